Background: an optimization exercise with open tools, aiming at small area and a short achievable clock period. Do not read the settings as production practice.
Where RTL was checked, it was by simulation tests only, not by an equivalence proof against the original.
Order is by start time. A run may have started before the one above it ended, and the first run may already hold edits.
Not every run is shown, and edits may drop behaviour that the tests do not exercise.
For runs 11, 13 to 16 and 23 to 25, only the layout was checked, not whether the RTL still works.
Power and IR drop assume default switching activity.

==> design/flow/design.v <==
`default_nettype none
package fcb_pkg;
    typedef struct packed {
        logic [2:0]  address;
        logic [31:0] data;
        logic [3:0]  select;
        logic        stb;
        logic        we;
        logic        cyc;
    } wb_req_t;
    typedef struct packed {
        logic [29:0] reserved;
        logic        readback_en;
        logic        program_en;    
    } fcb_ctrl_t;
    typedef union packed {
        logic [31:0] raw;
        fcb_ctrl_t   fields;
    } fcb_ctrl_u;
    typedef struct packed {
        logic [26:0] reserved;
        logic        overrun;
        logic        checksum_mismatch;
        logic        checksum_match;
        logic        bitstream_done;
        logic        word_done;     
    } fcb_status_t;
    typedef struct packed {
        logic cfg_bit;
        logic shift;
    } chain_t;
endpackage
`default_nettype wire
`timescale 1ns/1ps
`default_nettype none
module fcb_regs (
    input  wire                    clk,
    input  wire                    reset,
    input  fcb_pkg::wb_req_t       bus,
    output logic [31:0]            rd_data,
    output fcb_pkg::fcb_ctrl_u     ctrl,
    output logic [31:0]            length,
    output logic [31:0]            expected,
    output logic [31:0]            data_word,
    output logic                   data_wr,
    input  wire                    word_done_p,
    input  wire                    done_p,
    input  wire                    match_p,
    input  wire                    mismatch_p,
    input  wire                    overrun_p,
    input  wire [31:0]             rdbk_word,
    output logic                   bitstream_done
);
    fcb_pkg::fcb_status_t status;
    logic                 wr_en;
    logic                 prog_q;
    logic                 rb_q;
    logic                 prog_rise;
    logic                 rb_rise;
    function automatic logic [31:0] merge_bytes(input logic [31:0] old_val,
                                                input logic [31:0] new_val,
                                                input logic [3:0]  sel);
        logic [31:0] res;
        res = old_val;
        for (int i = 0; i < 4; i++) begin
            if (sel[i])
                res[8*i +: 8] = new_val[8*i +: 8];
        end
        merge_bytes = res;
    endfunction
    assign wr_en          = bus.stb & bus.we & bus.cyc;
    assign prog_rise      = ctrl.fields.program_en & ~prog_q;
    assign rb_rise        = ctrl.fields.readback_en & ~rb_q;
    assign bitstream_done = status.bitstream_done;
    always_ff @(posedge clk or negedge reset) begin
        if (!reset) begin
            ctrl.raw <= '0;
            data_word <= '0;
            length   <= '0;
            expected <= '0;
            data_wr  <= 1'b0;
            status   <= '0;
            prog_q   <= 1'b0;
            rb_q     <= 1'b0;
        end else begin
            prog_q  <= ctrl.fields.program_en;
            rb_q    <= ctrl.fields.readback_en;
            data_wr <= wr_en && (bus.address == 3'd1);
            if (wr_en && (bus.address == 3'd1))
                data_word <= merge_bytes(data_word, bus.data, bus.select);
            if (wr_en) begin
                case (bus.address)
                    3'd0: ctrl.raw <= merge_bytes(ctrl.raw, bus.data, bus.select);
                    3'd2:  length   <= merge_bytes(length, bus.data, bus.select);
                    3'd3:  expected <= merge_bytes(expected, bus.data, bus.select);
                    default: ;
                endcase
            end
            if (word_done_p)
                status.word_done <= 1'b1;
            else if (prog_rise || data_wr)
                status.word_done <= 1'b0;    
            if (done_p)
                status.bitstream_done <= 1'b1;
            else if (prog_rise)
                status.bitstream_done <= 1'b0;
            if (match_p)
                status.checksum_match <= 1'b1;
            else if (prog_rise || rb_rise)
                status.checksum_match <= 1'b0;
            if (mismatch_p)
                status.checksum_mismatch <= 1'b1;
            else if (prog_rise || rb_rise)
                status.checksum_mismatch <= 1'b0;
            if (overrun_p)
                status.overrun <= 1'b1;
            else if (prog_rise)
                status.overrun <= 1'b0;
        end
    end
    always_comb begin
        rd_data = '0;
        if (bus.stb && !bus.we) begin
            case (bus.address)
                3'd0:   rd_data = ctrl.raw;
                3'd1:   rd_data = data_word;
                3'd2:    rd_data = length;
                3'd3:    rd_data = expected;
                3'd4: rd_data = status;
                3'd5:   rd_data = rdbk_word;
                default:          rd_data = '0;
            endcase
        end
    end
endmodule
`default_nettype wire
`timescale 1ns/1ps
`default_nettype none
module config_tile #(
    parameter int TILE_BITS = 32
) (
    input  wire                  clk,
    input  wire                  reset,
    input  fcb_pkg::chain_t      chain_in,
    input  wire                  load,
    output fcb_pkg::chain_t      chain_out,
    output logic [TILE_BITS-1:0] config_bits
);
    logic [TILE_BITS-1:0] cells;
    always_ff @(posedge clk or negedge reset) begin
        if (!reset)
            cells <= '0;
        else if (chain_in.shift)
            cells <= {cells[TILE_BITS-2:0], chain_in.cfg_bit};
    end
    assign chain_out.cfg_bit = cells[TILE_BITS-1];
    assign chain_out.shift   = chain_in.shift;    
    always_ff @(posedge clk or negedge reset) begin
        if (!reset)
            config_bits <= '0;
        else if (load)
            config_bits <= cells;    
    end
endmodule
`default_nettype wire
`timescale 1ns/1ps
`default_nettype none
module bitstream_shifter (
    input  wire                 clk,
    input  wire                 reset,
    input  fcb_pkg::fcb_ctrl_u  ctrl,
    input  wire [31:0]          data_word,
    input  wire [31:0]          length,
    input  wire                 data_wr,
    input  wire                 recirc_bit,
    input  wire                 recirc_shift,
    output fcb_pkg::chain_t     head,
    output logic                load,
    output logic                word_done_p,
    output logic                done_p,
    output logic                overrun_p
);
    typedef enum logic [1:0] {
        S_IDLE,
        S_SHIFT,
        S_DONE
    } state_t;
    state_t      state;
    logic [31:0] shift_word;
    logic [5:0]  word_cnt;
    logic [31:0] total_cnt;
    logic        prog_q;
    logic        prog_rise;
    logic        start;
    logic        shift_now;
    logic        shift_bit;
    logic        last_bit;
    logic        word_end;
    always_comb begin
        prog_rise = ctrl.fields.program_en & ~prog_q;
        start     = data_wr & ctrl.fields.program_en & (state == S_IDLE);
        shift_now = start | (state == S_SHIFT);
        shift_bit = start ? data_word[31] : shift_word[31];    
        last_bit  = (total_cnt + 32'd1) == length;
        word_end  = word_cnt == 6'd31;
        if (state == S_DONE) begin
            head.cfg_bit = recirc_bit;    
            head.shift   = recirc_shift;
        end else begin
            head.cfg_bit = shift_bit;
            head.shift   = shift_now;
        end
    end
    always_ff @(posedge clk or negedge reset) begin
        if (!reset) begin
            state       <= S_IDLE;
            word_cnt    <= '0;
            total_cnt   <= '0;
            prog_q      <= 1'b0;
            load        <= 1'b0;
            word_done_p <= 1'b0;
            done_p      <= 1'b0;
            overrun_p   <= 1'b0;
        end else begin
            prog_q      <= ctrl.fields.program_en;
            word_done_p <= shift_now & (word_end | last_bit);
            done_p      <= shift_now & last_bit;
            load        <= shift_now & last_bit;
            overrun_p   <= data_wr & (state == S_SHIFT);    
            if (shift_now) begin
                total_cnt <= total_cnt + 32'd1;
                word_cnt  <= (word_end || last_bit) ? 6'd0 : word_cnt + 6'd1;
            end
            case (state)
                S_IDLE: begin
                    if (prog_rise)
                        total_cnt <= '0;
                    else if (start)
                        state <= last_bit ? S_DONE : S_SHIFT;
                end
                S_SHIFT: begin
                    if (last_bit)
                        state <= S_DONE;
                    else if (word_end)
                        state <= S_IDLE;
                end
                S_DONE: begin
                    if (prog_rise) begin    
                        state     <= S_IDLE;
                        total_cnt <= '0;
                    end
                end
                default: state <= S_IDLE;
            endcase
        end
    end
    always_ff @(posedge clk) begin
        if (start)
            shift_word <= {data_word[30:0], 1'b0};
        else if (state == S_SHIFT)
            shift_word <= shift_word << 1;
    end
endmodule
`default_nettype wire
`timescale 1ns/1ps
`default_nettype none
module readback_checker (
    input  wire                 clk,
    input  wire                 reset,
    input  fcb_pkg::fcb_ctrl_u  ctrl,
    input  wire                 bitstream_done,
    input  wire [31:0]          length,
    input  wire [31:0]          expected,
    input  wire                 tail,
    output logic                recirc_bit,
    output logic                recirc_shift,
    output logic [31:0]         rdbk_word,
    output logic                match_p,
    output logic                mismatch_p
);
    logic        running;
    logic        rb_q;
    logic        rb_start;
    logic        last;
    logic [31:0] cnt;
    logic [2:0]  bit_idx;
    logic [6:0]  byte_sr;
    logic [7:0]  byte_q;
    logic        byte_vld;
    logic [15:0] sum_a;
    logic [15:0] sum_b;
    logic [16:0] a_sum;
    logic [16:0] a_red;
    logic [17:0] b_sum;
    logic [17:0] b_red;
    logic [2:0]  fin;
    logic [31:0] result_q;
    assign recirc_bit   = tail;
    assign recirc_shift = running;
    always_comb begin
        rb_start = ctrl.fields.readback_en & ~rb_q & bitstream_done & ~running & (length != 0);
        last     = cnt == (length - 32'd1);
        a_sum    = {1'b0, sum_a} + {9'd0, byte_q};
        a_red    = (a_sum >= 17'(65521)) ? a_sum - 17'(65521) : a_sum;
        b_sum    = {2'b00, sum_b} + {1'b0, a_red};
        b_red    = (b_sum >= 18'(65521)) ? b_sum - 18'(65521) : b_sum;
    end
    always_ff @(posedge clk or negedge reset) begin
        if (!reset) begin
            running    <= 1'b0;
            rb_q       <= 1'b0;
            cnt        <= '0;
            bit_idx    <= '0;
            byte_vld   <= 1'b0;
            sum_a      <= 16'd1;
            sum_b      <= '0;
            fin        <= '0;
            match_p    <= 1'b0;
            mismatch_p <= 1'b0;
            rdbk_word  <= '0;
        end else begin
            if (running)
                rdbk_word <= {rdbk_word[30:0], tail};
            rb_q     <= ctrl.fields.readback_en;
            byte_vld <= running & ((bit_idx == 3'd7) | last);
            fin      <= {fin[1:0], running & last};
            if (rb_start) begin
                running <= 1'b1;
                cnt     <= '0;
                bit_idx <= '0;
                sum_a   <= 16'd1;
                sum_b   <= '0;
            end else if (running) begin
                cnt     <= cnt + 32'd1;
                bit_idx <= bit_idx + 3'd1;
                if (last)
                    running <= 1'b0;
            end
            if (byte_vld) begin
                sum_a <= a_red[15:0];
                sum_b <= b_red[15:0];
            end
            match_p    <= fin[2] & (result_q == expected);
            mismatch_p <= fin[2] & (result_q != expected);
        end
    end
    always_ff @(posedge clk) begin
        if (running) begin
            byte_sr   <= {byte_sr[5:0], tail};
            if (bit_idx == 3'd7 || last)
                byte_q <= {byte_sr, tail} << (3'd7 - bit_idx);
        end
        if (fin[1])
            result_q <= {sum_b, sum_a};
    end
endmodule
`default_nettype wire
`timescale 1ns/1ps
`default_nettype none
module fcb_top (
    input  wire                                       clk,
    input  wire                                       reset,
    input  wire [2:0]                                 bus_address,
    input  wire [31:0]                                bus_data,
    input  wire [3:0]                                 bus_select,
    input  wire                                       bus_stb,
    input  wire                                       bus_we,
    input  wire                                       bus_cyc,
    output logic [31:0]                               rd_data,
    output logic [8*32-1:0]  config_bits,
    output logic                                      global_reset
);
    fcb_pkg::wb_req_t   bus;
    fcb_pkg::fcb_ctrl_u ctrl;
    logic [2*8+1:0] chain;    
    logic [31:0]        length;
    logic [31:0]        expected;
    logic [31:0]        data_word;
    logic [31:0]        rdbk_word;
    logic               data_wr;
    logic               word_done_p;
    logic               done_p;
    logic               match_p;
    logic               mismatch_p;
    logic               overrun_p;
    logic               bitstream_done;
    logic               load;
    logic               recirc_bit;
    logic               recirc_shift;
    assign bus.address = bus_address;
    assign bus.data    = bus_data;
    assign bus.select  = bus_select;
    assign bus.stb     = bus_stb;
    assign bus.we      = bus_we;
    assign bus.cyc     = bus_cyc;
    fcb_regs i_regs (
        .clk            (clk),
        .reset          (reset),
        .bus            (bus),
        .rd_data        (rd_data),
        .ctrl           (ctrl),
        .length         (length),
        .expected       (expected),
        .data_word      (data_word),
        .data_wr        (data_wr),
        .word_done_p    (word_done_p),
        .done_p         (done_p),
        .match_p        (match_p),
        .mismatch_p     (mismatch_p),
        .overrun_p      (overrun_p),
        .rdbk_word      (rdbk_word),
        .bitstream_done (bitstream_done)
    );
    bitstream_shifter i_shifter (
        .clk          (clk),
        .reset        (reset),
        .ctrl         (ctrl),
        .data_word    (data_word),
        .length       (length),
        .data_wr      (data_wr),
        .recirc_bit   (recirc_bit),
        .recirc_shift (recirc_shift),
        .head         (chain[1:0]),
        .load         (load),
        .word_done_p  (word_done_p),
        .done_p       (done_p),
        .overrun_p    (overrun_p)
    );
    for (genvar k = 0; k < 8; k++) begin : g_tile
        config_tile #(
            .TILE_BITS (32)
        ) i_tile (
            .clk         (clk),
            .reset       (reset),
            .chain_in    (chain[2*k +: 2]),
            .load        (load),
            .chain_out   (chain[2*k+2 +: 2]),
            .config_bits (config_bits[k*32 +: 32])
        );
    end
    readback_checker i_checker (
        .clk            (clk),
        .reset          (reset),
        .ctrl           (ctrl),
        .bitstream_done (bitstream_done),
        .length         (length),
        .expected       (expected),
        .tail           (chain[2*8+1]),
        .recirc_bit     (recirc_bit),
        .recirc_shift   (recirc_shift),
        .rdbk_word      (rdbk_word),
        .match_p        (match_p),
        .mismatch_p     (mismatch_p)
    );
    assign global_reset = bitstream_done;    
endmodule
`default_nettype wire
==> design/flow/run.sh <==
#!/bin/bash
# synth_recipe.tcl (not shown) runs the flow's synth.tcl, then flattens the netlist and writes it again
# the make line also repeats each setting of config.mk as NAME=value (left out here)
make -C /OpenROAD-flow-scripts/flow DESIGN_CONFIG=/design/flow/config.mk WORK_HOME=/design/flow/orfs CLKGATE_MAP_FILE= SYNTH_SCRIPT=/design/flow/synth_recipe.tcl finish
==> design/flow/config.mk <==
export PLATFORM = sky130hd
export DESIGN_NAME = fcb_top
export DESIGN_NICKNAME = fcb_top
export VERILOG_FILES = /design/flow/design.v
export SDC_FILE = /design/flow/constraint.sdc
export NUM_CORES = 4
export LEC_CHECK = 0
export CAP_MARGIN = 20
export CORE_MARGIN = 2
export CORE_UTILIZATION = 40
export SLEW_MARGIN = 20
==> design/flow/constraint.sdc <==
create_clock -name core_clock -period 8.0 [get_ports {clk}]
set_input_delay 1.6000 -clock core_clock [delete_from_list [all_inputs] [get_ports {clk}]]
set_output_delay 1.6000 -clock core_clock [all_outputs]
set_load 0.01 [all_outputs]
==> results list, run 1 <==
- Yosys mapped a number of flops with a built-in enable equal to about 80.
- Post-CTS repair changed the size of 0 cells.
* Type of the worst min-delay path: reg2reg
* Asr flop ratio synth: between 90% and 100%
* Run status: timing/DRC/antenna clean
* Peak supply drop: roughly 160 uV
- Die width: between 300 and 400 um
- Setup repair after global routing left no endpoint under its margin.
* Total via count after detailed routing: 25200
- Power spread over the standard cell area amounts to 204 nW/um^2.
- CTS clk-pin slew, worst paths: 60 ps
* Biggest regs: g_tile.i_tile.cells (256), g_tile.i_tile.config_bits (256)
* Gate count of the mapped netlist: slightly above 3000
- The die is between 300 and 400 um tall.
- The largest total area in the synthesized netlist belongs to dfrtp_1.
* Relative area change from synthesis to final layout: 19.5%
* Syn_area_per_cell: about 13 sq um
- CP max FO: 12
- The worst setup path is of the reg2reg kind.
- Final core utilization: between 40% and 50%
* Dpl hpwl: just under 70000 um
- The multi-input combinational cells in the finished layout cover a total of between 15000 and 20000 sq um.
- Once detail routing completed, the nets flagged for antenna violations numbered 0.
- The worst pin sits at a relative slew slack of between 20 and 30%.
* Sinks on Clock Net: approximately 900
* Final net count: about 3400
- Clock insertion delay at the later pin of the skew report: about 680 ps
- Routed wire length per instance: between 20 and 25 um
- The initialized floorplan defines between 100 and 150 standard-cell rows.
* Leading cell type by number of instances after synthesis: dfrtp_1
* Fraction of layout instances using a drive strength above 1: ~28%
- Part of the cycle the worst path needs: between 90% and 100%
* Leading register cell type out of synthesis: dfrtp_1
- Counting along the longest clock path gives a buffer depth of 3.
- TritonCTS built the clock tree.
- Via/cell ratio: roughly 5.3
- The tightest hold path in the finished design has a slack of roughly 350 ps.
- First-pass iteration count of the detailed router: 5
- Detailed-route DRC error count: 0
* Drt initial violations: between 1500 and 2000
- Global placer's final weighted congestion: roughly 0.84
* Number of register bits inferred by synthesis: roughly 900
- The number of clock buffers added by TritonCTS is 96.
* Minimum setup slack after placement: between 700 and 800 ps
* Final slew viol count: 0
- Post-Route Skew: roughly 44 ps
* GRT Resource Usage Total: between 10% and 20%
* Number of violations of the max-capacitance limit: 0
- Endpoint arrival time on the critical path: between 7000 and 8000 ps
* Final Hold Fails: 0
- Cells taking the most area after synthesis: dfrtp_1 50%, mux2_2 20%, edfxtp_1 5.9%
- Post-synth cell types: slightly below 100
- The total area inside the core boundary comes to slightly below 100000 sq um.
- Filler cell count in the final layout: slightly below 9000
* Hold_buf cts: 0
- H-tree depth reported by CTS: 3
- The share of synthesized area in the top cell type comes to 50.2%.
* Area used by sequential logic in the layout: 22300 sq um
- Subtracting the final worst setup slack from the clock period gives roughly 7400 ps.
* Final setup margin: about 600 ps
- Worst slew pin tran: around 1100 ps
* Initial Util: between 40 and 50%
* Pin count of the biggest net entering global routing: 171
* Clock Tree Root: clkbuf_16
- Once the clock tree was built, the setup fixing pass inserted 0 buffers.
- Synthesis warning total: 4
* Nature of the critical path startpoint: flip-flop
- The analysis attributes to cell leakage a power of 0.0213 uW.
- For this block, the routed nets add up to ~100000 um of wire.
* Full die area: a little over 100000 sq um
- The worst setup path is captured at a flip-flop.
- I/O pin count: between 300 and 400
- Number of antenna violations at the first check in global routing: 1
- Static timing analysis puts the maximum clock frequency at between 100 and 150 MHz.
- Setup_tns: 0 ps
- The first global-routing pass estimated 155000 um of wire.
- The via count of the first global-routing pass came to between 20000 and 30000.
* Fraction of the yosys area taken by sequential cells: between 50% and 60%
- Final setup violating endpoints: 0
* Area of the mapped netlist: between 30000 and 40000 sq um
- Reg2Reg Setup Slack: 600 ps
- Global routing finished with a remaining overflow of 0.
- Sorting the synthesized cells by how often they occur yields 796 x dfrtp_1, 705 x mux2_2, 180 x nor2_1.
- Number of I/O port buffers: ~330
- Data on the critical path is required at its endpoint by approximately 8600 ps.
## worst paths after layout
check,from,endpoint,depth (start not counted)
worst min register to register,i_checker.fin[0],i_checker.fin[1],0
worst max register to register,i_checker.sum_a[0],i_checker.sum_b[13],21
worst min-delay path,i_checker.fin[0],i_checker.fin[1],0
max in group asynchronous,reset,i_shifter.total_cnt[18],3
worst max-delay path,i_checker.sum_a[0],i_checker.sum_b[13],21
min in group asynchronous,reset,i_checker.rdbk_word[18],1
## power breakdown
group | internal [uW] | leakage, uW | switching [uW]
Sequential | 4570 | 0.0118 | 142
Combinational | 252 | 0.00798 | 296
Clock | 2550 | 0.00157 | 1860
Total | 7380 | 0.0213 | 2300
## cells by family (layout without fill, tap and decap cells)
family / Yosys count / in the layout / synth area share, %
flops: 875 / 875 / 56.1
mux: 757 / 757 / 22.2
simple gates: 660 / 660 / 8.32
compound gates: 337 / 337 / 5.82
buf+inv: 202 / 579 / 2.06
xor+xnor: 192 / 192 / 4.24
fa+ha+maj: 37 / 37 / 1.20
other cells: 0 / 1 / 0
## per-layer routing
metal	vias up	part of all wire, %	track usage [%]
met2	525	46	30.4
met5	-	0	0
met3	136	6.5	5.03
met4	0	2.9	6.43
li1	11600	-	-
met1	12900	44	26.3
## through the flow
step                std cells  total power (uW)  instance area [sq um]
floorplan                3060              5070                  39700
CTS                      4724              9820                  47500
detailed placement       4546              5350                  44300
finish                   4725              9670                  47500
global route             4725             10100                  47500
global placement         4546              5340                  44300
## critical path: stages, from the launching register on
cell	delay (ps)
dfstp_2	540
ha_1	220
fa_1	240
a211oi_2	130
o41a_4	500
o21a_4	260
xnor2_1	250
a2111oi_4	450
o2111ai_1	250
a2111oi_0	530
xor2_1	250
ha_1	350
and2_1	220
a221oi_2	390
nand2_1	150
a211oi_1	550
and4_1	370
nand4_2	190
nor4_1	470
a21oi_2	200
or4_1	510
a32o_1	260
## layout make-up
| class | instances | share of cell area, % |
|---|---|---|
| Inverter | 37 | 0.293 |
| Clock inverter | 41 | 0.883 |
| Timing Repair Buffer | 364 | 7.60 |
| Tap cell | 1287 | 3.39 |
| Sequential cell | 875 | 47.0 |
| Antenna cell | 1 | 0.00527 |
| Clock buffer | 137 | 5.83 |
| Multi-Input combinational cell | 1983 | 35.0 |
## layout by cell type, fill, tap and decap left out, drive strengths merged, types with 20 or more instances in the layout
master,count
a21oi,98
and3,23
buf,35
clkbuf,137
clkdlybuf4s50,329
clkinv,28
dfrtp,796
edfxtp,78
ha,35
inv,44
mux2,705
mux2i,23
mux4,29
nand2,142
nand3,74
nand4,32
nor2,180
nor2b,39
nor3,39
nor4,23
o21ai,73
or3,20
xnor2,117
xor2,75
==> inputs of run 2 (changes only) <==
==> design/flow/design.v (replaced) <==
`default_nettype none
package fcb_pkg;
    typedef struct packed {
        logic [2:0]  address;
        logic [31:0] data;
        logic [3:0]  select;
        logic        stb;
        logic        we;
        logic        cyc;
    } wb_req_t;
    typedef struct packed {
        logic [29:0] reserved;
        logic        readback_en;
        logic        program_en;    
    } fcb_ctrl_t;
    typedef union packed {
        logic [31:0] raw;
        fcb_ctrl_t   fields;
    } fcb_ctrl_u;
    typedef struct packed {
        logic [26:0] reserved;
        logic        overrun;
        logic        checksum_mismatch;
        logic        checksum_match;
        logic        bitstream_done;
        logic        word_done;     
    } fcb_status_t;
    typedef struct packed {
        logic cfg_bit;
        logic shift;
    } chain_t;
endpackage
`default_nettype wire
`timescale 1ns/1ps
`default_nettype none
module fcb_top (
    input  wire                                       clk,
    input  wire                                       reset,
    input  wire [2:0]                                 bus_address,
    input  wire [31:0]                                bus_data,
    input  wire [3:0]                                 bus_select,
    input  wire                                       bus_stb,
    input  wire                                       bus_we,
    input  wire                                       bus_cyc,
    output logic [31:0]                               rd_data,
    output logic [8*32-1:0]  config_bits,
    output logic                                      global_reset
);
    localparam int NB = 8*32;
    localparam logic [1:0] S_IDLE = 2'd0, S_SHIFT = 2'd1, S_DONE = 2'd2;
    logic [31:0] ctrl, data_word, length, expected, rdbk_word;
    logic        prog_q, rb_q, data_wr;
    logic        st_word_done, st_done, st_match, st_mismatch, st_overrun;
    logic        word_done_p, done_p, overrun_p, match_p, mismatch_p;
    wire wr_en     = bus_stb & bus_we & bus_cyc;
    wire prog_rise = ctrl[0] & ~prog_q;
    wire rb_rise   = ctrl[1] & ~rb_q;
    function automatic logic [31:0] merge_bytes(input logic [31:0] old_val,
                                                input logic [31:0] new_val,
                                                input logic [3:0]  sel);
        logic [31:0] res;
        for (int i = 0; i < 4; i++)
            res[8*i +: 8] = sel[i] ? new_val[8*i +: 8] : old_val[8*i +: 8];
        merge_bytes = res;
    endfunction
    always_ff @(posedge clk or negedge reset) begin
        if (!reset) begin
            ctrl      <= '0;
            data_word <= '0;
            length    <= '0;
            expected  <= '0;
            data_wr   <= 1'b0;
            prog_q    <= 1'b0;
            rb_q      <= 1'b0;
            st_word_done <= 1'b0;
            st_done      <= 1'b0;
            st_match     <= 1'b0;
            st_mismatch  <= 1'b0;
            st_overrun   <= 1'b0;
        end else begin
            prog_q  <= ctrl[0];
            rb_q    <= ctrl[1];
            data_wr <= wr_en && (bus_address == 3'd1);
            if (wr_en && (bus_address == 3'd0)) ctrl      <= merge_bytes(ctrl, bus_data, bus_select);
            if (wr_en && (bus_address == 3'd1)) data_word <= merge_bytes(data_word, bus_data, bus_select);
            if (wr_en && (bus_address == 3'd2))  length    <= merge_bytes(length, bus_data, bus_select);
            if (wr_en && (bus_address == 3'd3))  expected  <= merge_bytes(expected, bus_data, bus_select);
            st_word_done <= word_done_p | (st_word_done & ~(prog_rise | data_wr));
            st_done      <= done_p      | (st_done      & ~prog_rise);
            st_match     <= match_p     | (st_match     & ~(prog_rise | rb_rise));
            st_mismatch  <= mismatch_p  | (st_mismatch  & ~(prog_rise | rb_rise));
            st_overrun   <= overrun_p   | (st_overrun   & ~prog_rise);
        end
    end
    always_comb begin
        rd_data = '0;
        if (bus_stb && !bus_we) begin
            case (bus_address)
                3'd0:   rd_data = ctrl;
                3'd1:   rd_data = data_word;
                3'd2:    rd_data = length;
                3'd3:    rd_data = expected;
                3'd4: rd_data = {27'd0, st_overrun, st_mismatch, st_match, st_done, st_word_done};
                3'd5:   rd_data = rdbk_word;
                default:          rd_data = '0;
            endcase
        end
    end
    assign global_reset = st_done;
    logic [1:0]  state;
    logic [31:0] tc1;
    logic [31:1] shift_word;
    logic        load;
    logic        running;
    logic        head_bit, head_shift;
    logic [NB-1:0] chain;
    wire st_idle   = (state == S_IDLE);
    wire st_shift  = (state == S_SHIFT);
    wire st_dn     = (state == S_DONE);
    wire start     = data_wr & ctrl[0] & st_idle;
    wire shift_now = start | st_shift;
    wire last_bit  = (tc1 == length);
    wire word_end  = (tc1[4:0] == 5'd0);
    assign load = done_p;
    always_ff @(posedge clk or negedge reset) begin
        if (!reset) begin
            state       <= S_IDLE;
            word_done_p <= 1'b0;
            done_p      <= 1'b0;
            overrun_p   <= 1'b0;
        end else begin
            word_done_p <= shift_now & (word_end | last_bit);
            done_p      <= shift_now & last_bit;
            overrun_p   <= data_wr & st_shift;
            case (state)
                S_IDLE:  if (!prog_rise && start) state <= last_bit ? S_DONE : S_SHIFT;
                S_SHIFT: if (last_bit) state <= S_DONE;
                         else if (word_end) state <= S_IDLE;
                S_DONE:  if (prog_rise) state <= S_IDLE;
                default: state <= S_IDLE;
            endcase
        end
    end
    always_ff @(posedge clk) begin
        if (prog_rise && !st_shift)
            tc1 <= 32'd1;
        else if (shift_now)
            tc1 <= tc1 + 32'd1;
        shift_word <= st_idle ? data_word[30:0] : {shift_word[30:1], 1'b0};
    end
    assign head_bit   = st_dn ? chain[NB-1] : (st_idle ? data_word[31] : shift_word[31]);
    assign head_shift = st_dn ? running : shift_now;
    always_ff @(posedge clk or negedge reset) begin
        if (!reset)
            chain <= '0;
        else if (head_shift)
            chain <= {chain[NB-2:0], head_bit};
    end
    always_ff @(posedge clk or negedge reset) begin
        if (!reset)
            config_bits <= '0;
        else if (load)
            config_bits <= chain;
    end
    logic [31:0] cnt1;
    logic        byte_vld, pf, fresh;
    logic [2:0]  fin;
    logic [7:0]  bacc;
    logic [15:0] sum_a, sum_bp;
    logic [7:0]  bval;
    wire tail     = chain[NB-1];
    wire rb_start = ctrl[1] & ~rb_q & st_done & ~running & (length != 32'd0);
    wire last     = (cnt1 == length);
    wire [2:0] bit_idx = cnt1[2:0] - 3'd1;
    always_comb begin
        for (int j = 0; j < 8; j++) begin
            if (bit_idx == 3'(7 - j))
                bval[j] = tail;
            else if (bit_idx > 3'(7 - j))
                bval[j] = bacc[j];
            else
                bval[j] = 1'b0;
        end
    end
    logic [16:0] a_s, a_t, b_s, b_t;
    logic [15:0] a_mod, b_mod, b_true;
    always_comb begin
        a_s   = {1'b0, sum_a} + {9'd0, bacc};
        a_t   = a_s - 17'(65521);
        a_mod = a_t[16] ? a_s[15:0] : a_t[15:0];
        b_s   = {1'b0, sum_bp} + {1'b0, sum_a};
        b_t   = b_s - 17'(65521);
        b_mod = b_t[16] ? b_s[15:0] : b_t[15:0];
        b_true = pf ? b_mod : sum_bp;
    end
    always_ff @(posedge clk or negedge reset) begin
        if (!reset) begin
            running    <= 1'b0;
            byte_vld   <= 1'b0;
            fin        <= '0;
            match_p    <= 1'b0;
            mismatch_p <= 1'b0;
            rdbk_word  <= '0;
            pf         <= 1'b0;
            fresh      <= 1'b1;
        end else begin
            if (running)
                rdbk_word <= {rdbk_word[30:0], tail};
            byte_vld <= running & ((bit_idx == 3'd7) | last);
            fin      <= {fin[1:0], running & last};
            if (rb_start)
                running <= 1'b1;
            else if (running & last)
                running <= 1'b0;
            pf <= byte_vld;
            if (byte_vld)
                fresh <= 1'b0;
            else if (rb_start)
                fresh <= 1'b1;
            match_p    <= fin[2] & ({sum_bp, sum_a} == expected);
            mismatch_p <= fin[2] & ({sum_bp, sum_a} != expected);
        end
    end
    always_ff @(posedge clk) begin
        if (rb_start)
            cnt1 <= 32'd1;
        else if (running)
            cnt1 <= cnt1 + 32'd1;
        if (running)
            bacc <= bval;
        if (byte_vld)
            sum_a <= fresh ? {8'd0, bacc} + 16'd1 : a_mod;
        if (byte_vld && fresh)
            sum_bp <= '0;
        else if (pf)
            sum_bp <= b_mod;
    end
endmodule
`default_nettype wire
==> results list, run 2 <==
- The run finished with no timing, DRC or antenna violations.
* Final cell count without fillers: 4250 (-10%)
- Largest stage delay, worst path: 630 ps (+80 ps)
* Clock Tree Root: clkbuf_16
- Total setup buffers inserted after CTS: 0 (unchanged)
* Internal: 7260 uW (-1.6%)
- The largest registers in the layout are chain (256), config_bits (256).
- Leading register cell type out of synthesis: dfrtp_1
- In the post-synthesis netlist, the cell with the most instances is mux2_2.
- The wire length of the first global-routing pass was 144000 um (-6.9%).
- The filler cell count in the final layout came to 7691 (-13%).
- The ratio of routed vias to standard cells came to 5.38 (+1.1%).
* Area used by sequential logic in the layout: 20300 sq um (-8.9%)
* Setup repair after global routing missed its margin: false
- The half-perimeter wire length after placement was 67100 um (-0.77%).
- CP max FO: 19 (+7)
- The post-layout utilization of the core is 49.2% (+0.97 points).
* Fraction of layout instances using a drive strength above 1: 30.6% (+2.2 points)
* Power density over the cells: 222 nW/um^2 (+8.8%)
- Global placer's final weighted congestion: 0.894 (+7.0%)
- Sum of buffers and inverters on the critical path: 5 (+5)
* Peak Freq: 163 MHz (+20%)
- The number of synthesized register bits was 829 (-5.3%).
- Setup_tns: 0 ps (unchanged)
- Placed cells: 4080 (-10%)
* Final setup violating endpoints: 0 (unchanged)
- The core box area is 88500 sq um (-10%).
* Hold_buf cts: 0 (unchanged)
- The CTS buffer count is 91 (-5.2%).
* Pin count of the biggest net entering global routing: 160 (-6.4%)
* Combinational cell fraction of total power: 8.9% (+3.2 points)
- Clock insertion delay at the later pin of the skew report: 650 ps (-30 ps)
- Commonest cells post-synth: 716 x mux2_2, 693 x dfrtp_1, 127 x xnor2_1
- Proportion of power drawn by flip-flops and latches: 46.8% (-1.9 points)
- Switching Share: 24.8% (+1.1 points)
- Pleak: 0.0198 uW (-7.3%)
- Req. time, crit path: 6400 ps (-2160 ps)
- Post-route minimum period: 6150 ps (-1250 ps)
- Number of I/O port buffers: 332 (unchanged)
* Post-synth cell types: 91 (-6.2%)
- Net switching component of the power: 2400 uW (+4.3%)
- Proportion of netlist area held by the largest area contributor: 48.4% (-1.8 points)
- Sorting the synthesized cells by area gives the leading types as dfrtp_1 48%, mux2_2 23%, dfxtp_1 6.2%.
- The share of async-settable or async-resettable flops after synthesis came to 83.7% (-7.4 points).
- Nature of the critical path startpoint: input port
* Critical path startpoint: bus_address[2]
- Total via count after detailed routing: 22900 (-9.0%)
* Number of violations of the max-capacitance limit: 0 (unchanged)
- The overall track demand over capacity in global routing is 20.5% (+1.1 points).
* Antenna-violating nets left: 0 (unchanged)
* Overflow left after global routing: 0 (unchanged)
- Endpoint arrival time on the critical path: 4550 ps (-3410 ps)
- The number of instances in the synthesized netlist came to 2677 (-13%).
- The sink count of the clock tree was 829 (-5.3%).
* Count of flip-flops with a built-in enable after synthesis: 24 (-69%)
* Clk pwr share: 44.3% (-1.3 points)
- The fraction of the yosys area taken by sequential cells was 56.7% (+0.56 points).
- The worst relative slew slack is 25.7% (-1.6 points).
- The count of unresolved DRC violations after routing is 0 (unchanged).
- The share of the cycle needed by the critical path after routing was 76.8% (-16 points).
* Element type at the critical path end: output port
- The floorplan die height is 303 um (-4.9%).
- The post-cts sizing count came to 0 (unchanged).
- The worst hold path begins at fin[1].
* Area of the mapped netlist: 35800 sq um (-9.8%)
* Class of the most critical setup path: in2out
* H-tree depth reported by CTS: 3 (unchanged)
* Routed wire length per instance: 22.2 um (+6.6%)
- Top library cells by usage in the layout, fill and taps aside: 716 x mux2_2, 691 x dfrtp_1, 329 x clkdlybuf4s50_1
- The library cell used most frequently in the layout, excluding fill and tap cells, is mux2_2.
- The mean area per synthesized cell is 13.4 sq um (+3.1%).
- Type of the worst min-delay path: reg2reg
- Synthesis warning total: 1 (-3)
* Full die area: 92000 sq um (-9.7%)
- The overall routed net length was 94500 um (-4.1%).
- CTS clk-pin slew, worst paths: 60 ps (about the same)
- TritonCTS built the clock tree.
- The total number of placement rows was 109 (-5.2%).
- Final slew viol count: 0 (unchanged)
* Final Hold Fails: 0 (unchanged)
- Clock tree buffer depth: 3 (unchanged)
* Area of the multi-input gates: 15000 sq um (-9.9%)
- Of all cell types, the one taking the most synthesized area is dfrtp_1.
- From synthesis to final layout, the design area changed by 21.5%.
- The largest individual stage delay along the critical path comes from the cell clkdlybuf4s50_1.
- Number of antenna violations at the first check in global routing: 3 (+2)
- Final net count: 3090 (-10%)
- Reg2Reg Launch Point: bacc[3]
- The die width came to 303 um (-4.9%).
* Drt initial violations: 1428 (-5.2%)
* Cell class contributing the biggest share of worst-path delay: buffers and inverters
* Ordered cell list for the critical path: clkdlybuf4s50_1, clkinv_1, buf_4, nand2_1, nor2_1, buf_4, a22oi_1, a21oi_1, clkdlybuf4s50_1
* Worst slew pin tran: 1110 ps (+25.3 ps)
- The effective utilization at floorplan was 40.5% (+0.13 points).
- I/O pin count: 333 (unchanged)
* Via count of the first global-routing pass: 23900 (-5.3%)
- The clock skew after layout was 35.0 ps (-8.74 ps).
- The first-pass detailed-route iteration total was 5 (unchanged).
* Peak supply drop: 171 uV (+6.4%)
==> run 2: worst paths after layout <==
| kind | end | slack [ps] | cells after the start |
|---|---|---|---|
| max reg2reg | sum_a[5] | 3660 | 10 |
| max | rd_data[5] | 1850 | 9 |
| min reg2reg | fin[2] | 350 | 0 |
| max in group asynchronous | done_p | 5570 | 2 |
| min in group asynchronous | config_bits[54] | 960 | 1 |
| min | fin[2] | 350 | 0 |
==> run 2: per-layer routing <==
| layer | track usage [%] | up-vias | routed length [um] |
|---|---|---|---|
| met5 | 0 | - | 8 |
| met4 | 5.58 | 2 | 2110 |
| met3 | 7.30 | 117 | 8320 |
| met2 | 33.0 | 623 | 44600 |
| met1 | 26.1 | 11800 | 39400 |
| li1 | - | 10400 | - |
==> run 2: layout make-up <==
class,count,share of cell area (%)
inverters,33,0.284
diodes,1,0.00575
well taps,1165,3.35
multi-input cells,1698,34.4
clock buffers,139,6.20
clock inverters,29,0.874
flip-flops and latches,829,46.7
repair buffers,356,8.22
==> run 2: cells by family (layout without fill, tap and decap cells) <==
kind of cell    Yosys count  count (layout)  share of synthesized area (%)
simple gates            470             470                           6.92
fa+ha+maj                37              37                           1.33
other cells               0               1                              0
xor+xnor                174             174                           4.29
compound gates          272             272                           5.23
mux                     745             745                           23.9
buf+inv                 150             557                           1.65
flops                   829             829                           56.7
==> run 2: power by group through the flow <==
stage	Sequential (uW)	Combinational (uW)	Clock, uW
final	4520	858	4280
after global routing	4530	946	4570
after CTS	4520	861	4390
after floorplan	4490	586	0
after global placement	4600	843	0
after detailed placement	4600	854	0
==> run 2: per-stage QoR <==
| stage | total power (uW) | instance area, sq um | worst slack [ps] | hold slack [ps] |
|---|---|---|---|---|
| 5_1_grt | 10000 | 43500 | 1700 | 368 |
| 6_report | 9660 | 43500 | 1850 | 353 |
| 3_5_place_dp | 5450 | 40400 | 1780 | 336 |
| 2_1_floorplan | 5080 | 35800 | 3330 | 331 |
| 3_3_place_gp | 5440 | 40400 | 1820 | 331 |
| 4_1_cts | 9770 | 43500 | 1760 | 359 |
==> inputs of run 3 (changes only) <==
--- a/design/flow/config.mk
+++ b/design/flow/config.mk
@@ -8,4 +8,5 @@
 export CAP_MARGIN = 20
 export CORE_MARGIN = 2
 export CORE_UTILIZATION = 40
+export SETUP_SLACK_MARGIN = 3.4
 export SLEW_MARGIN = 20
==> results list, run 3 <==
- The run finished with no timing, DRC or antenna violations.
- The fmax is 219 MHz (+34%).
- Gate count of the mapped netlist: 2677 (unchanged)
- Cells taking the most area after synthesis: dfrtp_1 48%, mux2_2 23%, dfxtp_1 6.2%
- The half-perimeter wire length after placement was 66600 um (-0.63%).
- The fraction of the yosys area taken by sequential cells came to 56.7% (unchanged).
- Standard cell core area: 88500 sq um (unchanged)
- The sink count of the clock tree came to 829 (unchanged).
- The final number of hold-violating endpoints came to 0 (unchanged).
- Clock Tree Root: clkbuf_16
- The critical path data required time was 6400 ps (about the same).
- Full die area: 92000 sq um (unchanged)
- First-pass iteration count of the detailed router: 5 (unchanged)
- The number of synthesized flops with an enable pin was 24 (unchanged).
- Setup_tns: 0 ps (unchanged)
- Biggest area consumer among synthesized cells: dfrtp_1
- The clock skew after layout is 34.9 ps (-0.109 ps).
- The post-detailed-placement cell area is 40400 sq um (about the same).
- Sum of buffers and inverters on the critical path: 3 (-2)
* Fraction of layout instances using a drive strength above 1: 32.8% (+2.1 points)
- The library cells used most frequently in the layout, excluding fill and tap cells, are 716 x mux2_2, 691 x dfrtp_1, 295 x clkdlybuf4s50_1.
- Drt initial violations: 1316 (-7.8%)
- Critical path startpoint: bus_we
- In this run the critical register-to-register path is launched from sum_a[0].
- Synthesis warning total: 1 (unchanged)
- The ratio of routed vias to standard cells was 5.35 (-0.65%).
* Part of the cycle the worst path needs: 57.1% (-20 points)
* Final net count: 3111 (+0.68%)
- The shortest period the worst path allows was 4570 ps (-1580 ps).
- The count of unresolved DRC violations after routing is 0 (unchanged).
* GRT Resource Usage Total: 21.1% (+0.64 points)
* Final cell count without fillers: 4272 (+0.52%)
- By startpoint and endpoint, the worst setup path is classified as in2out.
- The residual overflow from global routing was 0 (unchanged).
* Final slew viol count: 0 (unchanged)
- CP max FO: 25 (+6)
- H-tree depth reported by CTS: 3 (unchanged)
- Biggest regs: chain (256), config_bits (256)
* Total via count after detailed routing: 22900 (-0.13%)
* Number of CTS-inserted buffers: 91 (unchanged)
- The number of distinct library cell variants in the gate-level netlist after synthesis was 91 (unchanged).
* Peak supply drop: 169 uV (-1.5%)
- For this design, the slowest cell found on the critical path is clkdlybuf4s50_1.
- The post-layout instance area is 44100 sq um (+1.3%).
- Number of antenna violations at the first check in global routing: 4 (+1)
- The effective utilization at floorplan is 40.5% (unchanged).
- In this design, the largest share of critical-path delay is due to buffers and inverters.
- The post-synth design cell area was 35800 sq um (unchanged).
* Power density over the cells: 224 nW/um^2 (+0.97%)
- The remaining number of nets flagged by the antenna check after routing came to 0 (unchanged).
- The measured slew at the worst slew-check pin was 1150 ps (+36.4 ps).
* Number of placement rows: 109 (unchanged)
- Element type at the critical path end: output port
- The worst setup path is launched from an input port.
- Placed cells: 4080 (unchanged)
- Final setup violating endpoints: 0 (unchanged)
* Number of violations of the max-capacitance limit: 0 (unchanged)
- The area share of the largest cell type after synthesis came to 48.4% (unchanged).
* Number of register bits inferred by synthesis: 829 (unchanged)
- Setup repair after global routing could not meet its margin everywhere.
- Among all flip-flop cells after synthesis, the most frequent one is dfrtp_1.
- Yosys instantiated no cell more often than mux2_2.
* Final setup margin: 3430 ps (+1580 ps)
- Pleak: 0.0201 uW (+1.9%)
- Clock tree buffer depth: 3 (unchanged)
- Detailed-route wire length: 96500 um (+2.2%)
* Final core utilization: 49.9% (+0.66 points)
- Endpoint arrival time on the critical path: 2970 ps (-1580 ps)
* Height of the die: 303 um (unchanged)
- Leaving out fill and tap cells, the most frequent cell in the layout is mux2_2.
- CTS clk-pin slew, worst paths: 60 ps (about the same)
- The per-cell routed wire length is 22.6 um (+1.7%).
- In this run the most critical hold path is launched from fin[1].
* CTS tree: done
* Type of the worst min-delay path: reg2reg
- Largest stage delay, worst path: 440 ps (-190 ps)
* Pin count of the biggest net entering global routing: 180 (+13%)
- The number of port buffers was 332 (unchanged).
* Minimum setup slack after placement: 1920 ps (+142 ps)
- Ordered cell list for the critical path: clkdlybuf4s50_1, nand2b_4, a21o_1, buf_12, nor2_1, clkdlybuf4s15_2
* Wire length of the first global-routing pass: 148000 um (+2.8%)
- The clock insertion delay at the later pin of the skew report was 660 ps (about the same).
- Slew margin rel.: 22.6% (-3.1 points)
* I/O pin count: 333 (unchanged)
* Via count of the first global-routing pass: 24400 (+1.9%)
- The share of async-settable or async-resettable flops after synthesis came to 83.7% (unchanged).
- The die width came to 303 um (unchanged).
- Syn_area_per_cell: 13.4 sq um (unchanged)
- Ranked by instance count, the synthesized netlist is headed by 716 x mux2_2, 693 x dfrtp_1, 127 x xnor2_1.
- Relative to the synthesized area, the layout overhead comes to 23.2%.
* Global placer's final weighted congestion: 0.870 (-2.7%)
run 3: layer usage:
| metal | wire [um] | share of wire (%) | GRT usage, % | vias to the layer above |
|---|---|---|---|---|
| met2 | 45200 | 47 | 33.8 | 578 |
| met3 | 8550 | 8.9 | 7.83 | 170 |
| met1 | 39800 | 41 | 26.3 | 11700 |
| met4 | 3030 | 3.1 | 7.37 | 6 |
| li1 | - | - | - | 10400 |
| met5 | 33 | 0.034 | 0 | - |
run 3: final timing paths:
path	to	slack (ps)	depth (start not counted)
max in group asynchronous	config_bits[17]	5450	2
setup / recovery	rd_data[11]	3430	6
setup reg to reg	sum_a[5]	3830	12
hold / removal	fin[2]	350	0
hold reg to reg	fin[2]	350	0
min in group asynchronous	chain[117]	1010	1
run 3: kinds of logic after synthesis:
logic type,Yosys count,share of synthesized area [%]
adder cells (fa/ha/maj),37,1.33
AND/OR/NAND/NOR,470,6.92
AO/OA/AOI/OAI,272,5.23
flip-flops,829,56.7
buffers and inverters,150,1.65
multiplexers,745,23.9
XOR/XNOR,174,4.29
run 3: worst reg2reg max path, delay by kind of cell (launching register included):
kind / cells / cell delay [ps]
buffers and inverters: 1 / 60
AO/OA/AOI/OAI: 8 / 2660
adder cells (fa/ha/maj): 2 / 610
flip-flops: 1 / 460
AND/OR/NAND/NOR: 1 / 120
run 3: stage by stage:
step | total power, uW | hold WS, ps
after floorplan | 5080 | 331
after global placement | 5440 | 332
after detailed placement | 5450 | 335
after CTS | 10000 | 348
after global routing | 10300 | 355
final | 9880 | 347
run 3: repair_timing:
action / in CTS / in global routing
setup buffers: 15 / 1
hold buffers: 0 / 0
pin swaps: 9 / 3
hold endpoints to repair: 0 / 0
gates resized for setup: 124 / 33
gates cloned: 6 / 0
endpoints found under the setup margin: 32 / 30
run 3: final cells by class:
cell class	count	area [sq um]
inverter	33	128
sequential	829	20300
multi-input combinational	1698	15100
clock buffer	131	2660
tap	1165	1460
fill	7627	44400
timing repair buffer	377	3880
antenna	2	5.00
clock inverter	37	601
run 3: power breakdown:
| group | total, uW | switching [uW] | internal (uW) |
|---|---|---|---|
| Sequential | 4520 | 193 | 4330 |
| Clock | 4470 | 1780 | 2690 |
| Combinational | 884 | 497 | 387 |
==> inputs of run 4 (changes only) <==
--- a/design/flow/config.mk
+++ b/design/flow/config.mk
@@ -8,5 +8,5 @@
 export CAP_MARGIN = 20
 export CORE_MARGIN = 2
 export CORE_UTILIZATION = 40
-export SETUP_SLACK_MARGIN = 3.4
+export SETUP_SLACK_MARGIN = 3.8
 export SLEW_MARGIN = 20
==> results list, run 4 <==
- Run status: timing/DRC/antenna clean
* Sinks on Clock Net: 829 (unchanged)
- The area growth from synthesis to layout is 24.1%.
* Internal: 7240 uW (-2.3%)
* Number of CTS-inserted buffers: 90 (-1.1%)
- Full die area: 92000 sq um (unchanged)
- In the layout the commonest cells are 716 x mux2_2, 691 x dfrtp_1, 294 x clkdlybuf4s50_1.
- Peak Freq: 224 MHz (+2.3%)
* Fraction of the yosys area taken by sequential cells: 56.7% (unchanged)
- Die width: 303 um (unchanged)
* Overflow left after global routing: 0 (unchanged)
* Combinational cell fraction of total power: 9.4% (+0.5 points)
* Wire length of the first global-routing pass: 149000 um (+0.35%)
- Class of the most critical setup path: in2out
* Pin count of the biggest net entering global routing: 180 (unchanged)
* I/O pin count: 333 (unchanged)
* Total via count after detailed routing: 23100 (+1.2%)
- Type of the worst min-delay path: reg2reg
- The final number of hold-violating endpoints came to 0 (unchanged).
- The root buffer cell chosen for the clock tree is clkbuf_16.
* Biggest area consumer among synthesized cells: dfrtp_1
- Height of the die: 303 um (unchanged)
- The number of cell instances on the worst register-to-register path is 11 (-1).
- The proportion of power drawn by the clock network was 44.0% (-1.3 points).
- Setup_tns: 0 ps (unchanged)
* Placed cells: 4078 (-0.049%)
* Via/cell ratio: 5.39 (+0.75%)
- Drt initial violations: 1568 (+19%)
* Net switching component of the power: 2470 uW (+0.20%)
- Initial Util: 40.5% (unchanged)
- Post-synth cell types: 91 (unchanged)
* Global placer's final weighted congestion: 0.901 (+3.6%)
- The measured slew at the worst slew-check pin is 1240 ps (+90.0 ps).
- Filler cell count in the final layout: 7550 (-1.0%)
* Reg2Reg Launch Point: sum_a[0]
* Leading register cell type out of synthesis: dfrtp_1
- Element type at the critical path end: output port
- The number of port buffers is 332 (unchanged).
* Final cell count without fillers: 4289 (+0.40%)
* Leading cell type by number of instances after synthesis: mux2_2
* Cells taking the most area after synthesis: dfrtp_1 48%, mux2_2 23%, dfxtp_1 6.2%
- The power density over cell area was 219 nW/um^2 (-2.4%).
* Post-route minimum period: 4470 ps (-101 ps)
- CP max FO: 7 (-72%)
* Fraction of layout instances using a drive strength above 1: 34.7% (+1.9 points)
- The via count of the first global-routing pass came to 24300 (-0.41%).
* Setup repair after global routing missed its margin: true
- Counting instances in the post-synthesis netlist gives the leading cell types as 716 x mux2_2, 693 x dfrtp_1, 127 x xnor2_1.
- The register-to-register setup slack was 4010 ps (+180 ps).
* Detailed-route DRC error count: 0 (unchanged)
* Switching Share: 25.5% (+0.48 points)
- In this run the worst setup path begins at bus_address[0].
- Gate count of the mapped netlist: 2677 (unchanged)
- CTS clk-pin slew, worst paths: 60 ps (about the same)
- The library cell used most frequently in the layout, excluding fill and tap cells, is mux2_2.
- Pleak: 0.0202 uW (+0.43%)
- Number of placement rows: 109 (unchanged)
* Antenna-violating nets left: 0 (unchanged)
- The clock skew after layout came to 31.5 ps (-3.36 ps).
- The initial antenna violation count came to 4 (unchanged).
- The share of async-settable or async-resettable flops after synthesis was 83.7% (unchanged).
* Endpoint of the most critical register-to-register path: sum_bp[13]
* First-pass iteration count of the detailed router: 5 (unchanged)
* Final slew viol count: 0 (unchanged)
- In the final layout, the registers with the most flip-flops are chain (256), config_bits (256).
- H-tree depth reported by CTS: 3 (unchanged)
* Nature of the critical path startpoint: input port
- The mean area per synthesized cell was 13.4 sq um (unchanged).
- The arrival time at the worst endpoint came to 2870 ps (-100 ps).
- The max capacitance violation total came to 0 (unchanged).
- Number of register bits inferred by synthesis: 829 (unchanged)
* CTS tree: done
- Proportion of power drawn by flip-flops and latches: 46.6% (+0.8 points)
- Routed wire length per instance: 22.7 um (+0.36%)
- Peak supply drop: 162 uV (-4.1%)
* Dpl hpwl: 66000 um (-0.93%)
- Area of the mapped netlist: 35800 sq um (unchanged)
- Synthesis warning total: 1 (unchanged)
- The clock insertion delay at the later pin of the skew report came to 650 ps (about the same).
- The number of synthesized flops with an enable pin was 24 (unchanged).
- Clock tree buffer depth: 3 (unchanged)
* Final core utilization: 50.2% (+0.35 points)
* Proportion of netlist area held by the largest area contributor: 48.4% (unchanged)
- Final setup violating endpoints: 0 (unchanged)
- Slew margin rel.: 16.5% (-6.1 points)
- Standard cell core area: 88500 sq um (unchanged)
* Req. time, crit path: 6400 ps (about the same)
* Final net count: 3131 (+0.64%)
- GRT Resource Usage Total: 21.0% (-0.11 points)
* Detailed-route wire length: 97300 um (+0.76%)
- Final hold slack: 352 ps (+5.42 ps)
* Part of the cycle the worst path needs: 55.9% (-1.3 points)
- End of the critical path: rd_data[28]
## run 4: power by group through the flow
stage                     Sequential [uW]  Combinational [uW]  Clock [uW]
after floorplan                      4490                 592           0
after global placement               4610                 831           0
after detailed placement             4600                 849           0
after CTS                            4530                 890        4380
after global routing                 4540                 997        4560
final                                4530                 913        4270
## run 4: repair_timing
action,4_1_cts,5_1_grt
hold buffers,0,0
setup buffers,20,16
cloned,7,2
gates resized for setup,208,39
pin swaps,18,13
setup endpoints to repair,32,55
## run 4: how the worst min path moves through the flow
stage / from / to / slack [ps] / cells past startpoint
after floorplan: fin[0] / fin[1] / 330 / 0
after global placement: fin[0] / fin[1] / 340 / 0
after detailed placement: fin[0] / fin[1] / 340 / 0
after CTS: fin[0] / fin[1] / 360 / 0
after global routing: fin[0] / fin[1] / 380 / 0
final: fin[1] / fin[2] / 350 / 0
## run 4: final cells by class
type / count / area [sq um] / area share (%)
Timing Repair Buffer: 397 / 4090 / 9.20
Clock buffer: 133 / 2690 / 6.04
Clock inverter: 32 / 432 / 0.971
Inverter: 33 / 140 / 0.315
Sequential cell: 829 / 20300 / 45.7
Antenna cell: 1 / 2.50 / 0.00563
Tap cell: 1165 / 1460 / 3.28
Multi-Input combinational cell: 1699 / 15300 / 34.5
## run 4: critical path, stage by stage
cell,delay [ps]
buf_16,120
clkinvlp_4,100
buf_6,140
nor3_4,240
buf_6,240
a22oi_2,90
a21oi_4,190
buf_6,130
## run 4: logic make-up after synthesis
kind of cell    share of synthesized area (%)
simple gates                             6.92
mux                                      23.9
xor+xnor                                 4.29
compound gates                           5.23
fa+ha+maj                                1.33
flops                                    56.7
buf+inv                                  1.65
## run 4: metal layers
layer | wire [um] | vias up | track usage [%]
met5 | 23 | - | 0
met4 | 3590 | 4 | 7.51
met3 | 7410 | 185 | 6.00
met2 | 45700 | 604 | 33.4
met1 | 40500 | 11900 | 27.4
li1 | - | 10400 | -
## run 4: per-stage QoR
stage	instance area, sq um	setup WS (ps)	power (uW)
6_report	44400	3530	9720
5_1_grt	44400	3510	10100
4_1_cts	44100	3560	9800
3_5_place_dp	40500	1820	5450
3_3_place_gp	40500	1870	5440
2_1_floorplan	35900	3810	5080
==> inputs of run 5 (changes only) <==
--- a/design/flow/config.mk
+++ b/design/flow/config.mk
@@ -7,6 +7,7 @@
 export LEC_CHECK = 0
 export CAP_MARGIN = 20
 export CORE_MARGIN = 2
-export CORE_UTILIZATION = 40
+export CORE_UTILIZATION = 60
+export PLACE_DENSITY = 0.75
 export SETUP_SLACK_MARGIN = 3.8
 export SLEW_MARGIN = 20
==> results list, run 5 <==
- Run status: timing/DRC/antenna clean
- Number of register bits inferred by synthesis: 829 (unchanged)
- The share of the cycle needed by the critical path after routing came to 55.3% (-0.54 points).
* Peak supply drop: 197 uV (+22%)
- The total internal power came to 7140 uW (-1.4%).
* Combinational cell fraction of total power: 9.3% (about the same)
- Via count of the first global-routing pass: 24000 (-1.1%)
- Pleak: 0.0200 uW (-0.89%)
- The number of instances in the synthesized netlist was 2677 (unchanged).
* Antenna-violating nets left: 0 (unchanged)
* Net switching component of the power: 2350 uW (-5.0%)
- Biggest area consumer among synthesized cells: dfrtp_1
* CTS clk-pin slew, worst paths: 60 ps (about the same)
- The maximum clock insertion buffer count is 3 (unchanged).
- Clock Tree Root: clkbuf_16
- The effective utilization at floorplan came to 60.7% (+20 points).
- Full die area: 61700 sq um (-33%)
- The area share of the largest cell type after synthesis came to 48.4% (unchanged).
- The number of synthesized flops with an enable pin is 24 (unchanged).
- TritonCTS built the clock tree.
* CP max FO: 7 (unchanged)
* Type of the worst min-delay path: reg2reg
* Final slew viol count: 0 (unchanged)
* Class of the most critical setup path: in2out
- Routed wire length per instance: 23.4 um (+3.1%)
* Final Hold Fails: 0 (unchanged)
* Endpoint arrival time on the critical path: 2830 ps (-40 ps)
* Power density over the cells: 218 nW/um^2 (-0.39%)
- STA classifies the critical path endpoint as an output port.
* Slew margin rel.: 7.61% (-8.9 points)
- The number of port buffers was 332 (unchanged).
* Clk pwr share: 42.9% (-1.1 points)
- Dpl hpwl: 60300 um (-8.6%)
* Fraction of layout instances using a drive strength above 1: 34.2% (-0.44 points)
* Post-synth cell types: 91 (unchanged)
- Peak Freq: 226 MHz (+0.97%)
* Biggest regs: chain (256), config_bits (256)
- Final net count: 3117 (-0.45%)
- The library cell used most frequently in the layout, excluding fill and tap cells, is mux2_2.
* Number of violations of the max-capacitance limit: 0 (unchanged)
- By area the synthesized netlist is led by dfrtp_1 48%, mux2_2 23%, dfxtp_1 6.2%.
- Clock insertion delay at the later pin of the skew report: 630 ps (-20 ps)
- The clock skew after layout is 22.6 ps (-8.90 ps).
- Setup repair after global routing missed its margin: true
- The maximum level of the CTS H-tree is 3 (unchanged).
- Detailed-route wire length: 90800 um (-6.7%)
- The wire length of the first global-routing pass came to 140000 um (-5.8%).
- The count of unresolved DRC violations after routing came to 0 (unchanged).
* Nature of the critical path startpoint: input port
* Switching Share: 24.8% (-0.70 points)
* GRT Resource Usage Total: 29.6% (+8.5 points)
- The die width came to 248 um (-18%).
- Fraction of the yosys area taken by sequential cells: 56.7% (unchanged)
* Standard cell core area: 59000 sq um (-33%)
* Synthesis warning total: 1 (unchanged)
- The cts-stage hold buffer count came to 0 (unchanged).
- The share of async-settable or async-resettable flops after synthesis came to 83.7% (unchanged).
* Height of the die: 248 um (-18%)
- First-pass iteration count of the detailed router: 5 (unchanged)
- Drt initial violations: 1562 (-0.38%)
- The top-level port count came to 333 (unchanged).
* Pin count of the biggest net entering global routing: 178 (-1.1%)
- Via/cell ratio: 5.99 (+11%)
- The CTS buffer count is 84 (-6.7%).
* Syn_area_per_cell: 13.4 sq um (unchanged)
* Number of placement rows: 89 (-18%)
* Req. time, crit path: 6400 ps (about the same)
* Commonest cells post-synth: 716 x mux2_2, 693 x dfrtp_1, 127 x xnor2_1
- Setup_tns: 0 ps (unchanged)
- Sinks on Clock Net: 829 (unchanged)
- From synthesis to final layout, the design area changed by 21.7%.
* Global placer's final weighted congestion: 0.902 (about the same)
- The shortest period the worst path allows is 4430 ps (-42.9 ps).
- Proportion of power drawn by flip-flops and latches: 47.8% (+1.2 points)
- Leading cell type by number of instances after synthesis: mux2_2
- In the layout the commonest cells are 716 x mux2_2, 692 x dfrtp_1, 294 x clkdlybuf4s50_1.
- The count of vias placed by the detailed router came to 23200 (+0.57%).
* Area of the mapped netlist: 35800 sq um (unchanged)
* Final setup violating endpoints: 0 (unchanged)
- The residual overflow from global routing is 0 (unchanged).
- The measured slew at the worst slew-check pin is 1390 ps (+144 ps).
* Leading register cell type out of synthesis: dfrtp_1
- The initial antenna violation count was 7 (+3).
- The worst hold slack after final layout came to 363 ps (+10.8 ps).
-- run 5: cell counts after synthesis --
No cell type changed its count.
-- run 5: cell families (layout without fill, tap and decap cells) --
group	count (synthesis)	in the layout	synth area share [%]
AOI/OAI and AO/OA	272	275	5.23
xor gates and xnor gates	174	174	4.29
adders and majority gates	37	37	1.33
buffers and inverters	150	574	1.65
DFF	829	829	56.7
muxes	745	745	23.9
other	0	3	0
and+or+nand+nor	470	471	6.92
-- run 5: timing repair --
action                                  CTS  global route
gates resized for setup                 202            27
endpoints found under the setup margin   37            47
pin swaps                                27            21
setup buffers                            27             8
cloned                                    8             0
-- run 5: final timing paths --
kind / from / endpoint / slack, ps / depth (start not counted)
setup / recovery: bus_address[0] / rd_data[28] / 3570 / 9
hold / removal: fin[0] / fin[1] / 360 / 0
setup reg to reg: sum_a[0] / sum_bp[6] / 4020 / 11
hold reg to reg: fin[0] / fin[1] / 360 / 0
max in group asynchronous: reset / chain[157] / 5390 / 2
min in group asynchronous: reset / config_bits[108] / 1040 / 1
-- run 5: worst max-delay path, cell delays in order --
cell        delay, ps
buf_16            110
clkinvlp_4        110
buf_6             140
nor3_4            130
buf_6             180
buf_16            130
a22oi_2            80
a21oi_4           210
buf_6             130
-- run 5: power by group through the flow --
stage / registers (uW) / clock network [uW] / logic (uW)
after floorplan: 4490 / 0 / 592
after global placement: 4600 / 0 / 798
after detailed placement: 4600 / 0 / 821
after CTS: 4530 / 4140 / 870
after global routing: 4540 / 4310 / 961
final: 4540 / 4070 / 884
-- run 5: final cells by class --
cell class / instances / area, sq um
diodes: 3 / 7.51
repair buffers: 386 / 3910
flip-flops and latches: 829 / 20300
well taps: 773 / 967
fillers: 3844 / 15400
clock inverters: 38 / 464
multi-input cells: 1702 / 15400
clock buffers: 117 / 2420
inverters: 33 / 140
-- run 5: metal layers --
metal / part of all wire (%) / vias to the layer above / GRT usage, %
li1: - / 10500 / -
met1: 41 / 11900 / 39.1
met2: 48 / 678 / 47.5
met3: 6.2 / 226 / 6.36
met4: 4.1 / 8 / 12.6
met5: 0.055 / - / 0
-- run 5: stage by stage --
step                      power [uW]  std cells  cell area [sq um]  setup WS [ps]  utilization, %
after floorplan                 5080       2677              35900           3810               -
after global placement          5400       3680              39900           1770            67.6
after detailed placement        5420       3680              39900           1680            67.6
after CTS                       9540       3870              43400           3600            73.6
after global routing            9820       3881              43600           3540            73.8
final                           9490       3881              43600           3570            73.8
==> inputs of run 6 (changes only) <==
--- a/design/flow/config.mk
+++ b/design/flow/config.mk
@@ -8,6 +8,9 @@
 export CAP_MARGIN = 20
 export CORE_MARGIN = 2
 export CORE_UTILIZATION = 60
+export CTS_BUF_LIST = sky130_fd_sc_hd__clkbuf_16
+export CTS_CLUSTER_DIAMETER = 80
+export CTS_CLUSTER_SIZE = 30
 export PLACE_DENSITY = 0.75
 export SETUP_SLACK_MARGIN = 3.8
 export SLEW_MARGIN = 20
==> results list, run 6 <==
* Syn_area_per_cell: 13.4 sq um (unchanged)
* Detailed-route wire length: 88700 um (-2.3%)
* Standard cell core area: 59000 sq um (unchanged)
- The final number of hold-violating endpoints came to 0 (unchanged).
* Type of the worst min-delay path: reg2reg
- Dpl hpwl: 60300 um (unchanged)
- TritonCTS built the clock tree.
* Pin count of the biggest net entering global routing: 178 (unchanged)
- The clock insertion delay at the later pin of the skew report came to 620 ps (about the same).
- The overall track demand over capacity in global routing came to 28.7% (-0.87 points).
- Setup repair after global routing could not meet its margin everywhere.
- Relative area change from synthesis to final layout: 17.5%
- The final-report setup violation count was 0 (unchanged).
- Number of register bits inferred by synthesis: 829 (unchanged)
- By area the synthesized netlist is led by dfrtp_1 48%, mux2_2 23%, dfxtp_1 6.2%.
- Req. time, crit path: 6400 ps (about the same)
* Switching Share: 26.9% (+2.1 points)
- Element type at the critical path end: output port
- Number of antenna violations at the first check in global routing: 8 (+1)
* Peak supply drop: 227 uV (+15%)
- The clock skew after layout came to 39.2 ps (+16.6 ps).
- Proportion of power drawn by flip-flops and latches: 57.8% (+10 points)
- Wire length of the first global-routing pass: 137000 um (-2.4%)
- First-pass iteration count of the detailed router: 7 (+2)
- The effective utilization at floorplan is 60.7% (unchanged).
* Top library cells by usage in the layout, fill and taps aside: 716 x mux2_2, 692 x dfrtp_1, 294 x clkdlybuf4s50_1
- Height of the die: 248 um (unchanged)
* Most frequent cell on the critical path: buf_6
- Drt initial violations: 1573 (+0.70%)
- Power density over the cells: 186 nW/um^2 (-14%)
- Biggest regs: chain (256), config_bits (256)
* Leading register cell type out of synthesis: dfrtp_1
- Setup_tns: 0 ps (unchanged)
- The share of the cycle needed by the critical path after routing was 55.2% (-0.18 points).
- The leakage power is 0.0193 uW (-3.5%).
- H-tree depth reported by CTS: 2 (-1)
* Cell with the largest stage delay on the worst path: nor3_4
- Combinational cell fraction of total power: 11.3% (+2.0 points)
- Commonest cells post-synth: 716 x mux2_2, 693 x dfrtp_1, 127 x xnor2_1
- The overall die area was 61700 sq um (unchanged).
- Die width: 248 um (unchanged)
* Synthesis warning total: 1 (unchanged)
- Asr flop ratio synth: 83.7% (unchanged)
- The maximum clock insertion buffer count was 3 (unchanged).
* Leading cell type by number of instances after synthesis: mux2_2
- The number of distinct library cell variants in the gate-level netlist after synthesis was 91 (unchanged).
- Hold_buf cts: 0 (unchanged)
- Global placer's final weighted congestion: 0.902 (unchanged)
* Sinks on Clock Net: 829 (unchanged)
- Number of placement rows: 89 (unchanged)
- STA classifies the critical path startpoint as an input port.
* Routed wire length per instance: 23.3 um (-0.29%)
- The largest incremental delay on the critical path is 220 ps (about the same).
- Gate count of the mapped netlist: 2677 (unchanged)
- The shortest period the worst path allows was 4410 ps (-14.3 ps).
- Internal: 5730 uW (-20%)
- Via/cell ratio: 6.02 (+0.43%)
* I/O pin count: 333 (unchanged)
- Biggest area consumer among synthesized cells: dfrtp_1
- Net switching component of the power: 2110 uW (-10%)
* Ordered cell list for the critical path: buf_16, buf_4, nor3_4, buf_6, clkbuf_16, a22oi_2, a21oi_4, buf_6
* Number of violations of the max-capacitance limit: 0 (unchanged)
* Detailed-route DRC error count: 0 (unchanged)
- Proportion of netlist area held by the largest area contributor: 48.4% (unchanged)
* CTS clk-pin slew, worst paths: 90 ps (+30 ps)
- The via count of the first global-routing pass was 23300 (-2.9%).
- CP max FO: 8 (+1)
- The residual overflow from global routing came to 0 (unchanged).
* Peak Freq: 227 MHz (+0.32%)
- Design Power: 7840 uW (-17%)
- The proportion of power drawn by the clock network was 30.9% (-12 points).
- Final net count: 3077 (-1.3%)
* Run status: timing/DRC/antenna clean
* Area of the mapped netlist: 35800 sq um (unchanged)
- Total via count after detailed routing: 22900 (-1.6%)
* Most common cell after layout, fill and taps aside: mux2_2
* Number of I/O port buffers: 332 (unchanged)
- Class of the most critical setup path: in2out
- The layout cell share with drive strength beyond 1 came to 32.4% (-1.8 points).
* Clock Tree Root: clkbuf_16
* Slew margin rel.: 21.3% (+14 points)
- Fraction of the yosys area taken by sequential cells: 56.7% (unchanged)
- The number of synthesized flops with an enable pin is 24 (unchanged).
* Final slew viol count: 0 (unchanged)
- The CTS buffer count is 40 (-52%).
* Endpoint arrival time on the critical path: 2810 ps (-20 ps)
* Antenna-violating nets left: 0 (unchanged)
- Worst slew pin tran: 1180 ps (-206 ps)
## run 6: layer usage
metal  global-route usage (%)  vias up  wire [um]
li1                         -    10300          -
met1                     38.6    11800      37100
met2                     46.5      633      42900
met3                     5.72      173       5410
met4                     10.3        8       3120
met5                        0        -         53
## run 6: worst paths after layout
kind	startpoint	to	slack, ps	cells after the start
setup / recovery	bus_address[2]	rd_data[28]	3590	8
setup reg to reg	sum_a[0]	sum_bp[6]	3980	11
min in group asynchronous	reset	config_bits[108]	1060	1
max in group asynchronous	reset	pf	5360	2
hold / removal	fin[0]	fin[1]	370	0
hold reg to reg	fin[0]	fin[1]	370	0
## run 6: final cells by class
cell class | count | area, sq um
Tap cell | 773 | 967
Timing Repair Buffer | 390 | 4010
Inverter | 33 | 140
Antenna cell | 4 | 10.0
Clock inverter | 30 | 240
Fill cell | 4056 | 16900
Sequential cell | 829 | 20300
Multi-Input combinational cell | 1702 | 15300
Clock buffer | 42 | 1050
## run 6: metrics by stage
step                instance area (sq um)  setup WS [ps]  hold slack, ps  cells  utilization [%]
floorplan                           35900           3810             331   2677                -
detailed placement                  39900           1680             351   3680             67.6
CTS                                 41900           3610             371   3795             71.0
global route                        42100           3560             379   3803             71.3
global placement                    39900           1770             336   3680             67.6
finish                              42100           3590             367   3803             71.3
## run 6: power by group through the flow
stage          Combinational (uW)  Clock [uW]  Sequential [uW]
2_1_floorplan                 592           0             4490
5_1_grt                       966        2630             4540
3_3_place_gp                  798           0             4600
4_1_cts                       873        2480             4520
3_5_place_dp                  821           0             4600
6_report                      890        2420             4530
## run 6: logic make-up (layout without fill, tap and decap cells)
family,Yosys count,in the layout,share of synthesized area (%)
and+or+nand+nor,470,471,6.92
adders and majority gates,37,37,1.33
xor gates and xnor gates,174,174,4.29
DFF,829,829,56.7
other,0,4,0
AOI/OAI and AO/OA,272,275,5.23
buffers and inverters,150,495,1.65
muxes,745,745,23.9
## run 6: worst max-delay path: cells and delay by family
family                 cells  cell delay [ps]
and+or+nand+nor            1              220
buffers and inverters      5              750
AOI/OAI and AO/OA          2              240
## run 6: repair_timing
| item | 4_1_cts | 5_1_grt |
|---|---|---|
| setup buffers | 36 | 3 |
| resized for setup | 212 | 20 |
| gates cloned | 7 | 1 |
| pin swaps | 24 | 20 |
| setup endpoints to repair | 37 | 48 |
==> inputs of run 7 (changes only) <==
--- a/design/flow/config.mk
+++ b/design/flow/config.mk
@@ -8,9 +8,9 @@
 export CAP_MARGIN = 20
 export CORE_MARGIN = 2
 export CORE_UTILIZATION = 60
-export CTS_BUF_LIST = sky130_fd_sc_hd__clkbuf_16
-export CTS_CLUSTER_DIAMETER = 80
-export CTS_CLUSTER_SIZE = 30
+export CTS_BUF_LIST = sky130_fd_sc_hd__clkbuf_8
+export CTS_CLUSTER_DIAMETER = 50
+export CTS_CLUSTER_SIZE = 20
 export PLACE_DENSITY = 0.75
 export SETUP_SLACK_MARGIN = 3.8
 export SLEW_MARGIN = 20
==> results list, run 7 <==
- Run status: timing/DRC/antenna clean
* Endpoint of the most critical register-to-register path: sum_bp[12]
- The number of cell instances on the worst register-to-register path is 11 (unchanged).
- The tightest min-delay check is of the reg2reg type.
- The global-route met1 utilization came to 38.6% (about the same).
- Clock tree buffer depth: 3 (unchanged)
- Routed wire length per instance: 23.0 um (-1.2%)
- Synthesis warning total: 1 (unchanged)
- Proportion of netlist area held by the largest area contributor: 48.4% (unchanged)
- Tracing the worst setup path back leads to its startpoint at bus_address[0].
* Fraction of the yosys area taken by sequential cells: 56.7% (unchanged)
- Proportion of power drawn by flip-flops and latches: 54.3% (-3.5 points)
* Post-Route Skew: 47.8 ps (+8.57 ps)
- The residual overflow from global routing was 0 (unchanged).
* Reg2Reg Launch Point: sum_a[0]
* Final Hold Fails: 0 (unchanged)
- By count the netlist is led by 716 x mux2_2, 693 x dfrtp_1, 127 x xnor2_1.
* Setup_tns: 0 ps (unchanged)
- The number of max-slew violations in the final report came to 0 (unchanged).
- Via count of the first global-routing pass: 23600 (+1.5%)
- The logic gate share of total power came to 10.6% (-0.7 points).
- The leakage power is 0.0196 uW (+1.1%).
- Clock Tree Root: clkbuf_8
* Biggest regs: chain (256), config_bits (256)
* Clk pwr share: 35.1% (+4.2 points)
- Wire length of the first global-routing pass: 138000 um (+0.45%)
- The count of unresolved DRC violations after routing is 0 (unchanged).
* Leading cell type by number of instances after synthesis: mux2_2
- Fraction of layout instances using a drive strength above 1: 34.1% (+1.7 points)
- The number of placed instances with taps included was 3680 (unchanged).
- The fmax is 229 MHz (+1.0%).
* Full die area: 61700 sq um (unchanged)
- The maximum level of the CTS H-tree was 3 (+1).
- Gate count of the mapped netlist: 2677 (unchanged)
- Final setup margin: 3630 ps (+45.2 ps)
* Clock insertion delay at the later pin of the skew report: 720 ps (+100 ps)
* Peak supply drop: 233 uV (+2.2%)
* Filler cell count in the final layout: 4032 (-0.59%)
- Adder and majority gate portion of the synthesized area: 1.33% (unchanged)
- Layer with the highest usage: met2
- For this run, the leading register cell type out of synthesis is dfrtp_1.
- Compound-cell area share of the yosys netlist: 5.23% (unchanged)
- The worst setup path is launched from an input port.
- The post-synth design cell area came to 35800 sq um (unchanged).
- The first-pass detailed-route iteration total came to 5 (-2).
* Top library cells by usage in the layout, fill and taps aside: 716 x mux2_2, 692 x dfrtp_1, 294 x clkdlybuf4s50_1
- The top-level port count is 333 (unchanged).
* Relative area change from synthesis to final layout: 18.7%
- The overall routed net length was 89000 um (+0.40%).
- After synthesis, the largest family of logic cells by area is multiplexers.
- The share of the cycle needed by the critical path after routing was 54.6% (-0.57 points).
- Post-synth cell types: 91 (unchanged)
- Most common cell after layout, fill and taps aside: mux2_2
- Final setup violating endpoints: 0 (unchanged)
* Via/cell ratio: 6.00 (-0.25%)
- Req. time, crit path: 6400 ps (about the same)
- Internal: 5980 uW (+4.3%)
* Element type at the critical path end: output port
- Total via count after detailed routing: 23200 (+1.3%)
- The die width was 248 um (unchanged).
- The worst relative slew slack was 15.4% (-5.9 points).
- Setup repair after global routing could not meet its margin everywhere.
- CP max FO: 10 (+2)
- Summed over all instances, the cell type with the most area after synthesis is dfrtp_1.
- Switching Share: 28.3% (+1.4 points)
- Height of the die: 248 um (unchanged)
* Reg2Reg Setup Slack: 4050 ps (+70 ps)
- The half-perimeter wire length after placement was 60300 um (unchanged).
* Asr flop ratio synth: 83.7% (unchanged)
- The remaining number of nets flagged by the antenna check after routing is 0 (unchanged).
- Worst slew pin tran: 1270 ps (+88.6 ps)
* Count of flip-flops with a built-in enable after synthesis: 24 (unchanged)
- The clock-pin slew on the worst setup and hold paths was 100 ps (about the same).
- CTS tree: done
- The total number of placement rows is 89 (unchanged).
* Number of violations of the max-capacitance limit: 0 (unchanged)
* Pin count of the biggest net entering global routing: 178 (unchanged)
* Standard cell core area: 59000 sq um (unchanged)
* Sinks on Clock Net: 829 (unchanged)
* Minimum setup slack after placement: 1680 ps (unchanged)
- The CTS buffer count came to 78 (+95%).
* Number of antenna violations at the first check in global routing: 7 (-1)
- Power density over the cells: 196 nW/um^2 (+5.3%)
- End of the critical path: rd_data[26]
- The DRC violation total after the first TritonRoute iteration is 1569 (-0.25%).
- Global placer's final weighted congestion: 0.902 (unchanged)
- The overall track demand over capacity in global routing came to 28.9% (+0.18 points).
- Number of I/O port buffers: 332 (unchanged)
* Xor and xnor area share after synthesis: 4.29% (unchanged)
- The cts-stage hold buffer count was 0 (unchanged).
- Class of the most critical setup path: in2out
* Global Route met2 Usage: 46.7% (+0.13 points)
- Endpoint arrival time on the critical path: 2770 ps (-40 ps)
- The post-layout instance count excluding filler cells is 3863 (+1.6%).
- Initial Util: 60.7% (unchanged)
- The area fraction in and, or, nand and nor cells after synthesis was 6.92% (unchanged).
- The fraction of met3 tracks used by global routing was 6.51% (+0.79 points).
* Syn_area_per_cell: 13.4 sq um (unchanged)
- Final net count: 3106 (+0.94%)
* Post-route minimum period: 4370 ps (-45.2 ps)
- Net switching component of the power: 2360 uW (+12%)
- The multiplexer share of the synthesized area came to 23.9% (unchanged).
- The number of synthesized register bits was 829 (unchanged).
- Cells taking the most area after synthesis: dfrtp_1 48%, mux2_2 23%, dfxtp_1 6.2%
run 7: worst max-delay path, stage by stage:
cell and delay (ps):
buf_16 110, clkinvlp_4 90, buf_6 140, nor3_4 140
buf_6 130, buf_12 130, a22oi_2 60, a21oi_2 190
buf_2 160
run 7: worst min-delay path by stage:
stage	endpoint	depth (start not counted)	startpoint	slack (ps)
floorplan	fin[1]	0	fin[0]	330
global placement	fin[1]	0	fin[0]	340
detailed placement	fin[1]	0	fin[0]	350
CTS	fin[2]	0	fin[1]	370
global route	fin[2]	0	fin[1]	370
finish	fin[2]	0	fin[1]	360
run 7: final cells by class:
cell class | count | area [sq um] | area share [%]
tap | 773 | 967 | 2.28
timing repair buffer | 381 | 3880 | 9.13
antenna | 3 | 7.51 | 0.0177
multi-input combinational | 1702 | 15300 | 36.1
inverter | 33 | 140 | 0.330
clock buffer | 88 | 1210 | 2.85
sequential | 829 | 20300 | 47.8
clock inverter | 54 | 641 | 1.51
run 7: cells by family after synthesis:
group,after synthesis
muxes,745
xor gates and xnor gates,174
adders and majority gates,37
and+or+nand+nor,470
buffers and inverters,150
AOI/OAI and AO/OA,272
DFF,829
run 7: metal layers:
layer,up-vias,routed length [um]
met2,668,43100
met4,8,2880
li1,10400,-
met3,190,5790
met5,-,50
met1,11900,37200
run 7: through the flow:
stage,util [%],hold slack [ps],total power [uW],cell area [sq um]
after global routing,72.0,375,8650,42500
after floorplan,-,331,5080,35900
after global placement,67.6,336,5400,39900
final,72.0,362,8340,42500
after detailed placement,67.6,351,5420,39900
after CTS,71.8,366,8380,42400
run 7: timing repair:
item	4_1_cts	5_1_grt
cloned	7	0
setup endpoints to repair	37	48
gates resized for setup	203	23
setup buffers	27	4
pin swaps	21	18
run 7: power groups by stage:
stage,Sequential (uW),Clock [uW],Combinational (uW)
finish,4530,2930,885
global route,4540,3160,960
CTS,4520,3000,867
detailed placement,4600,0,821
global placement,4600,0,798
floorplan,4490,0,592
==> inputs of run 8 (changes only) <==
==> design/flow/flow/run.sh (new file) <==
#!/bin/bash
# The standard layout (standard.sh), with two changes:
#  - port buffers are buf_1 cells (buffer_ports -buffer_cell)
#  - clock tree synthesis inserts no dummy loads
# Each tool's output is kept in this folder: standard.log (make) and the
# ORFS logs under orfs/logs/.
export BUFFER_PORTS_ARGS="-buffer_cell sky130_fd_sc_hd__buf_1"
export CTS_ARGS="-sink_clustering_enable -repair_clock_nets -sink_clustering_size 20 -sink_clustering_max_diameter 50 -buf_list sky130_fd_sc_hd__clkbuf_8 -dont_use_dummy_load"
bash standard.sh > standard.log 2>&1
==> design/flow/standard.sh (new file) <==
#!/bin/bash
# synth_recipe.tcl (not shown) runs the flow's synth.tcl, then flattens the netlist and writes it again
# the make line also repeats each setting of config.mk as NAME=value (left out here)
make -C /OpenROAD-flow-scripts/flow DESIGN_CONFIG=/design/flow/config.mk WORK_HOME=/design/flow/orfs CLKGATE_MAP_FILE= SYNTH_SCRIPT=/design/flow/synth_recipe.tcl "${@:-finish}"
--- a/design/flow/config.mk
+++ b/design/flow/config.mk
@@ -8,9 +8,6 @@
 export CAP_MARGIN = 20
 export CORE_MARGIN = 2
 export CORE_UTILIZATION = 60
-export CTS_BUF_LIST = sky130_fd_sc_hd__clkbuf_8
-export CTS_CLUSTER_DIAMETER = 50
-export CTS_CLUSTER_SIZE = 20
 export PLACE_DENSITY = 0.75
 export SETUP_SLACK_MARGIN = 3.8
 export SLEW_MARGIN = 20
removed: design/flow/run.sh
==> results list, run 8 <==
- Post-route minimum period: 4580 ps (+216 ps)
- The share of the cycle needed by the critical path after routing is 57.3% (+2.7 points).
* Total via count after detailed routing: 22800 (-1.5%)
* Syn_area_per_cell: 13.4 sq um (unchanged)
- Hold_buf cts: 0 (unchanged)
* Initial Util: 60.7% (unchanged)
* Nature of the critical path startpoint: input port
- Number of I/O port buffers: 332 (unchanged)
* Final setup violating endpoints: 0 (unchanged)
- Wire length of the first global-routing pass: 131000 um (-4.5%)
- Full die area: 61700 sq um (unchanged)
- The fraction of the yosys area taken by sequential cells is 56.7% (unchanged).
* I/O pin count: 333 (unchanged)
- The floorplan die height is 248 um (unchanged).
- The largest incremental delay on the critical path was 380 ps (+190 ps).
* Clock tree buffer depth: 3 (unchanged)
- Total number of cells along the worst setup path: 6 (-3)
- The post-layout utilization of the core came to 67.1% (-4.9 points).
- The measured slew at the worst slew-check pin was 1260 ps (-5.63 ps).
- H-tree depth reported by CTS: 3 (unchanged)
- The per-cell routed wire length came to 22.1 um (-4.1%).
* End of the critical path: rd_data[7]
- The area share of the largest cell type after synthesis was 48.4% (unchanged).
* R2r worst-path depth: 11 (unchanged)
- GRT Resource Usage Total: 27.3% (-1.6 points)
- mux2_2 is the most common cell in the netlist.
- Setup repair after global routing could not meet its margin everywhere.
* Die width: 248 um (unchanged)
* Clock insertion delay at the later pin of the skew report: 690 ps (-30 ps)
- Pin count of the biggest net entering global routing: 189 (+6.2%)
- The count of unresolved DRC violations after routing is 0 (unchanged).
- Endpoint of the most critical register-to-register path: sum_bp[3]
- Endpoint arrival time on the critical path: 2980 ps (+210 ps)
- Slew margin rel.: 15.8% (+0.38 points)
* Gate count of the mapped netlist: 2677 (unchanged)
- Leading register cell type out of synthesis: dfrtp_1
* Ordered cell list for the critical path: clkbuf_8, bufbuf_16, mux2_2, a22oi_1, a21oi_1, buf_2
- The worst-case vdd ir drop was 199 uV (-15%).
* Commonest cells post-synth: 716 x mux2_2, 693 x dfrtp_1, 127 x xnor2_1
- Top library cells by usage in the layout, fill and taps aside: 716 x mux2_2, 692 x dfrtp_1, 300 x buf_1
- Drt initial violations: 1652 (+5.3%)
- The fmax came to 218 MHz (-4.7%).
- The ratio of routed vias to standard cells is 6.02 (+0.26%).
* Antenna-violating nets left: 0 (unchanged)
* Synthesis warning total: 1 (unchanged)
* Fraction of layout instances using a drive strength above 1: 32.2% (-1.9 points)
- The residual overflow from global routing is 0 (unchanged).
- The critical path data required time is 6400 ps (about the same).
- The total number of placement rows came to 89 (unchanged).
* Sinks on Clock Net: 829 (unchanged)
- Reg2Reg Launch Point: sum_a[0]
* Run status: timing/DRC/antenna clean
- Clock Tree Root: clkbuf_8
* Setup_tns: 0 ps (unchanged)
- Number of CTS-inserted buffers: 74 (-5.1%)
- On the critical path, the stage with the largest delay is an instance of mux2_2.
- CTS tree: done
* Global placer's final weighted congestion: 0.935 (+3.7%)
- Relative area change from synthesis to final layout: 10.6%
* Count of flip-flops with a built-in enable after synthesis: 24 (unchanged)
* Power density over the cells: 189 nW/um^2 (-3.7%)
- Number of antenna violations at the first check in global routing: 6 (-1)
* Detailed-route wire length: 83900 um (-5.8%)
- Element type at the critical path end: output port
- The critical path starts at bus_address[1].
- Dpl hpwl: 58700 um (-2.7%)
- The leakage power is 0.0184 uW (-6.0%).
* Standard cell core area: 59000 sq um (unchanged)
- Most common cell after layout, fill and taps aside: mux2_2
- The min-delay analysis places its worst path in the category reg2reg.
* Asr flop ratio synth: 83.7% (unchanged)
- The number of nets in the final layout was 3099 (-0.23%).
- Biggest regs: chain (256), config_bits (256)
- The post-synth design cell area is 35800 sq um (unchanged).
- Final Hold Fails: 0 (unchanged)
- Biggest area consumer among synthesized cells: dfrtp_1
- The clock-pin slew on the worst setup and hold paths came to 60 ps (-40 ps).
* Via count of the first global-routing pass: 23400 (-0.84%)
* CP max FO: 10 (unchanged)
* Cell class contributing the biggest share of worst-path delay: buffers and inverters
- Cells taking the most area after synthesis: dfrtp_1 48%, mux2_2 23%, dfxtp_1 6.2%
* Class of the most critical setup path: in2out
- Sum of buffers and inverters on the critical path: 3 (-3)
- The max capacitance violation total was 0 (unchanged).
- The number of distinct library cell variants in the gate-level netlist after synthesis was 91 (unchanged).
- Post-Route Skew: 94.2 ps (+46.5 ps)
* Final slew viol count: 0 (unchanged)
- The number of synthesized register bits was 829 (unchanged).
- Reg2Reg Setup Slack: 3950 ps (-100 ps)
- First-pass iteration count of the detailed router: 5 (unchanged)
## run 8: cell types whose count changed in the layout (fill, tap and decap cells not counted), sizes merged
cell,change
a21o,-3
buf,+286
bufbuf,+1
bufinv,-4
clkbuf,-5
clkdlybuf4s15,-1
clkdlybuf4s50,-294
clkinv,-13
clkinvlp,-7
diode,+4
dlygate4sd2,-1
inv,-30
## run 8: logic make-up (layout without fill, tap and decap cells)
| kind of cell | count (synthesis) | in the layout | share of synthesized area (%) |
|---|---|---|---|
| buffers and inverters | 150 | 488 | 1.65 |
| AO/OA/AOI/OAI | 272 | 272 | 5.23 |
| AND/OR/NAND/NOR | 470 | 471 | 6.92 |
| adder cells (fa/ha/maj) | 37 | 37 | 1.33 |
| flip-flops | 829 | 829 | 56.7 |
| XOR/XNOR | 174 | 174 | 4.29 |
| other | 0 | 7 | 0 |
| multiplexers | 745 | 745 | 23.9 |
## run 8: worst reg2reg max path, delay by kind of cell (launching register included)
family	cells	cell delay, ps
flip-flops	1	500
adder cells (fa/ha/maj)	2	730
AND/OR/NAND/NOR	6	1830
AO/OA/AOI/OAI	3	930
## run 8: repair_timing
| item | 4_1_cts | 5_1_grt |
|---|---|---|
| setup endpoints to repair | 32 | 52 |
| setup buffers | 22 | 4 |
| gates cloned | 4 | 0 |
| gates resized for setup | 64 | 28 |
| pin swaps | 9 | 5 |
## run 8: report_power, final
| group | leakage, uW | internal [uW] | switching [uW] |
|---|---|---|---|
| registers | 0.0107 | 4330 | 193 |
| clock network | 0.000532 | 827 | 1280 |
| logic | 0.00713 | 377 | 479 |
| total | 0.0184 | 5530 | 1950 |
## run 8: worst min path at each step
stage	slack, ps	to	depth (start not counted)	startpoint
floorplan	330	fin[1]	0	fin[0]
global placement	340	fin[1]	0	fin[0]
detailed placement	340	fin[1]	0	fin[0]
CTS	350	fin[1]	0	fin[0]
global route	360	fin[1]	0	fin[0]
finish	350	fin[1]	0	fin[0]
## run 8: layout make-up
type	instances	area (sq um)
sequential	829	20300
fill	4339	19400
multi-input combinational	1699	15200
timing repair buffer	381	1960
clock buffer	74	1020
tap	773	967
inverter	33	140
antenna	7	17.5
## run 8: through the flow
step | cell area (sq um) | power (uW) | setup slack (ps) | hold slack (ps) | cells
2_1_floorplan | 35900 | 5080 | 3810 | 331 | 2677
3_3_place_gp | 37900 | 5380 | 2510 | 339 | 3685
3_5_place_dp | 37900 | 5400 | 2460 | 337 | 3685
4_1_cts | 39500 | 7540 | 3460 | 352 | 3785
5_1_grt | 39600 | 7800 | 3410 | 357 | 3794
6_report | 39600 | 7480 | 3420 | 350 | 3796
## run 8: metal layers
metal	vias up	global-route usage, %	share of wire, %
met2	701	43.5	48
met4	2	9.91	3.5
met5	-	0	0.012
li1	10300	-	-
met1	11600	37.3	42
met3	196	5.59	6.2
==> inputs of run 9 (changes only) <==
==> design/flow/flow/run.sh (replaced) <==
#!/bin/bash
# The standard layout (standard.sh), with two changes:
#  - port buffers are buf_1 cells (buffer_ports -buffer_cell)
#  - clock tree synthesis inserts no dummy loads
# Each tool's output is kept in this folder: standard.log (make) and the
# ORFS logs under orfs/logs/.
export BUFFER_PORTS_ARGS="-buffer_cell sky130_fd_sc_hd__buf_1"
export CTS_ARGS="-sink_clustering_enable -repair_clock_nets -sink_clustering_size 24 -sink_clustering_max_diameter 60 -buf_list sky130_fd_sc_hd__clkbuf_16 -dont_use_dummy_load"
bash standard.sh > standard.log 2>&1
--- a/design/flow/config.mk
+++ b/design/flow/config.mk
@@ -7,7 +7,7 @@
 export LEC_CHECK = 0
 export CAP_MARGIN = 20
 export CORE_MARGIN = 2
-export CORE_UTILIZATION = 60
-export PLACE_DENSITY = 0.75
-export SETUP_SLACK_MARGIN = 3.8
+export CORE_UTILIZATION = 70
+export PLACE_DENSITY = 0.85
+export SETUP_SLACK_MARGIN = 4.3
 export SLEW_MARGIN = 20
==> results list, run 9 <==
* Drt initial violations: 1960 (+19%)
* Number of placement rows: 82 (-7.9%)
- The core box area came to 50400 sq um (-15%).
- The weighted congestion reported at the end of routability-driven placement came to 0.951 (+1.7%).
* Endpoint arrival time on the critical path: 2940 ps (-40 ps)
* Ordered cell list for the critical path: clkbuf_16, buf_12, clkinvlp_4, buf_6, nor3_4, buf_12, a22oi_1, a21oi_2, buf_2
* Cell with the largest stage delay on the worst path: nor3_4
- Among the stages of the critical path, the cell type that occurs most often is buf_12.
- The worst relative slew slack was 13.7% (-2.0 points).
* Req. time, crit path: 6400 ps (about the same)
- Worst slew pin tran: 1290 ps (+30.7 ps)
- The sink count of the clock tree was 829 (unchanged).
* Count of flip-flops with a built-in enable after synthesis: 24 (unchanged)
- The clock insertion delay at the later pin of the skew report is 630 ps (-60 ps).
- The worst hold path belongs to the class reg2reg.
- Final cell count without fillers: 3688 (-2.8%)
- Antenna-violating nets left: 0 (unchanged)
- The number of nets in the final layout came to 3099 (unchanged).
* Number of I/O port buffers: 332 (unchanged)
- The count of vias placed by the detailed router came to 23400 (+2.3%).
- Clock Tree Root: clkbuf_16
* Reg2Reg Launch Point: sum_a[0]
- The overall track demand over capacity in global routing was 33.8% (+6.5 points).
* Overflow left after global routing: 0 (unchanged)
* Critical path startpoint: bus_address[0]
* Gate count of the mapped netlist: 2677 (unchanged)
* Most common cell after layout, fill and taps aside: mux2_2
- H-tree depth reported by CTS: 2 (-1)
- Fraction of the yosys area taken by sequential cells: 56.7% (unchanged)
- The final sum of negative setup slack was 0 ps (unchanged).
* Clock tree buffer depth: 3 (unchanged)
* Via/cell ratio: 6.33 (+5.3%)
- Full die area: 53000 sq um (-14%)
* Peak Freq: 220 MHz (+1.0%)
* Synthesis warning total: 1 (unchanged)
- Routed wire length per instance: 24.2 um (+9.5%)
- Endpoint of the most critical register-to-register path: sum_a[6]
* Post-Route Skew: 45.9 ps (-48.4 ps)
- Largest stage delay, worst path: 220 ps (-160 ps)
- Final hold slack: 368 ps (+17.3 ps)
* Dpl hpwl: 59800 um (+1.9%)
- Reg2Reg Setup Slack: 4450 ps (+500 ps)
* Detailed-route DRC error count: 0 (unchanged)
- Part of the cycle the worst path needs: 56.7% (-0.57 points)
* CP max FO: 9 (-1)
* Element type at the critical path end: output port
* Area of the mapped netlist: 35800 sq um (unchanged)
- Design Power: 7860 uW (+5.1%)
- Leading register cell type out of synthesis: dfrtp_1
* Proportion of netlist area held by the largest area contributor: 48.4% (unchanged)
- The clock-pin slew on the worst setup and hold paths was 90 ps (+30 ps).
- Commonest cells post-synth: 716 x mux2_2, 693 x dfrtp_1, 127 x xnor2_1
- The power density over cell area came to 195 nW/um^2 (+3.4%).
- CTS tree: done
- Relative area change from synthesis to final layout: 12.3%
- The worst-case vdd ir drop was 194 uV (-2.3%).
* Placed cells: 3581 (-2.8%)
* Cells taking the most area after synthesis: dfrtp_1 48%, mux2_2 23%, dfxtp_1 6.2%
* Biggest regs: chain (256), config_bits (256)
- Syn_area_per_cell: 13.4 sq um (unchanged)
* Post-synth cell types: 91 (unchanged)
- Setup repair after global routing missed its margin: true
- Nature of the critical path startpoint: input port
- The max capacitance violation total was 0 (unchanged).
* Class of the most critical setup path: in2out
* Final slew viol count: 0 (unchanged)
- Fraction of layout instances using a drive strength above 1: 33.9% (+1.7 points)
* Pin count of the biggest net entering global routing: 187 (-1.1%)
- Post-route minimum period: 4540 ps (-45.2 ps)
- Number of register bits inferred by synthesis: 829 (unchanged)
* End of the critical path: rd_data[21]
* Count of inserted antenna diode cells: 0 (-7)
- Die width: 230 um (-7.3%)
* Pleak: 0.0187 uW (+1.5%)
- Height of the die: 230 um (-7.3%)
* Final Hold Fails: 0 (unchanged)
- The biggest area contributor in the post-synthesis netlist is dfrtp_1.
- Wire length of the first global-routing pass: 139000 um (+6.0%)
- Leading cell type by number of instances after synthesis: mux2_2
- The via count of the first global-routing pass came to 24200 (+3.4%).
* Number of antenna violations at the first check in global routing: 0 (-6)
* Number of CTS-inserted buffers: 50 (-32%)
- The final-report setup violation count is 0 (unchanged).
- Detailed-route wire length: 89200 um (+6.4%)
- R2r worst-path depth: 13 (+2)
* Asr flop ratio synth: 83.7% (unchanged)
- The flow ran to the end and the layout has no timing, DRC or antenna violations.
* Initial Util: 71.1% (+10 points)
* Hold_buf cts: 0 (unchanged)
- First-pass iteration count of the detailed router: 7 (+2)
- I/O pin count: 333 (unchanged)
- Top library cells by usage in the layout, fill and taps aside: 716 x mux2_2, 692 x dfrtp_1, 297 x buf_1
run 9: worst min path at each step:
stage	startpoint	end	slack [ps]	cells after the start
final	fin[0]	fin[1]	370	0
after global routing	fin[0]	fin[1]	380	0
after CTS	fin[0]	fin[1]	370	0
after detailed placement	fin[0]	fin[1]	350	0
after global placement	fin[0]	fin[1]	330	0
after floorplan	fin[0]	fin[1]	330	0
run 9: worst max-delay path: cells and delay by family:
family,cells,cell delay (ps)
buf+inv,6,820
compound gates,2,280
simple gates,1,220
run 9: cells by family (layout without fill, tap and decap cells):
logic type	Yosys count	after routing	synth area share, %
flops	829	829	56.7
mux	745	745	23.9
simple gates	470	471	6.92
compound gates	272	272	5.23
xor+xnor	174	174	4.29
buf+inv	150	488	1.65
fa+ha+maj	37	37	1.33
run 9: per-stage QoR:
| stage | cell area (sq um) | util (%) | setup WS, ps |
|---|---|---|---|
| global route | 40200 | 79.9 | 3380 |
| detailed placement | 37900 | 75.2 | 2680 |
| CTS | 40000 | 79.4 | 3530 |
| floorplan | 36200 | - | 3920 |
| global placement | 37900 | 75.2 | 2760 |
| finish | 40200 | 79.9 | 3460 |
run 9: power by group:
group          switching [uW]  leakage, uW  total, uW  internal, uW
clock                    1310     0.000616       2420          1110
sequential                208       0.0107       4530          4320
combinational             511      0.00733        915           404
total                    2030       0.0187       7860          5830
run 9: repair_timing:
item	4_1_cts	5_1_grt
cloned	6	0
pin swaps	25	30
setup buffers	38	13
resized for setup	92	36
setup endpoints to repair	60	65
run 9: per-layer routing:
metal  track usage (%)  wire, um  vias to the layer above
li1                  -         -                    10300
met1              43.4     34500                    11800
met2              54.7     42600                      930
met3              8.13      7010                      284
met4              15.7      5080                        0
met5                 0         0                        -
run 9: final cells by class:
class	instances	area, sq um
clock buffers	50	1250
inverters	33	140
flip-flops and latches	829	20300
repair buffers	405	2260
fillers	2872	10100
well taps	672	841
multi-input cells	1699	15400
==> inputs of run 10 (changes only) <==
==> design/flow/flow/run.sh (replaced) <==
#!/bin/bash
# The standard layout (standard.sh), with two changes:
#  - port buffers are buf_1 cells (buffer_ports -buffer_cell)
#  - clock tree synthesis inserts no dummy loads
# Each tool's output is kept in this folder: standard.log (make) and the
# ORFS logs under orfs/logs/.
export BUFFER_PORTS_ARGS="-buffer_cell sky130_fd_sc_hd__buf_1"
export CTS_ARGS="-sink_clustering_enable -repair_clock_nets -sink_clustering_size 16 -sink_clustering_max_diameter 50 -buf_list sky130_fd_sc_hd__clkbuf_8 -dont_use_dummy_load"
bash standard.sh > standard.log 2>&1
--- a/design/flow/config.mk
+++ b/design/flow/config.mk
@@ -7,7 +7,7 @@
 export LEC_CHECK = 0
 export CAP_MARGIN = 20
 export CORE_MARGIN = 2
-export CORE_UTILIZATION = 70
-export PLACE_DENSITY = 0.85
+export CORE_UTILIZATION = 60
+export PLACE_DENSITY = 0.75
 export SETUP_SLACK_MARGIN = 4.3
 export SLEW_MARGIN = 20
==> results list, run 10 <==
* Run status: timing/DRC/antenna clean
- The fraction of the yosys area taken by sequential cells was 56.7% (unchanged).
* Clock tree buffer depth: 3 (unchanged)
* Number of I/O port buffers: 332 (unchanged)
- The effective utilization at floorplan is 60.7% (-10 points).
* Final slew viol count: 0 (unchanged)
- Element type at the critical path end: output port
- First-pass iteration count of the detailed router: 7 (unchanged)
* Slew margin rel.: 20.7% (+6.9 points)
- Biggest regs: chain (256), config_bits (256)
- Count of flip-flops with a built-in enable after synthesis: 24 (unchanged)
- Type of the worst min-delay path: reg2reg
- The total power draw came to 7620 uW (-3.0%).
- The via count of the first global-routing pass is 23400 (-3.2%).
* Power density over the cells: 189 nW/um^2 (-3.2%)
* Detailed-route DRC error count: 0 (unchanged)
* Height of the die: 248 um (+7.9%)
- CTS tree: done
* Proportion of netlist area held by the largest area contributor: 48.4% (unchanged)
- The arrival time at the worst endpoint was 2990 ps (+50 ps).
* Number of violations of the max-capacitance limit: 0 (unchanged)
- Routed wire length per instance: 22.3 um (-8.0%)
- Final Hold Fails: 0 (unchanged)
- Peak Freq: 218 MHz (-1.1%)
- The remaining number of nets flagged by the antenna check after routing came to 0 (unchanged).
- Part of the cycle the worst path needs: 57.3% (+0.61 points)
- For this run, the leading register cell type out of synthesis is dfrtp_1.
- Setup repair after global routing missed its margin: true
* Most frequent cell on the critical path: clkbuf_16
* Area of the multi-input gates: 15500 sq um (+0.36%)
- Post-Route Skew: 88.7 ps (+42.9 ps)
* Commonest cells post-synth: 716 x mux2_2, 693 x dfrtp_1, 127 x xnor2_1
* Gate count of the mapped netlist: 2677 (unchanged)
- Post-synth cell types: 91 (unchanged)
- The maximum level of the CTS H-tree was 3 (+1).
- Setup_tns: 0 ps (unchanged)
- The filler cell count in the final layout was 4229 (+47%).
- Clock Tree Root: clkbuf_8
- Final setup violating endpoints: 0 (unchanged)
- Standard cell core area: 59000 sq um (+17%)
- Detailed-route wire length: 85400 um (-4.3%)
* Worst slew pin tran: 1190 ps (-104 ps)
- Area of the mapped netlist: 35800 sq um (unchanged)
* Final net count: 3141 (+1.4%)
* Nature of the critical path startpoint: input port
* Area used by sequential logic in the layout: 20300 sq um (unchanged)
- The layout cell share with drive strength beyond 1 came to 34.8% (+0.91 points).
- The synthesis warning total is 1 (unchanged).
- Leading cell type by number of instances after synthesis: mux2_2
- The wire length of the first global-routing pass came to 132000 um (-5.5%).
- The sink count of the clock tree is 829 (unchanged).
* Most common cell after layout, fill and taps aside: mux2_2
- The count of vias placed by the detailed router was 23100 (-1.3%).
- Relative area change from synthesis to final layout: 12.6%
* Drt initial violations: 1776 (-9.4%)
* Dpl hpwl: 58500 um (-2.3%)
- Syn_area_per_cell: 13.4 sq um (unchanged)
- Cell class contributing the biggest share of worst-path delay: buffers and inverters
* Cells taking the most area after synthesis: dfrtp_1 48%, mux2_2 23%, dfxtp_1 6.2%
* Class of the most critical setup path: in2out
* Post-route cell area: 40300 sq um (+0.21%)
* Pleak: 0.0187 uW (+0.19%)
- The overall track demand over capacity in global routing is 27.5% (-6.3 points).
* Via/cell ratio: 6.01 (-5.1%)
- The top-level port count was 333 (unchanged).
- The weighted congestion reported at the end of routability-driven placement is 0.911 (-4.1%).
- Top library cells by usage in the layout, fill and taps aside: 716 x mux2_2, 692 x dfrtp_1, 296 x buf_1
* Number of placement rows: 89 (+8.5%)
* Number of CTS-inserted buffers: 78 (+56%)
- The clock-pin slew on the worst setup and hold paths is 90 ps (about the same).
- The number of synthesized register bits is 829 (unchanged).
- The die width is 248 um (+7.9%).
* Clock insertion delay at the later pin of the skew report: 680 ps (+50 ps)
- Biggest area consumer among synthesized cells: dfrtp_1
* Largest stage delay, worst path: 220 ps (about the same)
- The critical path data required time came to 6400 ps (about the same).
- Area after detailed placement: 38000 sq um (+0.41%)
* Cell with the largest stage delay on the worst path: clkbuf_16
* Peak supply drop: 148 uV (-24%)
- Full die area: 61700 sq um (+16%)
- The number of buffer and inverter stages on the critical path was 6 (unchanged).
- Overflow left after global routing: 0 (unchanged)
- The share of async-settable or async-resettable flops after synthesis is 83.7% (unchanged).
* Number of antenna violations at the first check in global routing: 3 (+3)
- The signal on the critical path passes through clkbuf_16, buf_12, clkinvlp_4, buf_6, nor2_4, clkbuf_16, a22oi_2, a21oi_2, buf_2.
- The largest driver fanout on the critical path is 7 (-2).
* Pin count of the biggest net entering global routing: 181 (-3.2%)
- Post-route minimum period: 4590 ps (+48.9 ps)
==> run 10: cell types whose count changed in the layout (fill, tap and decap cells not counted), moves of 3 or more <==
cell       previous run  this run
a22oi_1              13        21
mux2i_1              13         9
buf_4                39        58
clkbuf_16            51         2
buf_6                13        10
clkbuf_8              1        78
a22oi_2              25        17
diode_2               0         4
mux2i_2               0         3
==> run 10: routing by layer <==
layer / share of wire [%] / vias to the layer above / GRT usage (%)
met2: 49 / 780 / 45.4
li1: - / 10400 / -
met5: 0 / - / 0
met4: 3.7 / 0 / 9.61
met3: 7.5 / 194 / 6.84
met1: 40 / 11700 / 35.3
==> run 10: final cells by class <==
type,instances,area share (%)
sequential,829,50.4
multi-input combinational,1699,38.4
timing repair buffer,419,5.78
clock buffer,78,2.66
tap,773,2.40
inverter,33,0.348
antenna,4,0.0248
==> run 10: worst register-to-register path, cell delays in order (launching register included) <==
cell	delay, ps
edfxtp_1	410
buf_4	140
ha_1	160
inv_1	60
fa_1	400
nor2b_1	130
o21ai_1	120
a211oi_2	430
o21a_1	290
a21oi_1	90
a21oi_1	330
o21ai_4	90
buf_12	150
buf_4	140
or4_1	400
nand3_1	90
==> run 10: path summary, 6_finish.rpt <==
path	from	cells past startpoint	slack, ps	to
max	bus_address[0]	9	3410	rd_data[7]
min	fin[0]	0	360	fin[1]
max reg2reg	sum_a[0]	15	4430	sum_a[8]
min reg2reg	fin[0]	0	360	fin[1]
max in group asynchronous	reset	3	5240	config_bits[112]
min in group asynchronous	reset	1	960	config_bits[160]
==> run 10: repair_timing <==
action                                  4_1_cts  5_1_grt
setup buffers                                24       37
hold buffers                                  0        0
endpoints found under the setup margin       60       59
pin swaps                                    15       39
resized for setup                            72       63
cloned                                        5        1
==> run 10: report_power, final <==
group,switching [uW],total [uW],leakage (uW),internal [uW]
sequential,200,4530,0.0107,4330
clock,1320,2190,0.000561,870
combinational,506,914,0.00742,407
total,2020,7620,0.0187,5600
==> run 10: cell families (layout without fill, tap and decap cells) <==
group | after synthesis | after routing | share of synthesized area, %
other | 0 | 4 | 0
adder cells (fa/ha/maj) | 37 | 37 | 1.33
XOR/XNOR | 174 | 174 | 4.29
buffers and inverters | 150 | 530 | 1.65
multiplexers | 745 | 745 | 23.9
flip-flops | 829 | 829 | 56.7
AND/OR/NAND/NOR | 470 | 471 | 6.92
AO/OA/AOI/OAI | 272 | 272 | 5.23
==> run 10: per-stage QoR <==
step           instances  hold WS [ps]  utilization (%)  worst slack, ps
6_report            3835           357             68.3             3410
5_1_grt             3834           380             68.3             3450
2_1_floorplan       2677           331                -             3920
4_1_cts             3793           357             67.3             3500
3_5_place_dp        3686           336             64.4             2490
3_3_place_gp        3686           338             64.4             2560
==> inputs of run 11 (changes only) <==
--- a/design/flow/design.v
+++ b/design/flow/design.v
@@ -92,20 +92,12 @@
             st_overrun   <= overrun_p   | (st_overrun   & ~prog_rise);
         end
     end
-    always_comb begin
-        rd_data = '0;
-        if (bus_stb && !bus_we) begin
-            case (bus_address)
-                3'd0:   rd_data = ctrl;
-                3'd1:   rd_data = data_word;
-                3'd2:    rd_data = length;
-                3'd3:    rd_data = expected;
-                3'd4: rd_data = {27'd0, st_overrun, st_mismatch, st_match, st_done, st_word_done};
-                3'd5:   rd_data = rdbk_word;
-                default:          rd_data = '0;
-            endcase
-        end
-    end
+    wire [31:0] status_w = {27'd0, st_overrun, st_mismatch, st_match, st_done, st_word_done};
+    wire        rd_en = bus_stb & ~bus_we;
+    wire [7:0]  rsel  = rd_en ? (8'd1 << bus_address) : 8'd0;
+    assign rd_data = ({32{rsel[0]}} & ctrl) | ({32{rsel[1]}} & data_word) |
+                     ({32{rsel[2]}} & length) | ({32{rsel[3]}} & expected) |
+                     ({32{rsel[4]}} & status_w) | ({32{rsel[5]}} & rdbk_word);
     assign global_reset = st_done;
     logic [1:0]  state;
     logic [31:0] tc1;
==> design/flow/flow/run.sh (replaced) <==
#!/bin/bash
# The standard layout (standard.sh), with two changes:
#  - port buffers are buf_1 cells (buffer_ports -buffer_cell)
#  - clock tree synthesis inserts no dummy loads
# Each tool's output is kept in this folder: standard.log (make) and the
# ORFS logs under orfs/logs/.
export BUFFER_PORTS_ARGS="-buffer_cell sky130_fd_sc_hd__buf_1"
export CTS_ARGS="-sink_clustering_enable -repair_clock_nets -sink_clustering_size 24 -sink_clustering_max_diameter 60 -buf_list sky130_fd_sc_hd__clkbuf_16 -dont_use_dummy_load"
bash standard.sh > standard.log 2>&1
--- a/design/flow/config.mk
+++ b/design/flow/config.mk
@@ -7,7 +7,7 @@
 export LEC_CHECK = 0
 export CAP_MARGIN = 20
 export CORE_MARGIN = 2
-export CORE_UTILIZATION = 60
-export PLACE_DENSITY = 0.75
-export SETUP_SLACK_MARGIN = 4.3
+export CORE_UTILIZATION = 70
+export PLACE_DENSITY = 0.85
+export SETUP_SLACK_MARGIN = 3.8
 export SLEW_MARGIN = 20
==> results list, run 11 <==
- Run status: timing/DRC/antenna clean
- Number of antenna violations at the first check in global routing: 3 (unchanged)
* Proportion of netlist area held by the largest area contributor: 49.0% (+0.59 points)
- In the post-synthesis netlist, the biggest area contributors are dfrtp_1 49%, mux2_2 23%, dfxtp_1 6.3%.
- The depth of the worst hold-timing path came to 0 (unchanged).
* Internal: 5710 uW (+2.0%)
- The overall track demand over capacity in global routing is 33.5% (+6.0 points).
* Count of flip-flops with a built-in enable after synthesis: 24 (unchanged)
- Via count of the first global-routing pass: 23700 (+1.1%)
- Class of the most critical setup path: in2out
- Number of CTS-inserted buffers: 48 (-38%)
- The first-pass detailed-route iteration total was 8 (+1).
* Setup_tns: 0 ps (unchanged)
- The residual overflow from global routing came to 0 (unchanged).
- Filler cell count in the final layout: 3031 (-28%)
* Final net count: 3023 (-3.8%)
* Endpoint of the most critical register-to-register path: sum_bp[9]
- Most common cell after layout, fill and taps aside: mux2_2
- Routed wire length per instance: 24.0 um (+8.0%)
- The total number of placement rows is 82 (-7.9%).
- The DRC violation total after the first TritonRoute iteration came to 1768 (-0.45%).
- TritonCTS built the clock tree.
- The startpoint identified for the worst register-to-register timing path is sum_a[0].
- The final number of hold-violating endpoints came to 0 (unchanged).
- The post-layout worst setup margin came to 3420 ps (+4.51 ps).
- The layout cell share with drive strength beyond 1 came to 32.2% (-2.6 points).
- Among all flip-flop cells after synthesis, the most frequent one is dfrtp_1.
- The power density over cell area was 193 nW/um^2 (+2.3%).
- The proportion of power drawn by the clock network is 31.0% (+2.3 points).
- Die width: 229 um (-7.8%)
- Nature of the critical path startpoint: input port
- The global-route met1 utilization is 43.7% (+8.4 points).
- Fraction of the yosys area taken by sequential cells: 57.4% (+0.69 points)
* Area of the mapped netlist: 35400 sq um (-1.2%)
- Full die area: 52400 sq um (-15%)
- The number of synthesized register bits came to 829 (unchanged).
- The number of instances in the synthesized netlist is 2623 (-2.0%).
- I/O pin count: 333 (unchanged)
- Global Route met2 Usage: 53.5% (+8.1 points)
* Post-Route Skew: 68.8 ps (-19.9 ps)
* Peak Freq: 218 MHz (about the same)
- The sink count of the clock tree came to 829 (unchanged).
- Area used by sequential logic in the layout: 20300 sq um (unchanged)
- Number of I/O port buffers: 332 (unchanged)
- The share of async-settable or async-resettable flops after synthesis came to 83.7% (unchanged).
- The fraction of met3 tracks used by global routing was 8.25% (+1.4 points).
- Peak supply drop: 201 uV (+36%)
* Pin count of the biggest net entering global routing: 189 (+4.4%)
* Worst slew pin tran: 1120 ps (-65.4 ps)
- CP max FO: 7 (unchanged)
- The arrival time at the worst endpoint is 2980 ps (about the same).
- The proportion of total power due to net switching is 24.6% (-1.9 points).
* Detailed-route wire length: 86900 um (+1.8%)
* Clock insertion delay at the later pin of the skew report: 620 ps (-60 ps)
- The logic gate share of total power is 9.5% (-2.5 points).
- Setup repair after global routing missed its margin: true
- R2r worst-path depth: 12 (-3)
- Clock tree synthesis selected as its root buffer the cell clkbuf_16.
- Top library cells by usage in the layout, fill and taps aside: 732 x mux2_2, 692 x dfrtp_1, 294 x buf_1
- Post-synth cell types: 90 (-1.1%)
* Final slew viol count: 0 (unchanged)
* Proportion of power drawn by flip-flops and latches: 59.5% (+0.2 points)
- Global placer's final weighted congestion: 0.939 (+3.0%)
- The ratio of routed vias to standard cells was 6.29 (+4.7%).
* Area of the multi-input gates: 14800 sq um (-4.7%)
- The number of placed instances with taps included came to 3535 (-4.1%).
- The half-perimeter wire length after placement is 60000 um (+2.6%).
- Layer with the highest usage: met2
- The largest registers in the layout are chain (256), config_bits (256).
- Pleak: 0.0184 uW (-1.8%)
* Net switching component of the power: 1870 uW (-7.7%)
* Req. time, crit path: 6400 ps (about the same)
- Slew margin rel.: 25.0% (+4.4 points)
* Number of violations of the max-capacitance limit: 0 (unchanged)
- Leading cell type by number of instances after synthesis: mux2_2
- H-tree depth reported by CTS: 2 (-1)
* Initial Util: 70.7% (+10 points)
- The register-to-register setup slack is 4120 ps (-310 ps).
- The count of vias placed by the detailed router was 22700 (-1.3%).
- Design Power: 7580 uW (-0.57%)
- Hold_buf cts: 0 (unchanged)
- The worst hold path terminates at fin[2].
- The shortest period the worst path allows was 4580 ps (-4.51 ps).
- The biggest area contributor in the post-synthesis netlist is dfrtp_1.
- The final-report setup violation count came to 0 (unchanged).
* Antenna-violating nets left: 0 (unchanged)
* Part of the cycle the worst path needs: 57.3% (about the same)
- The synthesis warning total is 1 (unchanged).
- The worst hold path begins at fin[1].
* CTS clk-pin slew, worst paths: 90 ps (about the same)
- The pre-CTS worst setup slack was 2720 ps (+239 ps).
- The mean area per synthesized cell is 13.5 sq um (+0.84%).
* Wire length of the first global-routing pass: 137000 um (+3.9%)
- Relative area change from synthesis to final layout: 10.8%
- The floorplan die height is 229 um (-7.8%).
- The commonest cells after synthesis are 732 x mux2_2, 693 x dfrtp_1, 130 x xnor2_1.
* Standard cell core area: 50100 sq um (-15%)
- Type of the worst min-delay path: reg2reg
* Detailed-route DRC error count: 0 (unchanged)
- The post-layout instance count excluding filler cells is 3614 (-5.8%).
- The worst setup path is captured at an output port.
- The maximum clock insertion buffer count is 3 (unchanged).
run 11: cell types whose count changed after synthesis, moves of 7 or more:
cell	delta
nand3_1	+7
nand2b_1	-7
or3_1	-13
mux2i_1	-8
mux2_2	+16
nor2_1	-13
mux4_2	-13
o21ai_0	+28
nand2_1	-8
a21oi_1	-19
a22oi_1	+19
xor2_1	+19
run 11: kinds of logic (layout without fill, tap and decap cells):
family                     Yosys count  count (layout)  share of synthesized area [%]
buffers and inverters              141             456                           1.59
adders and majority gates           37              37                           1.35
AOI/OAI and AO/OA                  261             261                           4.95
xor gates and xnor gates           196             196                           4.87
DFF                                829             829                           57.4
other                                0               2                              0
and+or+nand+nor                    418             420                           6.18
muxes                              741             741                           23.7
run 11: through the flow:
stage          hold WS [ps]  cell area, sq um  utilization [%]
4_1_cts                 347             39100             78.1
6_report                333             39200             78.3
3_5_place_dp            338             37300             74.4
2_1_floorplan           331             35500                -
3_3_place_gp            335             37300             74.4
5_1_grt                 346             39200             78.3
run 11: worst max-delay path by stage:
| stage | from | to | slack, ps | cells after the start |
|---|---|---|---|---|
| after detailed placement | bus_address[0] | rd_data[6] | 2720 | 6 |
| after CTS | bus_address[1] | rd_data[4] | 3500 | 7 |
| after floorplan | bus_address[2] | rd_data[21] | 3670 | 7 |
| after global routing | bus_we | rd_data[24] | 3380 | 8 |
| after global placement | bus_address[0] | rd_data[1] | 2810 | 6 |
| final | bus_we | rd_data[24] | 3420 | 8 |
run 11: routing by layer:
metal / up-vias / part of all wire, %
met5: - / 0.025
met4: 4 / 4.8
met3: 245 / 8.1
met2: 861 / 47
met1: 11600 / 40
li1: 10000 / -
run 11: timing repair:
| item | 4_1_cts | 5_1_grt |
|---|---|---|
| pin swaps | 23 | 6 |
| gates resized for setup | 101 | 22 |
| setup buffers | 20 | 3 |
| cloned | 6 | 0 |
| setup endpoints to repair | 32 | 36 |
run 11: cell type report:
class | count | area share (%)
multi-input combinational | 1655 | 37.6
timing repair buffer | 377 | 5.04
clock buffer | 48 | 3.06
inverter | 31 | 0.297
tap | 672 | 2.14
sequential | 829 | 51.8
antenna | 2 | 0.0128
run 11: critical path: stages:
cell and delay, ps:
buf_12 100, or3b_4 450, buf_6 150, nor2_4 120
buf_6 160, a22oi_1 120, o21ai_1 120, buf_2 160
run 11: power by group through the flow:
stage               clock network [uW]  logic, uW  registers (uW)
floorplan                            0        498            4480
global placement                     0        657            4580
detailed placement                   0        681            4580
CTS                               2390        709            4500
global route                      2540        790            4520
finish                            2350        720            4510
==> inputs of run 12 (changes only) <==
--- a/design/flow/design.v
+++ b/design/flow/design.v
@@ -93,11 +93,17 @@
         end
     end
     wire [31:0] status_w = {27'd0, st_overrun, st_mismatch, st_match, st_done, st_word_done};
-    wire        rd_en = bus_stb & ~bus_we;
-    wire [7:0]  rsel  = rd_en ? (8'd1 << bus_address) : 8'd0;
-    assign rd_data = ({32{rsel[0]}} & ctrl) | ({32{rsel[1]}} & data_word) |
-                     ({32{rsel[2]}} & length) | ({32{rsel[3]}} & expected) |
-                     ({32{rsel[4]}} & status_w) | ({32{rsel[5]}} & rdbk_word);
+    logic [31:0] rd_lo, rd_hi;
+    always_comb begin
+        case (bus_address[1:0])
+            2'd0: rd_lo = ctrl;
+            2'd1: rd_lo = data_word;
+            2'd2: rd_lo = length;
+            default: rd_lo = expected;
+        endcase
+        rd_hi = bus_address[1] ? 32'd0 : (bus_address[0] ? rdbk_word : status_w);
+        rd_data = (bus_stb & ~bus_we) ? (bus_address[2] ? rd_hi : rd_lo) : 32'd0;
+    end
     assign global_reset = st_done;
     logic [1:0]  state;
     logic [31:0] tc1;
==> results list, run 12 <==
- Number of placement rows: 82 (unchanged)
- Total via count after detailed routing: 23200 (+2.1%)
* Type of the worst min-delay path: reg2reg
* Number of antenna violations at the first check in global routing: 5 (+2)
* Endpoint arrival time on the critical path: 2910 ps (-70 ps)
- Setup repair after global routing missed its margin: true
- The largest total area in the synthesized netlist belongs to dfrtp_1.
- The residual overflow from global routing came to 0 (unchanged).
- The per-cell routed wire length came to 23.9 um (-0.65%).
* Antenna-violating nets left: 0 (unchanged)
* Post-synth cell types: 77 (-14%)
- Final Hold Fails: 0 (unchanged)
* CP max FO: 4 (-3)
- Post-Route Skew: 50.3 ps (-18.6 ps)
* Peak Freq: 222 MHz (+1.6%)
* Global placer's final weighted congestion: 0.968 (+3.2%)
* Most common cell after layout, fill and taps aside: mux2_2
- The DRC violation total after the first TritonRoute iteration was 1988 (+12%).
* Met3 wire length: 7290 um (+4.3%)
* Power density over the cells: 188 nW/um^2 (-2.5%)
- The sequential cell area came to 20300 sq um (unchanged).
- Highest metal layer with signal wires: met5
* Fraction of layout instances using a drive strength above 1: 31.6% (-0.56 points)
- Number of register bits inferred by synthesis: 829 (unchanged)
- The number of nets in the final layout was 3110 (+2.9%).
- The area share of the largest cell type after synthesis was 48.7% (-0.33 points).
- The overall track demand over capacity in global routing came to 33.6% (+0.12 points).
- Clock Tree Root: clkbuf_16
* Via count of the first global-routing pass: 23800 (+0.31%)
- Pleak: 0.0185 uW (+0.63%)
- The die width was 230 um (+0.33%).
- Final setup violating endpoints: 0 (unchanged)
* Peak supply drop: 205 uV (+1.8%)
- In the synthesized netlist the dominant register cell turns out to be dfrtp_1.
- Leaving out fill and tap cells, the most frequent cells in the layout are 735 x mux2_2, 692 x dfrtp_1, 306 x buf_1.
* Standard cell core area: 50200 sq um (+0.20%)
- In this run the critical register-to-register path is launched from sum_a[0].
- The largest registers in the layout are chain (256), config_bits (256).
- The mean area per synthesized cell was 13.1 sq um (-2.8%).
- Full die area: 52700 sq um (+0.66%)
- The maximum level of the CTS H-tree was 2 (unchanged).
* Slew margin rel.: 20.8% (-4.2 points)
- Routed met2 length: 41700 um (+1.5%)
- The depth of the worst hold-timing path came to 0 (unchanged).
* Endpoint of the most critical register-to-register path: sum_bp[9]
* Clock tree buffer depth: 3 (unchanged)
- Reg2Reg Setup Slack: 3960 ps (-160 ps)
- The synthesis warning total was 1 (unchanged).
- Req. time, crit path: 6400 ps (about the same)
* Part of the cycle the worst path needs: 56.4% (-0.91 points)
- The effective utilization at floorplan came to 71.0% (+0.33 points).
* Area of the multi-input gates: 15000 sq um (+1.8%)
- Height of the die: 230 um (+0.33%)
- Placed cells: 3617 (+2.3%)
- The number of synthesized flops with an enable pin was 24 (unchanged).
* Post-route minimum period: 4510 ps (-72.6 ps)
- The post-layout instance count excluding filler cells was 3703 (+2.5%).
- The overall routed net length is 88500 um (+1.8%).
- Asr flop ratio synth: 83.7% (unchanged)
- The worst setup path is launched from an input port.
- The largest net degree at the start of global routing is 201 (+6.3%).
- STA classifies the critical path endpoint as an output port.
* Dpl hpwl: 60700 um (+1.2%)
- Run status: timing/DRC/antenna clean
* Class of the most critical setup path: in2out
- Via/cell ratio: 6.27 (-0.33%)
- Area of the mapped netlist: 35600 sq um (+0.67%)
- The sink count of the clock tree was 829 (unchanged).
- First-pass iteration count of the detailed router: 7 (-1)
- From synthesis to final layout, the design area changed by 11.1%.
* Worst Hold End: fin[1]
* Gate count of the mapped netlist: 2717 (+3.6%)
- The final sum of negative setup slack is 0 ps (unchanged).
- The fraction of the yosys area taken by sequential cells is 57.0% (-0.38 points).
- The filler cell count in the final layout is 2972 (-1.9%).
- The max capacitance violation total was 0 (unchanged).
* Detailed-route DRC error count: 0 (unchanged)
- The worst hold path begins at fin[0].
- Number of I/O port buffers: 332 (unchanged)
- I/O pin count: 333 (unchanged)
- Worst slew pin tran: 1190 ps (+62.6 ps)
- Commonest cells post-synth: 736 x mux2_2, 693 x dfrtp_1, 133 x xnor2_1
* Final slew viol count: 0 (unchanged)
- The number of cell instances on the worst register-to-register path was 12 (unchanged).
* Cells taking the most area after synthesis: dfrtp_1 49%, mux2_2 23%, dfxtp_1 6.2%
* Clock insertion delay at the later pin of the skew report: 610 ps (about the same)
* CTS clk-pin slew, worst paths: 90 ps (about the same)
- TritonCTS built the clock tree.
* Wire length of the first global-routing pass: 138000 um (+0.61%)
* Leading cell type by number of instances after synthesis: mux2_2
- Number of CTS-inserted buffers: 48 (unchanged)
* Wl on met1: 35100 um (+1.4%)
- Final core utilization: 78.9% (+0.56 points)
run 12: changes by cell type in the layout (fill, tap and decap cells not counted), moves of 12 or more:
cell | before | now
buf_1 | 294 | 306
inv_1 | 31 | 43
a22oi_1 | 32 | 0
o21ai_1 | 25 | 7
a21oi_1 | 50 | 99
a21oi_2 | 3 | 26
o21ai_0 | 41 | 69
o22ai_2 | 0 | 20
a22oi_2 | 25 | 0
run 12: cells by family (layout without fill, tap and decap cells):
kind of cell,count (synthesis),after routing,synth area share (%)
flip-flops,829,829,57.0
multiplexers,746,746,23.5
AND/OR/NAND/NOR,439,440,6.34
AO/OA/AOI/OAI,309,309,5.33
XOR/XNOR,190,190,4.67
buffers and inverters,167,476,1.77
adder cells (fa/ha/maj),37,37,1.34
other,0,4,0
run 12: how the worst max path moves through the flow:
stage	slack, ps	from	endpoint
floorplan	3800	bus_address[1]	rd_data[11]
global placement	2360	bus_address[2]	rd_data[16]
detailed placement	2290	bus_address[2]	rd_data[18]
CTS	3500	bus_address[0]	rd_data[30]
global route	3460	bus_address[0]	rd_data[30]
finish	3490	bus_address[0]	rd_data[30]
run 12: per-layer routing:
layer	up-vias	global-route usage, %
met5	-	0
met4	2	15.0
met3	249	7.59
met2	884	53.1
met1	11800	45.0
li1	10300	-
run 12: repair_timing:
item	4_1_cts	5_1_grt
gates cloned	7	0
endpoints found under the hold margin	0	0
setup endpoints to repair	54	44
pin swaps	12	9
setup buffers	9	18
hold buffers	0	0
gates resized for setup	77	16
run 12: critical path, stage by stage:
cell	delay, ps
buf_12	110
buf_12	120
mux2_4	290
o221a_4	260
a31oi_1	150
o21ai_1	80
and2_1	150
buf_2	140
run 12: layout make-up:
| cell class | count | area share (%) |
|---|---|---|
| Antenna cell | 4 | 0.0253 |
| Clock buffer | 48 | 3.04 |
| Inverter | 45 | 0.503 |
| Multi-Input combinational cell | 1722 | 38.0 |
| Sequential cell | 829 | 51.3 |
| Tap cell | 672 | 2.12 |
| Timing Repair Buffer | 383 | 5.00 |
run 12: report_power, final:
group | switching, uW | leakage (uW) | internal, uW
sequential | 197 | 0.0107 | 4310
clock | 1300 | 0.000592 | 1070
combinational | 313 | 0.00717 | 276
run 12: through the flow:
step	hold slack, ps	worst slack [ps]	power, uW	area, sq um
CTS	359	3500	7460	39400
global placement	338	2360	5090	37600
finish	360	3490	7460	39600
global route	364	3460	7690	39600
floorplan	331	3800	4830	35700
detailed placement	339	2290	5110	37600
==> inputs of run 13 (changes only) <==
--- a/design/flow/design.v
+++ b/design/flow/design.v
@@ -30,6 +30,27 @@
         logic shift;
     } chain_t;
 endpackage
+`default_nettype wire
+`timescale 1ns/1ps
+`default_nettype none
+module fcb_rdmux (
+    input  wire [2:0]   bus_address,
+    input  wire         bus_stb,
+    input  wire         bus_we,
+    input  wire [31:0]  ctrl,
+    input  wire [31:0]  data_word,
+    input  wire [31:0]  length,
+    input  wire [31:0]  expected,
+    input  wire [31:0]  status,
+    input  wire [31:0]  rdbk_word,
+    output logic [31:0] rd_data
+);
+    wire       rd_en = bus_stb & ~bus_we;
+    wire [7:0] rsel  = rd_en ? (8'd1 << bus_address) : 8'd0;
+    assign rd_data = ({32{rsel[0]}} & ctrl) | ({32{rsel[1]}} & data_word) |
+                     ({32{rsel[2]}} & length) | ({32{rsel[3]}} & expected) |
+                     ({32{rsel[4]}} & status) | ({32{rsel[5]}} & rdbk_word);
+endmodule
 `default_nettype wire
 `timescale 1ns/1ps
 `default_nettype none
@@ -92,18 +113,18 @@
             st_overrun   <= overrun_p   | (st_overrun   & ~prog_rise);
         end
     end
-    wire [31:0] status_w = {27'd0, st_overrun, st_mismatch, st_match, st_done, st_word_done};
-    logic [31:0] rd_lo, rd_hi;
-    always_comb begin
-        case (bus_address[1:0])
-            2'd0: rd_lo = ctrl;
-            2'd1: rd_lo = data_word;
-            2'd2: rd_lo = length;
-            default: rd_lo = expected;
-        endcase
-        rd_hi = bus_address[1] ? 32'd0 : (bus_address[0] ? rdbk_word : status_w);
-        rd_data = (bus_stb & ~bus_we) ? (bus_address[2] ? rd_hi : rd_lo) : 32'd0;
-    end
+    fcb_rdmux i_rdmux (
+        .bus_address (bus_address),
+        .bus_stb     (bus_stb),
+        .bus_we      (bus_we),
+        .ctrl        (ctrl),
+        .data_word   (data_word),
+        .length      (length),
+        .expected    (expected),
+        .status      ({27'd0, st_overrun, st_mismatch, st_match, st_done, st_word_done}),
+        .rdbk_word   (rdbk_word),
+        .rd_data     (rd_data)
+    );
     assign global_reset = st_done;
     logic [1:0]  state;
     logic [31:0] tc1;
--- a/design/flow/config.mk
+++ b/design/flow/config.mk
@@ -11,3 +11,5 @@
 export PLACE_DENSITY = 0.85
 export SETUP_SLACK_MARGIN = 3.8
 export SLEW_MARGIN = 20
+export SYNTH_HIERARCHICAL = 1
+export SYNTH_MINIMUM_KEEP_SIZE = 0
==> results list, run 13 <==
- For this run, the leading register cell type out of synthesis is dfrtp_1.
- Worst slew pin tran: 1050 ps (-137 ps)
- The number of instances in the synthesized netlist came to 2727 (+0.37%).
- The number of max-slew violations in the final report was 0 (unchanged).
- Area of the mapped netlist: 36500 sq um (+2.5%)
- In the post-synthesis netlist, the biggest area contributors are dfrtp_1 47%, mux2_2 22%, dfxtp_1 6.1%.
* Commonest cells post-synth: 706 x mux2_2, 693 x dfrtp_1, 132 x xnor2_1
* Drt initial violations: 2066 (+3.9%)
- Setup_tns: 0 ps (unchanged)
- The die width was 232 um (+1.2%).
- STA classifies the critical path startpoint as an input port.
- The fmax came to 227 MHz (+2.3%).
- The total number of placement rows is 83 (+1.2%).
- The per-cell routed wire length came to 25.3 um (+6.0%).
- Final cell count without fillers: 3746 (+1.2%)
- The number of synthesized register bits is 829 (unchanged).
- The critical path in this run is classified as in2out.
- The number of placed instances with taps included was 3659 (+1.2%).
- Detailed-route DRC error count: 0 (unchanged)
- The sum of routed wire segments on met1 came to 36900 um (+5.0%).
- The final-report setup violation count was 0 (unchanged).
- The critical path data required time is 6400 ps (about the same).
* Slew margin rel.: 30.0% (+9.1 points)
- The area growth from synthesis to layout is 11.2%.
- Initial Util: 71.1% (about the same)
- The overall die area came to 54000 sq um (+2.5%).
- Overflow left after global routing: 0 (unchanged)
- Height of the die: 232 um (+1.2%)
- Antenna-violating nets left: 0 (unchanged)
- The logic gate share of total power was 8.0% (about the same).
- The library cells used most frequently in the layout, excluding fill and tap cells, are 706 x mux2_2, 691 x dfrtp_1, 294 x buf_1.
- Biggest area consumer among synthesized cells: dfrtp_1
* Filler cell count in the final layout: 2937 (-1.2%)
* Run status: timing/DRC/antenna clean
- The tree is rooted in a clkbuf_16.
* Biggest regs: chain (256), config_bits (256)
* Total via count after detailed routing: 23900 (+3.0%)
- Wire length of the first global-routing pass: 144000 um (+4.6%)
- The first-pass detailed-route iteration total is 6 (-1).
- Count of flip-flops with a built-in enable after synthesis: 24 (unchanged)
* Asr flop ratio synth: 83.7% (unchanged)
- Dpl hpwl: 62800 um (+3.5%)
- Hold_buf cts: 0 (unchanged)
- Power density over the cells: 185 nW/um^2 (-1.8%)
- H-tree depth reported by CTS: 2 (unchanged)
* Number of violations of the max-capacitance limit: 0 (unchanged)
- Pin count of the biggest net entering global routing: 195 (-3.0%)
- Fraction of layout instances using a drive strength above 1: 32.1% (+0.44 points)
- The largest driver fanout on the critical path is 34 (+30).
- Element type at the critical path end: output port
- The core box area was 51400 sq um (+2.5%).
- The maximum clock insertion buffer count came to 3 (unchanged).
* Proportion of netlist area held by the largest area contributor: 47.5% (-1.2 points)
- Final Hold Fails: 0 (unchanged)
- The overall track demand over capacity in global routing came to 35.0% (+1.4 points).
- The weighted congestion reported at the end of routability-driven placement is 0.911 (-5.9%).
- Leaving out fill and tap cells, the most frequent cell in the layout is mux2_2.
- Number of CTS-inserted buffers: 50 (+4.2%)
* Detailed-route wire length: 94800 um (+7.2%)
- Setup repair after global routing could not meet its margin everywhere.
* Peak supply drop: 191 uV (-6.7%)
- The mean area per synthesized cell was 13.4 sq um (+2.1%).
* Met3 wire length: 8330 um (+14%)
- The clock skew after layout was 65.6 ps (+15.4 ps).
- The top-level port count was 333 (unchanged).
* Pleak: 0.0191 uW (+3.2%)
- The total net switching power came to 1830 uW (+1.4%).
* Sinks on Clock Net: 829 (unchanged)
* Clk pwr share: 32.4% (+0.7 points)
- Post-route minimum period: 4410 ps (-102 ps)
- Clock insertion delay at the later pin of the skew report: 620 ps (about the same)
- Internal: 5690 uW (+0.66%)
* Post-synth cell types: 87 (+13%)
- Via/cell ratio: 6.39 (+1.8%)
- CTS clk-pin slew, worst paths: 80 ps (about the same)
- The number of port buffers is 332 (unchanged).
* Endpoint arrival time on the critical path: 2810 ps (-100 ps)
- Fraction of the yosys area taken by sequential cells: 55.6% (-1.4 points)
* Leading cell type by number of instances after synthesis: mux2_2
- Routed met2 length: 44600 um (+6.9%)
* Number of antenna violations at the first check in global routing: 4 (-1)
* Part of the cycle the worst path needs: 55.1% (-1.3 points)
- Synthesis warning total: 7 (+6)
- The via count of the first global-routing pass is 24600 (+3.3%).
- The proportion of total power due to net switching came to 24.4% (+0.14 points).
- Final net count: 3146 (+1.2%)
- Type of the worst min-delay path: reg2reg
- Highest metal layer with signal wires: met5
- Proportion of power drawn by flip-flops and latches: 59.6% (-0.8 points)
* CTS tree: done
[run 13: layout make-up]
class / instances / area (sq um) / area share, %
well taps: 680 / 851 / 2.09
repair buffers: 382 / 2080 / 5.12
clock buffers: 50 / 1250 / 3.08
diodes: 3 / 7.51 / 0.0185
multi-input cells: 1769 / 16000 / 39.4
flip-flops and latches: 829 / 20300 / 50.0
inverters: 33 / 124 / 0.305
[run 13: worst max-delay path, stage by stage]
cell	delay, ps
clkbuf_16	120
buf_16	260
mux2i_1	480
o221ai_4	170
buf_6	150
[run 13: path summary, 6_finish.rpt]
path | startpoint | end | slack, ps | cells past startpoint
worst min-delay path | fin[0] | fin[1] | 350 | 0
min in group asynchronous | reset | data_word[23] | 1120 | 1
worst max-delay path | bus_address[1] | rd_data[19] | 3590 | 5
worst max register to register | sum_a[0] | sum_bp[2] | 3940 | 12
max in group asynchronous | reset | config_bits[88] | 4950 | 3
worst min register to register | fin[0] | fin[1] | 350 | 0
[run 13: metal layers]
| layer | GRT usage [%] | vias to the layer above |
|---|---|---|
| li1 | - | 10400 |
| met1 | 45.6 | 12200 |
| met2 | 55.3 | 973 |
| met3 | 8.69 | 295 |
| met4 | 16.9 | 4 |
| met5 | 0 | - |
[run 13: cell families (layout without fill, tap and decap cells)]
family	Yosys count	after routing	synth area share (%)
other	1	30	0.0103
flip-flops	829	829	55.6
buffers and inverters	159	465	2.00
XOR/XNOR	181	181	4.34
adder cells (fa/ha/maj)	37	37	1.31
AND/OR/NAND/NOR	496	500	7.02
multiplexers	805	805	24.9
AO/OA/AOI/OAI	219	219	4.83
[run 13: repair_timing]
action / in CTS / in global routing
gates cloned: 11 / 1
setup buffers: 14 / 6
resized for setup: 109 / 37
hold endpoints to repair: 0 / 0
pin swaps: 9 / 4
setup endpoints to repair: 41 / 49
[run 13: per-stage QoR]
| stage | util [%] | setup slack [ps] | area, sq um | hold WS [ps] | power [uW] |
|---|---|---|---|---|---|
| after floorplan | - | 4060 | 36600 | 331 | 4840 |
| after global placement | 74.6 | 2300 | 38400 | 337 | 5070 |
| after detailed placement | 74.6 | 2220 | 38400 | 336 | 5090 |
| after CTS | 78.5 | 3700 | 40300 | 356 | 7490 |
| after global routing | 79.0 | 3570 | 40600 | 360 | 7750 |
| final | 79.0 | 3590 | 40600 | 354 | 7520 |
[run 13: per-module statistics from Yosys, one instance, submodules excluded]
module	copies in the design	area [sq um]	flip-flops and latches
fcb_rdmux	1	1940	0
fcb_top	1	34600	829
[run 13: power groups by stage]
stage               Combinational, uW  Clock [uW]  Sequential [uW]
floorplan                         378           0             4470
global placement                  517           0             4550
detailed placement                539           0             4560
CTS                               578        2450             4470
global route                      651        2610             4490
finish                            599        2440             4490
==> inputs of run 14 (changes only) <==
--- a/design/flow/design.v
+++ b/design/flow/design.v
@@ -201,15 +201,17 @@
                 bval[j] = 1'b0;
         end
     end
-    logic [16:0] a_s, a_t, b_s, b_t;
+    logic [16:0] a_s, a_t, b_s, b_u, cs_s, cs_c;
     logic [15:0] a_mod, b_mod, b_true;
     always_comb begin
         a_s   = {1'b0, sum_a} + {9'd0, bacc};
         a_t   = a_s - 17'(65521);
         a_mod = a_t[16] ? a_s[15:0] : a_t[15:0];
         b_s   = {1'b0, sum_bp} + {1'b0, sum_a};
-        b_t   = b_s - 17'(65521);
-        b_mod = b_t[16] ? b_s[15:0] : b_t[15:0];
+        cs_s  = {1'b0, sum_bp ^ sum_a ^ 16'd15};
+        cs_c  = {(sum_bp & sum_a) | ((sum_bp | sum_a) & 16'd15), 1'b0};
+        b_u   = cs_s + cs_c;
+        b_mod = b_u[16] ? b_u[15:0] : b_s[15:0];
         b_true = pf ? b_mod : sum_bp;
     end
     always_ff @(posedge clk or negedge reset) begin
==> results list, run 14 <==
- Commonest cells post-synth: 707 x mux2_2, 693 x dfrtp_1, 145 x xnor2_1
- The remaining number of nets flagged by the antenna check after routing is 0 (unchanged).
* Number of antenna violations at the first check in global routing: 4 (unchanged)
- The DRC violation total after the first TritonRoute iteration came to 2050 (-0.77%).
* Global placer's final weighted congestion: 0.939 (+3.0%)
* Cells taking the most area after synthesis: dfrtp_1 47%, mux2_2 22%, dfxtp_1 6.1%
- The number of nets in the final layout is 3144 (-0.064%).
- Proportion of netlist area held by the largest area contributor: 47.3% (-0.18 points)
* Most common cell after layout, fill and taps aside: mux2_2
- Sinks on Clock Net: 829 (unchanged)
- Class of the most critical setup path: in2out
- Synthesis warning total: 7 (unchanged)
- The maximum clock insertion buffer count was 3 (unchanged).
* Leading cell type by number of instances after synthesis: mux2_2
- Pin count of the biggest net entering global routing: 205 (+5.1%)
* Area share of and/or/nand/nor cells after synthesis: 5.43% (-1.6 points)
- The final number of hold-violating endpoints is 0 (unchanged).
* Die width: 233 um (+0.18%)
- The overall track demand over capacity in global routing came to 32.1% (-2.9 points).
- The synthesized design spends more area on one cell type than any other, namely dfrtp_1.
* Setup_tns: 0 ps (unchanged)
* Power density over the cells: 192 nW/um^2 (+3.6%)
- Fraction of layout instances using a drive strength above 1: 31.1% (-0.96 points)
* Xor and xnor area share after synthesis: 4.73% (+0.39 points)
* Number of placement rows: 83 (unchanged)
* Post-route minimum period: 4390 ps (-22.5 ps)
* Final setup violating endpoints: 0 (unchanged)
- Dominant combinational cell family by area after synthesis: multiplexers
* Dpl hpwl: 58200 um (-7.3%)
- CP max FO: 8 (-76%)
* Endpoint arrival time on the critical path: 2790 ps (-20 ps)
- Compound-cell area share of the yosys netlist: 4.63% (-0.20 points)
* CTS clk-pin slew, worst paths: 90 ps (about the same)
- Post-synth cell types: 78 (-10%)
- The worst setup path is captured at an output port.
- Area of the mapped netlist: 36700 sq um (+0.37%)
- Portion of netlist area occupied by mux cells: 25.1% (+0.21 points)
- The clock insertion delay at the later pin of the skew report is 620 ps (about the same).
* Setup repair after global routing missed its margin: true
- Req. time, crit path: 6400 ps (about the same)
- Relative area change from synthesis to final layout: 10.3%
* Count of flip-flops with a built-in enable after synthesis: 24 (unchanged)
- Overflow left after global routing: 0 (unchanged)
* Gate count of the mapped netlist: 2706 (-0.77%)
* Peak supply drop: 200 uV (+4.9%)
- The measured slew at the worst slew-check pin was 1070 ps (+15.0 ps).
* Nature of the critical path startpoint: input port
- The leakage power came to 0.0191 uW (+0.18%).
- The effective utilization at floorplan was 71.2% (+0.12 points).
* Asr flop ratio synth: 83.7% (unchanged)
* Filler cell count in the final layout: 2990 (+1.8%)
- The overall routed net length came to 86800 um (-8.4%).
* Peak Freq: 228 MHz (+0.51%)
- The first-pass detailed-route iteration total came to 5 (-1).
* Wire length of the first global-routing pass: 135000 um (-6.6%)
- Top library cells by usage in the layout, fill and taps aside: 707 x mux2_2, 692 x dfrtp_1, 294 x buf_1
* Type of the worst min-delay path: reg2reg
* Adder and majority gate portion of the synthesized area: 2.52% (+1.2 points)
- I/O pin count: 333 (unchanged)
* Slew margin rel.: 29.0% (-1.0 points)
* Run status: timing/DRC/antenna clean
* Standard cell core area: 51500 sq um (+0.20%)
- Height of the die: 233 um (+0.18%)
- The number of synthesized register bits came to 829 (unchanged).
* Total via count after detailed routing: 22800 (-4.6%)
- For this run, the leading register cell type out of synthesis is dfrtp_1.
- H-tree depth reported by CTS: 2 (unchanged)
- Detailed-route DRC error count: 0 (unchanged)
* Via/cell ratio: 6.15 (-3.7%)
- In the final layout, the registers with the most flip-flops are chain (256), config_bits (256).
- The number of port buffers is 332 (unchanged).
* Final slew viol count: 0 (unchanged)
- The via count of the first global-routing pass is 23800 (-3.2%).
- The fraction of the yosys area taken by sequential cells is 55.4% (-0.21 points).
- Routed wire length per instance: 23.4 um (-7.6%)
- Design Power: 7750 uW (+3.1%)
* Part of the cycle the worst path needs: 54.8% (-0.28 points)
* Syn_area_per_cell: 13.5 sq um (+1.2%)
- Number of CTS-inserted buffers: 49 (-2.0%)
- The max capacitance violation total came to 0 (unchanged).
* Post-Route Skew: 61.1 ps (-4.56 ps)
* Clock Tree Root: clkbuf_16
- Full die area: 54200 sq um (+0.37%)
- TritonCTS built the clock tree.
==> run 14: cell count changes after synthesis, moves of 17 or more <==
cell / before / now
ha_1: 35 / 53
nor3_1: 34 / 17
clkbuf_1: 99 / 63
buf_2: 2 / 30
==> run 14: cell families after synthesis <==
family,after synthesis
other,1
AND/OR/NAND/NOR,405
XOR/XNOR,197
flip-flops,829
buffers and inverters,168
adder cells (fa/ha/maj),66
multiplexers,816
AO/OA/AOI/OAI,224
==> run 14: power breakdown <==
| group | leakage [uW] | total [uW] | switching, uW | internal [uW] |
|---|---|---|---|---|
| Clock | 0.000604 | 2390 | 1300 | 1090 |
| Sequential | 0.0107 | 4520 | 195 | 4330 |
| Combinational | 0.00778 | 847 | 459 | 387 |
| Total | 0.0191 | 7750 | 1960 | 5800 |
==> run 14: timing repair <==
item / CTS / global route
hold endpoints to repair: 0 / 0
setup buffers: 8 / 2
hold buffers: 0 / 0
gates resized for setup: 90 / 16
pin swaps: 8 / 6
setup endpoints to repair: 32 / 38
gates cloned: 9 / 1
==> run 14: worst paths after layout <==
path / from / end / slack [ps] / cells after the start
min in group asynchronous: reset / length[11] / 1070 / 1
setup reg to reg: sum_a[0] / sum_a[9] / 4190 / 10
max in group asynchronous: reset / chain[240] / 5170 / 3
hold reg to reg: fin[0] / fin[1] / 360 / 0
hold / removal: fin[0] / fin[1] / 360 / 0
setup / recovery: bus_address[2] / rd_data[21] / 3610 / 7
==> run 14: layer usage <==
metal  share of wire, %  track usage (%)  vias to the layer above
met5              0.035                0                        -
li1                   -                -                    10200
met4                4.6             14.2                        4
met3                7.9             8.03                      216
met2                 47             51.2                      784
met1                 40             41.9                    11600
==> run 14: modules after synthesis (local to each module, per instance) <==
module     area [sq um]  cells
fcb_top           34700   2521
fcb_rdmux          1940    185
==> run 14: area by class of cell <==
type / count / area [sq um] / share of cell area (%)
inverter: 45 / 169 / 0.418
clock buffer: 49 / 1230 / 3.03
multi-input combinational: 1740 / 15900 / 39.4
timing repair buffer: 369 / 1960 / 4.84
sequential: 829 / 20300 / 50.2
tap: 680 / 851 / 2.10
antenna: 1 / 2.50 / 0.00619
==> run 14: stage by stage <==
stage	util [%]	setup slack (ps)	std cells	instance area [sq um]	hold slack [ps]
floorplan	-	4060	2732	36800	331
global placement	74.7	2490	3638	38500	333
detailed placement	74.8	2410	3641	38500	341
CTS	78.2	3690	3707	40300	362
global route	78.5	3590	3712	40400	365
finish	78.5	3610	3713	40400	360
==> run 14: worst max-delay path: stages <==
cell      delay (ps)
buf_8            100
nor3b_4          230
buf_6            170
buf_12           110
nand2b_4         170
o221ai_2         220
buf_2            170
==> inputs of run 15 (changes only) <==
==> design/flow/config.mk (replaced) <==
export PLATFORM = sky130hd
export DESIGN_NAME = fcb_top
export DESIGN_NICKNAME = fcb_top
export VERILOG_FILES = /design/flow/design.v
export SDC_FILE = /design/flow/constraint.sdc
export NUM_CORES = 4
export LEC_CHECK = 0
export CAP_MARGIN = 5
export CORE_MARGIN = 2
export CORE_UTILIZATION = 70
export PLACE_DENSITY = 0.85
export SETUP_SLACK_MARGIN = 3.8
export SLEW_MARGIN = 5
export SYNTH_HIERARCHICAL = 1
export SYNTH_MINIMUM_KEEP_SIZE = 0
==> results list, run 15 <==
- The number of instances in the synthesized netlist came to 2706 (unchanged).
* Proportion of netlist area held by the largest area contributor: 47.3% (unchanged)
- Switching Share: 25.6% (+0.41 points)
- Detailed-route wire length: 90800 um (+4.6%)
* Via count of the first global-routing pass: 24000 (+0.98%)
* Element type at the critical path end: output port
- The min-delay analysis places its worst path in the category reg2reg.
* Part of the cycle the worst path needs: 58.4% (+3.6 points)
* Setup repair after global routing missed its margin: true
- The core box area was 51500 sq um (unchanged).
- Peak supply drop: 165 uV (-18%)
* Overflow left after global routing: 0 (unchanged)
- The clock skew after layout came to 81.2 ps (+20.1 ps).
- Most frequent cell on the critical path: buf_6
- Final net count: 3150 (+0.19%)
* Wire length of the first global-routing pass: 136000 um (+1.3%)
- Synthesis warning total: 7 (unchanged)
- The half-perimeter wire length after placement came to 58100 um (-0.28%).
- The number of port buffers was 332 (unchanged).
* Pleak: 0.0192 uW (+0.54%)
- Clock insertion delay at the later pin of the skew report: 630 ps (about the same)
- The measured slew at the worst slew-check pin is 1270 ps (+208 ps).
- The post-layout instance count excluding filler cells was 3719 (+0.16%).
- By area the synthesized netlist is led by dfrtp_1 47%, mux2_2 22%, dfxtp_1 6.1%.
- In the synthesized netlist the dominant register cell turns out to be dfrtp_1.
* Cell with the largest stage delay on the worst path: nor4bb_4
- Endpoint arrival time on the critical path: 3070 ps (+280 ps)
- Syn_area_per_cell: 13.5 sq um (unchanged)
- The initial antenna violation count was 2 (-2).
- TritonCTS built the clock tree.
- Leaving out fill and tap cells, the most frequent cell in the layout is mux2_2.
- Area after detailed placement: 38500 sq um (about the same)
- Count of flip-flops with a built-in enable after synthesis: 24 (unchanged)
- Clock tree buffer depth: 3 (unchanged)
- Top library cells by usage in the layout, fill and taps aside: 707 x mux2_2, 692 x dfrtp_1, 294 x buf_1
- The remaining number of nets flagged by the antenna check after routing came to 0 (unchanged).
- The clock-pin slew on the worst setup and hold paths came to 100 ps (about the same).
- The cell count along the critical path is 8 (+1).
- Detailed-route DRC error count: 0 (unchanged)
- The maximum level of the CTS H-tree is 2 (unchanged).
* Setup_tns: 0 ps (unchanged)
* Clock Tree Root: clkbuf_16
- Clk pwr share: 30.8% (about the same)
- Number of violations of the max-capacitance limit: 0 (unchanged)
- From synthesis to final layout, the design area changed by 11.0%.
- The share of async-settable or async-resettable flops after synthesis came to 83.7% (unchanged).
* Worst Hold Path Cells: 0 (unchanged)
* Number of register bits inferred by synthesis: 829 (unchanged)
- Commonest cells post-synth: 707 x mux2_2, 693 x dfrtp_1, 145 x xnor2_1
- Post-route cell area: 40700 sq um (+0.67%)
- The sink count of the clock tree was 829 (unchanged).
* Proportion of power drawn by flip-flops and latches: 58.0% (-0.3 points)
* Routed wire length per instance: 24.4 um (+4.4%)
* Power density over the cells: 192 nW/um^2 (about the same)
* Class of the most critical setup path: in2out
- Fraction of the yosys area taken by sequential cells: 55.4% (unchanged)
* Hold_buf cts: 0 (unchanged)
- Net switching component of the power: 2000 uW (+2.4%)
- The number of cell instances on the worst register-to-register path is 10 (unchanged).
- The total number of placement rows is 83 (unchanged).
- The largest driver fanout on the critical path is 6 (-2).
- Biggest area consumer among synthesized cells: dfrtp_1
- The number of placed instances with taps included is 3638 (-0.082%).
- The number of distinct library cell variants in the gate-level netlist after synthesis was 78 (unchanged).
* Fraction of layout instances using a drive strength above 1: 32.0% (+0.83 points)
- Via/cell ratio: 6.23 (+1.4%)
- The overall die area came to 54200 sq um (unchanged).
- Design Power: 7810 uW (+0.74%)
* Combinational cell fraction of total power: 11.2% (+0.3 points)
- Reg2Reg Setup Slack: 4200 ps (about the same)
- GRT Resource Usage Total: 32.6% (+0.47 points)
- Sum of buffers and inverters on the critical path: 5 (+1)
- The first-pass detailed-route iteration total was 5 (unchanged).
- The run finished with no timing, DRC or antenna violations.
- The count of vias placed by the detailed router came to 23200 (+1.6%).
- Largest stage delay, worst path: 440 ps (+210 ps)
- The shortest period the worst path allows came to 4670 ps (+287 ps).
* Global placer's final weighted congestion: 0.939 (unchanged)
* Internal: 5810 uW (+0.18%)
- Cell class contributing the biggest share of worst-path delay: buffers and inverters
- Drt initial violations: 2259 (+10%)
* Req. time, crit path: 6400 ps (about the same)
* Peak Freq: 214 MHz (-6.1%)
- In the final layout, the registers with the most flip-flops are chain (256), config_bits (256).
* Ordered cell list for the critical path: buf_8, buf_6, nor4bb_4, buf_6, buf_12, nand2_4, o221ai_2, buf_2
- The CTS buffer count was 49 (unchanged).
- The largest net degree at the start of global routing was 205 (unchanged).
- Height of the die: 233 um (unchanged)
* Nature of the critical path startpoint: input port
- I/O pin count: 333 (unchanged)
* Leading cell type by number of instances after synthesis: mux2_2
- The post-synth design cell area was 36700 sq um (unchanged).
* Die width: 233 um (unchanged)
* Final Hold Fails: 0 (unchanged)
* Final slew viol count: 0 (unchanged)
- Final setup violating endpoints: 0 (unchanged)
* Initial Util: 71.2% (unchanged)
* Slew margin rel.: 15.1% (-14 points)
## run 15: power by group through the flow
stage	combinational (uW)	sequential [uW]	clock [uW]
final	878	4530	2400
after global placement	771	4590	0
after global routing	959	4540	2590
after detailed placement	798	4590	0
after floorplan	590	4500	0
after CTS	837	4510	2430
## run 15: cell type report
class,instances,area [sq um]
diodes,1,2.50
clock buffers,49,1230
fillers,2980,10800
inverters,45,169
multi-input cells,1742,16100
flip-flops and latches,829,20300
well taps,680,851
repair buffers,373,2040
## run 15: stage by stage
stage          util [%]  setup WS, ps  hold WS [ps]
6_report           79.0          3330           368
5_1_grt            79.0          3370           369
4_1_cts            78.2          3710           365
3_5_place_dp       74.7          2430           341
3_3_place_gp       74.7          2490           333
2_1_floorplan         -          4060           331
## run 15: cells by family after synthesis
family | after synthesis | share of synthesized area, %
flops | 829 | 55.4
mux | 816 | 25.1
simple gates | 405 | 5.43
compound gates | 224 | 4.63
xor+xnor | 197 | 4.73
buf+inv | 168 | 2.19
fa+ha+maj | 66 | 2.52
other cells | 1 | 0.0102
## run 15: path summary, 6_finish.rpt
kind                                      from          endpoint
worst max-delay path            bus_address[2]       rd_data[21]
worst min-delay path                    fin[1]            fin[2]
worst max register to register        sum_a[0]          sum_a[9]
worst min register to register          fin[1]            fin[2]
max in group asynchronous                reset  config_bits[233]
min in group asynchronous                reset     data_word[10]
## run 15: modules after synthesis, one instance, submodules excluded
module     flops+latches  cells
fcb_rdmux              0    185
fcb_top              829   2521
## run 15: timing repair
item / CTS / global route
pin swaps: 14 / 6
resized for setup: 92 / 57
endpoints found under the setup margin: 32 / 37
setup buffers: 11 / 4
gates cloned: 11 / 5
## run 15: routing by layer
metal | up-vias | wire [um] | share of wire [%] | GRT usage (%)
met2 | 867 | 43200 | 48 | 51.5
met5 | - | 16 | 0.018 | 0
met3 | 265 | 7750 | 8.5 | 8.76
met4 | 2 | 4720 | 5.2 | 15.6
li1 | 10200 | - | - | -
met1 | 11800 | 35100 | 39 | 42.0
==> inputs of run 16 (changes only) <==
==> design/flow/config.mk (replaced) <==
export PLATFORM = sky130hd
export DESIGN_NAME = fcb_top
export DESIGN_NICKNAME = fcb_top
export VERILOG_FILES = /design/flow/design.v
export SDC_FILE = /design/flow/constraint.sdc
export NUM_CORES = 4
export LEC_CHECK = 0
export CAP_MARGIN = 20
export CORE_MARGIN = 2
export CORE_UTILIZATION = 80
export PLACE_DENSITY = 0.9
export SETUP_SLACK_MARGIN = 3.8
export SLEW_MARGIN = 20
export SYNTH_HIERARCHICAL = 1
export SYNTH_MINIMUM_KEEP_SIZE = 0
==> results list, run 16 <==
- Setup repair after global routing missed its margin: true
- The floorplan die height came to 218 um (-6.3%).
* Number of I/O port buffers: 332 (unchanged)
* Worst slew pin tran: 1050 ps (-224 ps)
- GR Util met1: 51.2% (+9.2 points)
- The per-cell routed wire length was 28.0 um (+15%).
- The power density over cell area is 194 nW/um^2 (+0.88%).
- First-pass iteration count of the detailed router: 6 (+1)
- Final net count: 3138 (-0.38%)
- Count of flip-flops with a built-in enable after synthesis: 24 (unchanged)
* Cells taking the most area after synthesis: dfrtp_1 47%, mux2_2 22%, dfxtp_1 6.1%
- Final setup margin: 3540 ps (+208 ps)
* Run status: timing/DRC/antenna clean
* Gate count of the mapped netlist: 2706 (unchanged)
- Final setup violating endpoints: 0 (unchanged)
* Number of antenna violations at the first check in global routing: 5 (+3)
- Reg2Reg Setup Slack: 4140 ps (-60 ps)
- mux2_2 is the most common cell in the netlist.
- Peak supply drop: 210 uV (+27%)
* Reg2Reg Launch Point: sum_a[0]
- CTS clk-pin slew, worst paths: 90 ps (about the same)
- Post-Route Skew: 68.5 ps (-12.7 ps)
* Post-synth cell types: 78 (unchanged)
- The worst hold path terminates at fin[1].
- Leading register cell type out of synthesis: dfrtp_1
- The final number of hold-violating endpoints is 0 (unchanged).
- The share of the cycle needed by the critical path after routing came to 55.8% (-2.6 points).
- The residual overflow from global routing came to 0 (unchanged).
- Class of the most critical setup path: in2out
* Total via count after detailed routing: 24400 (+5.2%)
- Of all cell types, the one taking the most synthesized area is dfrtp_1.
* Global placer's final weighted congestion: 0.927 (-1.2%)
- The layout cell share with drive strength beyond 1 was 31.4% (-0.60 points).
* Number of violations of the max-capacitance limit: 0 (unchanged)
* Type of the worst min-delay path: reg2reg
- Setup_tns: 0 ps (unchanged)
- Req. time, crit path: 6400 ps (about the same)
* Pin count of the biggest net entering global routing: 189 (-7.8%)
* H-tree depth reported by CTS: 2 (unchanged)
- The largest registers in the layout are chain (256), config_bits (256).
- CTS tree: done
- Via count of the first global-routing pass: 25400 (+5.7%)
- The area share of the largest cell type after synthesis came to 47.3% (unchanged).
* Global Route met2 Usage: 67.8% (+16 points)
- Via/cell ratio: 6.72 (+7.7%)
* Final hold slack: 341 ps (-27.5 ps)
- I/O pin count: 333 (unchanged)
* Peak Freq: 224 MHz (+4.7%)
- Nature of the critical path startpoint: input port
* Number of CTS-inserted buffers: 47 (-4.1%)
- The synthesis warning total came to 7 (unchanged).
* Relative area change from synthesis to final layout: 9.79%
* Number of register bits inferred by synthesis: 829 (unchanged)
- The number of max-slew violations in the final report came to 0 (unchanged).
- Top library cells by usage in the layout, fill and taps aside: 707 x mux2_2, 692 x dfrtp_1, 294 x buf_1
* Standard cell core area: 45300 sq um (-12%)
* Number of placement rows: 78 (-6.0%)
- Wire length of the first global-routing pass: 149000 um (+9.1%)
- Syn_area_per_cell: 13.5 sq um (unchanged)
- Most common cell after layout, fill and taps aside: mux2_2
- The post-synth design cell area was 36700 sq um (unchanged).
- Endpoint of the most critical register-to-register path: sum_a[3]
- The clock insertion delay at the later pin of the skew report is 630 ps (about the same).
* Element type at the critical path end: output port
- The cts-stage hold buffer count came to 0 (unchanged).
* Detailed-route DRC error count: 0 (unchanged)
* Detailed-route wire length: 102000 um (+12%)
* Antenna-violating nets left: 0 (unchanged)
* GRT Resource Usage Total: 41.1% (+8.6 points)
- The worst hold path begins at fin[0].
- Pleak: 0.0191 uW (-0.38%)
* Initial Util: 81.0% (+9.8 points)
- The total power draw is 7790 uW (-0.25%).
- The global routing stage identified its most utilized layer as met2.
* Commonest cells post-synth: 707 x mux2_2, 693 x dfrtp_1, 145 x xnor2_1
- The shortest period the worst path allows is 4460 ps (-208 ps).
- Full die area: 47600 sq um (-12%)
- The fraction of the yosys area taken by sequential cells came to 55.4% (unchanged).
* Worst Hold Path Cells: 0 (unchanged)
- The sink count of the clock tree is 829 (unchanged).
- The maximum clock insertion buffer count came to 3 (unchanged).
* CP max FO: 10 (+4)
- The DRC violation total after the first TritonRoute iteration is 2750 (+22%).
- The arrival time at the worst endpoint was 2860 ps (-210 ps).
- The fraction of met3 tracks used by global routing was 10.1% (+1.4 points).
- Asr flop ratio synth: 83.7% (unchanged)
- The worst relative slew slack is 30.0% (+15 points).
- Die width: 218 um (-6.3%)
- R2r worst-path depth: 10 (unchanged)
- The pre-CTS worst setup slack is 2530 ps (+104 ps).
* Clock Tree Root: clkbuf_16
- Dpl hpwl: 62100 um (+6.9%)
-- run 16: cell counts after synthesis --
No cell type changed its count.
-- run 16: how the worst max path moves through the flow --
stage / start / endpoint / slack [ps]
finish: bus_address[2] / rd_data[0] / 3540
global route: bus_address[2] / rd_data[0] / 3510
CTS: bus_address[1] / rd_data[0] / 3680
detailed placement: bus_address[0] / rd_data[0] / 2530
global placement: bus_address[0] / rd_data[0] / 2620
floorplan: bus_address[0] / rd_data[1] / 4060
-- run 16: modules after synthesis (local to each module, per instance) --
module / cells / cell area, sq um / times used
fcb_top: 2521 / 34700 / 1
fcb_rdmux: 185 / 1940 / 1
-- run 16: layer usage --
| metal | routed length (um) | part of all wire [%] | vias to the layer above |
|---|---|---|---|
| met2 | 49300 | 48 | 1429 |
| met3 | 9730 | 9.6 | 456 |
| met1 | 36300 | 36 | 12300 |
| met5 | 13 | 0.013 | - |
| li1 | - | - | 10200 |
| met4 | 6350 | 6.2 | 2 |
-- run 16: critical path, cell delays in order --
cell and delay, ps:
buf_8 110, nor3b_4 220, buf_6 180, nand2b_4 130
buf_12 190, o221ai_2 220, buf_2 200
-- run 16: repair_timing --
action	CTS	global route
gates resized for setup	51	83
endpoints found under the setup margin	32	37
pin swaps	4	5
setup buffers	5	4
gates cloned	6	3
-- run 16: kinds of logic after synthesis --
| group | synth area share [%] |
|---|---|
| multiplexers | 25.1 |
| XOR/XNOR | 4.73 |
| AND/OR/NAND/NOR | 5.43 |
| AO/OA/AOI/OAI | 4.63 |
| flip-flops | 55.4 |
| buffers and inverters | 2.19 |
| adder cells (fa/ha/maj) | 2.52 |
| other | 0.0102 |
-- run 16: stage by stage --
stage          instance area (sq um)  instances  utilization (%)
2_1_floorplan                  36800       2732                -
3_3_place_gp                   38400       3559             84.7
3_5_place_dp                   38400       3561             84.8
5_1_grt                        40200       3627             88.9
6_report                       40300       3631             88.9
4_1_cts                        39900       3619             88.1
-- run 16: power breakdown --
group,total [uW],switching (uW),leakage [uW],internal [uW]
sequential,4550,222,0.0107,4320
clock,2370,1330,0.000579,1050
combinational,871,486,0.00784,385
total,7790,2040,0.0191,5760
-- run 16: layout make-up --
type	count	area, sq um
Tap cell	600	751
Timing Repair Buffer	366	1870
Clock buffer	47	1180
Multi-Input combinational cell	1739	16000
Sequential cell	829	20300
Inverter	45	169
Antenna cell	5	12.5
Fill cell	1858	5030
==> inputs of run 17 (changes only) <==
--- a/design/flow/design.v
+++ b/design/flow/design.v
@@ -45,11 +45,20 @@
     input  wire [31:0]  rdbk_word,
     output logic [31:0] rd_data
 );
-    wire       rd_en = bus_stb & ~bus_we;
-    wire [7:0] rsel  = rd_en ? (8'd1 << bus_address) : 8'd0;
-    assign rd_data = ({32{rsel[0]}} & ctrl) | ({32{rsel[1]}} & data_word) |
-                     ({32{rsel[2]}} & length) | ({32{rsel[3]}} & expected) |
-                     ({32{rsel[4]}} & status) | ({32{rsel[5]}} & rdbk_word);
+    always_comb begin
+        rd_data = '0;
+        if (bus_stb && !bus_we) begin
+            case (bus_address)
+                3'd0:   rd_data = ctrl;
+                3'd1:   rd_data = data_word;
+                3'd2:    rd_data = length;
+                3'd3:    rd_data = expected;
+                3'd4: rd_data = status;
+                3'd5:   rd_data = rdbk_word;
+                default:          rd_data = '0;
+            endcase
+        end
+    end
 endmodule
 `default_nettype wire
 `timescale 1ns/1ps
@@ -201,17 +210,15 @@
                 bval[j] = 1'b0;
         end
     end
-    logic [16:0] a_s, a_t, b_s, b_u, cs_s, cs_c;
+    logic [16:0] a_s, a_t, b_s, b_t;
     logic [15:0] a_mod, b_mod, b_true;
     always_comb begin
         a_s   = {1'b0, sum_a} + {9'd0, bacc};
         a_t   = a_s - 17'(65521);
         a_mod = a_t[16] ? a_s[15:0] : a_t[15:0];
         b_s   = {1'b0, sum_bp} + {1'b0, sum_a};
-        cs_s  = {1'b0, sum_bp ^ sum_a ^ 16'd15};
-        cs_c  = {(sum_bp & sum_a) | ((sum_bp | sum_a) & 16'd15), 1'b0};
-        b_u   = cs_s + cs_c;
-        b_mod = b_u[16] ? b_u[15:0] : b_s[15:0];
+        b_t   = b_s - 17'(65521);
+        b_mod = b_t[16] ? b_s[15:0] : b_t[15:0];
         b_true = pf ? b_mod : sum_bp;
     end
     always_ff @(posedge clk or negedge reset) begin
--- a/design/flow/config.mk
+++ b/design/flow/config.mk
@@ -7,8 +7,8 @@
 export LEC_CHECK = 0
 export CAP_MARGIN = 20
 export CORE_MARGIN = 2
-export CORE_UTILIZATION = 80
-export PLACE_DENSITY = 0.9
+export CORE_UTILIZATION = 70
+export PLACE_DENSITY = 0.85
 export SETUP_SLACK_MARGIN = 3.8
 export SLEW_MARGIN = 20
 export SYNTH_HIERARCHICAL = 1
==> results list, run 17 <==
* Total via count after detailed routing: 23500 (-3.6%)
- Setup_tns: 0 ps (unchanged)
- Cell class contributing the biggest share of worst-path delay: simple AND/OR/NAND/NOR gates
* Via count of the first global-routing pass: 23900 (-5.8%)
- The max capacitance violation total was 0 (unchanged).
* Antenna-violating nets left: 0 (unchanged)
- Area of the mapped netlist: 36100 sq um (-1.5%)
- Leading register cell type out of synthesis: dfrtp_1
- Synthesis warning total: 8 (+1)
- The flow ran to the end and the layout has no timing, DRC or antenna violations.
* Internal: 5660 uW (-1.7%)
- The area share of the largest cell type after synthesis came to 48.0% (+0.73 points).
* Count of inserted antenna diode cells: 0 (-5)
* Asr flop ratio synth: 83.7% (unchanged)
- The overall die area was 53400 sq um (+12%).
* Most common cell after layout, fill and taps aside: mux2_2
- The post-layout utilization of the core came to 78.2% (-11 points).
* I/O pin count: 333 (unchanged)
- Via/cell ratio: 6.31 (-6.0%)
* Final Hold Fails: 0 (unchanged)
- The die width was 231 um (+6.0%).
* Clock insertion delay at the later pin of the skew report: 620 ps (about the same)
- CP max FO: 5 (-5)
- Power density over the cells: 186 nW/um^2 (-3.9%)
- The proportion of power drawn by the clock network came to 31.7% (+1.2 points).
- Initial Util: 70.5% (-10 points)
* Number of I/O port buffers: 332 (unchanged)
- Biggest regs: chain (256), config_bits (256)
* Class of the most critical setup path: in2out
- Height of the die: 231 um (+6.0%)
- The maximum clock insertion buffer count is 3 (unchanged).
- Setup repair after global routing could not meet its margin everywhere.
* Final setup violating endpoints: 0 (unchanged)
- The initial antenna violation count is 1 (-4).
* Number of CTS-inserted buffers: 48 (+2.1%)
- The overall track demand over capacity in global routing is 33.3% (-7.8 points).
- The wire length of the first global-routing pass was 138000 um (-7.2%).
- Leaving out fill and tap cells, the most frequent cells in the layout are 707 x mux2_2, 691 x dfrtp_1, 297 x buf_1.
- The number of nets in the final layout came to 3124 (-0.45%).
- The path with the worst hold slack has its endpoint at fin[1].
* Leading cell type by number of instances after synthesis: mux2_2
* Combinational cell fraction of total power: 7.9% (-3.3 points)
- Worst Hold Path Cells: 0 (unchanged)
- The filler cell count in the final layout was 3011 (+62%).
* Cell with the largest stage delay on the worst path: nor2b_4
- Nature of the critical path startpoint: input port
* CTS clk-pin slew, worst paths: 90 ps (about the same)
- Gate count of the mapped netlist: 2714 (+0.30%)
* Syn_area_per_cell: 13.3 sq um (-1.8%)
- Of all cell types, the one taking the most synthesized area is dfrtp_1.
- Slew margin rel.: 24.8% (-5.2 points)
- The clock skew after layout came to 39.9 ps (-28.7 ps).
- The share of the cycle needed by the critical path after routing is 54.7% (-1.1 points).
- The residual overflow from global routing came to 0 (unchanged).
- The layout cell share with drive strength beyond 1 was 30.8% (-0.55 points).
- Walking the worst path, the cells encountered are buf_12, buf_12, nor2b_4, nor2b_4, a21oi_2, a21oi_2, buf_2.
- The leakage power is 0.0186 uW (-2.6%).
- The overall routed net length was 89600 um (-12%).
- Peak supply drop: 191 uV (-8.8%)
- Endpoint arrival time on the critical path: 2780 ps (-80 ps)
* Routed wire length per instance: 24.1 um (-14%)
- Relative area change from synthesis to final layout: 10.8%
- Commonest cells post-synth: 707 x mux2_2, 693 x dfrtp_1, 127 x xnor2_1
- The worst register-to-register path ends at sum_a[0].
* Clock Tree Root: clkbuf_16
* Cells taking the most area after synthesis: dfrtp_1 48%, mux2_2 22%, dfxtp_1 6.2%
- The largest incremental delay on the critical path came to 290 ps (+70 ps).
- Number of placement rows: 83 (+6.4%)
- The weighted congestion reported at the end of routability-driven placement came to 0.983 (+6.0%).
- The total net switching power is 1790 uW (-12%).
- First-pass iteration count of the detailed router: 7 (+1)
- The half-perimeter wire length after placement is 60000 um (-3.3%).
* Startpoint of the worst hold path: fin[0]
* Drt initial violations: 2049 (-25%)
- Hold_buf cts: 0 (unchanged)
- The number of distinct library cell variants in the gate-level netlist after synthesis was 86 (+10%).
- Type of the worst min-delay path: reg2reg
- The maximum level of the CTS H-tree is 2 (unchanged).
- Element type at the critical path end: output port
- The post-layout instance area was 40000 sq um (-0.60%).
* Detailed-route DRC error count: 0 (unchanged)
- The number of buffer and inverter stages on the critical path came to 3 (-1).
- The measured slew at the worst slew-check pin was 1130 ps (+77.8 ps).
- Reg2Reg Launch Point: bacc[0]
- Req. time, crit path: 6400 ps (about the same)
- R2r worst-path depth: 11 (+1)
- Number of register bits inferred by synthesis: 829 (unchanged)
- Pin count of the biggest net entering global routing: 181 (-4.2%)
* Final slew viol count: 0 (unchanged)
* Peak Freq: 228 MHz (+2.0%)
- Reg2Reg Setup Slack: 3970 ps (-170 ps)
- Switching Share: 24.0% (-2.1 points)
- Proportion of power drawn by flip-flops and latches: 60.4% (+2.0 points)
- TritonCTS built the clock tree.
* Sinks on Clock Net: 829 (unchanged)
- Area after detailed placement: 37900 sq um (-1.2%)
- The number of synthesized flops with an enable pin came to 24 (unchanged).
- The shortest period the worst path allows was 4380 ps (-86.4 ps).
* Standard cell core area: 51200 sq um (+13%)
- The fraction of the yosys area taken by sequential cells is 56.2% (+0.85 points).
## run 17: cell count changes after synthesis, moves of 18 or more
cell      delta
nor3_1      +18
mux2_4      -24
buf_2       -22
nor2_1      +26
o22ai_1     +23
mux4_2      +23
ha_1        -18
clkbuf_1    +30
nand2_1     -28
xnor2_1     -18
o221ai_2    -30
mux2i_1     -47
clkinv_1    +18
## run 17: area by class of cell
class	count	area [sq um]	share of cell area, %
timing repair buffer	376	2060	5.15
inverter	48	183	0.457
multi-input combinational	1740	15400	38.5
sequential	829	20300	50.8
tap	680	851	2.13
clock buffer	48	1200	3.00
## run 17: routing by layer
layer	global-route usage (%)	wire length [um]	vias up
li1	-	-	10300
met1	44.1	35200	12000
met2	53.1	42700	953
met3	8.55	7800	245
met4	13.7	3970	0
met5	0	0	-
## run 17: repair_timing
item	CTS	global route
gates cloned	10	4
resized for setup	89	40
pin swaps	14	10
setup buffers	9	8
endpoints found under the setup margin	46	57
## run 17: logic make-up after synthesis
group,Yosys count,share of synthesized area [%]
fa+ha+maj,37,1.32
flops,829,56.2
other cells,1,0.0104
simple gates,479,6.85
xor+xnor,177,4.29
compound gates,250,4.49
buf+inv,173,2.16
mux,768,24.6
## run 17: worst max path at each step
stage,startpoint,end,slack (ps),cells past startpoint
floorplan,bus_address[0],rd_data[23],3870,7
global route,bus_address[2],rd_data[26],3610,7
global placement,bus_address[0],rd_data[11],2740,6
CTS,bus_address[2],rd_data[1],3660,7
finish,bus_address[2],rd_data[1],3620,7
detailed placement,bus_address[0],rd_data[12],2670,6
## run 17: per-module statistics from Yosys, one instance, submodules excluded
module | cells | area, sq um | flip-flops and latches | times used
fcb_rdmux | 192 | 1700 | 0 | 1
fcb_top | 2522 | 34400 | 829 | 1
## run 17: power by group through the flow
stage	clock (uW)	sequential (uW)	combinational, uW
floorplan	0	4460	363
global placement	0	4560	499
detailed placement	0	4570	520
CTS	2390	4480	560
global route	2540	4500	635
finish	2360	4500	585
## run 17: worst reg2reg max path, stage by stage, from the launching register on
cell and delay [ps]:
edfxtp_1 490, ha_1 290, fa_1 420, a21o_1 210, a21o_1 210, a2111o_1 420
nand3_2 140, o211ai_4 120, or4_4 530, or3_4 460, a211oi_1 370, a211oi_1 110
## run 17: metrics by stage
stage | std cells | hold slack, ps | total power, uW | setup slack (ps)
finish | 3721 | 336 | 7440 | 3620
global route | 3721 | 344 | 7670 | 3610
CTS | 3709 | 339 | 7430 | 3660
detailed placement | 3642 | 350 | 5090 | 2670
global placement | 3642 | 341 | 5060 | 2740
floorplan | 2740 | 331 | 4830 | 3870
==> inputs of run 18 (changes only) <==
--- a/design/flow/design.v
+++ b/design/flow/design.v
@@ -37,28 +37,19 @@
     input  wire [2:0]   bus_address,
     input  wire         bus_stb,
     input  wire         bus_we,
-    input  wire [31:0]  ctrl,
-    input  wire [31:0]  data_word,
-    input  wire [31:0]  length,
-    input  wire [31:0]  expected,
-    input  wire [31:0]  status,
-    input  wire [31:0]  rdbk_word,
-    output logic [31:0] rd_data
+    input  wire [7:0]  ctrl,
+    input  wire [7:0]  data_word,
+    input  wire [7:0]  length,
+    input  wire [7:0]  expected,
+    input  wire [7:0]  status,
+    input  wire [7:0]  rdbk_word,
+    output logic [7:0] rd_data
 );
-    always_comb begin
-        rd_data = '0;
-        if (bus_stb && !bus_we) begin
-            case (bus_address)
-                3'd0:   rd_data = ctrl;
-                3'd1:   rd_data = data_word;
-                3'd2:    rd_data = length;
-                3'd3:    rd_data = expected;
-                3'd4: rd_data = status;
-                3'd5:   rd_data = rdbk_word;
-                default:          rd_data = '0;
-            endcase
-        end
-    end
+    wire       rd_en = bus_stb & ~bus_we;
+    wire [7:0] rsel  = rd_en ? (8'd1 << bus_address) : 8'd0;
+    assign rd_data = ({8{rsel[0]}} & ctrl) | ({8{rsel[1]}} & data_word) |
+                     ({8{rsel[2]}} & length) | ({8{rsel[3]}} & expected) |
+                     ({8{rsel[4]}} & status) | ({8{rsel[5]}} & rdbk_word);
 endmodule
 `default_nettype wire
 `timescale 1ns/1ps
@@ -122,18 +113,21 @@
             st_overrun   <= overrun_p   | (st_overrun   & ~prog_rise);
         end
     end
-    fcb_rdmux i_rdmux (
-        .bus_address (bus_address),
-        .bus_stb     (bus_stb),
-        .bus_we      (bus_we),
-        .ctrl        (ctrl),
-        .data_word   (data_word),
-        .length      (length),
-        .expected    (expected),
-        .status      ({27'd0, st_overrun, st_mismatch, st_match, st_done, st_word_done}),
-        .rdbk_word   (rdbk_word),
-        .rd_data     (rd_data)
-    );
+    wire [31:0] status_w = {27'd0, st_overrun, st_mismatch, st_match, st_done, st_word_done};
+    for (genvar g = 0; g < 4; g++) begin : g_rd
+        fcb_rdmux i_rdmux (
+            .bus_address (bus_address),
+            .bus_stb     (bus_stb),
+            .bus_we      (bus_we),
+            .ctrl        (ctrl[8*g +: 8]),
+            .data_word   (data_word[8*g +: 8]),
+            .length      (length[8*g +: 8]),
+            .expected    (expected[8*g +: 8]),
+            .status      (status_w[8*g +: 8]),
+            .rdbk_word   (rdbk_word[8*g +: 8]),
+            .rd_data     (rd_data[8*g +: 8])
+        );
+    end
     assign global_reset = st_done;
     logic [1:0]  state;
     logic [31:0] tc1;
@@ -210,15 +204,17 @@
                 bval[j] = 1'b0;
         end
     end
-    logic [16:0] a_s, a_t, b_s, b_t;
+    logic [16:0] a_s, a_t, b_s, b_u, cs_s, cs_c;
     logic [15:0] a_mod, b_mod, b_true;
     always_comb begin
         a_s   = {1'b0, sum_a} + {9'd0, bacc};
         a_t   = a_s - 17'(65521);
         a_mod = a_t[16] ? a_s[15:0] : a_t[15:0];
         b_s   = {1'b0, sum_bp} + {1'b0, sum_a};
-        b_t   = b_s - 17'(65521);
-        b_mod = b_t[16] ? b_s[15:0] : b_t[15:0];
+        cs_s  = {1'b0, sum_bp ^ sum_a ^ 16'd15};
+        cs_c  = {(sum_bp & sum_a) | ((sum_bp | sum_a) & 16'd15), 1'b0};
+        b_u   = cs_s + cs_c;
+        b_mod = b_u[16] ? b_u[15:0] : b_s[15:0];
         b_true = pf ? b_mod : sum_bp;
     end
     always_ff @(posedge clk or negedge reset) begin
==> results list, run 18 <==
- The flow ran to the end and the layout has no timing, DRC or antenna violations.
- Wire length of the first global-routing pass: 133000 um (-4.0%)
- The post-synth design cell area was 36500 sq um (+1.1%).
- Final core utilization: 77.9% (-0.26 points)
- The tightest min-delay check is of the reg2reg type.
- The CTS buffer count is 49 (+2.1%).
- Leaving out fill and tap cells, the most frequent cell in the layout is mux2_2.
- Antenna-violating nets left: 0 (unchanged)
- The proportion of power drawn by the clock network is 31.4% (-0.3 points).
* Final slew viol count: 0 (unchanged)
- Summed over all instances, the cell type with the most area after synthesis is dfrtp_1.
- The total net switching power was 1890 uW (+5.8%).
- Proportion of netlist area held by the largest area contributor: 47.5% (-0.53 points)
- Asr flop ratio synth: 83.7% (unchanged)
* Routed met2 length: 41100 um (-3.7%)
* Endpoint arrival time on the critical path: 2630 ps (-150 ps)
* Post-route minimum period: 4230 ps (-147 ps)
* H-tree depth reported by CTS: 2 (unchanged)
- The worst relative slew slack was 5.71% (-19 points).
* Highest metal layer with signal wires: met4
* Dpl hpwl: 58600 um (-2.4%)
* Critical path startpoint: bus_address[2]
* First-pass iteration count of the detailed router: 5 (-2)
* Post-Route Skew: 74.2 ps (+34.3 ps)
- Peak Freq: 236 MHz (+3.5%)
- Final setup violating endpoints: 0 (unchanged)
- Clock Tree Root: clkbuf_16
- The number of synthesized register bits was 829 (unchanged).
- The number of distinct library cell variants in the gate-level netlist after synthesis was 73 (-15%).
- Number of I/O port buffers: 332 (unchanged)
* Clock insertion delay at the later pin of the skew report: 620 ps (about the same)
- The library cells used most frequently in the layout, excluding fill and tap cells, are 736 x mux2_2, 691 x dfrtp_1, 302 x buf_1.
- The number of instances in the synthesized netlist came to 2720 (+0.22%).
* Switching Share: 24.8% (+0.77 points)
* Cell with the largest stage delay on the worst path: nor3b_4
- The per-cell routed wire length is 22.9 um (-5.1%).
- The final number of hold-violating endpoints came to 0 (unchanged).
- Internal: 5740 uW (+1.5%)
- Count of inserted antenna diode cells: 0 (unchanged)
- The number of buffer and inverter stages on the critical path came to 2 (-1).
- Setup_tns: 0 ps (unchanged)
- Startpoint of the worst hold path: fin[0]
- The critical path is of the in2out type.
- Power density over the cells: 191 nW/um^2 (+2.5%)
- Number of placement rows: 83 (unchanged)
- The clock-pin slew on the worst setup and hold paths is 70 ps (-20 ps).
- Synthesis warning total: 7 (-1)
- Wl on met1: 35200 um (-0.12%)
* Element type at the critical path end: output port
* Largest stage delay, worst path: 320 ps (+30 ps)
- The depth of the worst hold-timing path was 0 (unchanged).
- Final net count: 3138 (+0.45%)
* CTS tree: done
* Initial Util: 71.0% (+0.50 points)
- R2r worst-path depth: 12 (+1)
- Via count of the first global-routing pass: 23600 (-1.1%)
- Die width: 232 um (+0.55%)
* Overflow left after global routing: 0 (unchanged)
- The DRC violation total after the first TritonRoute iteration came to 1666 (-19%).
- The critical path data required time is 6400 ps (about the same).
- The sequential power share was 59.1% (-1.3 points).
- Nature of the critical path startpoint: input port
* Endpoint of the most critical register-to-register path: sum_bp[5]
- Full die area: 54000 sq um (+1.1%)
- The worst-case vdd ir drop is 186 uV (-3.0%).
- Commonest cells post-synth: 736 x mux2_2, 693 x dfrtp_1, 147 x xnor2_1
* Fraction of the yosys area taken by sequential cells: 55.6% (-0.62 points)
- The layout cell share with drive strength beyond 1 was 29.7% (-1.1 points).
- The top-level port count is 333 (unchanged).
* CP max FO: 8 (+3)
- The overall track demand over capacity in global routing was 31.4% (-1.9 points).
* Cell class contributing the biggest share of worst-path delay: simple AND/OR/NAND/NOR gates
- Relative to the synthesized area, the layout overhead comes to 9.66%.
* Worst Hold End: fin[1]
- The sink count of the clock tree came to 829 (unchanged).
* Total via count after detailed routing: 22800 (-3.1%)
- Leading cell type by number of instances after synthesis: mux2_2
- Combinational cell fraction of total power: 9.5% (+1.6 points)
* Via/cell ratio: 6.14 (-2.7%)
- Leading register cell type out of synthesis: dfrtp_1
- Number of antenna violations at the first check in global routing: 0 (-1)
* Count of flip-flops with a built-in enable after synthesis: 24 (unchanged)
- The largest net degree at the start of global routing came to 198 (+9.4%).
- Pleak: 0.0188 uW (+0.92%)
- The weighted congestion reported at the end of routability-driven placement was 0.945 (-3.9%).
- The mean area per synthesized cell is 13.4 sq um (+0.90%).
- Setup repair after global routing could not meet its margin everywhere.
- Height of the die: 232 um (+0.55%)
- The measured slew at the worst slew-check pin was 1410 ps (+287 ps).
* Detailed-route DRC error count: 0 (unchanged)
* Detailed-route wire length: 84700 um (-5.5%)
* Standard cell core area: 51400 sq um (+0.41%)
* Reg2Reg Setup Slack: 4170 ps (+200 ps)
* Met3 wire length: 5680 um (-27%)
- The critical path goes through buf_12, nor3b_4, nand2_4, o221ai_2, clkbuf_2.
- Hold_buf cts: 0 (unchanged)
- The max capacitance violation total was 0 (unchanged).
- The largest registers in the layout are chain (256), config_bits (256).
* Part of the cycle the worst path needs: 52.9% (-1.8 points)
- Reg2Reg Launch Point: sum_a[1]
- By area the synthesized netlist is led by dfrtp_1 47%, mux2_2 23%, dfxtp_1 6.1%.
* Clock tree buffer depth: 3 (unchanged)
-- run 18: cell families after synthesis --
group	share of synthesized area [%]
AO/OA/AOI/OAI	3.95
XOR/XNOR	4.77
adder cells (fa/ha/maj)	2.53
buffers and inverters	2.06
flip-flops	55.6
multiplexers	24.9
other	0.0103
AND/OR/NAND/NOR	6.18
-- run 18: how the worst max path moves through the flow --
stage | to | slack, ps | cells after the start
after floorplan | rd_data[14] | 4140 | 4
after global placement | rd_data[7] | 2970 | 4
after detailed placement | rd_data[1] | 2910 | 4
after CTS | rd_data[7] | 3790 | 5
after global routing | rd_data[1] | 3730 | 5
final | rd_data[30] | 3770 | 5
-- run 18: modules after synthesis, one instance, submodules excluded --
module / flip-flops and latches / cells
fcb_rdmux: 0 / 49
fcb_top: 829 / 2524
-- run 18: per-layer routing --
| metal | up-vias | global-route usage (%) |
|---|---|---|
| met5 | - | 0 |
| met4 | 0 | 10.1 |
| met3 | 163 | 6.48 |
| met2 | 681 | 51.6 |
| met1 | 11700 | 42.4 |
| li1 | 10200 | - |
-- run 18: through the flow --
step	hold slack (ps)	std cells	power [uW]	setup slack [ps]	instance area (sq um)
2_1_floorplan	331	2746	4990	4140	36600
3_3_place_gp	338	3651	5250	2970	38300
3_5_place_dp	367	3651	5280	2910	38300
4_1_cts	402	3704	7650	3790	39800
5_1_grt	412	3706	7900	3730	40000
6_report	401	3706	7630	3770	40000
-- run 18: repair_timing --
action,in CTS,in global routing
cloned,4,1
endpoints found under the setup margin,32,37
gates resized for setup,60,46
pin swaps,9,14
endpoints found under the hold margin,0,0
setup buffers,0,0
-- run 18: power by group through the flow --
| stage | clock [uW] | combinational (uW) | sequential [uW] |
|---|---|---|---|
| floorplan | 0 | 502 | 4490 |
| global placement | 0 | 663 | 4590 |
| detailed placement | 0 | 690 | 4590 |
| CTS | 2430 | 714 | 4500 |
| global route | 2580 | 805 | 4520 |
| finish | 2400 | 727 | 4510 |
-- run 18: layout make-up --
class | instances | area (sq um)
Clock buffer | 49 | 1230
Fill cell | 3119 | 11400
Inverter | 39 | 146
Multi-Input combinational cell | 1756 | 15800
Sequential cell | 829 | 20300
Tap cell | 680 | 851
Timing Repair Buffer | 353 | 1690
==> inputs of run 19 (changes only) <==
--- a/design/flow/config.mk
+++ b/design/flow/config.mk
@@ -9,7 +9,7 @@
 export CORE_MARGIN = 2
 export CORE_UTILIZATION = 70
 export PLACE_DENSITY = 0.85
-export SETUP_SLACK_MARGIN = 3.8
+export SETUP_SLACK_MARGIN = 4.05
 export SLEW_MARGIN = 20
 export SYNTH_HIERARCHICAL = 1
 export SYNTH_MINIMUM_KEEP_SIZE = 0
==> results list, run 19 <==
- Routed wire length per instance: 22.9 um (+0.20%)
- The global-route met1 utilization is 42.4% (about the same).
- The arrival time at the worst endpoint came to 2690 ps (+60 ps).
- STA classifies the critical path endpoint as an output port.
- The wire length of the first global-routing pass is 133000 um (+0.13%).
* I/O pin count: 333 (unchanged)
- The worst relative slew slack came to 7.31% (+1.6 points).
- In the layout the commonest cells are 736 x mux2_2, 691 x dfrtp_1, 294 x buf_1.
* Peak Freq: 233 MHz (-1.4%)
- H-tree depth reported by CTS: 2 (unchanged)
* Cell class contributing the biggest share of worst-path delay: simple AND/OR/NAND/NOR gates
* Fraction of layout instances using a drive strength above 1: 30.2% (+0.49 points)
- The number of buffer and inverter stages on the critical path was 2 (unchanged).
- The effective utilization at floorplan is 71.0% (unchanged).
- The count of unresolved DRC violations after routing is 0 (unchanged).
* Final core utilization: 78.0% (+0.14 points)
* Asr flop ratio synth: 83.7% (unchanged)
* Dpl hpwl: 58600 um (unchanged)
- In this run the worst hold path is classified as reg2reg.
- The sink count of the clock tree came to 829 (unchanged).
* Req. time, crit path: 6400 ps (about the same)
- Reg2Reg Setup Slack: 4260 ps (+90 ps)
- Dominant combinational cell family by area after synthesis: multiplexers
- The number of nets in the final layout was 3139 (+0.032%).
* Standard cell core area: 51400 sq um (unchanged)
* Leading register cell type out of synthesis: dfrtp_1
- The fraction of met3 tracks used by global routing is 6.50% (+0.012 points).
- Run status: timing/DRC/antenna clean
- Ordered cell list for the critical path: buf_12, nor3b_4, nand2_4, o221ai_1, clkbuf_2
* Worst Hold End: fin[1]
- The count of antenna diodes in the layout was 0 (unchanged).
- The overall die area was 54000 sq um (unchanged).
- The max capacitance violation total was 0 (unchanged).
* Hold_buf cts: 0 (unchanged)
- The initial antenna violation count came to 0 (unchanged).
* Power density over the cells: 190 nW/um^2 (-0.11%)
- Pleak: 0.0189 uW (+0.32%)
- Relative area change from synthesis to final layout: 9.86%
- The first-pass detailed-route iteration total came to 5 (unchanged).
- Largest stage delay, worst path: 330 ps (about the same)
- The post-layout worst setup margin was 3710 ps (-61.4 ps).
- Biggest area consumer among synthesized cells: dfrtp_1
* Overflow left after global routing: 0 (unchanged)
- The number of distinct library cell variants in the gate-level netlist after synthesis was 73 (unchanged).
- Height of the die: 232 um (unchanged)
* Cell with the largest stage delay on the worst path: nor3b_4
* Count of flip-flops with a built-in enable after synthesis: 24 (unchanged)
- The remaining number of nets flagged by the antenna check after routing is 0 (unchanged).
* Startpoint of the worst hold path: fin[0]
- CP max FO: 8 (unchanged)
* Clock tree buffer depth: 3 (unchanged)
- By instance count, the leading cell after synthesis is mux2_2.
- The total number of placement rows came to 83 (unchanged).
- The number of synthesized register bits came to 829 (unchanged).
* Via/cell ratio: 6.15 (+0.13%)
* CTS tree: done
- Biggest regs: chain (256), config_bits (256)
- Post-route cell area: 40100 sq um (+0.18%)
* Gate count of the mapped netlist: 2720 (unchanged)
- The overall routed net length is 84900 um (+0.23%).
- Commonest cells post-synth: 736 x mux2_2, 693 x dfrtp_1, 147 x xnor2_1
- CTS clk-pin slew, worst paths: 70 ps (about the same)
* Xor and xnor area share after synthesis: 4.77% (unchanged)
- After synthesis, the cell types taking the most area are dfrtp_1 47%, mux2_2 23%, dfxtp_1 6.1%.
* Global Route met2 Usage: 51.6% (about the same)
- Compound-cell area share of the yosys netlist: 3.95% (unchanged)
* Minimum setup slack after placement: 2910 ps (unchanged)
* Area share of and/or/nand/nor cells after synthesis: 6.18% (unchanged)
- Number of I/O port buffers: 332 (unchanged)
- R2r worst-path depth: 13 (+1)
- The multiplexer share of the synthesized area came to 24.9% (unchanged).
- Area of the mapped netlist: 36500 sq um (unchanged)
- The count of vias placed by the detailed router came to 22800 (+0.16%).
- Clock insertion delay at the later pin of the skew report: 620 ps (about the same)
- Pin count of the biggest net entering global routing: 198 (unchanged)
* Post-Route Skew: 74.5 ps (+0.233 ps)
* Setup repair after global routing missed its margin: true
- Nature of the critical path startpoint: input port
- Post-route minimum period: 4290 ps (+61.4 ps)
- The critical path is of the in2out type.
- The via count of the first global-routing pass came to 23700 (+0.41%).
* Number of CTS-inserted buffers: 49 (unchanged)
* Reg2Reg Launch Point: sum_a[1]
- The number of max-slew violations in the final report was 0 (unchanged).
- The worst-case vdd ir drop is 185 uV (-0.14%).
- The synthesis warning total is 7 (unchanged).
- GRT Resource Usage Total: 31.5% (about the same)
- The share of the cycle needed by the critical path after routing is 53.7% (+0.77 points).
- The final sum of negative setup slack is 0 ps (unchanged).
- Worst slew pin tran: 1390 ps (-23.9 ps)
* Final setup violating endpoints: 0 (unchanged)
* Clock Tree Root: clkbuf_16
* Final Hold Fails: 0 (unchanged)
- Proportion of netlist area held by the largest area contributor: 47.5% (unchanged)
* Layer with the highest usage: met2
* Area after detailed placement: 38300 sq um (unchanged)
- Endpoint of the most critical register-to-register path: sum_bp[15]
- The post-synthesis share of cell area spent on full adders, half adders and majority gates is 2.53% (unchanged).
- The weighted congestion reported at the end of routability-driven placement came to 0.945 (unchanged).
- The library cell used most frequently in the layout, excluding fill and tap cells, is mux2_2.
* Syn_area_per_cell: 13.4 sq um (unchanged)
- The fraction of the yosys area taken by sequential cells is 55.6% (unchanged).
- The die width was 232 um (unchanged).
- Worst Hold Path Cells: 0 (unchanged)
- The DRC violation total after the first TritonRoute iteration is 1683 (+1.0%).
-- run 19: cells by family (layout without fill, tap and decap cells) --
| family | after synthesis | after routing |
|---|---|---|
| AOI/OAI and AO/OA | 205 | 205 |
| xor gates and xnor gates | 199 | 199 |
| adders and majority gates | 66 | 66 |
| buffers and inverters | 161 | 442 |
| DFF | 829 | 829 |
| muxes | 815 | 815 |
| other | 1 | 27 |
| and+or+nand+nor | 444 | 444 |
-- run 19: worst max path at each step --
stage               slack, ps          end      startpoint  depth (start not counted)
global placement         2970   rd_data[7]  bus_address[0]                          4
CTS                      3800   rd_data[7]  bus_address[2]                          5
finish                   3710  rd_data[19]  bus_address[2]                          5
floorplan                4140  rd_data[14]  bus_address[0]                          4
detailed placement       2910   rd_data[1]  bus_address[0]                          4
global route             3710  rd_data[17]  bus_address[2]                          5
-- run 19: report_power, final --
group | internal (uW) | switching [uW]
clock network | 1090 | 1310
logic | 336 | 397
registers | 4320 | 189
total | 5740 | 1900
-- run 19: layer usage --
metal,vias up,routed length (um)
li1,10200,-
met4,0,2760
met3,156,5650
met2,687,41000
met5,-,0
met1,11700,35500
-- run 19: final cells by class --
| type | instances | area, sq um |
|---|---|---|
| Tap cell | 680 | 851 |
| Multi-Input combinational cell | 1756 | 15900 |
| Inverter | 39 | 146 |
| Clock buffer | 49 | 1230 |
| Sequential cell | 829 | 20300 |
| Timing Repair Buffer | 354 | 1700 |
| Fill cell | 3123 | 11300 |
-- run 19: worst reg2reg max path, delay by kind of cell (launching register included) --
kind	cells	cell delay [ps]
DFF	1	560
adders and majority gates	3	1050
and+or+nand+nor	3	610
AOI/OAI and AO/OA	5	1120
buffers and inverters	2	200
-- run 19: per-stage QoR --
stage                     instances  total power (uW)  hold WS (ps)
after floorplan                2746              4990           331
after global placement         3651              5250           338
after detailed placement       3651              5280           367
after CTS                      3704              7650           402
after global routing           3707              7910           412
final                          3707              7640           399
-- run 19: modules after synthesis, one instance, submodules excluded --
module	area [sq um]	cells
fcb_top	34800	2524
fcb_rdmux	439	49
-- run 19: what timing repair did --
item                                    4_1_cts  5_1_grt
setup buffers                                 0        1
gates cloned                                  4        1
endpoints found under the setup margin       35       41
hold endpoints to repair                      0        0
gates resized for setup                      76       52
pin swaps                                    16       23
==> inputs of run 20 (changes only) <==
--- a/design/flow/design.v
+++ b/design/flow/design.v
@@ -37,19 +37,19 @@
     input  wire [2:0]   bus_address,
     input  wire         bus_stb,
     input  wire         bus_we,
-    input  wire [7:0]  ctrl,
-    input  wire [7:0]  data_word,
-    input  wire [7:0]  length,
-    input  wire [7:0]  expected,
-    input  wire [7:0]  status,
-    input  wire [7:0]  rdbk_word,
-    output logic [7:0] rd_data
+    input  wire [3:0]  ctrl,
+    input  wire [3:0]  data_word,
+    input  wire [3:0]  length,
+    input  wire [3:0]  expected,
+    input  wire [3:0]  status,
+    input  wire [3:0]  rdbk_word,
+    output logic [3:0] rd_data
 );
     wire       rd_en = bus_stb & ~bus_we;
     wire [7:0] rsel  = rd_en ? (8'd1 << bus_address) : 8'd0;
-    assign rd_data = ({8{rsel[0]}} & ctrl) | ({8{rsel[1]}} & data_word) |
-                     ({8{rsel[2]}} & length) | ({8{rsel[3]}} & expected) |
-                     ({8{rsel[4]}} & status) | ({8{rsel[5]}} & rdbk_word);
+    assign rd_data = ({4{rsel[0]}} & ctrl) | ({4{rsel[1]}} & data_word) |
+                     ({4{rsel[2]}} & length) | ({4{rsel[3]}} & expected) |
+                     ({4{rsel[4]}} & status) | ({4{rsel[5]}} & rdbk_word);
 endmodule
 `default_nettype wire
 `timescale 1ns/1ps
@@ -114,18 +114,18 @@
         end
     end
     wire [31:0] status_w = {27'd0, st_overrun, st_mismatch, st_match, st_done, st_word_done};
-    for (genvar g = 0; g < 4; g++) begin : g_rd
+    for (genvar g = 0; g < 8; g++) begin : g_rd
         fcb_rdmux i_rdmux (
             .bus_address (bus_address),
             .bus_stb     (bus_stb),
             .bus_we      (bus_we),
-            .ctrl        (ctrl[8*g +: 8]),
-            .data_word   (data_word[8*g +: 8]),
-            .length      (length[8*g +: 8]),
-            .expected    (expected[8*g +: 8]),
-            .status      (status_w[8*g +: 8]),
-            .rdbk_word   (rdbk_word[8*g +: 8]),
-            .rd_data     (rd_data[8*g +: 8])
+            .ctrl        (ctrl[4*g +: 4]),
+            .data_word   (data_word[4*g +: 4]),
+            .length      (length[4*g +: 4]),
+            .expected    (expected[4*g +: 4]),
+            .status      (status_w[4*g +: 4]),
+            .rdbk_word   (rdbk_word[4*g +: 4]),
+            .rd_data     (rd_data[4*g +: 4])
         );
     end
     assign global_reset = st_done;
--- a/design/flow/config.mk
+++ b/design/flow/config.mk
@@ -9,7 +9,7 @@
 export CORE_MARGIN = 2
 export CORE_UTILIZATION = 70
 export PLACE_DENSITY = 0.85
-export SETUP_SLACK_MARGIN = 4.05
+export SETUP_SLACK_MARGIN = 3.9
 export SLEW_MARGIN = 20
 export SYNTH_HIERARCHICAL = 1
 export SYNTH_MINIMUM_KEEP_SIZE = 0
==> results list, run 20 <==
- R2r worst-path depth: 13 (unchanged)
* Global placer's final weighted congestion: 1.00 (+5.9%)
- Via/cell ratio: 6.21 (+0.90%)
* Final setup violating endpoints: 0 (unchanged)
* Endpoint of the most critical register-to-register path: sum_bp[11]
* Peak supply drop: 184 uV (-0.94%)
* Power density over the cells: 191 nW/um^2 (+0.31%)
- Leading register cell type out of synthesis: dfrtp_1
- Full die area: 53800 sq um (-0.39%)
* First-pass iteration count of the detailed router: 5 (unchanged)
* Die width: 232 um (-0.20%)
- The worst hold slack after final layout is 354 ps (-45.2 ps).
- The residual overflow from global routing was 0 (unchanged).
* CTS tree: done
- The layer flagged by global routing as most heavily used is met2.
- The half-perimeter wire length after placement came to 61400 um (+4.9%).
* Slew margin rel.: 33.5% (+26 points)
- Endpoint arrival time on the critical path: 2660 ps (-30 ps)
- The post-layout instance count excluding filler cells was 3652 (-1.5%).
- In the post-synthesis netlist, the biggest area contributors are dfrtp_1 48%, mux2_2 23%, dfxtp_1 6.1%.
* Req. time, crit path: 6400 ps (about the same)
- The sink count of the clock tree is 829 (unchanged).
* Proportion of netlist area held by the largest area contributor: 47.7% (+0.19 points)
- The clock skew after layout came to 60.9 ps (-13.6 ps).
- The number of distinct library cell variants in the gate-level netlist after synthesis was 72 (-1.4%).
- Number of violations of the max-capacitance limit: 0 (unchanged)
- The overall track demand over capacity in global routing was 32.6% (+1.2 points).
- The count of antenna diodes in the layout is 0 (unchanged).
* Setup repair after global routing missed its margin: true
* Hold_buf cts: 0 (unchanged)
- Reg2Reg Launch Point: sum_a[3]
- Leaving out fill and tap cells, the most frequent cells in the layout are 736 x mux2_2, 691 x dfrtp_1, 299 x buf_1.
* Commonest cells post-synth: 736 x mux2_2, 693 x dfrtp_1, 147 x xnor2_1
- Via count of the first global-routing pass: 23400 (-1.5%)
* GR Util met1: 42.3% (-0.10 points)
- The flow ran to the end and the layout has no timing, DRC or antenna violations.
* Final Hold Fails: 0 (unchanged)
* Design Power: 7620 uW (-0.29%)
* Detailed-route DRC error count: 0 (unchanged)
- Gate count of the mapped netlist: 2644 (-2.8%)
- Setup_tns: 0 ps (unchanged)
- Pleak: 0.0187 uW (-0.94%)
- The share of async-settable or async-resettable flops after synthesis came to 83.7% (unchanged).
- Biggest regs: chain (256), config_bits (256)
* Clock insertion delay at the later pin of the skew report: 620 ps (about the same)
- Compared with the post-synthesis result, the final layout area differs by 9.64%.
* Clock Tree Root: clkbuf_16
- The CTS buffer count was 48 (-2.0%).
* Pin count of the biggest net entering global routing: 179 (-9.6%)
- Synthesis warning total: 7 (unchanged)
* Wire length of the first global-routing pass: 135000 um (+1.8%)
- The met2 usage was 53.8% (+2.2 points).
- The measured slew at the worst slew-check pin was 992 ps (-399 ps).
* Critical path startpoint: bus_address[0]
- Drt initial violations: 1623 (-3.6%)
- The fraction of the yosys area taken by sequential cells came to 55.8% (+0.22 points).
- The floorplan die height is 232 um (-0.20%).
* Placed cells: 3591 (-1.6%)
- Clock tree buffer depth: 3 (unchanged)
- Number of antenna violations at the first check in global routing: 0 (unchanged)
- Biggest area consumer among synthesized cells: dfrtp_1
* Standard cell core area: 51300 sq um (-0.20%)
- The clock-pin slew on the worst setup and hold paths was 60 ps (about the same).
- Leading cell type by number of instances after synthesis: mux2_2
- The count of vias placed by the detailed router was 22700 (-0.60%).
* CP max FO: 7 (-1)
* Number of register bits inferred by synthesis: 829 (unchanged)
- Element type at the critical path end: output port
- The worst hold path belongs to the class reg2reg.
* Detailed-route wire length: 87100 um (+2.6%)
* Initial Util: 70.9% (-0.14 points)
- Number of placement rows: 83 (unchanged)
* Routed wire length per instance: 23.9 um (+4.1%)
- Area of the mapped netlist: 36400 sq um (-0.40%)
- Class of the most critical setup path: in2out
- The critical path ends at rd_data[27].
* Post-route minimum period: 4260 ps (-28.5 ps)
- The number of max-slew violations in the final report came to 0 (unchanged).
- STA classifies the critical path startpoint as an input port.
- The remaining number of nets flagged by the antenna check after routing is 0 (unchanged).
* Count of flip-flops with a built-in enable after synthesis: 24 (unchanged)
* Most common cell after layout, fill and taps aside: mux2_2
- The register-to-register setup slack was 4080 ps (-180 ps).
- The top-level port count is 333 (unchanged).
- The maximum level of the CTS H-tree was 2 (unchanged).
- The share of the cycle needed by the critical path after routing was 53.3% (-0.36 points).
- Peak Freq: 234 MHz (+0.67%)
- Met3 Resource Use GR: 7.01% (+0.52 points)
- Final net count: 3084 (-1.8%)
- Fraction of layout instances using a drive strength above 1: 31.1% (+0.93 points)
- Syn_area_per_cell: 13.8 sq um (+2.5%)
- The number of port buffers came to 332 (unchanged).
==> run 20: layout make-up <==
type | instances | area, sq um
flip-flops and latches | 829 | 20300
fillers | 3127 | 11400
clock buffers | 48 | 1200
inverters | 39 | 146
repair buffers | 363 | 1720
multi-input cells | 1693 | 15600
well taps | 680 | 851
==> run 20: cells by family (layout without fill, tap and decap cells) <==
group	Yosys count	in the layout	share of synthesized area, %
AO/OA/AOI/OAI	205	206	3.97
XOR/XNOR	199	199	4.79
adder cells (fa/ha/maj)	66	66	2.54
buffers and inverters	149	450	1.73
flip-flops	829	829	55.8
multiplexers	783	783	25.2
other	1	27	0.0103
AND/OR/NAND/NOR	412	412	5.93
==> run 20: per-stage QoR <==
step	utilization, %	instance area (sq um)	worst slack (ps)
floorplan	-	36500	3930
global placement	74.7	38300	2900
detailed placement	74.7	38300	2820
CTS	77.5	39800	3730
global route	77.7	39900	3710
finish	77.7	39900	3740
==> run 20: report_power, final <==
group | leakage [uW] | internal, uW | switching (uW)
clock network | 0.000592 | 1060 | 1280
registers | 0.0107 | 4320 | 188
logic | 0.00739 | 356 | 403
==> run 20: worst min path at each step <==
stage / from / end / slack (ps) / depth (start not counted)
finish: fin[0] / fin[1] / 350 / 0
global route: fin[0] / fin[1] / 380 / 0
CTS: fin[0] / fin[1] / 350 / 0
detailed placement: fin[0] / fin[1] / 340 / 0
global placement: fin[0] / fin[1] / 340 / 0
floorplan: fin[0] / fin[1] / 330 / 0
==> run 20: critical path: stages <==
cell and delay (ps):
clkbuf_16 140, mux4_2 510, a22o_4 290, buf_6 120
==> run 20: modules after synthesis (local to each module, per instance) <==
module / cell area [sq um] / copies in the design
fcb_top: 34800 / 1
fcb_rdmux: 201 / 8
==> run 20: metal layers <==
metal | vias to the layer above | wire length [um]
met2 | 768 | 42500
met1 | 11600 | 34700
met3 | 230 | 5900
met4 | 0 | 4030
li1 | 10100 | -
met5 | - | 0
==> run 20: timing repair <==
| item | 4_1_cts | 5_1_grt |
|---|---|---|
| pin swaps | 19 | 9 |
| resized for setup | 40 | 20 |
| setup buffers | 1 | 5 |
| gates cloned | 6 | 1 |
| setup endpoints to repair | 111 | 118 |
==> inputs of run 21 (changes only) <==
==> design/flow/flow/run.sh (replaced) <==
#!/bin/bash
# The standard layout (standard.sh), with two changes:
#  - port buffers are buf_1 cells (buffer_ports -buffer_cell)
#  - clock tree synthesis inserts no dummy loads
# Each tool's output is kept in this folder: standard.log (make) and the
# ORFS logs under orfs/logs/.
export BUFFER_PORTS_ARGS="-buffer_cell sky130_fd_sc_hd__buf_1"
export CTS_ARGS="-sink_clustering_enable -repair_clock_nets -sink_clustering_size 32 -sink_clustering_max_diameter 50 -buf_list sky130_fd_sc_hd__clkbuf_16 -dont_use_dummy_load"
bash standard.sh > standard.log 2>&1
--- a/design/flow/config.mk
+++ b/design/flow/config.mk
@@ -9,7 +9,7 @@
 export CORE_MARGIN = 2
 export CORE_UTILIZATION = 70
 export PLACE_DENSITY = 0.85
-export SETUP_SLACK_MARGIN = 3.9
+export SETUP_SLACK_MARGIN = 3.8
 export SLEW_MARGIN = 20
 export SYNTH_HIERARCHICAL = 1
 export SYNTH_MINIMUM_KEEP_SIZE = 0
==> results list, run 21 <==
- Gate count of the mapped netlist: 2644 (unchanged)
* Filler cell count in the final layout: 3123 (-0.13%)
- The arrival time at the worst endpoint came to 2660 ps (about the same).
- Wire length of the first global-routing pass: 136000 um (+0.97%)
- Number of placement rows: 83 (unchanged)
- The measured slew at the worst slew-check pin was 983 ps (-8.88 ps).
* Setup_tns: 0 ps (unchanged)
- The flow ran to the end and the layout has no timing, DRC or antenna violations.
- Routed wire length per instance: 24.1 um (+1.1%)
- The register-to-register setup slack came to 3990 ps (-90 ps).
* Req. time, crit path: 6400 ps (about the same)
* Synthesis warning total: 7 (unchanged)
* CP max FO: 7 (unchanged)
* Clock insertion delay at the later pin of the skew report: 660 ps (+40 ps)
* Count of inserted antenna diode cells: 0 (unchanged)
- The maximum clock insertion buffer count came to 3 (unchanged).
- Final hold slack: 359 ps (+4.68 ps)
* Post-Route Skew: 78.2 ps (+17.3 ps)
* Dpl hpwl: 61400 um (unchanged)
* Die width: 232 um (unchanged)
- Peak Freq: 235 MHz (about the same)
- Area used by sequential logic in the layout: 20300 sq um (unchanged)
* Relative area change from synthesis to final layout: 10.3%
- Element type at the critical path end: output port
* Detailed-route DRC error count: 0 (unchanged)
- Top library cells by usage in the layout, fill and taps aside: 736 x mux2_2, 691 x dfrtp_1, 297 x buf_1
- Detailed-route wire length: 88300 um (+1.3%)
- Post-route minimum period: 4260 ps (-3.85 ps)
- The maximum level of the CTS H-tree came to 2 (unchanged).
* Slew margin rel.: 34.5% (+0.99 points)
* Worst Hold Path Cells: 0 (unchanged)
* Area of the multi-input gates: 15600 sq um (unchanged)
- The initial antenna violation count came to 0 (unchanged).
- The number of distinct library cell variants in the gate-level netlist after synthesis was 72 (unchanged).
* Cells taking the most area after synthesis: dfrtp_1 48%, mux2_2 23%, dfxtp_1 6.1%
- The CTS buffer count is 60 (+25%).
- The via count of the first global-routing pass is 23600 (+0.78%).
- Antenna-violating nets left: 0 (unchanged)
- Number of violations of the max-capacitance limit: 0 (unchanged)
- Asr flop ratio synth: 83.7% (unchanged)
- Full die area: 53800 sq um (unchanged)
* Peak supply drop: 189 uV (+2.9%)
- The number of max-slew violations in the final report came to 0 (unchanged).
- Initial Util: 70.9% (unchanged)
- Critical path startpoint: bus_address[0]
* Fraction of the yosys area taken by sequential cells: 55.8% (unchanged)
- Sinks on Clock Net: 829 (unchanged)
- Commonest cells post-synth: 736 x mux2_2, 693 x dfrtp_1, 147 x xnor2_1
- Via/cell ratio: 6.22 (+0.27%)
- The number of synthesized register bits is 829 (unchanged).
- Proportion of netlist area held by the largest area contributor: 47.7% (unchanged)
- Overflow left after global routing: 0 (unchanged)
* Type of the worst min-delay path: reg2reg
- I/O pin count: 333 (unchanged)
* Nature of the critical path startpoint: input port
- Hold_buf cts: 0 (unchanged)
* GRT Resource Usage Total: 32.9% (+0.28 points)
- End of the critical path: rd_data[27]
- TritonCTS built the clock tree.
- The first-pass detailed-route iteration total is 5 (unchanged).
- Reg2Reg Launch Point: sum_a[3]
- Final net count: 3091 (+0.23%)
- The final number of hold-violating endpoints came to 0 (unchanged).
- The core box area was 51300 sq um (unchanged).
* Number of I/O port buffers: 332 (unchanged)
- Leading cell type by number of instances after synthesis: mux2_2
- The DRC violation total after the first TritonRoute iteration is 1567 (-3.5%).
- Power density over the cells: 198 nW/um^2 (+3.5%)
- The critical path in this run is classified as in2out.
* Biggest area consumer among synthesized cells: dfrtp_1
- Endpoint of the most critical register-to-register path: sum_bp[11]
- Area of the mapped netlist: 36400 sq um (unchanged)
- The number of cell instances on the worst register-to-register path came to 12 (-1).
* Count of flip-flops with a built-in enable after synthesis: 24 (unchanged)
- Global placer's final weighted congestion: 1.00 (unchanged)
* Leading register cell type out of synthesis: dfrtp_1
- Final core utilization: 78.2% (+0.49 points)
- Height of the die: 232 um (unchanged)
- Syn_area_per_cell: 13.8 sq um (unchanged)
* CTS clk-pin slew, worst paths: 70 ps (about the same)
* Fraction of layout instances using a drive strength above 1: 31.3% (+0.23 points)
* Total via count after detailed routing: 22800 (+0.46%)
- Pin count of the biggest net entering global routing: 179 (unchanged)
* Biggest regs: chain (256), config_bits (256)
- Part of the cycle the worst path needs: 53.3% (about the same)
- Clock Tree Root: clkbuf_16
- The final-report setup violation count came to 0 (unchanged).
- Leaving out fill and tap cells, the most frequent cell in the layout is mux2_2.
* Pleak: 0.0188 uW (+0.66%)
- Setup repair after global routing missed its margin: true
run 21: changes by cell type in the layout (fill, tap and decap cells not counted), sizes merged:
| cell | delta |
|---|---|
| buf | -9 |
| clkbuf | +16 |
run 21: routing by layer:
| layer | global-route usage, % | vias to the layer above | share of wire (%) |
|---|---|---|---|
| li1 | - | 10100 | - |
| met4 | 14.2 | 0 | 4.7 |
| met3 | 6.97 | 234 | 7.1 |
| met1 | 42.3 | 11600 | 39 |
| met5 | 0 | - | 0 |
| met2 | 54.5 | 795 | 49 |
run 21: kinds of logic after synthesis:
kind of cell	Yosys count	share of synthesized area [%]
flops	829	55.8
mux	783	25.2
simple gates	412	5.93
compound gates	205	3.97
xor+xnor	199	4.79
buf+inv	149	1.73
fa+ha+maj	66	2.54
other cells	1	0.0103
run 21: worst max-delay path, cell delays in order:
cell	delay [ps]
clkbuf_16	140
mux4_2	510
a22o_4	290
buf_6	120
run 21: worst min-delay path by stage:
stage          startpoint     end  slack [ps]
2_1_floorplan      fin[0]  fin[1]         330
3_3_place_gp       fin[0]  fin[1]         340
3_5_place_dp       fin[0]  fin[1]         340
4_1_cts            fin[0]  fin[1]         360
5_1_grt            fin[0]  fin[1]         380
6_report           fin[0]  fin[1]         360
run 21: timing repair:
| action | in CTS | in global routing |
|---|---|---|
| gates resized for setup | 36 | 26 |
| hold endpoints to repair | 0 | 0 |
| cloned | 5 | 2 |
| endpoints found under the setup margin | 60 | 233 |
| setup buffers | 1 | 0 |
| pin swaps | 16 | 11 |
run 21: power breakdown:
part	internal, uW	switching [uW]
sequential	4320	187
clock	1310	1360
combinational	349	401
total	5990	1940
run 21: layout make-up:
cell class	count	share of cell area, %
repair buffers	358	4.16
inverters	39	0.365
well taps	680	2.12
multi-input cells	1693	39.0
flip-flops and latches	829	50.6
clock buffers	60	3.74
run 21: Yosys stat by module (local to each module, per instance):
module / copies in the design / flops+latches / area [sq um]
fcb_top: 1 / 829 / 34800
fcb_rdmux: 8 / 0 / 201
run 21: metrics by stage:
| stage | worst slack (ps) | area [sq um] | power, uW | std cells |
|---|---|---|---|---|
| CTS | 3730 | 40000 | 7950 | 3657 |
| finish | 3740 | 40100 | 7930 | 3659 |
| detailed placement | 2820 | 38300 | 5310 | 3591 |
| global placement | 2900 | 38300 | 5280 | 3591 |
| floorplan | 3930 | 36500 | 4990 | 2670 |
| global route | 3730 | 40100 | 8190 | 3659 |
==> inputs of run 22 (changes only) <==
==> design/flow/flow/run.sh (replaced) <==
#!/bin/bash
# The standard layout (standard.sh), with two changes:
#  - port buffers are buf_1 cells (buffer_ports -buffer_cell)
#  - clock tree synthesis inserts no dummy loads
# Each tool's output is kept in this folder: standard.log (make) and the
# ORFS logs under orfs/logs/.
export BUFFER_PORTS_ARGS="-buffer_cell sky130_fd_sc_hd__buf_1"
export CTS_ARGS="-sink_clustering_enable -repair_clock_nets -sink_clustering_size 24 -sink_clustering_max_diameter 60 -buf_list sky130_fd_sc_hd__clkbuf_16 -dont_use_dummy_load"
bash standard.sh > standard.log 2>&1
==> results list, run 22 <==
- Final setup violating endpoints: 0 (unchanged)
- The shortest period the worst path allows was 4270 ps (+5.63 ps).
- Antenna-violating nets left: 0 (unchanged)
- Proportion of power drawn by flip-flops and latches: 59.2% (+2.3 points)
* Endpoint arrival time on the critical path: 2670 ps (about the same)
- Height of the die: 232 um (unchanged)
* Largest stage delay, worst path: 510 ps (about the same)
* Run status: timing/DRC/antenna clean
- The pre-CTS worst setup slack was 2820 ps (unchanged).
- Pleak: 0.0187 uW (-0.63%)
- The via count of the first global-routing pass is 23300 (-1.1%).
- Setup repair after global routing missed its margin: true
- Final core utilization: 77.7% (-0.50 points)
- Net switching component of the power: 1870 uW (-3.7%)
* Count of flip-flops with a built-in enable after synthesis: 24 (unchanged)
* Detailed-route wire length: 87000 um (-1.4%)
- Initial Util: 70.9% (unchanged)
- Combinational cell fraction of total power: 10.0% (+0.5 points)
- The residual overflow from global routing is 0 (unchanged).
* Number of I/O port buffers: 332 (unchanged)
- Worst slew pin tran: 1060 ps (+78.0 ps)
- The overall die area is 53800 sq um (unchanged).
- Area of the mapped netlist: 36400 sq um (unchanged)
* Synthesis warning total: 7 (unchanged)
- The share of async-settable or async-resettable flops after synthesis was 83.7% (unchanged).
* GRT Resource Usage Total: 32.5% (-0.40 points)
- The number of distinct library cell variants in the gate-level netlist after synthesis was 72 (unchanged).
- The most used flip-flop cell after synthesis is dfrtp_1.
- The post-layout worst setup margin came to 3730 ps (-5.63 ps).
* Most common cell after layout, fill and taps aside: mux2_2
* Standard cell core area: 51300 sq um (unchanged)
- The count of vias placed by the detailed router is 22700 (-0.50%).
- Final Hold Fails: 0 (unchanged)
- Cell class contributing the biggest share of worst-path delay: multiplexers
- Commonest cells post-synth: 736 x mux2_2, 693 x dfrtp_1, 147 x xnor2_1
- The post-layout instance area was 39900 sq um (-0.63%).
* Clock tree buffer depth: 3 (unchanged)
- The number of synthesized register bits came to 829 (unchanged).
- The post-detailed-placement cell area was 38300 sq um (unchanged).
* Routed wire length per instance: 23.8 um (-1.2%)
- Sum of buffers and inverters on the critical path: 2 (unchanged)
- The max capacitance violation total came to 0 (unchanged).
- H-tree depth reported by CTS: 2 (unchanged)
* Reg2Reg Setup Slack: 3980 ps (about the same)
* Power density over the cells: 191 nW/um^2 (-3.4%)
- The slowest stage of the critical path belongs to the cell mux4_2.
- Sinks on Clock Net: 829 (unchanged)
* Wire length of the first global-routing pass: 135000 um (-1.2%)
- The top-level port count is 333 (unchanged).
* Clock Tree Root: clkbuf_16
* Biggest regs: chain (256), config_bits (256)
- The largest driver fanout on the critical path is 7 (unchanged).
- The half-perimeter wire length after placement was 61400 um (unchanged).
- Design Power: 7610 uW (-4.0%)
- Walking the worst path, the cells encountered are clkbuf_16, mux4_2, a22o_4, buf_6.
- STA classifies the critical path endpoint as an output port.
* Number of CTS-inserted buffers: 48 (-20%)
* CTS tree: done
* Fraction of layout instances using a drive strength above 1: 31.1% (-0.20 points)
* Top library cells by usage in the layout, fill and taps aside: 736 x mux2_2, 691 x dfrtp_1, 298 x buf_1
- The startpoint identified for the worst register-to-register timing path is running.
* Number of placement rows: 83 (unchanged)
* Pin count of the biggest net entering global routing: 179 (unchanged)
- Fraction of the yosys area taken by sequential cells: 55.8% (unchanged)
- From synthesis to final layout, the design area changed by 9.64%.
* Type of the worst min-delay path: reg2reg
- The critical path data required time is 6400 ps (about the same).
- The area share of the largest cell type after synthesis is 47.7% (unchanged).
* Via/cell ratio: 6.21 (-0.31%)
- The clock insertion delay at the later pin of the skew report came to 620 ps (-40 ps).
- First-pass iteration count of the detailed router: 5 (unchanged)
- By startpoint and endpoint, the worst setup path is classified as in2out.
- Gate count of the mapped netlist: 2644 (unchanged)
- Number of antenna violations at the first check in global routing: 0 (unchanged)
- In this run the most critical hold path is launched from fin[0].
* Drt initial violations: 1673 (+6.8%)
* CTS clk-pin slew, worst paths: 60 ps (about the same)
- The number of max-slew violations in the final report came to 0 (unchanged).
- Internal: 5740 uW (-4.1%)
* Final net count: 3084 (-0.23%)
- Count of inserted antenna diode cells: 0 (unchanged)
- The share of the cycle needed by the critical path after routing was 53.3% (+0.070 points).
- Clk pwr share: 30.9% (-2.8 points)
- The fmax came to 234 MHz (-0.13%).
- The weighted congestion reported at the end of routability-driven placement came to 1.00 (unchanged).
- Switching Share: 24.6% (+0.075 points)
- The final sum of negative setup slack came to 0 ps (unchanged).
- In the post-synthesis netlist, the cell with the most instances is mux2_2.
- The mean area per synthesized cell was 13.8 sq um (unchanged).
- The worst relative slew slack came to 29.3% (-5.2 points).
- Tracing the worst setup path back leads to its startpoint at bus_address[0].
- The count of unresolved DRC violations after routing came to 0 (unchanged).
- Biggest area consumer among synthesized cells: dfrtp_1
- The worst-case vdd ir drop is 184 uV (-2.9%).
- Die width: 232 um (unchanged)
- The clock skew after layout is 63.2 ps (-15.0 ps).
* Cells taking the most area after synthesis: dfrtp_1 48%, mux2_2 23%, dfxtp_1 6.1%
- The worst setup path is launched from an input port.
run 22: metal layers:
metal | track usage (%) | share of wire (%) | vias up
li1 | - | - | 10100
met1 | 42.2 | 40 | 11600
met2 | 53.6 | 49 | 758
met3 | 7.02 | 6.8 | 225
met4 | 13.4 | 4.5 | 0
met5 | 0 | 0 | -
run 22: what timing repair did:
| action | CTS | global route |
|---|---|---|
| endpoints found under the setup margin | 33 | 227 |
| pin swaps | 18 | 10 |
| resized for setup | 39 | 21 |
| gates cloned | 5 | 2 |
| setup buffers | 1 | 5 |
| hold buffers | 0 | 0 |
run 22: area by class of cell:
cell class / count / area [sq um]
Clock buffer: 48 / 1200
Fill cell: 3131 / 11400
Inverter: 39 / 146
Multi-Input combinational cell: 1693 / 15600
Sequential cell: 829 / 20300
Tap cell: 680 / 851
Timing Repair Buffer: 363 / 1720
run 22: cells by family after synthesis:
group                      Yosys count  share of synthesized area (%)
AOI/OAI and AO/OA                  205                           3.97
xor gates and xnor gates           199                           4.79
adders and majority gates           66                           2.54
buffers and inverters              149                           1.73
DFF                                829                           55.8
muxes                              783                           25.2
other                                1                         0.0103
and+or+nand+nor                    412                           5.93
run 22: stage by stage:
stage / instances / hold slack, ps
finish: 3652 / 357
global route: 3652 / 375
CTS: 3645 / 354
detailed placement: 3591 / 337
global placement: 3591 / 341
floorplan: 2670 / 331
run 22: power groups by stage:
| stage | clock [uW] | combinational (uW) | sequential (uW) |
|---|---|---|---|
| after floorplan | 0 | 509 | 4490 |
| after global placement | 0 | 702 | 4580 |
| after detailed placement | 0 | 725 | 4580 |
| after CTS | 2390 | 742 | 4500 |
| after global routing | 2530 | 832 | 4520 |
| final | 2350 | 758 | 4510 |
run 22: final timing paths:
| kind | endpoint | depth (start not counted) |
|---|---|---|
| setup / recovery | rd_data[27] | 4 |
| hold / removal | fin[1] | 0 |
| setup reg to reg | chain[143] | 5 |
| hold reg to reg | fin[1] | 0 |
| max in group asynchronous | config_bits[162] | 3 |
| min in group asynchronous | expected[14] | 1 |
run 22: modules after synthesis (local to each module, per instance):
module,copies in the design,flops+latches,cells
fcb_top,1,829,2524
fcb_rdmux,8,0,15
==> inputs of run 23 (changes only) <==
--- a/design/flow/design.v
+++ b/design/flow/design.v
@@ -45,11 +45,17 @@
     input  wire [3:0]  rdbk_word,
     output logic [3:0] rd_data
 );
-    wire       rd_en = bus_stb & ~bus_we;
-    wire [7:0] rsel  = rd_en ? (8'd1 << bus_address) : 8'd0;
-    assign rd_data = ({4{rsel[0]}} & ctrl) | ({4{rsel[1]}} & data_word) |
-                     ({4{rsel[2]}} & length) | ({4{rsel[3]}} & expected) |
-                     ({4{rsel[4]}} & status) | ({4{rsel[5]}} & rdbk_word);
+    logic [3:0] rd_lo, rd_hi;
+    always_comb begin
+        case (bus_address[1:0])
+            2'd0:    rd_lo = ctrl;
+            2'd1:    rd_lo = data_word;
+            2'd2:    rd_lo = length;
+            default: rd_lo = expected;
+        endcase
+        rd_hi   = bus_address[1] ? 4'd0 : (bus_address[0] ? rdbk_word : status);
+        rd_data = (bus_stb & ~bus_we) ? (bus_address[2] ? rd_hi : rd_lo) : 4'd0;
+    end
 endmodule
 `default_nettype wire
 `timescale 1ns/1ps
==> results list, run 23 <==
- The fmax was 222 MHz (-5.1%).
* Via count of the first global-routing pass: 23700 (+1.9%)
* Sinks on Clock Net: 829 (unchanged)
- Critical path startpoint: bus_address[2]
- H-tree depth reported by CTS: 2 (unchanged)
- Class of the most critical setup path: in2out
- Leading register cell type out of synthesis: dfrtp_1
- Number of placement rows: 83 (unchanged)
- The clock insertion delay at the later pin of the skew report is 620 ps (about the same).
* Startpoint of the worst hold path: fin[1]
- The mean area per synthesized cell is 13.6 sq um (-1.1%).
* Biggest regs: chain (256), config_bits (256)
- The count of unresolved DRC violations after routing is 0 (unchanged).
- Final Hold Fails: 0 (unchanged)
- Part of the cycle the worst path needs: 56.2% (+2.9 points)
* Post-route cell area: 40000 sq um (+0.32%)
* First-pass iteration count of the detailed router: 6 (+1)
* Final setup violating endpoints: 0 (unchanged)
- The overall routed net length was 87100 um (about the same).
- Type of the worst min-delay path: reg2reg
- Height of the die: 232 um (about the same)
- The overall track demand over capacity in global routing was 32.4% (-0.15 points).
- Drt initial violations: 1903 (+14%)
- Worst slew pin tran: 1100 ps (+37.3 ps)
* Highest metal layer with signal wires: met5
- CTS clk-pin slew, worst paths: 70 ps (about the same)
- Number of CTS-inserted buffers: 49 (+2.1%)
* Top library cells by usage in the layout, fill and taps aside: 735 x mux2_2, 691 x dfrtp_1, 303 x buf_1
* Final cell count without fillers: 3682 (+0.82%)
- Leading cell type by number of instances after synthesis: mux2_2
- Design Power: 7500 uW (-1.5%)
* Global placer's final weighted congestion: 0.992 (-0.85%)
- Relative area change from synthesis to final layout: 9.93%
- The proportion of power drawn by the clock network came to 32.0% (+1.1 points).
* Placed cells: 3619 (+0.78%)
* Synthesis warning total: 8 (+1)
- Wire length of the first global-routing pass: 135000 um (about the same)
- The worst-case vdd ir drop came to 191 uV (+4.1%).
* Number of antenna violations at the first check in global routing: 2 (+2)
- Reg2Reg Launch Point: sum_a[0]
- Area of the mapped netlist: 36400 sq um (about the same)
- Clock tree buffer depth: 3 (unchanged)
* Antenna-violating nets left: 0 (unchanged)
- Clock Tree Root: clkbuf_16
- The top-level port count is 333 (unchanged).
- Element type at the critical path end: output port
- The number of nets in the final layout came to 3113 (+0.94%).
- Req. time, crit path: 6400 ps (about the same)
- R2r worst-path depth: 11 (+6)
- The number of port buffers was 332 (unchanged).
- Post-route minimum period: 4500 ps (+229 ps)
* Proportion of netlist area held by the largest area contributor: 47.7% (about the same)
- Full die area: 53800 sq um (about the same)
- The commonest cells after synthesis are 735 x mux2_2, 693 x dfrtp_1, 138 x nor2_1.
- Die width: 232 um (about the same)
- Endpoint arrival time on the critical path: 2900 ps (+230 ps)
- TritonCTS built the clock tree.
- Overflow left after global routing: 0 (unchanged)
- Final slew viol count: 0 (unchanged)
* Filler cell count in the final layout: 2970 (-5.1%)
- The total net switching power is 1800 uW (-3.8%).
- The leakage power came to 0.0187 uW (about the same).
* Setup repair after global routing missed its margin: true
- Hold_buf cts: 0 (unchanged)
- The proportion of total power due to net switching is 24.0% (-0.56 points).
* Number of violations of the max-capacitance limit: 0 (unchanged)
- Number of register bits inferred by synthesis: 829 (unchanged)
- Gate count of the mapped netlist: 2674 (+1.1%)
* Asr flop ratio synth: 83.7% (unchanged)
- Cells taking the most area after synthesis: dfrtp_1 48%, mux2_2 23%, dfxtp_1 6.1%
- The half-perimeter wire length after placement is 59200 um (-3.6%).
- The count of vias placed by the detailed router was 22900 (+1.2%).
- The length of routed met3 wiring was 7650 um (+29%).
* Proportion of power drawn by flip-flops and latches: 59.9% (+0.7 points)
* Fraction of layout instances using a drive strength above 1: 31.5% (+0.40 points)
- STA classifies the critical path startpoint as an input port.
- Area after detailed placement: 38300 sq um (about the same)
- The amount of wire on met2 after detailed routing was 41800 um (-1.7%).
- Internal: 5700 uW (-0.80%)
- Fraction of the yosys area taken by sequential cells: 55.8% (about the same)
- The depth of the worst hold-timing path was 0 (unchanged).
- Standard cell core area: 51300 sq um (unchanged)
- CP max FO: 7 (unchanged)
* Routed wire length per instance: 23.6 um (-0.75%)
- The number of synthesized flops with an enable pin was 24 (unchanged).
* Post-synth cell types: 78 (+8.3%)
- Biggest area consumer among synthesized cells: dfrtp_1
- Slew margin rel.: 26.8% (-2.5 points)
- Pin count of the biggest net entering global routing: 197 (+10%)
- The flow ran to the end and the layout has no timing, DRC or antenna violations.
- Setup_tns: 0 ps (unchanged)
- Power density over the cells: 187 nW/um^2 (-1.9%)
- Wl on met1: 33100 um (-4.3%)
- Initial Util: 70.9% (about the same)
- The ratio of routed vias to standard cells was 6.23 (+0.34%).
- The logic gate share of total power is 8.1% (-1.9 points).
- The library cell used most frequently in the layout, excluding fill and tap cells, is mux2_2.
- The clock skew after layout is 57.6 ps (-5.55 ps).
## run 23: worst paths after layout
check	endpoint	slack, ps
worst max register to register	sum_a[5]	4010
worst min register to register	fin[2]	350
min in group asynchronous	chain[112]	1090
worst min-delay path	fin[2]	350
worst max-delay path	rd_data[1]	3500
max in group asynchronous	chain[14]	5420
## run 23: layout make-up
type | count | area, sq um | share of cell area [%]
multi-input combinational | 1714 | 15600 | 39.1
tap | 680 | 851 | 2.13
antenna | 1 | 2.50 | 0.00626
sequential | 829 | 20300 | 50.8
inverter | 49 | 184 | 0.460
timing repair buffer | 360 | 1800 | 4.49
clock buffer | 49 | 1230 | 3.07
## run 23: power groups by stage
stage / combinational (uW) / clock, uW / sequential (uW)
after floorplan: 386 / 0 / 4470
after global placement: 529 / 0 / 4550
after detailed placement: 553 / 0 / 4560
after CTS: 583 / 2430 / 4470
after global routing: 664 / 2590 / 4490
final: 610 / 2400 / 4490
## run 23: worst max-delay path: stages
cell and delay [ps]:
clkbuf_16 180, clkbuf_16 190, mux4_1 590, a22oi_2 150, nor2_1 60, buf_1 120
## run 23: per-stage QoR
step	worst slack [ps]	utilization, %	hold WS (ps)
floorplan	4040	-	331
global placement	3300	74.7	335
detailed placement	3230	74.7	341
CTS	3550	77.6	356
global route	3490	78.0	358
finish	3500	78.0	354
## run 23: cells by family (layout without fill, tap and decap cells)
family,after synthesis,after routing,synth area share (%)
buf+inv,157,458,1.73
fa+ha+maj,66,66,2.54
simple gates,452,452,6.29
flops,829,829,55.8
xor+xnor,192,192,4.62
other cells,1,28,0.0103
mux,781,781,25.4
compound gates,196,196,3.56
## run 23: routing by layer
layer | vias to the layer above | track usage [%]
li1 | 10100 | -
met3 | 240 | 9.12
met4 | 2 | 14.9
met5 | - | 0
met2 | 894 | 52.6
met1 | 11600 | 40.5
## run 23: repair_timing
item | CTS | global route
gates cloned | 7 | 2
setup buffers | 1 | 2
endpoints found under the hold margin | 0 | 0
pin swaps | 1 | 6
gates resized for setup | 36 | 72
setup endpoints to repair | 32 | 41
## run 23: Yosys stat by module (local to each module, per instance)
module	cells	flops+latches	copies in the design
fcb_top	2514	829	1
fcb_rdmux	20	0	8
==> inputs of run 24 (changes only) <==
--- a/design/flow/design.v
+++ b/design/flow/design.v
@@ -45,17 +45,11 @@
     input  wire [3:0]  rdbk_word,
     output logic [3:0] rd_data
 );
-    logic [3:0] rd_lo, rd_hi;
-    always_comb begin
-        case (bus_address[1:0])
-            2'd0:    rd_lo = ctrl;
-            2'd1:    rd_lo = data_word;
-            2'd2:    rd_lo = length;
-            default: rd_lo = expected;
-        endcase
-        rd_hi   = bus_address[1] ? 4'd0 : (bus_address[0] ? rdbk_word : status);
-        rd_data = (bus_stb & ~bus_we) ? (bus_address[2] ? rd_hi : rd_lo) : 4'd0;
-    end
+    wire       rd_en = bus_stb & ~bus_we;
+    wire [7:0] rsel  = rd_en ? (8'd1 << bus_address) : 8'd0;
+    assign rd_data = ({4{rsel[0]}} & ctrl) | ({4{rsel[1]}} & data_word) |
+                     ({4{rsel[2]}} & length) | ({4{rsel[3]}} & expected) |
+                     ({4{rsel[4]}} & status) | ({4{rsel[5]}} & rdbk_word);
 endmodule
 `default_nettype wire
 `timescale 1ns/1ps
@@ -141,6 +135,8 @@
     logic        load;
     logic        running;
     logic        head_bit, head_shift;
+    logic [1:0]  state_d;
+    logic        hs_q, hs_d, running_d, data_wr_d, prog_en_d;
     logic [NB-1:0] chain;
     wire st_idle   = (state == S_IDLE);
     wire st_shift  = (state == S_SHIFT);
@@ -150,9 +146,24 @@
     wire last_bit  = (tc1 == length);
     wire word_end  = (tc1[4:0] == 5'd0);
     assign load = done_p;
+    always_comb begin
+        state_d = state;
+        case (state)
+            S_IDLE:  if (!prog_rise && start) state_d = last_bit ? S_DONE : S_SHIFT;
+            S_SHIFT: if (last_bit) state_d = S_DONE;
+                     else if (word_end) state_d = S_IDLE;
+            S_DONE:  if (prog_rise) state_d = S_IDLE;
+            default: state_d = S_IDLE;
+        endcase
+        data_wr_d = wr_en && (bus_address == 3'd1);
+        prog_en_d = (wr_en && (bus_address == 3'd0) && bus_select[0]) ? bus_data[0] : ctrl[0];
+        hs_d = (state_d == S_DONE) ? running_d
+                                   : ((data_wr_d & prog_en_d & (state_d == S_IDLE)) | (state_d == S_SHIFT));
+    end
     always_ff @(posedge clk or negedge reset) begin
         if (!reset) begin
             state       <= S_IDLE;
+            hs_q        <= 1'b0;
             word_done_p <= 1'b0;
             done_p      <= 1'b0;
             overrun_p   <= 1'b0;
@@ -160,13 +171,8 @@
             word_done_p <= shift_now & (word_end | last_bit);
             done_p      <= shift_now & last_bit;
             overrun_p   <= data_wr & st_shift;
-            case (state)
-                S_IDLE:  if (!prog_rise && start) state <= last_bit ? S_DONE : S_SHIFT;
-                S_SHIFT: if (last_bit) state <= S_DONE;
-                         else if (word_end) state <= S_IDLE;
-                S_DONE:  if (prog_rise) state <= S_IDLE;
-                default: state <= S_IDLE;
-            endcase
+            state       <= state_d;
+            hs_q        <= hs_d;
         end
     end
     always_ff @(posedge clk) begin
@@ -177,7 +183,7 @@
         shift_word <= st_idle ? data_word[30:0] : {shift_word[30:1], 1'b0};
     end
     assign head_bit   = st_dn ? chain[NB-1] : (st_idle ? data_word[31] : shift_word[31]);
-    assign head_shift = st_dn ? running : shift_now;
+    assign head_shift = hs_q;
     always_ff @(posedge clk or negedge reset) begin
         if (!reset)
             chain <= '0;
@@ -200,6 +206,7 @@
     wire rb_start = ctrl[1] & ~rb_q & st_done & ~running & (length != 32'd0);
     wire last     = (cnt1 == length);
     wire [2:0] bit_idx = cnt1[2:0] - 3'd1;
+    assign running_d = rb_start | (running & ~last);
     always_comb begin
         for (int j = 0; j < 8; j++) begin
             if (bit_idx == 3'(7 - j))
@@ -238,10 +245,7 @@
                 rdbk_word <= {rdbk_word[30:0], tail};
             byte_vld <= running & ((bit_idx == 3'd7) | last);
             fin      <= {fin[1:0], running & last};
-            if (rb_start)
-                running <= 1'b1;
-            else if (running & last)
-                running <= 1'b0;
+            running  <= running_d;
             pf <= byte_vld;
             if (byte_vld)
                 fresh <= 1'b0;
==> results list, run 24 <==
- The overall die area is 53500 sq um (-0.51%).
- The top cell types in the final layout, fill and taps aside, are 733 x mux2_2, 691 x dfrtp_1, 295 x buf_1.
* Biggest regs: chain (256), config_bits (256)
* Power density over the cells: 212 nW/um^2 (+13%)
- The clock-pin slew on the worst setup and hold paths came to 80 ps (about the same).
- The post-synth design cell area was 36200 sq um (-0.52%).
- Ordered cell list for the critical path: clkbuf_16, buf_16, mux4_2, a22o_1, buf_2
* Standard cell core area: 51200 sq um (-0.20%)
- STA classifies the critical path endpoint as an output port.
- Via/cell ratio: 6.21 (-0.22%)
* Height of the die: 231 um (-0.26%)
- Run status: timing/DRC/antenna clean
* Slew margin rel.: 27.1% (+0.35 points)
- For this run, the leading register cell type out of synthesis is dfrtp_1.
* First-pass iteration count of the detailed router: 5 (-1)
- The max capacitance violation total is 0 (unchanged).
- The count of unresolved DRC violations after routing came to 0 (unchanged).
- The area share of the largest cell type after synthesis came to 48.0% (+0.32 points).
* Final setup violating endpoints: 0 (unchanged)
- Number of CTS-inserted buffers: 48 (-2.0%)
* Commonest cells post-synth: 733 x mux2_2, 694 x dfrtp_1, 111 x dfxtp_1
* Drt initial violations: 1727 (-9.2%)
- The worst-case vdd ir drop is 207 uV (+8.5%).
- The proportion of total power due to net switching came to 27.5% (+3.4 points).
- R2r worst-path depth: 10 (-1)
- Setup repair after global routing could not meet its margin everywhere.
- The min-delay analysis places its worst path in the category reg2reg.
- Via count of the first global-routing pass: 23500 (-1.0%)
- Xor and xnor area share after synthesis: 4.77% (+0.15 points)
- Adder and majority gate portion of the synthesized area: 2.55% (+0.013 points)
- The logic gate share of total power is 16.7% (+8.6 points).
- Internal: 6100 uW (+7.1%)
- The shortest period the worst path allows came to 4440 ps (-50.8 ps).
- Asr flop ratio synth: 83.7% (about the same)
- Hold_buf cts: 0 (unchanged)
* Final slew viol count: 0 (unchanged)
- On the critical path, the stage with the largest delay is an instance of mux4_2.
* Relative area change from synthesis to final layout: 9.75%
* Overflow left after global routing: 0 (unchanged)
* Synthesis warning total: 7 (-1)
- Largest stage delay, worst path: 510 ps (-80 ps)
- Post-Route Skew: 70.5 ps (+12.9 ps)
- TritonCTS built the clock tree.
* Post-synth cell types: 69 (-12%)
- The weighted congestion reported at the end of routability-driven placement is 0.931 (-6.1%).
- The sequential power share was 55.4% (-4.5 points).
- Clock insertion delay at the later pin of the skew report: 620 ps (about the same)
- Most common cell after layout, fill and taps aside: mux2_2
* Part of the cycle the worst path needs: 55.6% (-0.63 points)
- The number of synthesized register bits came to 830 (+0.12%).
* Number of antenna violations at the first check in global routing: 3 (+1)
- Wire length of the first global-routing pass: 130000 um (-3.7%)
* Antenna-violating nets left: 0 (unchanged)
* Net switching component of the power: 2310 uW (+28%)
- Number of placement rows: 83 (unchanged)
- The number of placed instances with taps included was 3581 (-1.1%).
* Compound-cell area share of the yosys netlist: 3.92% (+0.37 points)
* CP max FO: 8 (+1)
- Total via count after detailed routing: 22600 (-1.4%)
* Setup_tns: 0 ps (unchanged)
* Peak Freq: 225 MHz (+1.1%)
- Detailed-route wire length: 82200 um (-5.6%)
* Dominant combinational cell family by area after synthesis: multiplexers
- Final net count: 3068 (-1.4%)
* Fraction of layout instances using a drive strength above 1: 30.8% (-0.74 points)
* Biggest area consumer among synthesized cells: dfrtp_1
* Pin count of the biggest net entering global routing: 190 (-3.6%)
- Die width: 231 um (-0.26%)
- The maximum level of the CTS H-tree came to 2 (unchanged).
* Syn_area_per_cell: 13.7 sq um (+0.99%)
- The sink count of the clock tree came to 830 (+0.12%).
- I/O pin count: 333 (unchanged)
* Area share of and/or/nand/nor cells after synthesis: 5.87% (-0.42 points)
* Pleak: 0.0189 uW (+0.92%)
- Fraction of the yosys area taken by sequential cells: 56.2% (+0.36 points)
- Final cell count without fillers: 3640 (-1.1%)
- Clock tree buffer depth: 3 (unchanged)
- The final number of hold-violating endpoints was 0 (unchanged).
* GRT Resource Usage Total: 30.9% (-1.5 points)
- By area the synthesized netlist is led by dfrtp_1 48%, mux2_2 23%, dfxtp_1 6.1%.
- Leading cell type by number of instances after synthesis: mux2_2
- The effective utilization at floorplan came to 70.7% (-0.23 points).
- Dpl hpwl: 57100 um (-3.5%)
* Endpoint arrival time on the critical path: 2840 ps (-60 ps)
- The number of instances in the synthesized netlist was 2634 (-1.5%).
* Class of the most critical setup path: in2out
* Clock Tree Root: clkbuf_16
- Nature of the critical path startpoint: input port
* Number of I/O port buffers: 332 (unchanged)
- Worst Hold Path Cells: 0 (unchanged)
* Worst slew pin tran: 1090 ps (-7.55 ps)
- The proportion of power drawn by the clock network is 27.9% (-4.1 points).
* Routed wire length per instance: 22.6 um (-4.5%)
- The critical path data required time is 6400 ps (about the same).
- Count of flip-flops with a built-in enable after synthesis: 24 (unchanged)
- Portion of netlist area occupied by mux cells: 25.0% (-0.48 points)
## run 24: layout make-up
type / instances / area [sq um]
Fill cell: 3012 / 11500
Clock buffer: 48 / 1200
Tap cell: 680 / 851
Timing Repair Buffer: 356 / 1750
Multi-Input combinational cell: 1679 / 15400
Inverter: 43 / 161
Antenna cell: 4 / 10.0
Sequential cell: 830 / 20300
## run 24: final timing paths
path,slack (ps),endpoint,from
min in group asynchronous,1060,overrun_p,reset
setup reg to reg,3980,sum_a[9],sum_a[0]
setup / recovery,3560,rd_data[0],bus_address[0]
hold / removal,350,fin[1],fin[0]
hold reg to reg,350,fin[1],fin[0]
max in group asynchronous,5110,config_bits[119],reset
## run 24: power groups by stage
stage	Clock, uW	Sequential [uW]	Combinational [uW]
2_1_floorplan	0	4590	1050
3_3_place_gp	0	4720	1300
3_5_place_dp	0	4730	1350
4_1_cts	2380	4650	1380
5_1_grt	2530	4680	1540
6_report	2350	4660	1400
## run 24: routing by layer
metal	part of all wire [%]	wire [um]	track usage, %
met5	0.0097	8	0
met4	3.0	2430	10.7
met3	6.9	5640	6.11
met2	50	41100	52.0
met1	40	33000	40.4
## run 24: critical path, delay by kind of cell
kind                   cells  cell delay [ps]
AOI/OAI and AO/OA          1              240
muxes                      1              510
buffers and inverters      3              460
## run 24: cells by family (layout without fill, tap and decap cells)
kind of cell | count (synthesis) | in the layout
buffers and inverters | 151 | 447
XOR/XNOR | 197 | 197
adder cells (fa/ha/maj) | 66 | 66
AND/OR/NAND/NOR | 407 | 407
other | 1 | 31
AO/OA/AOI/OAI | 211 | 211
multiplexers | 771 | 771
flip-flops | 830 | 830
## run 24: modules after synthesis (local to each module, per instance)
module | flops+latches | cell area, sq um
fcb_rdmux | 0 | 201
fcb_top | 830 | 34600
## run 24: stage by stage
stage | hold WS, ps | utilization [%] | setup slack, ps | cell area [sq um] | total power [uW]
2_1_floorplan | 331 | - | 3930 | 36300 | 5650
3_5_place_dp | 345 | 74.5 | 2670 | 38100 | 6080
4_1_cts | 365 | 77.5 | 3570 | 39700 | 8410
6_report | 355 | 77.6 | 3560 | 39700 | 8410
3_3_place_gp | 339 | 74.5 | 2760 | 38100 | 6020
5_1_grt | 363 | 77.6 | 3550 | 39700 | 8750
## run 24: what timing repair did
item                       CTS  global route
gates cloned                 5             0
setup buffers                2             0
resized for setup           81             3
setup endpoints to repair   32            40
pin swaps                   32             1
==> inputs of run 25 (changes only) <==
--- a/design/flow/config.mk
+++ b/design/flow/config.mk
@@ -7,8 +7,8 @@
 export LEC_CHECK = 0
 export CAP_MARGIN = 20
 export CORE_MARGIN = 2
-export CORE_UTILIZATION = 70
-export PLACE_DENSITY = 0.85
+export CORE_UTILIZATION = 65
+export PLACE_DENSITY = 0.8
 export SETUP_SLACK_MARGIN = 3.8
 export SLEW_MARGIN = 20
 export SYNTH_HIERARCHICAL = 1
==> results list, run 25 <==
- The overall die area came to 57600 sq um (+7.6%).
* Area share of and/or/nand/nor cells after synthesis: 5.87% (unchanged)
- The pre-CTS worst setup slack is 2680 ps (+9.73 ps).
- Run status: timing/DRC/antenna clean
- Portion of netlist area occupied by mux cells: 25.0% (unchanged)
- The floorplan die height is 240 um (+3.7%).
* Endpoint of the most critical register-to-register path: sum_a[15]
- The number of cell instances on the worst register-to-register path came to 10 (unchanged).
- Number of antenna violations at the first check in global routing: 3 (unchanged)
* Pin count of the biggest net entering global routing: 157 (-17%)
- Asr flop ratio synth: 83.7% (unchanged)
- GRT Resource Usage Total: 28.5% (-2.4 points)
- GR Util met1: 38.0% (-2.4 points)
- The fraction of the yosys area taken by sequential cells came to 56.2% (unchanged).
- The leakage power came to 0.0188 uW (about the same).
- Final Hold Fails: 0 (unchanged)
- The cell sitting at the root of the clock tree is a clkbuf_16.
* Syn_area_per_cell: 13.7 sq um (unchanged)
- The final-report setup violation count came to 0 (unchanged).
* Overflow left after global routing: 0 (unchanged)
- Clock tree buffer depth: 3 (unchanged)
- Critical path startpoint: bus_address[0]
- Among all cell types in the netlist, the one instantiated most often is mux2_2.
* I/O pin count: 333 (unchanged)
- Worst slew pin tran: 1070 ps (-20.5 ps)
* Routed wire length per instance: 21.9 um (-3.1%)
* Top library cells by usage in the layout, fill and taps aside: 733 x mux2_2, 691 x dfrtp_1, 296 x buf_1
- The total number of placement rows was 86 (+3.6%).
- STA classifies the critical path endpoint as an output port.
- Compound-cell area share of the yosys netlist: 3.92% (unchanged)
- The number of max-slew violations in the final report came to 0 (unchanged).
- The number of nets in the final layout came to 3067 (-0.033%).
- Reg2Reg Setup Slack: 4110 ps (+130 ps)
- The number of buffer and inverter stages on the critical path came to 3 (unchanged).
- Standard cell core area: 55100 sq um (+7.6%)
- CTS tree: done
- Detailed-route DRC error count: 0 (unchanged)
- Drt initial violations: 1476 (-15%)
- The area growth from synthesis to final layout came to 9.83% (about the same).
- The arrival time at the worst endpoint came to 2860 ps (+20 ps).
* Total number of cells along the worst setup path: 5 (unchanged)
- The fraction of met3 tracks used by global routing was 6.44% (+0.33 points).
- The worst setup path is of the in2out kind.
- The first-pass detailed-route iteration total came to 5 (unchanged).
- The die width was 240 um (+3.7%).
* Number of register bits inferred by synthesis: 830 (unchanged)
* Setup_tns: 0 ps (unchanged)
* Peak supply drop: 194 uV (-6.6%)
- Cell with the largest stage delay on the worst path: mux4_2
- Of all cell types, the one taking the most synthesized area is dfrtp_1.
- For this run, the leading register cell type out of synthesis is dfrtp_1.
* Initial Util: 65.7% (-5.0 points)
* Via count of the first global-routing pass: 23000 (-2.3%)
- Global Route met2 Usage: 46.5% (-5.5 points)
* Post-route minimum period: 4460 ps (+14.7 ps)
- By area the synthesized netlist is led by dfrtp_1 48%, mux2_2 23%, dfxtp_1 6.1%.
* Type of the worst min-delay path: reg2reg
* Antenna-violating nets left: 0 (unchanged)
- The number of synthesized flops with an enable pin is 24 (unchanged).
* Nature of the critical path startpoint: input port
* Dominant combinational cell family by area after synthesis: multiplexers
- Wire length of the first global-routing pass: 128000 um (-0.94%)
- Area of the mapped netlist: 36200 sq um (unchanged)
* Cell class contributing the biggest share of worst-path delay: multiplexers
* Power density over the cells: 212 nW/um^2 (about the same)
* Ordered cell list for the critical path: clkbuf_16, buf_16, mux4_2, a22o_1, buf_6
* Peak Freq: 224 MHz (-0.33%)
- In this run the critical register-to-register path is launched from sum_a[0].
* CTS clk-pin slew, worst paths: 90 ps (about the same)
- Post-synth cell types: 69 (unchanged)
* Sinks on Clock Net: 830 (unchanged)
- The overall routed net length is 81000 um (-1.4%).
- The weighted congestion reported at the end of routability-driven placement was 0.931 (about the same).
- Setup repair after global routing missed its margin: true
- Most common cell after layout, fill and taps aside: mux2_2
- The max capacitance violation total was 0 (unchanged).
* CP max FO: 8 (unchanged)
- The synthesis warning total is 7 (unchanged).
* Slew margin rel.: 28.7% (+1.5 points)
* H-tree depth reported by CTS: 2 (unchanged)
- The largest incremental delay on the critical path is 560 ps (+50 ps).
- The ratio of routed vias to standard cells came to 5.98 (-3.7%).
- The critical path data required time came to 6400 ps (about the same).
- The CTS buffer count came to 48 (unchanged).
* Total via count after detailed routing: 22200 (-2.0%)
- Part of the cycle the worst path needs: 55.7% (+0.18 points)
* Final setup margin: 3540 ps (-14.7 ps)
- The number of instances in the synthesized netlist came to 2634 (unchanged).
- The post-synthesis share of cell area spent on full adders, half adders and majority gates is 2.55% (unchanged).
- By count the netlist is led by 733 x mux2_2, 694 x dfrtp_1, 111 x dfxtp_1.
* Clock insertion delay at the later pin of the skew report: 610 ps (about the same)
- Post-Route Skew: 42.5 ps (-28.0 ps)
- In this run the worst setup path terminates at rd_data[6].
- Fraction of layout instances using a drive strength above 1: 30.8% (+0.044 points)
- The number of port buffers came to 332 (unchanged).
- Biggest regs: chain (256), config_bits (256)
* Proportion of netlist area held by the largest area contributor: 48.0% (unchanged)
- Layer with the highest usage: met2
- The xor and xnor fraction of the mapped netlist area was 4.77% (unchanged).
* Dpl hpwl: 56600 um (-0.86%)
[run 25: changes by cell type in the layout (fill, tap and decap cells not counted), sizes merged]
cell   before  now
diode       4    2
buf       350  349
[run 25: metrics by stage]
| stage | util, % | total power [uW] | hold slack [ps] | cells | instance area (sq um) |
|---|---|---|---|---|---|
| global placement | 69.4 | 6040 | 336 | 3649 | 38200 |
| detailed placement | 69.4 | 6100 | 340 | 3649 | 38200 |
| floorplan | - | 5650 | 331 | 2660 | 36300 |
| finish | 72.2 | 8420 | 329 | 3705 | 39800 |
| CTS | 72.1 | 8450 | 345 | 3703 | 39700 |
| global route | 72.2 | 8790 | 336 | 3705 | 39800 |
[run 25: layout make-up]
cell class / count / area, sq um
Sequential cell: 830 / 20300
Tap cell: 748 / 936
Multi-Input combinational cell: 1679 / 15400
Antenna cell: 2 / 5.00
Fill cell: 3652 / 15300
Inverter: 43 / 161
Timing Repair Buffer: 355 / 1690
Clock buffer: 48 / 1200
[run 25: worst min path at each step]
| stage | from | slack [ps] | depth (start not counted) | end |
|---|---|---|---|---|
| 2_1_floorplan | fin[0] | 330 | 0 | fin[1] |
| 3_3_place_gp | fin[1] | 340 | 0 | fin[2] |
| 3_5_place_dp | fin[0] | 340 | 0 | fin[1] |
| 4_1_cts | fin[1] | 350 | 0 | fin[2] |
| 5_1_grt | fin[1] | 340 | 0 | fin[2] |
| 6_report | fin[1] | 330 | 0 | fin[2] |
[run 25: per-layer routing]
metal  vias up  part of all wire [%]
met4         2                   3.1
met2       644                    49
met3       155                   7.0
met5         -                0.0099
li1      10000                     -
met1     11300                    41
[run 25: modules after synthesis (local to each module, per instance)]
module	cell area (sq um)	flops+latches	cells
fcb_rdmux	201	0	15
fcb_top	34600	830	2514
[run 25: repair_timing]
action,CTS,global route
gates resized for setup,64,7
cloned,4,0
setup endpoints to repair,32,44
setup buffers,2,0
pin swaps,22,1
hold buffers,0,0
[run 25: power breakdown]
| part | switching (uW) | total, uW | internal [uW] |
|---|---|---|---|
| Combinational | 772 | 1410 | 635 |
| Clock | 1290 | 2360 | 1070 |
| Sequential | 257 | 4650 | 4400 |
[run 25: cell families (layout without fill, tap and decap cells)]
| logic type | Yosys count | in the layout |
|---|---|---|
| muxes | 771 | 771 |
| and+or+nand+nor | 407 | 407 |
| AOI/OAI and AO/OA | 211 | 211 |
| xor gates and xnor gates | 197 | 197 |
| other | 1 | 29 |
| buffers and inverters | 151 | 446 |
| adders and majority gates | 66 | 66 |
| DFF | 830 | 830 |

what the ideal ports hide:
In the flow no input, the clock included, has a driving cell. The finished layouts below were timed again as built, in two steps.
Step 1 sets driving cells, clkbuf_16 on the clock port and buf_2 on the other inputs (assumed; they add their load-dependent delay and slew).
Step 2 times the ports against the registers' clock, not the clock port: input delays grow and output delays shrink by t, the midpoint of the rising clock arrivals with the driver on.
a / b / c = ideal ports / drivers / drivers and shift; a / b = the first two.
| run | shift t [ns] | setup WS [ns] | hold slack, ns |
|---|---|---|---|
| run 1 | 0.724 | 0.599 / 0.599 / 0.599 | 0.348 / 0.348 / 0.348 |
| run 2 | 0.704 | 1.853 / 1.828 / 1.828 | 0.353 / 0.353 / 0.353 |
| run 3 | 0.716 | 3.429 / 3.337 / 3.337 | 0.347 / 0.347 / 0.347 |
| run 4 | 0.706 | 3.530 / 3.264 / 3.264 | 0.352 / 0.352 / 0.352 |
| run 5 | 0.683 | 3.572 / 3.366 / 3.366 | 0.363 / 0.363 / 0.363 |
| run 6 | 0.659 | 3.587 / 3.399 / 3.399 | 0.367 / 0.367 / 0.367 |
| run 7 | 0.756 | 3.632 / 3.420 / 3.420 | 0.362 / 0.362 / 0.362 |
| run 8 | 0.712 | 3.416 / 3.372 / 3.372 | 0.350 / 0.350 / 0.350 |
| run 9 | 0.668 | 3.461 / 3.397 / 3.397 | 0.368 / 0.368 / 0.368 |
| run 10 | 0.719 | 3.412 / 3.332 / 3.332 | 0.357 / 0.357 / 0.357 |
| run 11 | 0.648 | 3.417 / 3.290 / 3.290 | 0.333 / 0.333 / 0.333 |
| run 12 | 0.653 | 3.489 / 3.435 / 3.435 | 0.360 / 0.360 / 0.360 |
| run 13 | 0.659 | 3.591 / 3.524 / 3.524 | 0.354 / 0.354 / 0.354 |
| run 14 | 0.653 | 3.614 / 3.569 / 3.569 | 0.360 / 0.360 / 0.360 |
| run 15 | 0.657 | 3.327 / 3.268 / 3.268 | 0.368 / 0.368 / 0.368 |
| run 16 | 0.658 | 3.535 / 3.489 / 3.489 | 0.341 / 0.341 / 0.341 |
| run 17 | 0.668 | 3.621 / 3.445 / 3.445 | 0.336 / 0.336 / 0.336 |
| run 18 | 0.652 | 3.768 / 3.682 / 3.682 | 0.401 / 0.401 / 0.401 |
| run 19 | 0.653 | 3.707 / 3.633 / 3.633 | 0.399 / 0.399 / 0.399 |
| run 20 | 0.655 | 3.735 / 3.432 / 3.432 | 0.354 / 0.354 / 0.354 |
| run 21 | 0.679 | 3.739 / 3.434 / 3.434 | 0.359 / 0.359 / 0.359 |
| run 22 | 0.655 | 3.734 / 3.434 / 3.434 | 0.357 / 0.357 / 0.357 |
| run 23 | 0.661 | 3.505 / 3.441 / 3.441 | 0.354 / 0.354 / 0.354 |
| run 24 | 0.651 | 3.555 / 3.418 / 3.418 | 0.355 / 0.355 / 0.355 |
| run 25 | 0.655 | 3.541 / 3.410 / 3.410 | 0.329 / 0.329 / 0.329 |
After both steps every run listed still meets setup and hold. For run 21, which loses most, drivers alone change the setup slack by -0.305 ns; drivers and shift together by -0.305 ns.
